From an optimization exercise on the open Yosys and OpenROAD flow, aimed at small area, a short achievable clock period and few clock cycles; shortcuts taken in it are not production practice. RTL that was checked went through simulation tests only; none was proved equivalent to the original. Runs are listed by start time; runs that overlapped did not see each other's results, and the first one shown may already differ from the original design. The series may have gaps, and a smaller design here may also do less where the tests do not look. Only the layout flow was run in runs 4 to 7 and 10 to 12; the RTL was not checked for function there. Power is estimated from default activity; no workload was simulated.

[design/flow/run.sh]
#!/bin/bash
# synth_recipe.tcl (not shown) runs the flow's synth.tcl, then flattens the netlist and writes it again
# the make line also repeats each setting of config.mk as NAME=value (left out here)
make -C /OpenROAD-flow-scripts/flow DESIGN_CONFIG=/design/flow/config.mk WORK_HOME=/design/flow/orfs CLKGATE_MAP_FILE= SYNTH_SCRIPT=/design/flow/synth_recipe.tcl finish
[design/flow/config.mk]
export PLATFORM = sky130hd
export DESIGN_NAME = sparse_mul_top
export DESIGN_NICKNAME = sparse_mul_top
export VERILOG_FILES = /design/flow/design.v
export SDC_FILE = /design/flow/constraint.sdc
export NUM_CORES = 4
export LEC_CHECK = 0
export CAP_MARGIN = 20
export CORE_MARGIN = 2
export CORE_UTILIZATION = 40
export SLEW_MARGIN = 20
[design/flow/constraint.sdc]
create_clock -name core_clock -period 5.0 [get_ports {clk}]
set_input_delay 1.0000 -clock core_clock [delete_from_list [all_inputs] [get_ports {clk}]]
set_output_delay 1.0000 -clock core_clock [all_outputs]
set_load 0.01 [all_outputs]
[design/flow/design.v]
`timescale 1ns/1ps
module operand_fetch
(
  input  logic                                    clk,
  input  logic                                    rst_n,
  input  logic                                    start,
  output logic                                    busy,
  output logic                                    done,
  input  logic                                    poly_wr_en,
  input  logic [$clog2(64)-1:0]                   poly_wr_addr,
  input  logic [8-1:0]                 poly_wr_data,
  input  logic                                    pos_wr_en,
  input  logic [$clog2(16 / 4)-1:0]                  pos_wr_addr,
  input  logic [4-1:0][$clog2(64)-1:0]   pos_wr_data,
  input  logic                                    pass_done,
  output logic                                    term_valid,
  output logic [$clog2(64)-1:0]                   term_k,
  output logic [4-1:0][8-1:0] term_coeffs,
  output logic [4-1:0]                   term_negate,
  output logic                                    term_first_pass
);
  localparam int POS_W   = $clog2(64);
  localparam int PASS_W  = $clog2(16 / 4);
  localparam int PASSES = 16 / 4;
  localparam logic [1:0] IDLE     = 2'd0;
  localparam logic [1:0] LOAD_POS = 2'd1;
  localparam logic [1:0] STREAM   = 2'd2;
  localparam logic [1:0] DRAIN    = 2'd3;
  logic [1:0]                                   state;
  logic [$clog2(16 / 4)-1:0]                       pass;
  logic [$clog2(64)-1:0]                        k_cnt;
  logic [4-1:0][$clog2(64)-1:0]        pos_mem [PASSES];
  logic [8-1:0]                      dense_mem [4][64];
  logic [4-1:0][$clog2(64)-1:0]        pos_q;
  logic [$clog2(64)-1:0]                        rd_addr [4];
  logic [4-1:0]                        neg_next;
  assign busy = (state != IDLE);
  always_ff @(posedge clk or negedge rst_n)
  begin
    if (!rst_n)
    begin
      state <= IDLE;
      pass  <= '0;
      k_cnt <= '0;
      done  <= 1'b0;
    end
    else
    begin
      done <= 1'b0;
      case (state)
        IDLE:
          if (start)
          begin
            pass  <= '0;
            state <= LOAD_POS;
          end
        LOAD_POS:
        begin
          k_cnt <= '0;
          state <= STREAM;
        end
        STREAM:
        begin
          k_cnt <= k_cnt + 1'b1;
          if (k_cnt == POS_W'(64 - 1))
            state <= DRAIN;
        end
        DRAIN:
          if (pass_done)
          begin
            if (pass == PASS_W'(PASSES - 1))
            begin
              state <= IDLE;
              done  <= 1'b1;
            end
            else
            begin
              pass  <= pass + 1'b1;
              state <= LOAD_POS;
            end
          end
        default:
          state <= IDLE;
      endcase
    end
  end
  always_comb
  begin
    for (int l = 0; l < 4; l++)
    begin
      rd_addr[l]  = k_cnt - pos_q[l];
      neg_next[l] = (k_cnt < pos_q[l]) !=
                    ((32'(pass) * 4 + l) >= (16 / 2));
    end
  end
  always_ff @(posedge clk)
  begin
    if (pos_wr_en && !busy)
      pos_mem[pos_wr_addr] <= pos_wr_data;
    if (state == LOAD_POS)
      pos_q <= pos_mem[pass];
    for (int l = 0; l < 4; l++)
    begin
      if (poly_wr_en && !busy)
        dense_mem[l][poly_wr_addr] <= poly_wr_data;
      term_coeffs[l] <= dense_mem[l][rd_addr[l]];
    end
    term_negate     <= neg_next;
    term_k          <= k_cnt;
    term_first_pass <= (pass == '0);
  end
  always_ff @(posedge clk or negedge rst_n)
  begin
    if (!rst_n)
      term_valid <= 1'b0;
    else
      term_valid <= (state == STREAM);
  end
endmodule
`timescale 1ns/1ps
module term_accumulate
(
  input  logic                                    clk,
  input  logic                                    rst_n,
  input  logic                                    term_valid,
  input  logic [$clog2(64)-1:0]                   term_k,
  input  logic [4-1:0][8-1:0] term_coeffs,
  input  logic [4-1:0]                   term_negate,
  input  logic                                    term_first_pass,
  output logic                                    acc_valid,
  output logic [$clog2(64)-1:0]                   acc_k,
  output logic [8-1:0]                 acc_sum,
  output logic                                    acc_first_pass,
  output logic                                    acc_last
);
  localparam int COEFF_W = 8;
  localparam int POS_W   = $clog2(64);
  localparam int SUM_W  = 8 + $clog2(4);
  localparam int FOLD_W = 8 + 1;
  localparam int HI_W   = SUM_W - 8;
  logic [8-1:0]                      corr [4];
  logic [SUM_W-1:0]                             lane_sum;
  logic [SUM_W-1:0]                             s1_sum;
  logic [$clog2(64)-1:0]                        s1_k;
  logic                                         s1_valid;
  logic                                         s1_first;
  logic                                         s1_last;
  logic [HI_W-1:0]                              hi;
  logic [FOLD_W-1:0]                            fold;
  logic [FOLD_W-1:0]                            s2_fold;
  logic [$clog2(64)-1:0]                        s2_k;
  logic                                         s2_valid;
  logic                                         s2_first;
  logic                                         s2_last;
  logic [8-1:0]                      reduced;
  always_comb
  begin
    lane_sum = '0;
    for (int l = 0; l < 4; l++)
    begin
      corr[l]  = term_negate[l] ? COEFF_W'(251) - term_coeffs[l] : term_coeffs[l];
      lane_sum = lane_sum + SUM_W'(corr[l]);
    end
  end
  assign hi   = s1_sum[SUM_W-1:8];
  assign fold = FOLD_W'(s1_sum[8-1:0]) + FOLD_W'({hi, 2'b00}) + FOLD_W'(hi);
  assign reduced = (s2_fold >= FOLD_W'(251)) ? COEFF_W'(s2_fold - FOLD_W'(251))
                                                : COEFF_W'(s2_fold);
  always_ff @(posedge clk or negedge rst_n)
  begin
    if (!rst_n)
    begin
      s1_valid  <= 1'b0;
      s2_valid  <= 1'b0;
      acc_valid <= 1'b0;
    end
    else
    begin
      s1_valid  <= term_valid;
      s2_valid  <= s1_valid;
      acc_valid <= s2_valid;
    end
  end
  always_ff @(posedge clk)
  begin
    s1_sum         <= lane_sum;
    s1_k           <= term_k;
    s1_first       <= term_first_pass;
    s1_last        <= (term_k == POS_W'(64 - 1));
    s2_fold        <= fold;
    s2_k           <= s1_k;
    s2_first       <= s1_first;
    s2_last        <= s1_last;
    acc_sum        <= reduced;
    acc_k          <= s2_k;
    acc_first_pass <= s2_first;
    acc_last       <= s2_last;
  end
endmodule
`timescale 1ns/1ps
module result_store
(
  input  logic                                    clk,
  input  logic                                    rst_n,
  input  logic                                    acc_valid,
  input  logic [$clog2(64)-1:0]                   acc_k,
  input  logic [8-1:0]                 acc_sum,
  input  logic                                    acc_first_pass,
  input  logic                                    acc_last,
  output logic                                    pass_done,
  input  logic                                    res_rd_en,
  input  logic [$clog2(64)-1:0]                   res_rd_addr,
  output logic [8-1:0]                 res_rd_data,
  output logic                                    res_rd_valid
);
  localparam int COEFF_W = 8;
  localparam int PASS_W  = $clog2(16 / 4);
  localparam int PASSES  = 16 / 4;
  localparam int TOTAL_W = 8 + 1;
  logic [8-1:0]                      res_mem [64];
  logic [8-1:0]                      a_stored;
  logic [8-1:0]                      a_sum;
  logic [$clog2(64)-1:0]                        a_k;
  logic                                         a_valid;
  logic                                         a_first;
  logic                                         a_last;
  logic [TOTAL_W-1:0]                           b_total;
  logic [$clog2(64)-1:0]                        b_k;
  logic                                         b_valid;
  logic                                         b_last;
  logic [8-1:0]                      wr_data;
  logic [$clog2(16 / 4)-1:0]                       pass_cnt;
  logic                                         running;
  logic                                         ext_rd;
  assign ext_rd  = res_rd_en && !running;
  assign wr_data = (b_total >= TOTAL_W'(251)) ? COEFF_W'(b_total - TOTAL_W'(251))
                                                 : COEFF_W'(b_total);
  always_ff @(posedge clk)
  begin
    a_stored <= res_mem[acc_k];
    a_sum    <= acc_sum;
    a_k      <= acc_k;
    a_first  <= acc_first_pass;
    a_last   <= acc_last;
    b_total  <= TOTAL_W'(a_first ? COEFF_W'(0) : a_stored) + TOTAL_W'(a_sum);
    b_k      <= a_k;
    b_last   <= a_last;
    if (b_valid)
      res_mem[b_k] <= wr_data;
    if (ext_rd)
      res_rd_data <= res_mem[res_rd_addr];
  end
  always_ff @(posedge clk or negedge rst_n)
  begin
    if (!rst_n)
    begin
      a_valid      <= 1'b0;
      b_valid      <= 1'b0;
      pass_done    <= 1'b0;
      pass_cnt     <= '0;
      running      <= 1'b0;
      res_rd_valid <= 1'b0;
    end
    else
    begin
      a_valid      <= acc_valid;
      b_valid      <= a_valid;
      pass_done    <= b_valid && b_last;
      res_rd_valid <= ext_rd;
      if (acc_valid && acc_first_pass)
        running <= 1'b1;
      if (pass_done)
      begin
        if (pass_cnt == PASS_W'(PASSES - 1))
        begin
          pass_cnt <= '0;
          running  <= 1'b0;
        end
        else
          pass_cnt <= pass_cnt + 1'b1;
      end
    end
  end
endmodule
`timescale 1ns/1ps
module sparse_mul_top
(
  input  logic                                    clk,
  input  logic                                    rst_n,
  input  logic                                    start,
  output logic                                    busy,
  output logic                                    done,
  input  logic                                    poly_wr_en,
  input  logic [$clog2(64)-1:0]                   poly_wr_addr,
  input  logic [8-1:0]                 poly_wr_data,
  input  logic                                    pos_wr_en,
  input  logic [$clog2(16 / 4)-1:0]                  pos_wr_addr,
  input  logic [4*$clog2(64)-1:0]        pos_wr_data,
  input  logic                                    res_rd_en,
  input  logic [$clog2(64)-1:0]                   res_rd_addr,
  output logic [8-1:0]                 res_rd_data,
  output logic                                    res_rd_valid
);
  logic                                         pass_done;
  logic                                         term_valid;
  logic [$clog2(64)-1:0]                        term_k;
  logic [4-1:0][8-1:0]      term_coeffs;
  logic [4-1:0]                        term_negate;
  logic                                         term_first_pass;
  logic                                         acc_valid;
  logic [$clog2(64)-1:0]                        acc_k;
  logic [8-1:0]                      acc_sum;
  logic                                         acc_first_pass;
  logic                                         acc_last;
  operand_fetch u_fetch (
    .clk          (clk),
    .rst_n        (rst_n),
    .start        (start),
    .busy         (busy),
    .done         (done),
    .poly_wr_en   (poly_wr_en),
    .poly_wr_addr (poly_wr_addr),
    .poly_wr_data (poly_wr_data),
    .pos_wr_en    (pos_wr_en),
    .pos_wr_addr  (pos_wr_addr),
    .pos_wr_data  (pos_wr_data),
    .pass_done       (pass_done),
    .term_valid      (term_valid),
    .term_k          (term_k),
    .term_coeffs     (term_coeffs),
    .term_negate     (term_negate),
    .term_first_pass (term_first_pass)
  );
  term_accumulate u_accum (
    .clk   (clk),
    .rst_n (rst_n),
    .term_valid      (term_valid),
    .term_k          (term_k),
    .term_coeffs     (term_coeffs),
    .term_negate     (term_negate),
    .term_first_pass (term_first_pass),
    .acc_valid       (acc_valid),
    .acc_k           (acc_k),
    .acc_sum         (acc_sum),
    .acc_first_pass  (acc_first_pass),
    .acc_last        (acc_last)
  );
  result_store u_store (
    .clk          (clk),
    .rst_n        (rst_n),
    .acc_valid      (acc_valid),
    .acc_k          (acc_k),
    .acc_sum        (acc_sum),
    .acc_first_pass (acc_first_pass),
    .acc_last       (acc_last),
    .pass_done    (pass_done),
    .res_rd_en    (res_rd_en),
    .res_rd_addr  (res_rd_addr),
    .res_rd_data  (res_rd_data),
    .res_rd_valid (res_rd_valid)
  );
endmodule
==> impl_results.html, run 1 <==
<table>
<tr><th>Metric</th><th>Value</th></tr>
<tr><th colspan="2">Synthesis</th></tr>
<tr><td>Count of yosys warnings during synthesis</td><td>5</td></tr>
<tr><td>Total standard cell area after synthesis</td><td>0.0667 mm2</td></tr>
<tr><td>Number of flops mapped to enable cells by yosys</td><td>1,152</td></tr>
<tr><td>Synthesized instance count</td><td>3,349</td></tr>
<tr><td>Number of synthesized register bits</td><td>1,308</td></tr>
<tr><td>Share of synthesized area occupied by flip-flops and latches</td><td>56.7%</td></tr>
<tr><td>Synthesized netlist net count</td><td>3,485</td></tr>
<tr><td>Prevailing post-synth register cell</td><td>sky130_fd_sc_hd__edfxtp_1</td></tr>
<tr><td>Share of async-settable or async-resettable flops after synthesis</td><td>1.68%</td></tr>
<tr><td>Ranking of synthesized cells by area</td><td>sky130_fd_sc_hd__edfxtp_1, sky130_fd_sc_hd__mux4_2, sky130_fd_sc_hd__dfxtp_1, sky130_fd_sc_hd__mux2i_1, sky130_fd_sc_hd__ha_1</td></tr>
<tr><td>Area leader, netlist</td><td>sky130_fd_sc_hd__edfxtp_1</td></tr>
<tr><td>Syn avg cell area</td><td>19.9 um2</td></tr>
<tr><td>Proportion of netlist area held by the largest area contributor</td><td>51.9%</td></tr>
<tr><td>Distinct cell type count of the synthesized netlist</td><td>47</td></tr>
<tr><th colspan="2">Clocking</th></tr>
<tr><td># H-tree levels</td><td>4</td></tr>
<tr><td>Setup Fix Bufs, Post-CTS</td><td>0</td></tr>
<tr><td>Gates resized, CTS repair</td><td>0</td></tr>
<tr><td>Maximum count of clock buffers along a single path</td><td>3</td></tr>
<tr><td>Post-CTS clock slew at the launch and capture registers of the worst setup and hold paths</td><td>0.07 ns</td></tr>
<tr><td>Clock Tree Root</td><td>sky130_fd_sc_hd__clkbuf_16</td></tr>
<tr><td>Number of buffers created by CTS</td><td>146</td></tr>
<tr><td>Clock network latency to the later pin of the worst-skew pair</td><td>0.80 ns</td></tr>
<tr><td>Number of sinks driven by the clock tree</td><td>1,308</td></tr>
<tr><td>Hold-fix buffers, CTS</td><td>0</td></tr>
<tr><td>Clock tree from TritonCTS</td><td>built</td></tr>
<tr><th colspan="2">Critical path</th></tr>
<tr><td>Critical Path Start</td><td>u_fetch.k_cnt[0]</td></tr>
<tr><td>Required time of the critical path</td><td>5.65 ns</td></tr>
<tr><td>Flop2flop setup slack</td><td>0.77 ns</td></tr>
<tr><td>FF-to-FF Start</td><td>u_fetch.k_cnt[0]</td></tr>
<tr><td>Crit-path cells</td><td>inv_1, ha_4, inv_1, fa_4, buf_12, mux4_2, mux4_2, mux2i_1, mux2i_1</td></tr>
<tr><td>CP Max Fanout</td><td>34</td></tr>
<tr><td>Stage delay of the slowest cell on the critical path</td><td>1.10 ns</td></tr>
<tr><td>CP Data Arrival Time</td><td>4.88 ns</td></tr>
<tr><td>Gate family responsible for the most delay along the worst path</td><td>multiplexers</td></tr>
<tr><td>Sum of buffers and inverters on the critical path</td><td>3</td></tr>
<tr><td>Critical Path Sink Type</td><td>flop</td></tr>
<tr><td>Critical Setup Path Class</td><td>reg2reg</td></tr>
<tr><td>Slowest cell on the critical path</td><td>sky130_fd_sc_hd__fa_4</td></tr>
<tr><td>CP Launch Type</td><td>flop</td></tr>
<tr><td>Endpoint of the worst-slack reg-to-reg timing path</td><td>u_fetch.term_coeffs[25]</td></tr>
<tr><td>Logic depth of the worst register-to-register path</td><td>9</td></tr>
<tr><td>Logic depth of the worst setup path including buffers</td><td>9</td></tr>
<tr><td>CP endpoint</td><td>u_fetch.term_coeffs[25]</td></tr>
<tr><th colspan="2">Detailed routing</th></tr>
<tr><td>Total length of routed met2 wires</td><td>93,800 um</td></tr>
<tr><td># DRC</td><td>0</td></tr>
<tr><td>Met3 wire length</td><td>14,500 um</td></tr>
<tr><td>Per-cell via count in the routed design</td><td>6.29</td></tr>
<tr><td>WL per Instance</td><td>32.4 um</td></tr>
<tr><td>Top routing layer in use</td><td>met5</td></tr>
<tr><td>Met1 WL</td><td>72,300 um</td></tr>
<tr><td>Detail Route Antenna Nets</td><td>0</td></tr>
<tr><td>DR vias</td><td>36,600</td></tr>
<tr><td>Starting DRC count in detailed routing</td><td>4,565</td></tr>
<tr><td>Count of TritonRoute iterations in the first routing pass</td><td>8</td></tr>
<tr><td>Total Routed Length</td><td>188,000 um</td></tr>
<tr><th colspan="2">STA</th></tr>
<tr><td>Shortest clock period the worst path allows after layout</td><td>4.23 ns</td></tr>
<tr><td>Maximum operating frequency</td><td>236 MHz</td></tr>
<tr><td>Largest clock skew in the final design</td><td>0.0397 ns</td></tr>
<tr><td>Share of the clock period used by the worst path after layout</td><td>84.6%</td></tr>
<tr><td>Unrepaired setup endpoints after global routing</td><td>no</td></tr>
<tr><td>TNS Setup</td><td>0 ns</td></tr>
<tr><td>Max-slew violation count</td><td>0</td></tr>
<tr><td>Headroom to the max-slew limit</td><td>26.5%</td></tr>
<tr><td>Hold slack</td><td>0.165 ns</td></tr>
<tr><td>Least setup slack across all paths after layout</td><td>0.768 ns</td></tr>
<tr><td>Worst-margin pin slew</td><td>1.10 ns</td></tr>
<tr><td>Final setup violation count</td><td>0</td></tr>
<tr><td>Final hold vios</td><td>0</td></tr>
<tr><th colspan="2">GRT</th></tr>
<tr><td>First-pass GRT wire length</td><td>270,000 um</td></tr>
<tr><td>Initial antenna violation count</td><td>7</td></tr>
<tr><td>Number of global-route vias before repair</td><td>37,300</td></tr>
<tr><td>Grt ovf</td><td>0</td></tr>
<tr><td>Total routing resource utilization after global routing</td><td>22.3%</td></tr>
<tr><td>Pin count of the biggest net entering global routing</td><td>65</td></tr>
<tr><th colspan="2">Run status</th></tr>
<tr><td>Outcome</td><td>no timing/DRC/antenna violations</td></tr>
<tr><th colspan="2">Worst hold path</th></tr>
<tr><td>HP Class</td><td>in2async</td></tr>
<tr><th colspan="2">Floorplanning</th></tr>
<tr><td>Effective utilization at floorplan</td><td>40.4%</td></tr>
<tr><td>Total number of placement rows</td><td>149</td></tr>
<tr><td>Placeable Area</td><td>0.165 mm2</td></tr>
<tr><td>Number of top-level pins</td><td>63</td></tr>
<tr><td>Width of the die</td><td>412 um</td></tr>
<tr><td>Height of the chip</td><td>412 um</td></tr>
<tr><td>Overall die area</td><td>0.170 mm2</td></tr>
<tr><th colspan="2">Final layout</th></tr>
<tr><td>Most frequent standard cell in the layout excluding fill and tap cells</td><td>sky130_fd_sc_hd__edfxtp_1</td></tr>
<tr><td>Total Nets Final</td><td>3,636</td></tr>
<tr><td>Multi-input gate area</td><td>0.0278 mm2</td></tr>
<tr><td>Commonest cells after routing, fill and taps aside</td><td>sky130_fd_sc_hd__edfxtp_1, sky130_fd_sc_hd__mux4_2, sky130_fd_sc_hd__nor2_1</td></tr>
<tr><td>Fraction of layout instances using a drive strength above 1</td><td>40.5%</td></tr>
<tr><td>Final-layout fill cell count</td><td>14,000</td></tr>
<tr><td>Post-Layout Inst Area</td><td>0.0759 mm2</td></tr>
<tr><td>Area growth from synthesis to layout</td><td>13.9%</td></tr>
<tr><td>Sequential Area</td><td>0.0378 mm2</td></tr>
<tr><th colspan="2">Job</th></tr>
<tr><td>Max-cap violations</td><td>0</td></tr>
<tr><th colspan="2">Placement</th></tr>
<tr><td>Placement-stage worst setup slack</td><td>0.800 ns</td></tr>
<tr><td>Routability-driven placement congestion ratio</td><td>0.844</td></tr>
<tr><td>Port Buffer Count</td><td>62</td></tr>
<tr><td>Dpl cell area</td><td>0.0710 mm2</td></tr>
<tr><td>Detailed-placement wirelength estimate</td><td>123,000 um</td></tr>
</table>
==> flip-flops by register name, summed over array words and instances (netlist names), 8 cells and up <==
| signal | flops |
|---|---|
| u_store.res_rd_data | 8 |
| u_accum.s1_sum | 10 |
| u_fetch.term_coeffs | 32 |
| u_store.a_sum | 8 |
| u_store.a_stored | 8 |
| u_fetch.dense_mem | 512 |
| u_store.b_total | 9 |
| u_accum.s2_fold | 9 |
| u_accum.acc_sum | 8 |
| u_fetch.pos_q | 24 |
| u_store.res_mem | 512 |
| u_fetch.pos_mem | 96 |
==> per-layer routing <==
metal  vias to the layer above  global-route usage (%)
met1                     19600                    29.2
met3                       362                    4.40
li1                      14800                       -
met5                         -                       0
met2                      1809                    36.9
met4                         4                    8.47
==> kinds of logic after synthesis <==
| logic type | share of synthesized area (%) |
|---|---|
| compound gates | 1.30 |
| buf+inv | 2.08 |
| xor+xnor | 0.959 |
| simple gates | 2.38 |
| fa+ha+maj | 1.76 |
| mux | 34.8 |
| flops | 56.7 |
==> synthesized netlist by cell type (3+ instances only) <==
master and number:
sky130_fd_sc_hd__buf_2 71, sky130_fd_sc_hd__o21ai_0 28, sky130_fd_sc_hd__mux2i_1 98, sky130_fd_sc_hd__nand2_1 52, sky130_fd_sc_hd__o211ai_1 6, sky130_fd_sc_hd__xnor2_1 53
sky130_fd_sc_hd__buf_6 3, sky130_fd_sc_hd__o211a_1 4, sky130_fd_sc_hd__clkbuf_1 107, sky130_fd_sc_hd__mux4_2 984, sky130_fd_sc_hd__xor2_1 20, sky130_fd_sc_hd__nand4_1 9
sky130_fd_sc_hd__ha_1 68, sky130_fd_sc_hd__o22ai_1 32, sky130_fd_sc_hd__buf_1 24, sky130_fd_sc_hd__dfrtp_1 22, sky130_fd_sc_hd__a21oi_1 30, sky130_fd_sc_hd__or2_2 6
sky130_fd_sc_hd__nand3_1 34, sky130_fd_sc_hd__inv_1 65, sky130_fd_sc_hd__fa_1 16, sky130_fd_sc_hd__buf_4 34, sky130_fd_sc_hd__a21o_1 11, sky130_fd_sc_hd__nand2b_1 13
sky130_fd_sc_hd__o31ai_1 3, sky130_fd_sc_hd__o21bai_1 5, sky130_fd_sc_hd__o21a_1 7, sky130_fd_sc_hd__or3_1 3, sky130_fd_sc_hd__mux2_2 5, sky130_fd_sc_hd__and3_1 4
sky130_fd_sc_hd__nand3b_1 3, sky130_fd_sc_hd__nor2b_1 32, sky130_fd_sc_hd__dfxtp_1 134, sky130_fd_sc_hd__nor2_1 187, sky130_fd_sc_hd__edfxtp_1 1152, sky130_fd_sc_hd__nor3_1 8
==> worst min path at each step <==
stage	to	slack (ns)	depth (start not counted)
floorplan	u_accum.acc_first_pass	0.31	0
global placement	u_accum.acc_k[1]	0.31	0
detailed placement	u_accum.acc_k[1]	0.31	0
CTS	u_store.a_sum[3]	0.32	0
global route	u_store.pass_done	0.16	1
finish	u_fetch.done	0.16	1
==> per-stage QoR <==
stage | util (%) | cells
after floorplan | - | 3349
after global placement | 42.9 | 5540
after detailed placement | 43.0 | 5541
after CTS | 46.0 | 5810
after global routing | 46.0 | 5810
final | 46.0 | 5814
==> area by class of cell <==
cell class,count,share of cell area (%)
multi-input cells,1735,36.6
well taps,2189,3.61
repair buffers,243,3.15
flip-flops and latches,1308,49.8
inverters,66,0.326
diodes,4,0.0132
clock buffers,177,5.12
clock inverters,92,1.40
Testbench counts, summed over its fixed seeds: cycles 17,456.
Power of run 1 is not shown: the default activity estimate is doubtful for this run.
==> run 2: changes to the inputs <==
==> design/flow/design.v (replaced) <==
`timescale 1ns/1ps
module sparse_mul_top
(
  input  logic                                    clk,
  input  logic                                    rst_n,
  input  logic                                    start,
  output logic                                    busy,
  output logic                                    done,
  input  logic                                    poly_wr_en,
  input  logic [$clog2(64)-1:0]                   poly_wr_addr,
  input  logic [8-1:0]                 poly_wr_data,
  input  logic                                    pos_wr_en,
  input  logic [$clog2(16 / 4)-1:0]                  pos_wr_addr,
  input  logic [4*$clog2(64)-1:0]        pos_wr_data,
  input  logic                                    res_rd_en,
  input  logic [$clog2(64)-1:0]                   res_rd_addr,
  output logic [8-1:0]                 res_rd_data,
  output logic                                    res_rd_valid
);
  localparam int N       = 64;
  localparam int H       = 16;
  localparam int L       = 4;
  localparam int W       = 8;
  localparam int POS_W   = $clog2(64);
  localparam int WORDS   = 16 / 4;
  logic [N-1:0][W-1:0]          a_mem;
  logic [WORDS-1:0][L*POS_W-1:0] pos_mem;
  logic [N-1:0][W-1:0]          acc;
  logic [N-1:0][W-1:0]          acc_nxt;
  logic                         busy_q;
  logic                         first_q;
  logic [POS_W-1:0]             idx_q;      
  logic                         sp_q;       
  logic                         sm_q;       
  logic [N-1:0]                 therm_q;    
  logic                         last;
  logic                         sp_nxt;
  logic                         sm_nxt;
  logic [W-1:0]                 rd_q;
  assign busy = busy_q;
  assign last = busy_q && (idx_q == POS_W'(N - 1));
  always_ff @(posedge clk)
  begin
    for (int k = 0; k < N; k++)
      if (poly_wr_en && !busy_q && (poly_wr_addr == POS_W'(k)))
        a_mem[k] <= poly_wr_data;
    for (int w = 0; w < WORDS; w++)
      if (pos_wr_en && !busy_q && (pos_wr_addr == w))
        pos_mem[w] <= pos_wr_data;
  end
  logic [H-1:0]                 hit;
  for (genvar j = 0; j < H; j++)
  begin : g_hit
    assign hit[j] = (pos_mem[j / L][(j % L) * POS_W +: POS_W] == idx_q);
  end
  assign sp_nxt = |hit[H/2-1:0];
  assign sm_nxt = |hit[H-1:H/2];
  always_ff @(posedge clk)
  begin
    sp_q <= sp_nxt;
    sm_q <= sm_nxt;
    if (!busy_q)
      therm_q <= N'(1);
    else
      therm_q <= {therm_q[N-2:0], 1'b1};
  end
  always_ff @(posedge clk or negedge rst_n)
  begin
    if (!rst_n)
    begin
      busy_q       <= 1'b0;
      done         <= 1'b0;
      first_q      <= 1'b0;
      idx_q        <= POS_W'(N - 1);
      res_rd_valid <= 1'b0;
    end
    else
    begin
      done         <= last;
      first_q      <= start && !busy_q;
      res_rd_valid <= res_rd_en && !busy_q;
      if (start && !busy_q)
        busy_q <= 1'b1;
      else if (last)
        busy_q <= 1'b0;
      if ((start && !busy_q) || (busy_q && !last))
        idx_q <= idx_q - 1'b1;
      else
        idx_q <= POS_W'(N - 1);
    end
  end
  logic                         en;
  assign en = sp_q || sm_q;
  for (genvar k = 0; k < N; k++)
  begin : g_step
    logic [W-1:0] x;
    logic [W-1:0] y;
    logic         neg;
    logic [W:0]   s9;
    logic [W-1:0] corr;
    assign x   = first_q ? W'(0) : acc[(k + N - 1) % N];
    assign neg = en && (sm_q == therm_q[k]);
    assign y   = en ? (neg ? ~a_mem[k] : a_mem[k]) : W'(0);
    assign s9  = {1'b0, x} + {1'b0, y} + (W+1)'(neg);
    assign corr = (!neg &&  s9[W]) ? W'(256 - 251) :
                  ( neg && !s9[W]) ? W'(251)       : W'(0);
    assign acc_nxt[k] = s9[W-1:0] + corr;
  end
  always_ff @(posedge clk)
  begin
    if (busy_q)
      acc <= acc_nxt;
    rd_q <= acc[res_rd_addr];
  end
  assign res_rd_data = (rd_q >= W'(251)) ? rd_q - W'(251) : rd_q;
endmodule
==> impl_results.html, run 2 <==
<table>
<tr><th>Metric</th><th>Value</th></tr>
<tr><th colspan="2">Run status</th></tr>
<tr><td>Outcome</td><td>no timing/DRC/antenna violations</td></tr>
<tr><th colspan="2">Final layout</th></tr>
<tr><td>Registers with the most flip-flops</td><td>a_mem: 512 flops, acc: 512 flops, pos_mem: 96 flops</td></tr>
<tr><td>Final-layout fill cell count</td><td>20,500 (+47%)</td></tr>
<tr><td>Area growth from synthesis to layout</td><td>20.1%</td></tr>
<tr><td>Multi-input gate area</td><td>0.0544 mm2 (+96%)</td></tr>
<tr><td>Total Nets Final</td><td>10,700 (+190%)</td></tr>
<tr><td>Commonest cells after routing, fill and taps aside</td><td>sky130_fd_sc_hd__edfxtp_1, sky130_fd_sc_hd__ha_1, sky130_fd_sc_hd__nor2_1</td></tr>
<tr><td>Most frequent standard cell in the layout excluding fill and tap cells</td><td>sky130_fd_sc_hd__edfxtp_1</td></tr>
<tr><td>Fraction of layout instances using a drive strength above 1</td><td>18.9% (-22 points)</td></tr>
<tr><td>Final instance count without filler cells</td><td>12,600 (+120%)</td></tr>
<tr><td>Sequential Area</td><td>0.0354 mm2 (-6.5%)</td></tr>
<tr><th colspan="2">GRT</th></tr>
<tr><td>Initial antenna violation count</td><td>19 (+12)</td></tr>
<tr><td>Grt ovf</td><td>0 (unchanged)</td></tr>
<tr><td>Number of global-route vias before repair</td><td>65,100 (+75%)</td></tr>
<tr><td>Pin count of the biggest net entering global routing</td><td>128 (+97%)</td></tr>
<tr><td>Total routing resource utilization after global routing</td><td>21.4% (-0.92 points)</td></tr>
<tr><td>First-pass GRT wire length</td><td>380,000 um (+41%)</td></tr>
<tr><th colspan="2">Floorplanning</th></tr>
<tr><td>Total number of placement rows</td><td>175 (+17%)</td></tr>
<tr><td>Effective utilization at floorplan</td><td>40.2% (-0.22 points)</td></tr>
<tr><td>Number of top-level pins</td><td>63 (unchanged)</td></tr>
<tr><td>Placeable Area</td><td>0.227 mm2 (+37%)</td></tr>
<tr><td>Width of the die</td><td>481 um (+17%)</td></tr>
<tr><td>Overall die area</td><td>0.232 mm2 (+36%)</td></tr>
<tr><td>Height of the chip</td><td>481 um (+17%)</td></tr>
<tr><th colspan="2">Critical path</th></tr>
<tr><td>Logic depth of the worst register-to-register path</td><td>27 (+18)</td></tr>
<tr><td>Slowest cell on the critical path</td><td>sky130_fd_sc_hd__fa_2</td></tr>
<tr><td>Critical Path Start</td><td>sp_q</td></tr>
<tr><td>Flop2flop setup slack</td><td>0.17 ns (-0.60 ns)</td></tr>
<tr><td>CP Max Fanout</td><td>8 (-76%)</td></tr>
<tr><td>CP Data Arrival Time</td><td>5.35 ns (+0.47 ns)</td></tr>
<tr><td>Required time of the critical path</td><td>5.52 ns (-0.13 ns)</td></tr>
<tr><td>CP Launch Type</td><td>flop</td></tr>
<tr><td>Stage delay of the slowest cell on the critical path</td><td>0.39 ns (-0.71 ns)</td></tr>
<tr><td>Critical Setup Path Class</td><td>reg2reg</td></tr>
<tr><td>CP most frequent cell</td><td>sky130_fd_sc_hd__inv_1</td></tr>
<tr><td>FF-to-FF Start</td><td>sp_q</td></tr>
<tr><td>Critical Path Sink Type</td><td>flop</td></tr>
<tr><th colspan="2">Placement</th></tr>
<tr><td>Port Buffer Count</td><td>62 (unchanged)</td></tr>
<tr><td>Detailed-placement wirelength estimate</td><td>182,000 um (+48%)</td></tr>
<tr><td>Routability-driven placement congestion ratio</td><td>0.892 (+5.6%)</td></tr>
<tr><td>Placed cells</td><td>12,200 (+120%)</td></tr>
<tr><th colspan="2">Synthesis</th></tr>
<tr><td>Proportion of netlist area held by the largest area contributor</td><td>36.9% (-15 points)</td></tr>
<tr><td>Ranking of synthesized cells by area</td><td>sky130_fd_sc_hd__edfxtp_1, sky130_fd_sc_hd__ha_1, sky130_fd_sc_hd__xnor2_1, sky130_fd_sc_hd__xor2_1, sky130_fd_sc_hd__fa_1</td></tr>
<tr><td>Number of synthesized register bits</td><td>1,203 (-8.0%)</td></tr>
<tr><td>Share of async-settable or async-resettable flops after synthesis</td><td>0.831% (-0.85 points)</td></tr>
<tr><td>Distinct cell type count of the synthesized netlist</td><td>63 (+34%)</td></tr>
<tr><td>Synthesized instance count</td><td>8,613 (+160%)</td></tr>
<tr><td>Total standard cell area after synthesis</td><td>0.0911 mm2 (+37%)</td></tr>
<tr><td>Area leader, netlist</td><td>sky130_fd_sc_hd__edfxtp_1</td></tr>
<tr><td>Commonest cells in the netlist</td><td>sky130_fd_sc_hd__edfxtp_1, sky130_fd_sc_hd__ha_1, sky130_fd_sc_hd__nor2_1</td></tr>
<tr><td>Prevailing post-synth register cell</td><td>sky130_fd_sc_hd__edfxtp_1</td></tr>
<tr><td>Count leader, synth</td><td>sky130_fd_sc_hd__edfxtp_1</td></tr>
<tr><td>Syn avg cell area</td><td>10.6 um2 (-47%)</td></tr>
<tr><td>Share of synthesized area occupied by flip-flops and latches</td><td>38.8% (-18 points)</td></tr>
<tr><td>Synthesized netlist net count</td><td>9,879 (+180%)</td></tr>
<tr><td>Number of flops mapped to enable cells by yosys</td><td>1,120 (-2.8%)</td></tr>
<tr><td>Count of yosys warnings during synthesis</td><td>1 (-4)</td></tr>
<tr><th colspan="2">Clocking</th></tr>
<tr><td>Number of buffers created by CTS</td><td>150 (+2.7%)</td></tr>
<tr><td>Hold-fix buffers, CTS</td><td>0 (unchanged)</td></tr>
<tr><td>Post-CTS clock slew at the launch and capture registers of the worst setup and hold paths</td><td>0.06 ns (about the same)</td></tr>
<tr><td># H-tree levels</td><td>4 (unchanged)</td></tr>
<tr><td>Clock network latency to the later pin of the worst-skew pair</td><td>0.80 ns (about the same)</td></tr>
<tr><td>Maximum count of clock buffers along a single path</td><td>3 (unchanged)</td></tr>
<tr><td>Clock tree from TritonCTS</td><td>built</td></tr>
<tr><td>Number of sinks driven by the clock tree</td><td>1,203 (-8.0%)</td></tr>
<tr><td>Clock Tree Root</td><td>sky130_fd_sc_hd__clkbuf_16</td></tr>
<tr><th colspan="2">Detailed routing</th></tr>
<tr><td>Detail Route Antenna Nets</td><td>0 (unchanged)</td></tr>
<tr><td># DRC</td><td>0 (unchanged)</td></tr>
<tr><td>WL per Instance</td><td>20.1 um (-38%)</td></tr>
<tr><td>DR vias</td><td>64,400 (+76%)</td></tr>
<tr><td>Starting DRC count in detailed routing</td><td>4,309 (-5.6%)</td></tr>
<tr><td>Total Routed Length</td><td>253,000 um (+35%)</td></tr>
<tr><td>Per-cell via count in the routed design</td><td>5.12 (-19%)</td></tr>
<tr><td>Count of TritonRoute iterations in the first routing pass</td><td>7 (-1)</td></tr>
<tr><th colspan="2">STA</th></tr>
<tr><td>Largest clock skew in the final design</td><td>0.0295 ns (-0.0102 ns)</td></tr>
<tr><td>Headroom to the max-slew limit</td><td>26.2% (-0.26 points)</td></tr>
<tr><td>Final hold vios</td><td>0 (unchanged)</td></tr>
<tr><td>Max-slew violation count</td><td>0 (unchanged)</td></tr>
<tr><td>Worst-margin pin slew</td><td>1.11 ns (+0.00394 ns)</td></tr>
<tr><td>Maximum operating frequency</td><td>207 MHz (-12%)</td></tr>
<tr><td>Shortest clock period the worst path allows after layout</td><td>4.83 ns (+0.601 ns)</td></tr>
<tr><td>Share of the clock period used by the worst path after layout</td><td>96.7% (+12 points)</td></tr>
<tr><td>Final setup violation count</td><td>0 (unchanged)</td></tr>
<tr><td>Unrepaired setup endpoints after global routing</td><td>yes</td></tr>
<tr><th colspan="2">Worst hold path</th></tr>
<tr><td>Cell depth of the worst hold path</td><td>1</td></tr>
<tr><td>HP Class</td><td>reg2reg</td></tr>
<tr><td>Hold path startpoint</td><td>therm_q[14]</td></tr>
<tr><th colspan="2">Job</th></tr>
<tr><td>Max-cap violations</td><td>0 (unchanged)</td></tr>
</table>
[run 2: cell types whose count changed in the layout (fill, tap and decap cells not counted), moves of 585 or more]
cell | before | now
sky130_fd_sc_hd__ha_1 | 63 | 1000
sky130_fd_sc_hd__mux4_2 | 984 | 153
sky130_fd_sc_hd__nor2_1 | 176 | 912
sky130_fd_sc_hd__xnor2_1 | 43 | 760
sky130_fd_sc_hd__inv_1 | 65 | 756
sky130_fd_sc_hd__buf_4 | 150 | 735
[run 2: worst paths after layout]
| kind | end |
|---|---|
| min reg2reg | therm_q[15] |
| min | therm_q[15] |
| max in group asynchronous | busy_q |
| min in group asynchronous | done |
| max | acc[398] |
| max reg2reg | acc[398] |
[run 2: layer usage]
layer / track usage [%] / routed length, um / up-vias
met5: 0 / 27 / -
met4: 6.98 / 8320 / 4
met3: 2.66 / 12300 / 376
met2: 36.0 / 121000 / 1375
met1: 28.5 / 112000 / 31700
li1: - / - / 31000
[run 2: cells by family after synthesis]
family | share of synthesized area [%]
compound gates | 8.20
mux | 4.26
fa+ha+maj | 18.3
xor+xnor | 13.6
flops | 38.8
simple gates | 12.6
buf+inv | 4.21
[run 2: what timing repair did]
action                                  in CTS  in global routing
endpoints found under the setup margin      94                253
cloned                                       6                  7
resized for setup                          203                733
pin swaps                                   20                318
setup buffers                               12                 91
[run 2: area by class of cell]
cell class,instances,share of cell area [%]
Sequential cell,1203,32.3
Inverter,800,2.75
Clock buffer,193,3.83
Antenna cell,7,0.0160
Clock inverter,87,1.01
Tap cell,3009,3.44
Multi-Input combinational cell,6413,49.7
Timing Repair Buffer,864,6.93
[run 2: worst max-delay path, delay by kind of cell, from the launching register on]
family	cells	cell delay [ns]
simple gates	4	0.57
buf+inv	8	0.84
fa+ha+maj	5	1.46
xor+xnor	1	0.14
compound gates	9	1.18
flops	1	0.33
[run 2: through the flow]
stage	instance area, um2	util, %	setup TNS, ns	worst slack, ns	hold WS (ns)
finish	109000	48.2	0	0.167	0.477
global route	109000	48.2	-1.87	-0.113	0.493
CTS	106000	46.9	-0.191	-0.0550	0.477
detailed placement	100000	44.2	-4.93	-0.314	0.465
global placement	100000	44.2	-0.714	-0.208	0.459
floorplan	91200	-	-37.47	-0.659	0.450
Testbench counts for the RTL of run 2, summed over its fixed seeds: cycles 6,704.
Power of run 2 is not shown: the default activity estimate is doubtful for this run.
==> run 3: changes to the inputs <==
==> design/flow/design.v (replaced) <==
`timescale 1ns/1ps
module sparse_mul_top
(
  input  logic                                    clk,
  input  logic                                    rst_n,
  input  logic                                    start,
  output logic                                    busy,
  output logic                                    done,
  input  logic                                    poly_wr_en,
  input  logic [$clog2(64)-1:0]                   poly_wr_addr,
  input  logic [8-1:0]                 poly_wr_data,
  input  logic                                    pos_wr_en,
  input  logic [$clog2(16 / 4)-1:0]                  pos_wr_addr,
  input  logic [4*$clog2(64)-1:0]        pos_wr_data,
  input  logic                                    res_rd_en,
  input  logic [$clog2(64)-1:0]                   res_rd_addr,
  output logic [8-1:0]                 res_rd_data,
  output logic                                    res_rd_valid
);
  localparam int N       = 64;
  localparam int H       = 16;
  localparam int L       = 4;
  localparam int W       = 8;
  localparam int POS_W   = $clog2(64);
  localparam int WORDS   = 16 / 4;
  logic [N-1:0][W-1:0]           a_mem;
  logic [WORDS-1:0][L*POS_W-1:0] pos_mem;
  logic [N-1:0][W-1:0]           acc_v;
  logic [N-1:0]                  acc_c;
  logic [N-1:0][W-1:0]           nxt_v;
  logic [N-1:0]                  nxt_c;
  logic                          busy_q;
  logic                          first_q;    
  logic                          last_q;     
  logic [POS_W:0]                step_q;     
  logic [POS_W-1:0]              idx_q;      
  logic                          sp_q;       
  logic                          sm_q;       
  logic [N-1:0]                  therm_q;    
  logic                          sp_nxt;
  logic                          sm_nxt;
  logic                          go;
  logic [W:0]                    rd_q;
  assign busy = busy_q;
  assign go   = start && !busy_q;
  always_ff @(posedge clk)
  begin
    for (int k = 0; k < N; k++)
      if (poly_wr_en && !busy_q && (poly_wr_addr == POS_W'(k)))
        a_mem[k] <= poly_wr_data;
    for (int w = 0; w < WORDS; w++)
      if (pos_wr_en && !busy_q && (pos_wr_addr == w))
        pos_mem[w] <= pos_wr_data;
  end
  logic [H-1:0]                  hit;
  for (genvar j = 0; j < H; j++)
  begin : g_hit
    assign hit[j] = (pos_mem[j / L][(j % L) * POS_W +: POS_W] == idx_q);
  end
  assign sp_nxt = |hit[H/2-1:0];
  assign sm_nxt = |hit[H-1:H/2];
  always_ff @(posedge clk)
  begin
    sp_q <= sp_nxt && !(busy_q && step_q == (POS_W+1)'(N - 1));
    sm_q <= sm_nxt && !(busy_q && step_q == (POS_W+1)'(N - 1));
    if (!busy_q)
      therm_q <= '1;
    else if (first_q)
      therm_q <= N'(1);
    else
      therm_q <= {therm_q[N-2:0], 1'b1};
  end
  always_ff @(posedge clk or negedge rst_n)
  begin
    if (!rst_n)
    begin
      busy_q       <= 1'b0;
      done         <= 1'b0;
      first_q      <= 1'b0;
      last_q       <= 1'b0;
      step_q       <= '0;
      idx_q        <= '0;
      res_rd_valid <= 1'b0;
    end
    else
    begin
      done         <= last_q;
      first_q      <= go;
      last_q       <= busy_q && step_q == (POS_W+1)'(N - 1);
      res_rd_valid <= res_rd_en && !busy_q;
      if (go)
        busy_q <= 1'b1;
      else if (last_q)
        busy_q <= 1'b0;
      if (busy_q && !last_q)
        step_q <= step_q + 1'b1;
      else
        step_q <= '0;
      if (go || (busy_q && !last_q))
        idx_q <= idx_q - 1'b1;
      else
        idx_q <= '0;
    end
  end
  logic                          en;
  assign en = sp_q || sm_q;
  for (genvar k = 0; k < N; k++)
  begin : g_step
    logic [W-1:0]   v;
    logic           c;
    logic           neg;
    logic [W-1:0]   am;
    logic [W-3:0]   inc;
    logic [W-3:0]   h0;
    logic [W-3:0]   h1;
    logic [W-1:0]   y;
    logic [W:0]     sum;
    assign v   = first_q ? W'(0) : acc_v[(k + N - 1) % N];
    assign c   = first_q ? 1'b0  : acc_c[(k + N - 1) % N];
    assign neg = en && (sm_q == therm_q[k]);
    assign am  = en ? a_mem[k] : W'(0);
    assign inc = am[W-1:2] + 1'b1;
    assign h0  = neg ? ~inc : am[W-1:2];
    assign h1  = neg ? ~am[W-1:2] : inc;
    assign y   = {c ? h1 : h0, am[1:0] ^ {2{neg}}};
    assign sum = {1'b0, v} + {1'b0, y} + (W+1)'(c);
    assign nxt_v[k] = sum[W-1:0];
    assign nxt_c[k] = sum[W];
  end
  always_ff @(posedge clk)
  begin
    if (busy_q)
    begin
      acc_v <= nxt_v;
      acc_c <= nxt_c;
    end
    rd_q <= {acc_c[res_rd_addr], acc_v[res_rd_addr]};
  end
  assign res_rd_data = rd_q[W]                  ? rd_q[W-1:0] + W'(256 - 251) :
                       (rd_q[W-1:0] >= W'(251)) ? rd_q[W-1:0] - W'(251)       :
                                                     rd_q[W-1:0];
endmodule
==> impl_results.html, run 3 <==
<table>
<tr><th>Metric</th><th>Value</th></tr>
<tr><th colspan="2">Run status</th></tr>
<tr><td>Outcome</td><td>no timing/DRC/antenna violations</td></tr>
<tr><th colspan="2">Clocking</th></tr>
<tr><td>Clock tree from TritonCTS</td><td>built</td></tr>
<tr><td>Number of buffers created by CTS</td><td>147 (-2.0%)</td></tr>
<tr><td>Clock network latency to the later pin of the worst-skew pair</td><td>0.80 ns (about the same)</td></tr>
<tr><td>Number of sinks driven by the clock tree</td><td>1,276 (+6.1%)</td></tr>
<tr><td># H-tree levels</td><td>4 (unchanged)</td></tr>
<tr><td>Post-CTS clock slew at the launch and capture registers of the worst setup and hold paths</td><td>0.06 ns (about the same)</td></tr>
<tr><td>Setup Fix Bufs, Post-CTS</td><td>0 (-12)</td></tr>
<tr><td>Clock Tree Root</td><td>sky130_fd_sc_hd__clkbuf_16</td></tr>
<tr><td>Gates resized, CTS repair</td><td>0 (-100%)</td></tr>
<tr><td>Hold-fix buffers, CTS</td><td>0 (unchanged)</td></tr>
<tr><td>Maximum count of clock buffers along a single path</td><td>3 (unchanged)</td></tr>
<tr><th colspan="2">Synthesis</th></tr>
<tr><td>Prevailing post-synth register cell</td><td>sky130_fd_sc_hd__edfxtp_1</td></tr>
<tr><td>Share of synthesized area occupied by flip-flops and latches</td><td>46.5% (+7.7 points)</td></tr>
<tr><td>Ranking of synthesized cells by area</td><td>sky130_fd_sc_hd__edfxtp_1, sky130_fd_sc_hd__ha_1, sky130_fd_sc_hd__xnor2_1, sky130_fd_sc_hd__nor2b_1, sky130_fd_sc_hd__mux4_2</td></tr>
<tr><td>Mux cell area share after synthesis</td><td>5.23% (+0.98 points)</td></tr>
<tr><td>Fraction of the mapped netlist area in adder cells</td><td>10.8% (-7.5 points)</td></tr>
<tr><td>Proportion of netlist area held by the largest area contributor</td><td>44.1% (+7.2 points)</td></tr>
<tr><td>Area leader, netlist</td><td>sky130_fd_sc_hd__edfxtp_1</td></tr>
<tr><td>Distinct cell type count of the synthesized netlist</td><td>78 (+24%)</td></tr>
<tr><td>Share of async-settable or async-resettable flops after synthesis</td><td>1.41% (+0.58 points)</td></tr>
<tr><td>Number of synthesized register bits</td><td>1,276 (+6.1%)</td></tr>
<tr><td>Count of yosys warnings during synthesis</td><td>1 (unchanged)</td></tr>
<tr><td>Main combinational cell family by area after synthesis</td><td>simple AND/OR/NAND/NOR gates</td></tr>
<tr><td>Synthesized instance count</td><td>7,437 (-14%)</td></tr>
<tr><td>Commonest cells in the netlist</td><td>sky130_fd_sc_hd__edfxtp_1, sky130_fd_sc_hd__nand2_1, sky130_fd_sc_hd__o21ai_0</td></tr>
<tr><td>Count leader, synth</td><td>sky130_fd_sc_hd__edfxtp_1</td></tr>
<tr><td>Syn avg cell area</td><td>10.8 um2 (+2.5%)</td></tr>
<tr><td>Number of flops mapped to enable cells by yosys</td><td>1,184 (+5.7%)</td></tr>
<tr><td>Synthesized netlist net count</td><td>8,108 (-18%)</td></tr>
<tr><td>Xor/xnor share of the synthesized area</td><td>7.89% (-5.7 points)</td></tr>
<tr><td>Basic-gate share of the synthesized area counting and, or, nand and nor cells</td><td>14.0% (+1.3 points)</td></tr>
<tr><td>Area fraction in compound gates after synthesis</td><td>12.5% (+4.3 points)</td></tr>
<tr><td>Total standard cell area after synthesis</td><td>0.0806 mm2 (-12%)</td></tr>
<tr><th colspan="2">Critical path</th></tr>
<tr><td>CP Launch Type</td><td>flop</td></tr>
<tr><td>Required time of the critical path</td><td>4.00 ns (-1.52 ns)</td></tr>
<tr><td>CP Max Fanout</td><td>6 (-2)</td></tr>
<tr><td>Logic depth of the worst register-to-register path</td><td>14 (-48%)</td></tr>
<tr><td>CP Data Arrival Time</td><td>3.67 ns (-1.68 ns)</td></tr>
<tr><td>Critical Path Sink Type</td><td>output pin</td></tr>
<tr><td>Critical Setup Path Class</td><td>reg2out</td></tr>
<tr><th colspan="2">STA</th></tr>
<tr><td>TNS Setup</td><td>0 ns (unchanged)</td></tr>
<tr><td>Maximum operating frequency</td><td>214 MHz (+3.5%)</td></tr>
<tr><td>Share of the clock period used by the worst path after layout</td><td>93.4% (-3.3 points)</td></tr>
<tr><td>Max-slew violation count</td><td>0 (unchanged)</td></tr>
<tr><td>Worst-margin pin slew</td><td>1.16 ns (+0.0535 ns)</td></tr>
<tr><td>Unrepaired setup endpoints after global routing</td><td>no</td></tr>
<tr><td>Final hold vios</td><td>0 (unchanged)</td></tr>
<tr><td>Final setup violation count</td><td>0 (unchanged)</td></tr>
<tr><td>Largest clock skew in the final design</td><td>0.0305 ns (+0.00105 ns)</td></tr>
<tr><td>Shortest clock period the worst path allows after layout</td><td>4.67 ns (-0.163 ns)</td></tr>
<tr><td>Least setup slack across all paths after layout</td><td>0.330 ns (+0.163 ns)</td></tr>
<tr><td>Headroom to the max-slew limit</td><td>22.5% (-3.7 points)</td></tr>
<tr><th colspan="2">Detailed routing</th></tr>
<tr><td># DRC</td><td>0 (unchanged)</td></tr>
<tr><td>Per-cell via count in the routed design</td><td>5.60 (+9.3%)</td></tr>
<tr><td>Detail Route Antenna Nets</td><td>0 (unchanged)</td></tr>
<tr><td>Starting DRC count in detailed routing</td><td>5,463 (+27%)</td></tr>
<tr><td>DR vias</td><td>57,600 (-11%)</td></tr>
<tr><td>Count of TritonRoute iterations in the first routing pass</td><td>8 (+1)</td></tr>
<tr><td>WL per Instance</td><td>22.9 um (+14%)</td></tr>
<tr><td>Total Routed Length</td><td>236,000 um (-6.8%)</td></tr>
<tr><th colspan="2">Final layout</th></tr>
<tr><td>Area growth from synthesis to layout</td><td>11.1%</td></tr>
<tr><td>Post-Layout Inst Area</td><td>0.0895 mm2 (-18%)</td></tr>
<tr><td>Fraction of layout instances using a drive strength above 1</td><td>8.35% (-11 points)</td></tr>
<tr><td>Total Nets Final</td><td>8,180 (-24%)</td></tr>
<tr><td>Multi-input gate area</td><td>0.0408 mm2 (-25%)</td></tr>
<tr><td>Commonest cells after routing, fill and taps aside</td><td>sky130_fd_sc_hd__edfxtp_1, sky130_fd_sc_hd__nand2_1, sky130_fd_sc_hd__o21ai_0</td></tr>
<tr><td>Registers with the most flip-flops</td><td>a_mem: 512 flops, acc_v: 512 flops, pos_mem: 96 flops</td></tr>
<tr><td>Final-layout fill cell count</td><td>18,400 (-10%)</td></tr>
<tr><td>Most frequent standard cell in the layout excluding fill and tap cells</td><td>sky130_fd_sc_hd__edfxtp_1</td></tr>
<tr><td>Sequential Area</td><td>0.0375 mm2 (+6.0%)</td></tr>
<tr><th colspan="2">Power and ir drop</th></tr>
<tr><td>Max VDD drop</td><td>0.407 mV</td></tr>
<tr><td>Leakage</td><td>34.8 nW</td></tr>
<tr><td>Power density relative to cell area</td><td>612 mW/mm2</td></tr>
<tr><th colspan="2">Placement</th></tr>
<tr><td>Dpl cell area</td><td>0.0846 mm2 (-16%)</td></tr>
<tr><td>Routability-driven placement congestion ratio</td><td>0.927 (+4.0%)</td></tr>
<tr><td>Port Buffer Count</td><td>62 (unchanged)</td></tr>
<tr><td>Detailed-placement wirelength estimate</td><td>168,000 um (-8.0%)</td></tr>
<tr><td>Placement-stage worst setup slack</td><td>0.980 ns (+1.29 ns)</td></tr>
<tr><th colspan="2">Floorplanning</th></tr>
<tr><td>Effective utilization at floorplan</td><td>40.3% (+0.13 points)</td></tr>
<tr><td>Overall die area</td><td>0.205 mm2 (-11%)</td></tr>
<tr><td>Placeable Area</td><td>0.200 mm2 (-12%)</td></tr>
<tr><td>Width of the die</td><td>453 um (-5.9%)</td></tr>
<tr><td>Height of the chip</td><td>453 um (-5.9%)</td></tr>
<tr><td>Total number of placement rows</td><td>164 (-6.3%)</td></tr>
<tr><td>Number of top-level pins</td><td>63 (unchanged)</td></tr>
<tr><th colspan="2">GRT</th></tr>
<tr><td>Number of global-route vias before repair</td><td>55,900 (-14%)</td></tr>
<tr><td>Pin count of the biggest net entering global routing</td><td>133 (+3.9%)</td></tr>
<tr><td>Initial antenna violation count</td><td>15 (-4)</td></tr>
<tr><td>First-pass GRT wire length</td><td>350,000 um (-7.9%)</td></tr>
<tr><td>Grt ovf</td><td>0 (unchanged)</td></tr>
<tr><td>Total routing resource utilization after global routing</td><td>22.7% (+1.3 points)</td></tr>
<tr><th colspan="2">Worst hold path</th></tr>
<tr><td>HP Class</td><td>reg2reg</td></tr>
<tr><td>Cell depth of the worst hold path</td><td>0 (-1)</td></tr>
<tr><th colspan="2">Job</th></tr>
<tr><td>Max-cap violations</td><td>0 (unchanged)</td></tr>
</table>
run 3: changes by cell type in the layout (fill, tap and decap cells not counted), sizes merged, moves of 206 or more:
cell   previous run  this run
buf             804       134
ha             1022       491
inv             807       327
xor2            627       171
nor2            958       570
o21ai           378       613
nand2           406       625
xnor2           761       555
run 3: final timing paths:
kind / from / endpoint / slack, ns
setup / recovery: rd_q[0] / res_rd_data[2] / 0.33
hold / removal: last_q / done / 0.39
setup reg to reg: sp_q / acc_c[47] / 0.92
hold reg to reg: last_q / done / 0.39
max in group asynchronous: rst_n / busy_q / 3.70
min in group asynchronous: rst_n / step_q[3] / 0.69
run 3: cell type report:
cell class | instances | area share, %
diodes | 8 | 0.0224
clock buffers | 188 | 4.53
multi-input cells | 5580 | 45.5
inverters | 320 | 1.34
clock inverters | 85 | 0.996
flip-flops and latches | 1276 | 41.9
repair buffers | 184 | 2.00
well taps | 2656 | 3.71
run 3: power by group:
group | internal (mW) | switching (mW) | total [mW]
logic | 10.8 | 14.0 | 24.8
registers | 16.4 | 2.47 | 18.8
clock network | 6.54 | 4.64 | 11.2
total | 33.7 | 21.1 | 54.8
run 3: layer usage:
metal,global-route usage (%),vias up,part of all wire [%]
met3,3.67,387,7.1
met5,0,-,0.0055
met4,7.86,2,3.4
li1,-,27000,-
met2,36.4,1939,46
met1,31.1,28300,43
run 3: critical path, cell delays in order, from the launching register on:
cell	delay, ns
sky130_fd_sc_hd__dfxtp_1	0.33
sky130_fd_sc_hd__ha_1	0.23
sky130_fd_sc_hd__o2111a_1	0.25
sky130_fd_sc_hd__a31oi_1	0.45
sky130_fd_sc_hd__nor2_1	0.10
sky130_fd_sc_hd__xor2_1	0.81
sky130_fd_sc_hd__clkdlybuf4s50_1	0.70
run 3: cell families after synthesis:
kind of cell	Yosys count
AO/OA/AOI/OAI	1687
XOR/XNOR	726
adder cells (fa/ha/maj)	619
buffers and inverters	581
flip-flops	1276
multiplexers	231
AND/OR/NAND/NOR	2317
run 3: through the flow:
step                      utilization, %  cells  total power [mW]  hold slack [ns]
after floorplan                        -   7437              36.0            0.346
after global placement              42.3  10000              43.0            0.395
after CTS                           44.7  10300              54.9            0.388
final                               44.8  10300              54.8            0.392
after detailed placement            42.3  10000              43.4            0.354
after global routing                44.8  10300              58.3            0.406
Testbench counts for the RTL of run 3, summed over its fixed seeds: cycles 6,752.
==> run 4: changes to the inputs <==
--- a/design/flow/design.v
+++ b/design/flow/design.v
@@ -35,11 +35,12 @@
   logic [POS_W:0]                step_q;     
   logic [POS_W-1:0]              idx_q;      
-  logic                          sp_q;       
-  logic                          sm_q;       
   logic [N-1:0]                  therm_q;    
+  logic [N-1:0]                  therm_nxt;
+  logic [N-1:0]                  padd_q;     
+  logic [N-1:0]                  psub_q;     
   logic                          sp_nxt;
   logic                          sm_nxt;
   logic                          go;
-  logic [W:0]                    rd_q;
+  logic [W-1:0]                  rd_q;
   assign busy = busy_q;
   assign go   = start && !busy_q;
@@ -54,20 +55,21 @@
   end
   logic [H-1:0]                  hit;
+  logic                          mask;
   for (genvar j = 0; j < H; j++)
   begin : g_hit
     assign hit[j] = (pos_mem[j / L][(j % L) * POS_W +: POS_W] == idx_q);
   end
-  assign sp_nxt = |hit[H/2-1:0];
-  assign sm_nxt = |hit[H-1:H/2];
+  assign mask   = busy_q && !first_q && (idx_q == '0);
+  assign sp_nxt = |hit[H/2-1:0] && !mask;
+  assign sm_nxt = |hit[H-1:H/2] && !mask;
+  assign therm_nxt = !busy_q ? '1 : first_q ? N'(1) : {therm_q[N-2:0], 1'b1};
   always_ff @(posedge clk)
   begin
-    sp_q <= sp_nxt && !(busy_q && step_q == (POS_W+1)'(N - 1));
-    sm_q <= sm_nxt && !(busy_q && step_q == (POS_W+1)'(N - 1));
-    if (!busy_q)
-      therm_q <= '1;
-    else if (first_q)
-      therm_q <= N'(1);
-    else
-      therm_q <= {therm_q[N-2:0], 1'b1};
+    therm_q <= therm_nxt;
+    for (int k = 0; k < N; k++)
+    begin
+      padd_q[k] <= therm_nxt[k] ? sp_nxt : sm_nxt;
+      psub_q[k] <= therm_nxt[k] ? sm_nxt : sp_nxt;
+    end
   end
   always_ff @(posedge clk or negedge rst_n)
@@ -87,5 +89,4 @@
       done         <= last_q;
       first_q      <= go;
-      last_q       <= busy_q && step_q == (POS_W+1)'(N - 1);
       res_rd_valid <= res_rd_en && !busy_q;
       if (go)
@@ -97,4 +98,5 @@
       else
         step_q <= '0;
+      last_q <= busy_q && (step_q == (POS_W+1)'(N - 1));
       if (go || (busy_q && !last_q))
         idx_q <= idx_q - 1'b1;
@@ -103,6 +105,4 @@
     end
   end
-  logic                          en;
-  assign en = sp_q || sm_q;
   for (genvar k = 0; k < N; k++)
   begin : g_step
@@ -116,13 +116,30 @@
     logic [W-1:0]   y;
     logic [W:0]     sum;
-    assign v   = first_q ? W'(0) : acc_v[(k + N - 1) % N];
-    assign c   = first_q ? 1'b0  : acc_c[(k + N - 1) % N];
-    assign neg = en && (sm_q == therm_q[k]);
-    assign am  = en ? a_mem[k] : W'(0);
+    assign v   = acc_v[(k + N - 1) % N];
+    assign c   = acc_c[(k + N - 1) % N];
+    assign neg = psub_q[k];
+    assign am  = (padd_q[k] || psub_q[k]) ? a_mem[k] : W'(0);
     assign inc = am[W-1:2] + 1'b1;
     assign h0  = neg ? ~inc : am[W-1:2];
     assign h1  = neg ? ~am[W-1:2] : inc;
     assign y   = {c ? h1 : h0, am[1:0] ^ {2{neg}}};
-    assign sum = {1'b0, v} + {1'b0, y} + (W+1)'(c);
+    logic [W-1:0]   g0, p0;
+    logic [W-1:0]   g1, p1, g2, p2, g3, p3;
+    logic [W:0]     cy;
+    assign g0 = v & y;
+    assign p0 = v ^ y;
+    always_comb
+    begin
+      g1 = g0; p1 = p0;
+      g1[0] = g0[0] | (p0[0] & c);
+      p1[0] = 1'b0;
+      for (int i = 1; i < W; i += 2) begin g1[i] = g0[i] | (p0[i] & g1[i-1]); p1[i] = p0[i] & p1[i-1]; end
+      g2 = g1; p2 = p1;
+      for (int i = 2; i < W; i++) if (i % 4 >= 2) begin g2[i] = g1[i] | (p1[i] & g1[(i/4)*4+1]); p2[i] = p1[i] & p1[(i/4)*4+1]; end
+      g3 = g2; p3 = p2;
+      for (int i = 4; i < W; i++) if (i % 8 >= 4) begin g3[i] = g2[i] | (p2[i] & g2[(i/8)*8+3]); p3[i] = p2[i] & p2[(i/8)*8+3]; end
+    end
+    assign cy  = {g3, c};
+    assign sum = {cy[W], p0 ^ cy[W-1:0]};
     assign nxt_v[k] = sum[W-1:0];
     assign nxt_c[k] = sum[W];
@@ -130,13 +147,45 @@
   always_ff @(posedge clk)
   begin
-    if (busy_q)
+    if (busy_q || go)
     begin
-      acc_v <= nxt_v;
-      acc_c <= nxt_c;
+      for (int k = 0; k < N; k++)
+      begin
+        acc_v[k] <= go ? W'(0) : nxt_v[k];
+        acc_c[k] <= go ? 1'b0  : nxt_c[k];
+      end
     end
-    rd_q <= {acc_c[res_rd_addr], acc_v[res_rd_addr]};
   end
-  assign res_rd_data = rd_q[W]                  ? rd_q[W-1:0] + W'(256 - 251) :
-                       (rd_q[W-1:0] >= W'(251)) ? rd_q[W-1:0] - W'(251)       :
-                                                     rd_q[W-1:0];
+  logic [N-1:0]                  ge;
+  logic [W-1:0]                  sel_v;
+  logic                          sel_c;
+  logic                          sel_ge;
+  for (genvar k = 0; k < N; k++)
+  begin : g_ge
+    assign ge[k] = (acc_v[k] >= W'(251));
+  end
+  assign sel_v  = acc_v[res_rd_addr];
+  assign sel_c  = acc_c[res_rd_addr];
+  assign sel_ge = ge[res_rd_addr];
+  logic [3:0]                    lo;
+  always_comb
+  begin
+    case ({sel_c, sel_ge, sel_v[2:0]})
+      5'b10_000: lo = 4'd5;
+      5'b10_001: lo = 4'd6;
+      5'b10_010: lo = 4'd7;
+      5'b10_011: lo = 4'd8;
+      5'b10_100: lo = 4'd9;
+      5'b01_011: lo = 4'd0;
+      5'b01_100: lo = 4'd1;
+      5'b01_101: lo = 4'd2;
+      5'b01_110: lo = 4'd3;
+      5'b01_111: lo = 4'd4;
+      default:   lo = sel_v[3:0];
+    endcase
+  end
+  always_ff @(posedge clk)
+  begin
+    rd_q <= {(sel_c || sel_ge) ? 4'd0 : sel_v[7:4], lo};
+  end
+  assign res_rd_data = rd_q;
 endmodule
--- a/design/flow/config.mk
+++ b/design/flow/config.mk
@@ -9,3 +9,4 @@
 export CORE_MARGIN = 2
 export CORE_UTILIZATION = 40
+export SETUP_SLACK_MARGIN = 2.5
 export SLEW_MARGIN = 20
==> impl_results.html, run 4 <==
<table>
<tr><th>Metric</th><th>Value</th></tr>
<tr><th colspan="2">Synthesis</th></tr>
<tr><td>Count leader, synth</td><td>sky130_fd_sc_hd__edfxtp_1</td></tr>
<tr><td>Share of synthesized area occupied by flip-flops and latches</td><td>47.0% (+0.47 points)</td></tr>
<tr><td>Count of yosys warnings during synthesis</td><td>1 (unchanged)</td></tr>
<tr><td>Total standard cell area after synthesis</td><td>0.0851 mm2 (+5.6%)</td></tr>
<tr><td>Proportion of netlist area held by the largest area contributor</td><td>41.8% (-2.3 points)</td></tr>
<tr><td>Area leader, netlist</td><td>sky130_fd_sc_hd__edfxtp_1</td></tr>
<tr><td>Synthesized netlist net count</td><td>8,210 (+1.3%)</td></tr>
<tr><td>Syn avg cell area</td><td>11.4 um2 (+5.3%)</td></tr>
<tr><td>Commonest cells in the netlist</td><td>sky130_fd_sc_hd__edfxtp_1, sky130_fd_sc_hd__o21ai_0, sky130_fd_sc_hd__inv_1</td></tr>
<tr><td>Share of async-settable or async-resettable flops after synthesis</td><td>1.29% (-0.12 points)</td></tr>
<tr><td>Ranking of synthesized cells by area</td><td>sky130_fd_sc_hd__edfxtp_1, sky130_fd_sc_hd__ha_1, sky130_fd_sc_hd__fa_1, sky130_fd_sc_hd__dfxtp_1, sky130_fd_sc_hd__mux4_2</td></tr>
<tr><td>Prevailing post-synth register cell</td><td>sky130_fd_sc_hd__edfxtp_1</td></tr>
<tr><td>Number of synthesized register bits</td><td>1,400 (+9.7%)</td></tr>
<tr><td>Distinct cell type count of the synthesized netlist</td><td>62 (-21%)</td></tr>
<tr><td>Synthesized instance count</td><td>7,452 (+0.20%)</td></tr>
<tr><td>Number of flops mapped to enable cells by yosys</td><td>1,184 (unchanged)</td></tr>
<tr><th colspan="2">Floorplanning</th></tr>
<tr><td>Number of top-level pins</td><td>63 (unchanged)</td></tr>
<tr><td>Total number of placement rows</td><td>169 (+3.0%)</td></tr>
<tr><td>Width of the die</td><td>465 um (+2.7%)</td></tr>
<tr><td>Effective utilization at floorplan</td><td>40.2% (-0.089 points)</td></tr>
<tr><td>Height of the chip</td><td>465 um (+2.7%)</td></tr>
<tr><td>Placeable Area</td><td>0.212 mm2 (+5.8%)</td></tr>
<tr><td>Overall die area</td><td>0.216 mm2 (+5.5%)</td></tr>
<tr><th colspan="2">Placement</th></tr>
<tr><td>Detailed-placement wirelength estimate</td><td>187,000 um (+11%)</td></tr>
<tr><td>Port Buffer Count</td><td>62 (unchanged)</td></tr>
<tr><td>Dpl cell area</td><td>0.0894 mm2 (+5.7%)</td></tr>
<tr><td>Routability-driven placement congestion ratio</td><td>0.969 (+4.5%)</td></tr>
<tr><th colspan="2">Critical path</th></tr>
<tr><td>Critical Path Sink Type</td><td>flop</td></tr>
<tr><td>Required time of the critical path</td><td>5.62 ns (+1.62 ns)</td></tr>
<tr><td>CP Max Fanout</td><td>2 (-4)</td></tr>
<tr><td>Slowest cell on the critical path</td><td>sky130_fd_sc_hd__edfxtp_1</td></tr>
<tr><td>Crit-path cells</td><td>o21ai_4, inv_2, ha_4, inv_2, a221oi_2, a21oi_1, ha_1, o21ai_1, nand2b_1, a21o_1, a21o_1, a21oi_2, nor2b_1, o21a_1</td></tr>
<tr><td>CP Data Arrival Time</td><td>3.45 ns (-0.22 ns)</td></tr>
<tr><td>Critical Setup Path Class</td><td>reg2reg</td></tr>
<tr><td>CP Launch Type</td><td>flop</td></tr>
<tr><td>Stage delay of the slowest cell on the critical path</td><td>0.44 ns (-0.37 ns)</td></tr>
<tr><th colspan="2">Clocking</th></tr>
<tr><td>Clock network latency to the later pin of the worst-skew pair</td><td>0.86 ns (+0.06 ns)</td></tr>
<tr><td>Post-CTS clock slew at the launch and capture registers of the worst setup and hold paths</td><td>0.06 ns (about the same)</td></tr>
<tr><td>Clock tree from TritonCTS</td><td>built</td></tr>
<tr><td>Maximum count of clock buffers along a single path</td><td>3 (unchanged)</td></tr>
<tr><td>Number of buffers created by CTS</td><td>160 (+8.8%)</td></tr>
<tr><td>Clock Tree Root</td><td>sky130_fd_sc_hd__clkbuf_16</td></tr>
<tr><td>Number of sinks driven by the clock tree</td><td>1,400 (+9.7%)</td></tr>
<tr><td>Hold-fix buffers, CTS</td><td>0 (unchanged)</td></tr>
<tr><td># H-tree levels</td><td>4 (unchanged)</td></tr>
<tr><th colspan="2">GRT</th></tr>
<tr><td>Initial antenna violation count</td><td>22 (+7)</td></tr>
<tr><td>First-pass GRT wire length</td><td>423,000 um (+21%)</td></tr>
<tr><td>Total routing resource utilization after global routing</td><td>26.2% (+3.5 points)</td></tr>
<tr><td>Grt ovf</td><td>0 (unchanged)</td></tr>
<tr><td>Number of global-route vias before repair</td><td>65,000 (+16%)</td></tr>
<tr><td>Pin count of the biggest net entering global routing</td><td>120 (-9.8%)</td></tr>
<tr><th colspan="2">Final layout</th></tr>
<tr><td>Final Util</td><td>51.7% (+7.0 points)</td></tr>
<tr><td>Post-Layout Inst Area</td><td>0.110 mm2 (+22%)</td></tr>
<tr><td>Final-layout fill cell count</td><td>17,800 (-3.0%)</td></tr>
<tr><td>Area growth from synthesis to layout</td><td>28.7%</td></tr>
<tr><td>Commonest cells after routing, fill and taps aside</td><td>sky130_fd_sc_hd__edfxtp_1, sky130_fd_sc_hd__buf_4, sky130_fd_sc_hd__nor2_1</td></tr>
<tr><td>Registers with the most flip-flops</td><td>a_mem: 512 flops, acc_v: 512 flops, pos_mem: 96 flops</td></tr>
<tr><td>Total Nets Final</td><td>9,310 (+14%)</td></tr>
<tr><td>Fraction of layout instances using a drive strength above 1</td><td>34.1% (+26 points)</td></tr>
<tr><td>Most frequent standard cell in the layout excluding fill and tap cells</td><td>sky130_fd_sc_hd__edfxtp_1</td></tr>
<tr><th colspan="2">STA</th></tr>
<tr><td>Final setup violation count</td><td>0 (unchanged)</td></tr>
<tr><td>Hold slack</td><td>0.381 ns (-0.0111 ns)</td></tr>
<tr><td>Shortest clock period the worst path allows after layout</td><td>2.83 ns (-1.84 ns)</td></tr>
<tr><td>Share of the clock period used by the worst path after layout</td><td>56.6% (-37 points)</td></tr>
<tr><td>Worst-margin pin slew</td><td>1.03 ns (-0.127 ns)</td></tr>
<tr><td>Unrepaired setup endpoints after global routing</td><td>yes</td></tr>
<tr><td>Maximum operating frequency</td><td>353 MHz (+65%)</td></tr>
<tr><td>Largest clock skew in the final design</td><td>0.0405 ns (+0.0100 ns)</td></tr>
<tr><td>Max-slew violation count</td><td>0 (unchanged)</td></tr>
<tr><td>Final hold vios</td><td>0 (unchanged)</td></tr>
<tr><td>Headroom to the max-slew limit</td><td>31.1% (+8.6 points)</td></tr>
<tr><th colspan="2">Detailed routing</th></tr>
<tr><td>Starting DRC count in detailed routing</td><td>7,856 (+44%)</td></tr>
<tr><td># DRC</td><td>0 (unchanged)</td></tr>
<tr><td>WL per Instance</td><td>25.5 um (+11%)</td></tr>
<tr><td>Detail Route Antenna Nets</td><td>0 (unchanged)</td></tr>
<tr><td>Count of TritonRoute iterations in the first routing pass</td><td>8 (unchanged)</td></tr>
<tr><td>DR vias</td><td>67,800 (+18%)</td></tr>
<tr><td>Total Routed Length</td><td>294,000 um (+25%)</td></tr>
<tr><td>Per-cell via count in the routed design</td><td>5.88 (+5.1%)</td></tr>
<tr><th colspan="2">Power and ir drop</th></tr>
<tr><td>Power density relative to cell area</td><td>476 mW/mm2 (-22%)</td></tr>
<tr><td>Leakage</td><td>44.4 nW (+28%)</td></tr>
<tr><td>Max VDD drop</td><td>0.367 mV (-9.7%)</td></tr>
<tr><th colspan="2">Job</th></tr>
<tr><td>Max-cap violations</td><td>0 (unchanged)</td></tr>
<tr><th colspan="2">Run status</th></tr>
<tr><td>Outcome</td><td>no timing/DRC/antenna violations</td></tr>
<tr><th colspan="2">Worst hold path</th></tr>
<tr><td>HP Class</td><td>reg2reg</td></tr>
</table>
==> run 4: cell types whose count changed after synthesis, sizes merged, moves of 103 or more <==
cell    previous run  this run
a21oi            508       278
a221oi             1       129
and2              21       133
clkbuf           113       257
dfxtp             74       198
fa               128       256
inv              319       523
mux2i             59       190
nand2            625       323
nand3            144       255
nor2b            537       266
o21a              25       128
xnor2            555       244
==> run 4: final timing paths <==
check,start,to,slack (ns),cells after the start
worst max-delay path,a_mem[394],acc_c[49],2.17,14
worst min-delay path,last_q,done,0.38,0
worst max register to register,a_mem[394],acc_c[49],2.17,14
worst min register to register,last_q,done,0.38,0
max in group asynchronous,rst_n,first_q,3.66,1
min in group asynchronous,rst_n,done,0.66,1
==> run 4: layout make-up <==
| cell class | count | area [um2] | area share, % |
|---|---|---|---|
| repair buffers | 1241 | 10500 | 9.56 |
| flip-flops and latches | 1400 | 40500 | 37.0 |
| diodes | 10 | 25.0 | 0.0228 |
| clock buffers | 227 | 4640 | 4.24 |
| well taps | 2821 | 3530 | 3.22 |
| inverters | 524 | 1990 | 1.82 |
| clock inverters | 72 | 943 | 0.861 |
| multi-input cells | 5225 | 47400 | 43.3 |
==> run 4: per-layer routing <==
metal | part of all wire [%] | global-route usage (%) | vias up
met1 | 40 | 34.8 | 33900
met4 | 5.4 | 12.8 | 8
li1 | - | - | 29800
met5 | 0.019 | 0 | -
met3 | 9.5 | 5.54 | 734
met2 | 45 | 40.7 | 3303
==> run 4: what timing repair did <==
| action | 4_1_cts | 5_1_grt |
|---|---|---|
| cloned | 13 | 1 |
| endpoints found under the setup margin | 1565 | 692 |
| gates resized for setup | 1325 | 541 |
| pin swaps | 479 | 368 |
| setup buffers | 774 | 285 |
==> run 4: worst max-delay path: cells and delay by family, from the launching register on <==
family | cells | cell delay [ns]
AO/OA/AOI/OAI | 8 | 1.27
adder cells (fa/ha/maj) | 2 | 0.57
flip-flops | 1 | 0.44
AND/OR/NAND/NOR | 2 | 0.20
buffers and inverters | 2 | 0.10
==> run 4: logic make-up (layout without fill, tap and decap cells) <==
group,count (synthesis),after routing,synth area share (%)
adders and majority gates,706,706,12.6
xor gates and xnor gates,360,360,3.71
DFF,1400,1400,47.0
and+or+nand+nor,2097,2103,12.5
other,0,10,0
muxes,475,475,8.26
buffers and inverters,833,2064,3.82
AOI/OAI and AO/OA,1581,1581,12.1
==> run 4: where the power goes <==
group | switching, mW | total (mW) | internal [mW]
clock network | 5.28 | 12.4 | 7.15
registers | 4.70 | 21.2 | 16.5
logic | 8.54 | 18.6 | 10.0
==> run 4: through the flow <==
stage | setup slack [ns] | std cells | TNS, ns | total power [mW]
final | 2.17 | 11500 | 0 | 52.2
after global placement | 0.626 | 10100 | 0 | 33.9
after CTS | 2.22 | 11200 | 0 | 49.8
after global routing | 2.06 | 11500 | 0 | 54.5
after detailed placement | 0.633 | 10100 | 0 | 34.3
after floorplan | -0.601 | 7452 | -345.90 | 28.4
==> run 5: changes to the inputs <==
--- a/design/flow/config.mk
+++ b/design/flow/config.mk
@@ -9,4 +9,4 @@
 export CORE_MARGIN = 2
 export CORE_UTILIZATION = 40
-export SETUP_SLACK_MARGIN = 2.5
+export SETUP_SLACK_MARGIN = 1.5
 export SLEW_MARGIN = 20
==> impl_results.html, run 5 <==
<table>
<tr><th>Metric</th><th>Value</th></tr>
<tr><th colspan="2">Run status</th></tr>
<tr><td>Outcome</td><td>no timing/DRC/antenna violations</td></tr>
<tr><th colspan="2">Final layout</th></tr>
<tr><td>Area growth from synthesis to layout</td><td>11.0%</td></tr>
<tr><td>Final Util</td><td>44.6% (-7.1 points)</td></tr>
<tr><td>Registers with the most flip-flops</td><td>a_mem: 512 flops, acc_v: 512 flops, pos_mem: 96 flops</td></tr>
<tr><td>Most frequent standard cell in the layout excluding fill and tap cells</td><td>sky130_fd_sc_hd__edfxtp_1</td></tr>
<tr><td>Sequential Area</td><td>0.0400 mm2 (-1.3%)</td></tr>
<tr><td>Final instance count without filler cells</td><td>10,400 (-9.4%)</td></tr>
<tr><td>Commonest cells after routing, fill and taps aside</td><td>sky130_fd_sc_hd__edfxtp_1, sky130_fd_sc_hd__inv_1, sky130_fd_sc_hd__o21ai_0</td></tr>
<tr><td>Post-Layout Inst Area</td><td>0.0945 mm2 (-14%)</td></tr>
<tr><td>Total Nets Final</td><td>8,229 (-12%)</td></tr>
<tr><td>Final-layout fill cell count</td><td>19,100 (+7.5%)</td></tr>
<tr><td>Fraction of layout instances using a drive strength above 1</td><td>8.60% (-26 points)</td></tr>
<tr><td>Multi-input gate area</td><td>0.0420 mm2 (-12%)</td></tr>
<tr><th colspan="2">Placement</th></tr>
<tr><td>Routability-driven placement congestion ratio</td><td>0.962 (-0.70%)</td></tr>
<tr><td>Detailed-placement wirelength estimate</td><td>190,000 um (+1.8%)</td></tr>
<tr><td>Port Buffer Count</td><td>62 (unchanged)</td></tr>
<tr><td>Placed cells</td><td>10,100 (-0.049%)</td></tr>
<tr><td>Placement-stage worst setup slack</td><td>0.769 ns (+0.136 ns)</td></tr>
<tr><td>Dpl cell area</td><td>0.0892 mm2 (-0.25%)</td></tr>
<tr><th colspan="2">Floorplanning</th></tr>
<tr><td>Effective utilization at floorplan</td><td>40.2% (unchanged)</td></tr>
<tr><td>Placeable Area</td><td>0.212 mm2 (unchanged)</td></tr>
<tr><td>Number of top-level pins</td><td>63 (unchanged)</td></tr>
<tr><td>Overall die area</td><td>0.216 mm2 (unchanged)</td></tr>
<tr><td>Height of the chip</td><td>465 um (unchanged)</td></tr>
<tr><td>Width of the die</td><td>465 um (unchanged)</td></tr>
<tr><td>Total number of placement rows</td><td>169 (unchanged)</td></tr>
<tr><th colspan="2">Critical path</th></tr>
<tr><td>Logic depth of the worst register-to-register path</td><td>14 (unchanged)</td></tr>
<tr><td>Endpoint of the worst-slack reg-to-reg timing path</td><td>acc_v[7]</td></tr>
<tr><td>Crit-path cells</td><td>clkdlybuf4s50_1, buf_4, nor2b_2, o41ai_1, o22ai_1, nor3_1, nor4_1, nor4_4, nand2b_1, a311oi_1</td></tr>
<tr><td>Critical Path Sink Type</td><td>flop</td></tr>
<tr><td>CP Launch Type</td><td>input port</td></tr>
<tr><td>Sum of buffers and inverters on the critical path</td><td>2 (unchanged)</td></tr>
<tr><td>Slowest cell on the critical path</td><td>sky130_fd_sc_hd__nor4_1</td></tr>
<tr><td>Required time of the critical path</td><td>5.75 ns (+0.13 ns)</td></tr>
<tr><td>Critical Setup Path Class</td><td>in2reg</td></tr>
<tr><td>Flop2flop setup slack</td><td>1.67 ns (-0.50 ns)</td></tr>
<tr><td>CP Max Fanout</td><td>10 (+8)</td></tr>
<tr><td>Stage delay of the slowest cell on the critical path</td><td>0.72 ns (+0.28 ns)</td></tr>
<tr><td>Gate family responsible for the most delay along the worst path</td><td>simple AND/OR/NAND/NOR gates</td></tr>
<tr><td>CP Data Arrival Time</td><td>4.13 ns (+0.68 ns)</td></tr>
<tr><td>FF-to-FF Start</td><td>psub_q[0]</td></tr>
<tr><th colspan="2">Synthesis</th></tr>
<tr><td>Proportion of netlist area held by the largest area contributor</td><td>41.8% (unchanged)</td></tr>
<tr><td>Synthesized netlist net count</td><td>8,210 (unchanged)</td></tr>
<tr><td>Synthesized instance count</td><td>7,452 (unchanged)</td></tr>
<tr><td>Number of synthesized register bits</td><td>1,400 (unchanged)</td></tr>
<tr><td>Prevailing post-synth register cell</td><td>sky130_fd_sc_hd__edfxtp_1</td></tr>
<tr><td>Syn avg cell area</td><td>11.4 um2 (unchanged)</td></tr>
<tr><td>Commonest cells in the netlist</td><td>sky130_fd_sc_hd__edfxtp_1, sky130_fd_sc_hd__o21ai_0, sky130_fd_sc_hd__inv_1</td></tr>
<tr><td>Area leader, netlist</td><td>sky130_fd_sc_hd__edfxtp_1</td></tr>
<tr><td>Count leader, synth</td><td>sky130_fd_sc_hd__edfxtp_1</td></tr>
<tr><td>Count of yosys warnings during synthesis</td><td>1 (unchanged)</td></tr>
<tr><td>Total standard cell area after synthesis</td><td>0.0851 mm2 (unchanged)</td></tr>
<tr><td>Share of synthesized area occupied by flip-flops and latches</td><td>47.0% (unchanged)</td></tr>
<tr><td>Ranking of synthesized cells by area</td><td>sky130_fd_sc_hd__edfxtp_1, sky130_fd_sc_hd__ha_1, sky130_fd_sc_hd__fa_1, sky130_fd_sc_hd__dfxtp_1, sky130_fd_sc_hd__mux4_2</td></tr>
<tr><td>Number of flops mapped to enable cells by yosys</td><td>1,184 (unchanged)</td></tr>
<tr><td>Share of async-settable or async-resettable flops after synthesis</td><td>1.29% (unchanged)</td></tr>
<tr><td>Distinct cell type count of the synthesized netlist</td><td>62 (unchanged)</td></tr>
<tr><th colspan="2">GRT</th></tr>
<tr><td>Grt ovf</td><td>0 (unchanged)</td></tr>
<tr><td>Number of global-route vias before repair</td><td>59,100 (-9.0%)</td></tr>
<tr><td>Pin count of the biggest net entering global routing</td><td>120 (unchanged)</td></tr>
<tr><td>Total routing resource utilization after global routing</td><td>24.1% (-2.1 points)</td></tr>
<tr><td>First-pass GRT wire length</td><td>390,000 um (-7.8%)</td></tr>
<tr><td>Initial antenna violation count</td><td>26 (+18%)</td></tr>
<tr><th colspan="2">Power and ir drop</th></tr>
<tr><td>Fraction of power consumed by combinational cells</td><td>27.1% (-8.5 points)</td></tr>
<tr><td>Leakage</td><td>37.4 nW (-16%)</td></tr>
<tr><td>Int Pwr</td><td>29.8 mW (-11%)</td></tr>
<tr><td>Part of the total power dissipated in sequential elements</td><td>47.5% (+6.9 points)</td></tr>
<tr><td>Switching power total</td><td>16.7 mW (-10%)</td></tr>
<tr><td>Clock share of power</td><td>25.4% (+1.6 points)</td></tr>
<tr><td>Max VDD drop</td><td>0.402 mV (+9.6%)</td></tr>
<tr><td>Switching power as a share of total power</td><td>35.9% (+0.37 points)</td></tr>
<tr><td>Power density relative to cell area</td><td>492 mW/mm2 (+3.2%)</td></tr>
<tr><th colspan="2">Detailed routing</th></tr>
<tr><td>WL per Instance</td><td>25.3 um (-0.73%)</td></tr>
<tr><td>Starting DRC count in detailed routing</td><td>6,985 (-11%)</td></tr>
<tr><td>Per-cell via count in the routed design</td><td>5.91 (+0.54%)</td></tr>
<tr><td>DR vias</td><td>61,700 (-8.9%)</td></tr>
<tr><td>Detail Route Antenna Nets</td><td>0 (unchanged)</td></tr>
<tr><td>Total Routed Length</td><td>265,000 um (-10%)</td></tr>
<tr><td>Count of TritonRoute iterations in the first routing pass</td><td>7 (-1)</td></tr>
<tr><td># DRC</td><td>0 (unchanged)</td></tr>
<tr><th colspan="2">STA</th></tr>
<tr><td>Headroom to the max-slew limit</td><td>20.7% (-10 points)</td></tr>
<tr><td>Final setup violation count</td><td>0 (unchanged)</td></tr>
<tr><td>Share of the clock period used by the worst path after layout</td><td>67.6% (+11 points)</td></tr>
<tr><td>Worst-margin pin slew</td><td>1.19 ns (+0.154 ns)</td></tr>
<tr><td>Final hold vios</td><td>0 (unchanged)</td></tr>
<tr><td>Shortest clock period the worst path allows after layout</td><td>3.38 ns (+0.550 ns)</td></tr>
<tr><td>Largest clock skew in the final design</td><td>0.0438 ns (+0.00325 ns)</td></tr>
<tr><td>Maximum operating frequency</td><td>296 MHz (-16%)</td></tr>
<tr><td>Unrepaired setup endpoints after global routing</td><td>yes</td></tr>
<tr><td>Max-slew violation count</td><td>0 (unchanged)</td></tr>
<tr><td>Least setup slack across all paths after layout</td><td>1.62 ns (-0.550 ns)</td></tr>
<tr><th colspan="2">Clocking</th></tr>
<tr><td>Clock Tree Root</td><td>sky130_fd_sc_hd__clkbuf_16</td></tr>
<tr><td>Clock network latency to the later pin of the worst-skew pair</td><td>0.84 ns (-0.02 ns)</td></tr>
<tr><td>Post-CTS clock slew at the launch and capture registers of the worst setup and hold paths</td><td>0.06 ns (about the same)</td></tr>
<tr><td>Maximum count of clock buffers along a single path</td><td>3 (unchanged)</td></tr>
<tr><td># H-tree levels</td><td>4 (unchanged)</td></tr>
<tr><td>Number of sinks driven by the clock tree</td><td>1,400 (unchanged)</td></tr>
<tr><td>Number of buffers created by CTS</td><td>155 (-3.1%)</td></tr>
<tr><td>Clock tree from TritonCTS</td><td>built</td></tr>
<tr><th colspan="2">Worst hold path</th></tr>
<tr><td>Endpoint of the worst hold path</td><td>done</td></tr>
<tr><td>Hold path startpoint</td><td>last_q</td></tr>
<tr><td>HP Class</td><td>reg2reg</td></tr>
<tr><td>Cell depth of the worst hold path</td><td>0 (unchanged)</td></tr>
<tr><th colspan="2">Job</th></tr>
<tr><td>Max-cap violations</td><td>0 (unchanged)</td></tr>
</table>
## run 5: kinds of logic after synthesis
family	Yosys count	synth area share (%)
simple gates	2097	12.5
compound gates	1581	12.1
flops	1400	47.0
buf+inv	833	3.82
fa+ha+maj	706	12.6
mux	475	8.26
xor+xnor	360	3.71
## run 5: per-layer routing
| layer | GRT usage (%) | share of wire (%) | vias up |
|---|---|---|---|
| met5 | 0 | 0.030 | - |
| met4 | 10.4 | 4.6 | 12 |
| met3 | 4.67 | 8.4 | 567 |
| met2 | 38.0 | 46 | 2712 |
| met1 | 32.3 | 41 | 30800 |
| li1 | - | - | 27700 |
## run 5: layout make-up
cell class / instances / share of cell area [%]
antenna: 16 / 0.0424
clock buffer: 223 / 4.70
clock inverter: 68 / 0.809
inverter: 524 / 2.09
multi-input combinational: 5219 / 44.4
sequential: 1400 / 42.3
tap: 2821 / 3.74
timing repair buffer: 171 / 1.89
## run 5: through the flow
stage,hold slack (ns),TNS [ns],total power [mW]
6_report,0.367,0,46.5
5_1_grt,0.380,0,48.8
4_1_cts,0.370,0,46.3
3_5_place_dp,0.357,0,34.4
3_3_place_gp,0.352,0,34.1
2_1_floorplan,0.346,-345.90,28.3
## run 5: power groups by stage
stage,logic (mW),registers (mW),clock network [mW]
after floorplan,10.0,18.3,0
after global placement,12.0,22.1,0
after detailed placement,12.4,22.0,0
after CTS,12.6,21.8,12.0
after global routing,14.3,22.1,12.4
final,12.6,22.1,11.8
## run 5: what timing repair did
item	CTS	global route
setup buffers	0	1
setup endpoints to repair	0	60
resized for setup	0	29
hold buffers	0	0
## run 5: how the worst max path moves through the flow
stage                        start       end  slack (ns)  depth (start not counted)
floorplan                    start  acc_c[0]       -0.60                          1
global placement    res_rd_addr[3]   rd_q[3]        0.82                         10
detailed placement  res_rd_addr[0]   rd_q[2]        0.77                         11
CTS                      psub_q[0]  acc_v[7]        1.53                         14
global route             psub_q[0]  acc_v[7]        1.48                         14
finish              res_rd_addr[3]   rd_q[6]        1.62                         10
==> run 6: changes to the inputs <==
--- a/design/flow/design.v
+++ b/design/flow/design.v
@@ -110,18 +110,28 @@
     logic           c;
     logic           neg;
+    logic           en;
+    logic           flip;
     logic [W-1:0]   am;
-    logic [W-3:0]   inc;
-    logic [W-3:0]   h0;
-    logic [W-3:0]   h1;
+    logic [W-3:0]   ones;
     logic [W-1:0]   y;
     logic [W:0]     sum;
-    assign v   = acc_v[(k + N - 1) % N];
-    assign c   = acc_c[(k + N - 1) % N];
-    assign neg = psub_q[k];
-    assign am  = (padd_q[k] || psub_q[k]) ? a_mem[k] : W'(0);
-    assign inc = am[W-1:2] + 1'b1;
-    assign h0  = neg ? ~inc : am[W-1:2];
-    assign h1  = neg ? ~am[W-1:2] : inc;
-    assign y   = {c ? h1 : h0, am[1:0] ^ {2{neg}}};
+    assign v    = acc_v[(k + N - 1) % N];
+    assign c    = acc_c[(k + N - 1) % N];
+    assign neg  = psub_q[k];
+    assign en   = padd_q[k] || psub_q[k];
+    assign am   = a_mem[k];
+    assign flip = c ^ neg;
+    for (genvar i = 0; i < W - 2; i++)
+    begin : g_ones
+      assign ones[i] = &am[i+1:2] | (i == 0);
+    end
+    always_comb
+    begin
+      for (int i = 0; i < 2; i++)
+        y[i] = en && (am[i] ^ neg);
+      for (int i = 2; i < W; i++)
+        y[i] = en && (am[i] ^ neg ^ (flip && ones[i-2]));
+      y[2] = en ? (am[2] ^ c) : c;
+    end
     logic [W-1:0]   g0, p0;
     logic [W-1:0]   g1, p1, g2, p2, g3, p3;
--- a/design/flow/config.mk
+++ b/design/flow/config.mk
@@ -9,4 +9,4 @@
 export CORE_MARGIN = 2
 export CORE_UTILIZATION = 40
-export SETUP_SLACK_MARGIN = 1.5
+export SETUP_SLACK_MARGIN = 2.5
 export SLEW_MARGIN = 20
==> impl_results.html, run 6 <==
<table>
<tr><th>Metric</th><th>Value</th></tr>
<tr><th colspan="2">Floorplanning</th></tr>
<tr><td>Number of top-level pins</td><td>63 (unchanged)</td></tr>
<tr><td>Total number of placement rows</td><td>167 (-1.2%)</td></tr>
<tr><td>Placeable Area</td><td>0.207 mm2 (-2.3%)</td></tr>
<tr><td>Overall die area</td><td>0.211 mm2 (-2.3%)</td></tr>
<tr><td>Effective utilization at floorplan</td><td>40.2% (about the same)</td></tr>
<tr><td>Width of the die</td><td>460 um (-1.2%)</td></tr>
<tr><td>Height of the chip</td><td>460 um (-1.2%)</td></tr>
<tr><th colspan="2">Placement</th></tr>
<tr><td>Routability-driven placement congestion ratio</td><td>0.962 (about the same)</td></tr>
<tr><td>Detailed-placement wirelength estimate</td><td>187,000 um (-1.7%)</td></tr>
<tr><td>Port Buffer Count</td><td>62 (unchanged)</td></tr>
<tr><th colspan="2">Detailed routing</th></tr>
<tr><td>DR vias</td><td>65,200 (+5.6%)</td></tr>
<tr><td>Starting DRC count in detailed routing</td><td>7,646 (+9.5%)</td></tr>
<tr><td># DRC</td><td>0 (unchanged)</td></tr>
<tr><td>Count of TritonRoute iterations in the first routing pass</td><td>9 (+2)</td></tr>
<tr><td>Total Routed Length</td><td>292,000 um (+10%)</td></tr>
<tr><td>Per-cell via count in the routed design</td><td>5.91 (-0.12%)</td></tr>
<tr><td>WL per Instance</td><td>26.5 um (+4.5%)</td></tr>
<tr><td>Detail Route Antenna Nets</td><td>0 (unchanged)</td></tr>
<tr><th colspan="2">Clocking</th></tr>
<tr><td>Number of sinks driven by the clock tree</td><td>1,400 (unchanged)</td></tr>
<tr><td>Maximum count of clock buffers along a single path</td><td>3 (unchanged)</td></tr>
<tr><td>Post-CTS clock slew at the launch and capture registers of the worst setup and hold paths</td><td>0.06 ns (about the same)</td></tr>
<tr><td>Number of buffers created by CTS</td><td>161 (+3.9%)</td></tr>
<tr><td>Clock network latency to the later pin of the worst-skew pair</td><td>0.84 ns (about the same)</td></tr>
<tr><td># H-tree levels</td><td>4 (unchanged)</td></tr>
<tr><td>Clock tree from TritonCTS</td><td>built</td></tr>
<tr><td>Clock Tree Root</td><td>sky130_fd_sc_hd__clkbuf_16</td></tr>
<tr><th colspan="2">Synthesis</th></tr>
<tr><td>Synthesized netlist net count</td><td>8,025 (-2.3%)</td></tr>
<tr><td>Distinct cell type count of the synthesized netlist</td><td>73 (+18%)</td></tr>
<tr><td>Proportion of netlist area held by the largest area contributor</td><td>42.8% (+1.0 points)</td></tr>
<tr><td>Synthesized instance count</td><td>7,330 (-1.6%)</td></tr>
<tr><td>Number of flops mapped to enable cells by yosys</td><td>1,184 (unchanged)</td></tr>
<tr><td>Share of async-settable or async-resettable flops after synthesis</td><td>1.29% (unchanged)</td></tr>
<tr><td>Count leader, synth</td><td>sky130_fd_sc_hd__edfxtp_1</td></tr>
<tr><td>Number of synthesized register bits</td><td>1,400 (unchanged)</td></tr>
<tr><td>Total standard cell area after synthesis</td><td>0.0831 mm2 (-2.3%)</td></tr>
<tr><td>Ranking of synthesized cells by area</td><td>sky130_fd_sc_hd__edfxtp_1, sky130_fd_sc_hd__fa_1, sky130_fd_sc_hd__ha_1, sky130_fd_sc_hd__dfxtp_1, sky130_fd_sc_hd__mux4_2</td></tr>
<tr><td>Share of synthesized area occupied by flip-flops and latches</td><td>48.1% (+1.1 points)</td></tr>
<tr><td>Prevailing post-synth register cell</td><td>sky130_fd_sc_hd__edfxtp_1</td></tr>
<tr><td>Count of yosys warnings during synthesis</td><td>1 (unchanged)</td></tr>
<tr><td>Syn avg cell area</td><td>11.3 um2 (-0.70%)</td></tr>
<tr><td>Area leader, netlist</td><td>sky130_fd_sc_hd__edfxtp_1</td></tr>
<tr><td>Commonest cells in the netlist</td><td>sky130_fd_sc_hd__edfxtp_1, sky130_fd_sc_hd__nor2_1, sky130_fd_sc_hd__o21ai_0</td></tr>
<tr><th colspan="2">Worst hold path</th></tr>
<tr><td>HP Class</td><td>reg2reg</td></tr>
<tr><th colspan="2">Final layout</th></tr>
<tr><td>Final-layout fill cell count</td><td>17,700 (-7.5%)</td></tr>
<tr><td>Most frequent standard cell in the layout excluding fill and tap cells</td><td>sky130_fd_sc_hd__edfxtp_1</td></tr>
<tr><td>Fraction of layout instances using a drive strength above 1</td><td>32.1% (+23 points)</td></tr>
<tr><td>Final Util</td><td>51.0% (+6.4 points)</td></tr>
<tr><td>Commonest cells after routing, fill and taps aside</td><td>sky130_fd_sc_hd__edfxtp_1, sky130_fd_sc_hd__nor2_1, sky130_fd_sc_hd__buf_4</td></tr>
<tr><td>Total Nets Final</td><td>8,881 (+7.9%)</td></tr>
<tr><td>Area growth from synthesis to layout</td><td>26.9%</td></tr>
<tr><td>Registers with the most flip-flops</td><td>a_mem: 512 flops, acc_v: 512 flops, pos_mem: 96 flops</td></tr>
<tr><th colspan="2">GRT</th></tr>
<tr><td>Initial antenna violation count</td><td>21 (-19%)</td></tr>
<tr><td>Total routing resource utilization after global routing</td><td>26.0% (+1.9 points)</td></tr>
<tr><td>Number of global-route vias before repair</td><td>62,000 (+5.0%)</td></tr>
<tr><td>First-pass GRT wire length</td><td>405,000 um (+4.0%)</td></tr>
<tr><td>Pin count of the biggest net entering global routing</td><td>131 (+9.2%)</td></tr>
<tr><td>Grt ovf</td><td>0 (unchanged)</td></tr>
<tr><th colspan="2">STA</th></tr>
<tr><td>TNS Setup</td><td>0 ns (unchanged)</td></tr>
<tr><td>Largest clock skew in the final design</td><td>0.0403 ns (-0.00354 ns)</td></tr>
<tr><td>Max-slew violation count</td><td>0 (unchanged)</td></tr>
<tr><td>Headroom to the max-slew limit</td><td>31.9% (+11 points)</td></tr>
<tr><td>Hold slack</td><td>0.380 ns (+0.0125 ns)</td></tr>
<tr><td>Worst-margin pin slew</td><td>1.02 ns (-0.165 ns)</td></tr>
<tr><td>Final setup violation count</td><td>0 (unchanged)</td></tr>
<tr><td>Final hold vios</td><td>0 (unchanged)</td></tr>
<tr><td>Unrepaired setup endpoints after global routing</td><td>yes</td></tr>
<tr><td>Shortest clock period the worst path allows after layout</td><td>2.93 ns (-0.449 ns)</td></tr>
<tr><td>Share of the clock period used by the worst path after layout</td><td>58.6% (-9.0 points)</td></tr>
<tr><td>Maximum operating frequency</td><td>341 MHz (+15%)</td></tr>
<tr><th colspan="2">Run status</th></tr>
<tr><td>Outcome</td><td>no timing/DRC/antenna violations</td></tr>
<tr><th colspan="2">Power and ir drop</th></tr>
<tr><td>Power density relative to cell area</td><td>483 mW/mm2 (-1.7%)</td></tr>
<tr><td>Leakage</td><td>42.7 nW (+14%)</td></tr>
<tr><td>PnR Total Power</td><td>51.0 mW (+9.8%)</td></tr>
<tr><td>Max VDD drop</td><td>0.445 mV (+11%)</td></tr>
<tr><th colspan="2">Critical path</th></tr>
<tr><td>CP Launch Type</td><td>input port</td></tr>
<tr><td>Critical Path Sink Type</td><td>flop</td></tr>
<tr><td>CP Data Arrival Time</td><td>3.68 ns (-0.45 ns)</td></tr>
<tr><td>Critical Setup Path Class</td><td>in2reg</td></tr>
<tr><td>Required time of the critical path</td><td>5.75 ns (about the same)</td></tr>
<tr><td>CP Max Fanout</td><td>15 (+5)</td></tr>
<tr><th colspan="2">Job</th></tr>
<tr><td>Max-cap violations</td><td>0 (unchanged)</td></tr>
</table>
## run 6: cell count changes after synthesis, moves of 65 or more
cell,previous run,this run
sky130_fd_sc_hd__nor2_1,476,725
sky130_fd_sc_hd__nand2_1,323,455
sky130_fd_sc_hd__nor2b_1,266,137
sky130_fd_sc_hd__a311oi_1,2,127
sky130_fd_sc_hd__nand3_1,255,112
sky130_fd_sc_hd__o311ai_0,67,2
sky130_fd_sc_hd__xor2_1,116,243
## run 6: area by class of cell
| cell class | count | area [um2] | area share, % |
|---|---|---|---|
| clock inverters | 87 | 1020 | 0.969 |
| clock buffers | 217 | 4510 | 4.27 |
| well taps | 2704 | 3380 | 3.21 |
| multi-input cells | 5166 | 44900 | 42.6 |
| inverters | 520 | 2400 | 2.28 |
| repair buffers | 935 | 8810 | 8.35 |
| repair inverters | 2 | 17.5 | 0.0166 |
| diodes | 7 | 17.5 | 0.0166 |
| flip-flops and latches | 1400 | 40400 | 38.3 |
## run 6: per-layer routing
metal  track usage [%]  part of all wire (%)  vias to the layer above
li1                  -                     -                    28700
met1              33.0                    38                    32500
met2              41.9                    47                     3139
met3              4.64                   8.3                      837
met4              14.4                   6.6                        8
met5                 0                 0.017                        -
## run 6: worst paths after layout
check | startpoint | end | slack, ns | cells after the start
max | res_rd_addr[3] | rd_q[0] | 2.07 | 10
min | last_q | done | 0.38 | 0
max reg2reg | acc_v[439] | rd_q[0] | 2.11 | 9
min reg2reg | last_q | done | 0.38 | 0
max in group asynchronous | rst_n | idx_q[2] | 3.62 | 1
min in group asynchronous | rst_n | idx_q[1] | 0.70 | 1
## run 6: cell families (layout without fill, tap and decap cells)
family	after synthesis	after routing	share of synthesized area, %
AND/OR/NAND/NOR	2244	2252	13.0
other	0	7	0
flip-flops	1400	1400	48.1
buffers and inverters	772	1761	3.72
XOR/XNOR	428	428	4.51
AO/OA/AOI/OAI	1473	1473	11.5
multiplexers	370	370	7.15
adder cells (fa/ha/maj)	643	643	12.0
## run 6: timing repair
item	CTS	global route
setup buffers	463	312
endpoints found under the setup margin	1117	1149
pin swaps	441	466
resized for setup	1052	728
gates cloned	15	15
hold buffers	0	0
## run 6: power breakdown
| group | switching [mW] | internal (mW) | total (mW) |
|---|---|---|---|
| logic | 8.15 | 9.07 | 17.2 |
| registers | 5.01 | 16.3 | 21.4 |
| clock network | 5.24 | 7.18 | 12.4 |
## run 6: metrics by stage
| step | cell area, um2 | cells | setup slack [ns] |
|---|---|---|---|
| final | 105000 | 11000 | 2.07 |
| after global routing | 105000 | 11000 | 2.03 |
| after CTS | 100000 | 10700 | 2.14 |
| after detailed placement | 87400 | 9922 | 0.628 |
| after global placement | 87400 | 9922 | 0.722 |
| after floorplan | 83900 | 7330 | -0.601 |
## run 6: critical path, cell delays in order
cell	delay (ns)
sky130_fd_sc_hd__buf_4	0.32
sky130_fd_sc_hd__buf_4	0.25
sky130_fd_sc_hd__mux4_2	0.51
sky130_fd_sc_hd__o21ai_1	0.12
sky130_fd_sc_hd__o21ai_0	0.21
sky130_fd_sc_hd__a311oi_2	0.49
sky130_fd_sc_hd__nor2_2	0.10
sky130_fd_sc_hd__mux2_4	0.27
sky130_fd_sc_hd__mux2_4	0.27
sky130_fd_sc_hd__a21oi_2	0.10
==> run 7: changes to the inputs <==
--- a/design/flow/config.mk
+++ b/design/flow/config.mk
@@ -8,5 +8,7 @@
 export CAP_MARGIN = 20
 export CORE_MARGIN = 2
-export CORE_UTILIZATION = 40
+export CORE_UTILIZATION = 55
+export CTS_BUF_LIST = sky130_fd_sc_hd__clkbuf_8
+export CTS_CLUSTER_SIZE = 20
 export SETUP_SLACK_MARGIN = 2.5
 export SLEW_MARGIN = 20
==> impl_results.html, run 7 <==
<table>
<tr><th>Metric</th><th>Value</th></tr>
<tr><th colspan="2">Synthesis</th></tr>
<tr><td>Number of flops mapped to enable cells by yosys</td><td>1,184 (unchanged)</td></tr>
<tr><td>Number of synthesized register bits</td><td>1,400 (unchanged)</td></tr>
<tr><td>Total standard cell area after synthesis</td><td>0.0831 mm2 (unchanged)</td></tr>
<tr><td>Share of async-settable or async-resettable flops after synthesis</td><td>1.29% (unchanged)</td></tr>
<tr><td>Share of synthesized area occupied by flip-flops and latches</td><td>48.1% (unchanged)</td></tr>
<tr><td>Count leader, synth</td><td>sky130_fd_sc_hd__edfxtp_1</td></tr>
<tr><td>Synthesized netlist net count</td><td>8,025 (unchanged)</td></tr>
<tr><td>Commonest cells in the netlist</td><td>sky130_fd_sc_hd__edfxtp_1, sky130_fd_sc_hd__nor2_1, sky130_fd_sc_hd__o21ai_0</td></tr>
<tr><td>Count of yosys warnings during synthesis</td><td>1 (unchanged)</td></tr>
<tr><td>Ranking of synthesized cells by area</td><td>sky130_fd_sc_hd__edfxtp_1, sky130_fd_sc_hd__fa_1, sky130_fd_sc_hd__ha_1, sky130_fd_sc_hd__dfxtp_1, sky130_fd_sc_hd__mux4_2</td></tr>
<tr><td>Synthesized instance count</td><td>7,330 (unchanged)</td></tr>
<tr><td>Proportion of netlist area held by the largest area contributor</td><td>42.8% (unchanged)</td></tr>
<tr><td>Syn avg cell area</td><td>11.3 um2 (unchanged)</td></tr>
<tr><td>Area leader, netlist</td><td>sky130_fd_sc_hd__edfxtp_1</td></tr>
<tr><td>Distinct cell type count of the synthesized netlist</td><td>73 (unchanged)</td></tr>
<tr><td>Prevailing post-synth register cell</td><td>sky130_fd_sc_hd__edfxtp_1</td></tr>
<tr><th colspan="2">STA</th></tr>
<tr><td>TNS Setup</td><td>0 ns (unchanged)</td></tr>
<tr><td>Share of the clock period used by the worst path after layout</td><td>58.6% (-0.075 points)</td></tr>
<tr><td>Unrepaired setup endpoints after global routing</td><td>yes</td></tr>
<tr><td>Largest clock skew in the final design</td><td>0.0610 ns (+0.0207 ns)</td></tr>
<tr><td>Maximum operating frequency</td><td>342 MHz (+0.13%)</td></tr>
<tr><td>Worst-margin pin slew</td><td>1.06 ns (+0.0364 ns)</td></tr>
<tr><td>Final setup violation count</td><td>0 (unchanged)</td></tr>
<tr><td>Shortest clock period the worst path allows after layout</td><td>2.93 ns (-0.00376 ns)</td></tr>
<tr><td>Headroom to the max-slew limit</td><td>29.4% (-2.4 points)</td></tr>
<tr><td>Final hold vios</td><td>0 (unchanged)</td></tr>
<tr><td>Max-slew violation count</td><td>0 (unchanged)</td></tr>
<tr><th colspan="2">Clocking</th></tr>
<tr><td># H-tree levels</td><td>4 (unchanged)</td></tr>
<tr><td>Number of sinks driven by the clock tree</td><td>1,400 (unchanged)</td></tr>
<tr><td>Clock Tree Root</td><td>sky130_fd_sc_hd__clkbuf_8</td></tr>
<tr><td>Clock tree from TritonCTS</td><td>built</td></tr>
<tr><td>Clock network latency to the later pin of the worst-skew pair</td><td>1.03 ns (+0.19 ns)</td></tr>
<tr><td>Maximum count of clock buffers along a single path</td><td>3 (unchanged)</td></tr>
<tr><td>Number of buffers created by CTS</td><td>234 (+45%)</td></tr>
<tr><td>Hold-fix buffers, CTS</td><td>0 (unchanged)</td></tr>
<tr><td>Post-CTS clock slew at the launch and capture registers of the worst setup and hold paths</td><td>0.07 ns (about the same)</td></tr>
<tr><th colspan="2">Detailed routing</th></tr>
<tr><td>Count of TritonRoute iterations in the first routing pass</td><td>10 (+1)</td></tr>
<tr><td>DR vias</td><td>65,500 (+0.42%)</td></tr>
<tr><td># DRC</td><td>0 (unchanged)</td></tr>
<tr><td>WL per Instance</td><td>27.7 um (+4.7%)</td></tr>
<tr><td>Total Routed Length</td><td>290,000 um (-0.69%)</td></tr>
<tr><td>Starting DRC count in detailed routing</td><td>7,194 (-5.9%)</td></tr>
<tr><td>Detail Route Antenna Nets</td><td>0 (unchanged)</td></tr>
<tr><td>Per-cell via count in the routed design</td><td>6.25 (+5.8%)</td></tr>
<tr><th colspan="2">Power and ir drop</th></tr>
<tr><td>PnR Total Power</td><td>49.1 mW (-3.7%)</td></tr>
<tr><td>Leakage</td><td>42.4 nW (-0.68%)</td></tr>
<tr><td>Power density relative to cell area</td><td>477 mW/mm2 (-1.3%)</td></tr>
<tr><td>Max VDD drop</td><td>0.358 mV (-19%)</td></tr>
<tr><th colspan="2">Critical path</th></tr>
<tr><td>CP Max Fanout</td><td>5 (-10)</td></tr>
<tr><td>Critical Path Sink Type</td><td>flop</td></tr>
<tr><td>Critical Setup Path Class</td><td>reg2reg</td></tr>
<tr><td>CP Launch Type</td><td>flop</td></tr>
<tr><td>CP Data Arrival Time</td><td>3.87 ns (+0.19 ns)</td></tr>
<tr><td>Required time of the critical path</td><td>5.94 ns (+0.19 ns)</td></tr>
<tr><th colspan="2">Final layout</th></tr>
<tr><td>Final Util</td><td>68.6% (+18 points)</td></tr>
<tr><td>Area growth from synthesis to layout</td><td>23.9%</td></tr>
<tr><td>Fraction of layout instances using a drive strength above 1</td><td>31.5% (-0.51 points)</td></tr>
<tr><td>Commonest cells after routing, fill and taps aside</td><td>sky130_fd_sc_hd__edfxtp_1, sky130_fd_sc_hd__nor2_1, sky130_fd_sc_hd__buf_4</td></tr>
<tr><td>Total Nets Final</td><td>8,935 (+0.61%)</td></tr>
<tr><td>Registers with the most flip-flops</td><td>a_mem: 512 flops, acc_v: 512 flops, pos_mem: 96 flops</td></tr>
<tr><td>Final-layout fill cell count</td><td>11,200 (-37%)</td></tr>
<tr><td>Most frequent standard cell in the layout excluding fill and tap cells</td><td>sky130_fd_sc_hd__edfxtp_1</td></tr>
<tr><th colspan="2">Job</th></tr>
<tr><td>Max-cap violations</td><td>0 (unchanged)</td></tr>
<tr><th colspan="2">Placement</th></tr>
<tr><td>Detailed-placement wirelength estimate</td><td>190,000 um (+1.9%)</td></tr>
<tr><td>Routability-driven placement congestion ratio</td><td>0.992 (+3.1%)</td></tr>
<tr><td>Port Buffer Count</td><td>62 (unchanged)</td></tr>
<tr><th colspan="2">Floorplanning</th></tr>
<tr><td>Placeable Area</td><td>0.150 mm2 (-28%)</td></tr>
<tr><td>Effective utilization at floorplan</td><td>55.4% (+15 points)</td></tr>
<tr><td>Total number of placement rows</td><td>142 (-15%)</td></tr>
<tr><td>Overall die area</td><td>0.154 mm2 (-27%)</td></tr>
<tr><td>Width of the die</td><td>393 um (-15%)</td></tr>
<tr><td>Height of the chip</td><td>393 um (-15%)</td></tr>
<tr><td>Number of top-level pins</td><td>63 (unchanged)</td></tr>
<tr><th colspan="2">GRT</th></tr>
<tr><td>Total routing resource utilization after global routing</td><td>36.6% (+11 points)</td></tr>
<tr><td>Pin count of the biggest net entering global routing</td><td>103 (-21%)</td></tr>
<tr><td>Grt ovf</td><td>0 (unchanged)</td></tr>
<tr><td>First-pass GRT wire length</td><td>408,000 um (+0.55%)</td></tr>
<tr><td>Number of global-route vias before repair</td><td>61,800 (-0.39%)</td></tr>
<tr><td>Initial antenna violation count</td><td>21 (unchanged)</td></tr>
<tr><th colspan="2">Worst hold path</th></tr>
<tr><td>HP Class</td><td>reg2reg</td></tr>
<tr><th colspan="2">Run status</th></tr>
<tr><td>Outcome</td><td>no timing/DRC/antenna violations</td></tr>
</table>
==> run 7: kinds of logic (layout without fill, tap and decap cells) <==
| family | Yosys count | count (layout) | synth area share, % |
|---|---|---|---|
| AO/OA/AOI/OAI | 1473 | 1473 | 11.5 |
| adder cells (fa/ha/maj) | 643 | 643 | 12.0 |
| XOR/XNOR | 428 | 428 | 4.51 |
| AND/OR/NAND/NOR | 2244 | 2250 | 13.0 |
| multiplexers | 370 | 370 | 7.15 |
| other | 0 | 6 | 0 |
| buffers and inverters | 772 | 1888 | 3.72 |
| flip-flops | 1400 | 1400 | 48.1 |
==> run 7: through the flow <==
stage / worst slack (ns) / instances / instance area (um2) / hold slack [ns]
3_3_place_gp: 0.576 / 9274 / 86900 / 0.349
5_1_grt: 2.06 / 10500 / 103000 / 0.396
4_1_cts: 2.13 / 10200 / 98400 / 0.374
6_report: 2.07 / 10500 / 103000 / 0.371
3_5_place_dp: 0.546 / 9274 / 86900 / 0.361
2_1_floorplan: -0.601 / 7330 / 83900 / 0.346
==> run 7: worst paths after layout <==
| check | start | endpoint | slack [ns] | cells after the start |
|---|---|---|---|---|
| setup / recovery | acc_v[360] | rd_q[0] | 2.07 | 7 |
| hold / removal | last_q | done | 0.37 | 0 |
| setup reg to reg | acc_v[360] | rd_q[0] | 2.07 | 7 |
| hold reg to reg | last_q | done | 0.37 | 0 |
| max in group asynchronous | rst_n | busy_q | 3.81 | 1 |
| min in group asynchronous | rst_n | res_rd_valid | 0.52 | 1 |
==> run 7: cell type report <==
class	count	area, um2	area share, %
tap	2016	2520	2.45
timing repair buffer	918	8350	8.11
clock buffer	267	3670	3.57
sequential	1400	40400	39.3
inverter	520	2380	2.32
clock inverter	181	1200	1.17
multi-input combinational	5164	44300	43.1
antenna	6	15.0	0.0146
timing repair inverter	2	13.8	0.0134
==> run 7: worst max-delay path: stages (launching register included) <==
cell	delay, ns
sky130_fd_sc_hd__edfxtp_1	0.53
sky130_fd_sc_hd__mux4_2	0.50
sky130_fd_sc_hd__a22oi_1	0.34
sky130_fd_sc_hd__a21oi_1	0.18
sky130_fd_sc_hd__or4_4	0.62
sky130_fd_sc_hd__mux2_4	0.31
sky130_fd_sc_hd__mux2_4	0.27
sky130_fd_sc_hd__a21oi_2	0.09
==> run 7: layer usage <==
layer  share of wire [%]  vias up  global-route usage (%)  routed length (um)
met5               0.020        -                       0                  57
met2                  46     3275                    58.2              134000
met3                 9.6      907                    7.61               27900
met4                 7.2       10                    21.2               20900
li1                    -    28800                       -                   -
met1                  37    32500                    46.5              108000
==> run 7: what timing repair did <==
item                        CTS  global route
setup buffers               475           253
pin swaps                   429           411
cloned                       11             7
resized for setup           952           695
setup endpoints to repair  1017           855
==> run 7: power breakdown <==
part / switching [mW] / leakage, nW / total (mW) / internal, mW
clock network: 5.07 / 2.78 / 10.7 / 5.59
registers: 5.18 / 13.5 / 21.5 / 16.4
logic: 8.07 / 26.1 / 16.9 / 8.86
total: 18.3 / 42.4 / 49.1 / 30.8
==> run 8: changes to the inputs <==
--- a/design/flow/design.v
+++ b/design/flow/design.v
@@ -35,5 +35,4 @@
   logic [POS_W:0]                step_q;     
   logic [POS_W-1:0]              idx_q;      
-  logic [N-1:0]                  therm_q;    
   logic [N-1:0]                  therm_nxt;
   logic [N-1:0]                  padd_q;     
@@ -63,8 +62,10 @@
   assign sp_nxt = |hit[H/2-1:0] && !mask;
   assign sm_nxt = |hit[H-1:H/2] && !mask;
-  assign therm_nxt = !busy_q ? '1 : first_q ? N'(1) : {therm_q[N-2:0], 1'b1};
+  for (genvar k = 0; k < N; k++)
+  begin : g_therm
+    assign therm_nxt[k] = !busy_q || ((POS_W+1)'(k) <= step_q);
+  end
   always_ff @(posedge clk)
   begin
-    therm_q <= therm_nxt;
     for (int k = 0; k < N; k++)
     begin
@@ -166,36 +167,29 @@
     end
   end
-  logic [N-1:0]                  ge;
+  logic [N-1:0]                  fix;
   logic [W-1:0]                  sel_v;
   logic                          sel_c;
-  logic                          sel_ge;
+  logic                          sel_fix;
   for (genvar k = 0; k < N; k++)
-  begin : g_ge
-    assign ge[k] = (acc_v[k] >= W'(251));
+  begin : g_fix
+    assign fix[k] = acc_c[k] || (acc_v[k] >= W'(251));
   end
-  assign sel_v  = acc_v[res_rd_addr];
-  assign sel_c  = acc_c[res_rd_addr];
-  assign sel_ge = ge[res_rd_addr];
-  logic [3:0]                    lo;
-  always_comb
-  begin
-    case ({sel_c, sel_ge, sel_v[2:0]})
-      5'b10_000: lo = 4'd5;
-      5'b10_001: lo = 4'd6;
-      5'b10_010: lo = 4'd7;
-      5'b10_011: lo = 4'd8;
-      5'b10_100: lo = 4'd9;
-      5'b01_011: lo = 4'd0;
-      5'b01_100: lo = 4'd1;
-      5'b01_101: lo = 4'd2;
-      5'b01_110: lo = 4'd3;
-      5'b01_111: lo = 4'd4;
-      default:   lo = sel_v[3:0];
-    endcase
-  end
+  assign sel_v   = acc_v[res_rd_addr];
+  assign sel_c   = acc_c[res_rd_addr];
+  assign sel_fix = fix[res_rd_addr];
+  logic                          rd_c;
+  logic                          rd_fix;
+  logic                          lo_and;
   always_ff @(posedge clk)
   begin
-    rd_q <= {(sel_c || sel_ge) ? 4'd0 : sel_v[7:4], lo};
+    rd_q   <= sel_v;
+    rd_c   <= sel_c;
+    rd_fix <= sel_fix;
   end
-  assign res_rd_data = rd_q;
+  assign lo_and = rd_q[1] && rd_q[0];
+  assign res_rd_data[W-1:4] = rd_fix ? 4'd0 : rd_q[W-1:4];
+  assign res_rd_data[3]     = rd_fix ? (rd_c && (rd_q[2] || lo_and)) : rd_q[3];
+  assign res_rd_data[2]     = rd_q[2] ^ (rd_fix && !lo_and);
+  assign res_rd_data[1]     = rd_q[1] ^ (rd_fix && rd_q[0]);
+  assign res_rd_data[0]     = rd_q[0] ^ rd_fix;
 endmodule
==> impl_results.html, run 8 <==
<table>
<tr><th>Metric</th><th>Value</th></tr>
<tr><th colspan="2">Final layout</th></tr>
<tr><td>Final instance count without filler cells</td><td>10,200 (-2.2%)</td></tr>
<tr><td>Commonest cells after routing, fill and taps aside</td><td>sky130_fd_sc_hd__edfxtp_1, sky130_fd_sc_hd__buf_4, sky130_fd_sc_hd__nor2_1</td></tr>
<tr><td>Registers with the most flip-flops</td><td>a_mem: 512 flops, acc_v: 512 flops, pos_mem: 96 flops</td></tr>
<tr><td>Total Nets Final</td><td>8,799 (-1.5%)</td></tr>
<tr><td>Fraction of layout instances using a drive strength above 1</td><td>32.2% (+0.65 points)</td></tr>
<tr><td>Final-layout fill cell count</td><td>10,900 (-2.7%)</td></tr>
<tr><td>Most frequent standard cell in the layout excluding fill and tap cells</td><td>sky130_fd_sc_hd__edfxtp_1</td></tr>
<tr><td>Area growth from synthesis to layout</td><td>24.6%</td></tr>
<tr><th colspan="2">Floorplanning</th></tr>
<tr><td>Number of top-level pins</td><td>63 (unchanged)</td></tr>
<tr><td>Total number of placement rows</td><td>141 (-0.70%)</td></tr>
<tr><td>Overall die area</td><td>0.152 mm2 (-1.6%)</td></tr>
<tr><td>Effective utilization at floorplan</td><td>55.3% (-0.068 points)</td></tr>
<tr><td>Placeable Area</td><td>0.148 mm2 (-1.5%)</td></tr>
<tr><td>Height of the chip</td><td>389 um (-0.82%)</td></tr>
<tr><td>Width of the die</td><td>389 um (-0.82%)</td></tr>
<tr><th colspan="2">Synthesis</th></tr>
<tr><td>Prevailing post-synth register cell</td><td>sky130_fd_sc_hd__edfxtp_1</td></tr>
<tr><td>Share of synthesized area occupied by flip-flops and latches</td><td>47.4% (-0.66 points)</td></tr>
<tr><td>Synthesized instance count</td><td>7,078 (-3.4%)</td></tr>
<tr><td>Commonest cells in the netlist</td><td>sky130_fd_sc_hd__edfxtp_1, sky130_fd_sc_hd__nor2_1, sky130_fd_sc_hd__o21ai_0</td></tr>
<tr><td>Proportion of netlist area held by the largest area contributor</td><td>43.5% (+0.72 points)</td></tr>
<tr><td>Syn avg cell area</td><td>11.5 um2 (+1.9%)</td></tr>
<tr><td>Area leader, netlist</td><td>sky130_fd_sc_hd__edfxtp_1</td></tr>
<tr><td>Ranking of synthesized cells by area</td><td>sky130_fd_sc_hd__edfxtp_1, sky130_fd_sc_hd__fa_1, sky130_fd_sc_hd__ha_1, sky130_fd_sc_hd__mux4_2, sky130_fd_sc_hd__o21ai_0</td></tr>
<tr><td>Count leader, synth</td><td>sky130_fd_sc_hd__edfxtp_1</td></tr>
<tr><td>Share of async-settable or async-resettable flops after synthesis</td><td>1.34% (+0.058 points)</td></tr>
<tr><td>Total standard cell area after synthesis</td><td>0.0817 mm2 (-1.6%)</td></tr>
<tr><td>Synthesized netlist net count</td><td>7,776 (-3.1%)</td></tr>
<tr><td>Number of flops mapped to enable cells by yosys</td><td>1,184 (unchanged)</td></tr>
<tr><td>Number of synthesized register bits</td><td>1,340 (-4.3%)</td></tr>
<tr><td>Distinct cell type count of the synthesized netlist</td><td>57 (-22%)</td></tr>
<tr><td>Count of yosys warnings during synthesis</td><td>1 (unchanged)</td></tr>
<tr><th colspan="2">Placement</th></tr>
<tr><td>Detailed-placement wirelength estimate</td><td>181,000 um (-4.8%)</td></tr>
<tr><td>Routability-driven placement congestion ratio</td><td>0.938 (-5.4%)</td></tr>
<tr><td>Port Buffer Count</td><td>62 (unchanged)</td></tr>
<tr><td>Placed cells</td><td>8,922 (-3.8%)</td></tr>
<tr><th colspan="2">STA</th></tr>
<tr><td>Final hold vios</td><td>0 (unchanged)</td></tr>
<tr><td>Largest clock skew in the final design</td><td>0.0382 ns (-0.0227 ns)</td></tr>
<tr><td>Shortest clock period the worst path allows after layout</td><td>2.99 ns (+0.0629 ns)</td></tr>
<tr><td>Headroom to the max-slew limit</td><td>27.3% (-2.1 points)</td></tr>
<tr><td>Maximum operating frequency</td><td>334 MHz (-2.1%)</td></tr>
<tr><td>Share of the clock period used by the worst path after layout</td><td>59.8% (+1.3 points)</td></tr>
<tr><td>Unrepaired setup endpoints after global routing</td><td>yes</td></tr>
<tr><td>TNS Setup</td><td>0 ns (unchanged)</td></tr>
<tr><td>Final setup violation count</td><td>0 (unchanged)</td></tr>
<tr><td>Worst-margin pin slew</td><td>1.09 ns (+0.0318 ns)</td></tr>
<tr><td>Max-slew violation count</td><td>0 (unchanged)</td></tr>
<tr><th colspan="2">Critical path</th></tr>
<tr><td>Slowest cell on the critical path</td><td>sky130_fd_sc_hd__dfxtp_4</td></tr>
<tr><td>Stage delay of the slowest cell on the critical path</td><td>0.43 ns (-0.19 ns)</td></tr>
<tr><td>Gate family responsible for the most delay along the worst path</td><td>flip-flops</td></tr>
<tr><td>Critical Path Sink Type</td><td>output pin</td></tr>
<tr><td>Sum of buffers and inverters on the critical path</td><td>1 (+1)</td></tr>
<tr><td>Crit-path cells</td><td>ha_4, xor2_4, buf_6</td></tr>
<tr><td>Critical Setup Path Class</td><td>reg2out</td></tr>
<tr><td>CP Max Fanout</td><td>5 (unchanged)</td></tr>
<tr><td>CP Launch Type</td><td>flop</td></tr>
<tr><td>Required time of the critical path</td><td>4.00 ns (-1.94 ns)</td></tr>
<tr><td>CP Data Arrival Time</td><td>1.99 ns (-1.88 ns)</td></tr>
<tr><th colspan="2">Run status</th></tr>
<tr><td>Outcome</td><td>no timing/DRC/antenna violations</td></tr>
<tr><th colspan="2">Clocking</th></tr>
<tr><td>Post-CTS clock slew at the launch and capture registers of the worst setup and hold paths</td><td>0.06 ns (about the same)</td></tr>
<tr><td>Maximum count of clock buffers along a single path</td><td>3 (unchanged)</td></tr>
<tr><td>Clock Tree Root</td><td>sky130_fd_sc_hd__clkbuf_8</td></tr>
<tr><td># H-tree levels</td><td>4 (unchanged)</td></tr>
<tr><td>Number of buffers created by CTS</td><td>228 (-2.6%)</td></tr>
<tr><td>Number of sinks driven by the clock tree</td><td>1,340 (-4.3%)</td></tr>
<tr><td>Clock network latency to the later pin of the worst-skew pair</td><td>0.99 ns (-0.04 ns)</td></tr>
<tr><td>Clock tree from TritonCTS</td><td>built</td></tr>
<tr><td>Hold-fix buffers, CTS</td><td>0 (unchanged)</td></tr>
<tr><th colspan="2">Detailed routing</th></tr>
<tr><td>Total length of routed met2 wires</td><td>127,000 um (-4.9%)</td></tr>
<tr><td>Starting DRC count in detailed routing</td><td>7,027 (-2.3%)</td></tr>
<tr><td>WL per Instance</td><td>27.1 um (-2.0%)</td></tr>
<tr><td>Per-cell via count in the routed design</td><td>6.30 (+0.74%)</td></tr>
<tr><td>Met1 WL</td><td>111,000 um (+3.0%)</td></tr>
<tr><td>Top routing layer in use</td><td>met5</td></tr>
<tr><td># DRC</td><td>0 (unchanged)</td></tr>
<tr><td>Met3 wire length</td><td>26,200 um (-6.0%)</td></tr>
<tr><td>Detail Route Antenna Nets</td><td>0 (unchanged)</td></tr>
<tr><td>Total Routed Length</td><td>278,000 um (-4.2%)</td></tr>
<tr><td>DR vias</td><td>64,500 (-1.5%)</td></tr>
<tr><td>Count of TritonRoute iterations in the first routing pass</td><td>6 (-4)</td></tr>
<tr><th colspan="2">GRT</th></tr>
<tr><td>First-pass GRT wire length</td><td>395,000 um (-3.2%)</td></tr>
<tr><td>Number of global-route vias before repair</td><td>60,400 (-2.2%)</td></tr>
<tr><td>Total routing resource utilization after global routing</td><td>35.4% (-1.1 points)</td></tr>
<tr><td>Initial antenna violation count</td><td>15 (-29%)</td></tr>
<tr><td>Pin count of the biggest net entering global routing</td><td>105 (+1.9%)</td></tr>
<tr><td>Grt ovf</td><td>0 (unchanged)</td></tr>
<tr><th colspan="2">Worst hold path</th></tr>
<tr><td>HP Class</td><td>in2async</td></tr>
<tr><th colspan="2">Power and ir drop</th></tr>
<tr><td>Leakage</td><td>41.8 nW (-1.5%)</td></tr>
<tr><td>Max VDD drop</td><td>0.360 mV (+0.57%)</td></tr>
<tr><td>Power density relative to cell area</td><td>623 mW/mm2 (+30%)</td></tr>
<tr><th colspan="2">Job</th></tr>
<tr><td>Max-cap violations</td><td>0 (unchanged)</td></tr>
</table>
-- run 8: cell types whose count changed in the layout (fill, tap and decap cells not counted), moves of 33 or more --
cell,before,now
sky130_fd_sc_hd__xor2_1,241,180
sky130_fd_sc_hd__inv_1,404,181
sky130_fd_sc_hd__nor3_2,117,19
sky130_fd_sc_hd__and2_1,159,224
sky130_fd_sc_hd__xnor2_2,60,102
sky130_fd_sc_hd__xnor2_1,123,195
sky130_fd_sc_hd__nor2_1,669,597
sky130_fd_sc_hd__dfxtp_1,64,6
sky130_fd_sc_hd__a21o_1,192,244
sky130_fd_sc_hd__nor4_1,36,3
sky130_fd_sc_hd__buf_4,664,802
sky130_fd_sc_hd__mux2i_1,133,85
sky130_fd_sc_hd__nand3_1,109,144
-- run 8: final cells by class --
type	count	area (um2)	share of cell area [%]
clock inverters	179	1330	1.30
clock buffers	254	3500	3.43
well taps	1930	2410	2.37
multi-input cells	5208	44900	44.1
repair buffers	1035	9060	8.89
diodes	10	25.0	0.0246
repair inverters	1	5.00	0.00491
inverters	287	1440	1.41
flip-flops and latches	1340	39200	38.5
-- run 8: cells by family after synthesis --
| logic type | after synthesis | synth area share, % |
|---|---|---|
| simple gates | 2110 | 12.5 |
| compound gates | 1608 | 12.8 |
| flops | 1340 | 47.4 |
| fa+ha+maj | 646 | 12.2 |
| buf+inv | 538 | 2.55 |
| xor+xnor | 492 | 5.27 |
| mux | 344 | 7.20 |
-- run 8: path summary, 6_finish.rpt --
check | from | endpoint | slack (ns) | depth (start not counted)
min in group core_clock | poly_wr_data[2] | a_mem[426] | 0.54 | 1
worst min register to register | last_q | done | 0.63 | 0
worst max register to register | a_mem[346] | acc_c[43] | 2.30 | 8
worst min-delay path | rst_n | done | 0.40 | 2
worst max-delay path | rd_fix | res_rd_data[1] | 2.01 | 3
max in group asynchronous | rst_n | step_q[4] | 4.22 | 2
-- run 8: layer usage --
layer,global-route usage (%),vias to the layer above
met4,15.4,12
met2,55.1,3215
met5,0,-
met3,7.19,672
li1,-,28500
met1,48.4,32100
-- run 8: through the flow --
stage                     setup WS (ns)  instance area (um2)  power (mW)  hold slack, ns  utilization (%)
final                              2.01               102000        63.4           0.397             69.0
after floorplan                  -0.601                83000        36.2           0.366                -
after global routing               1.99               102000        66.9           0.380             69.0
after global placement             1.18                85500        43.7           0.651             57.9
after detailed placement           1.20                85500        44.2           0.650             57.9
after CTS                          1.96                97200        59.1           0.350             65.9
-- run 8: where the power goes --
group / switching (mW) / internal (mW)
clock network: 4.91 / 5.63
logic: 14.8 / 15.8
registers: 5.26 / 17.0
total: 24.9 / 38.5
-- run 8: worst register-to-register path, delay by kind of cell, from the launching register on --
kind,cells,cell delay [ns]
compound gates,4,0.96
simple gates,3,0.62
flops,1,0.53
fa+ha+maj,1,0.37
-- run 8: timing repair --
action	in CTS	in global routing
gates cloned	10	9
resized for setup	744	717
pin swaps	446	490
setup endpoints to repair	1628	669
setup buffers	611	249
Testbench counts for the RTL of run 8, summed over its fixed seeds: cycles 6,752.
==> run 9: changes to the inputs <==
--- a/design/flow/config.mk
+++ b/design/flow/config.mk
@@ -9,6 +9,4 @@
 export CORE_MARGIN = 2
 export CORE_UTILIZATION = 55
-export CTS_BUF_LIST = sky130_fd_sc_hd__clkbuf_8
-export CTS_CLUSTER_SIZE = 20
 export SETUP_SLACK_MARGIN = 2.5
 export SLEW_MARGIN = 20
==> impl_results.html, run 9 <==
<table>
<tr><th>Metric</th><th>Value</th></tr>
<tr><th colspan="2">Floorplanning</th></tr>
<tr><td>Number of top-level pins</td><td>63 (unchanged)</td></tr>
<tr><td>Width of the die</td><td>389 um (unchanged)</td></tr>
<tr><td>Height of the chip</td><td>389 um (unchanged)</td></tr>
<tr><td>Effective utilization at floorplan</td><td>55.3% (unchanged)</td></tr>
<tr><td>Total number of placement rows</td><td>141 (unchanged)</td></tr>
<tr><td>Placeable Area</td><td>0.148 mm2 (unchanged)</td></tr>
<tr><td>Overall die area</td><td>0.152 mm2 (unchanged)</td></tr>
<tr><th colspan="2">Detailed routing</th></tr>
<tr><td>DR vias</td><td>64,200 (-0.42%)</td></tr>
<tr><td>Per-cell via count in the routed design</td><td>6.35 (+0.81%)</td></tr>
<tr><td># DRC</td><td>0 (unchanged)</td></tr>
<tr><td>Total Routed Length</td><td>279,000 um (+0.26%)</td></tr>
<tr><td>Detail Route Antenna Nets</td><td>0 (unchanged)</td></tr>
<tr><td>Count of TritonRoute iterations in the first routing pass</td><td>10 (+4)</td></tr>
<tr><td>Starting DRC count in detailed routing</td><td>7,203 (+2.5%)</td></tr>
<tr><td>WL per Instance</td><td>27.5 um (+1.5%)</td></tr>
<tr><th colspan="2">GRT</th></tr>
<tr><td>Number of global-route vias before repair</td><td>60,100 (-0.50%)</td></tr>
<tr><td>Grt ovf</td><td>0 (unchanged)</td></tr>
<tr><td>Pin count of the biggest net entering global routing</td><td>105 (unchanged)</td></tr>
<tr><td>Total routing resource utilization after global routing</td><td>35.5% (+0.076 points)</td></tr>
<tr><td>Initial antenna violation count</td><td>14 (-1)</td></tr>
<tr><td>First-pass GRT wire length</td><td>395,000 um (about the same)</td></tr>
<tr><th colspan="2">STA</th></tr>
<tr><td>Final setup violation count</td><td>0 (unchanged)</td></tr>
<tr><td>Worst-margin pin slew</td><td>1.15 ns (+0.0593 ns)</td></tr>
<tr><td>Final hold vios</td><td>0 (unchanged)</td></tr>
<tr><td>Max-slew violation count</td><td>0 (unchanged)</td></tr>
<tr><td>Maximum operating frequency</td><td>351 MHz (+5.0%)</td></tr>
<tr><td>Shortest clock period the worst path allows after layout</td><td>2.85 ns (-0.142 ns)</td></tr>
<tr><td>Headroom to the max-slew limit</td><td>22.6% (-4.8 points)</td></tr>
<tr><td>TNS Setup</td><td>0 ns (unchanged)</td></tr>
<tr><td>Hold slack</td><td>0.585 ns (+0.188 ns)</td></tr>
<tr><td>Unrepaired setup endpoints after global routing</td><td>yes</td></tr>
<tr><td>Least setup slack across all paths after layout</td><td>2.15 ns (+0.142 ns)</td></tr>
<tr><td>Largest clock skew in the final design</td><td>0.0284 ns (-0.00981 ns)</td></tr>
<tr><td>Share of the clock period used by the worst path after layout</td><td>57.0% (-2.8 points)</td></tr>
<tr><th colspan="2">Clocking</th></tr>
<tr><td>Clock Tree Root</td><td>sky130_fd_sc_hd__clkbuf_16</td></tr>
<tr><td>Hold-fix buffers, CTS</td><td>0 (unchanged)</td></tr>
<tr><td>Number of buffers created by CTS</td><td>153 (-33%)</td></tr>
<tr><td>Clock tree from TritonCTS</td><td>built</td></tr>
<tr><td>Clock network latency to the later pin of the worst-skew pair</td><td>0.81 ns (-0.18 ns)</td></tr>
<tr><td>Post-CTS clock slew at the launch and capture registers of the worst setup and hold paths</td><td>0.06 ns (about the same)</td></tr>
<tr><td># H-tree levels</td><td>4 (unchanged)</td></tr>
<tr><td>Maximum count of clock buffers along a single path</td><td>3 (unchanged)</td></tr>
<tr><td>Number of sinks driven by the clock tree</td><td>1,340 (unchanged)</td></tr>
<tr><th colspan="2">Final layout</th></tr>
<tr><td>Final Util</td><td>69.5% (+0.50 points)</td></tr>
<tr><td>Post-Layout Inst Area</td><td>0.103 mm2 (+0.73%)</td></tr>
<tr><td>Commonest cells after routing, fill and taps aside</td><td>sky130_fd_sc_hd__edfxtp_1, sky130_fd_sc_hd__buf_4, sky130_fd_sc_hd__nor2_1</td></tr>
<tr><td>Registers with the most flip-flops</td><td>a_mem: 512 flops, acc_v: 512 flops, pos_mem: 96 flops</td></tr>
<tr><td>Fraction of layout instances using a drive strength above 1</td><td>31.8% (-0.40 points)</td></tr>
<tr><td>Final instance count without filler cells</td><td>10,100 (-1.2%)</td></tr>
<tr><td>Most frequent standard cell in the layout excluding fill and tap cells</td><td>sky130_fd_sc_hd__edfxtp_1</td></tr>
<tr><td>Final-layout fill cell count</td><td>10,700 (-1.7%)</td></tr>
<tr><td>Sequential Area</td><td>0.0392 mm2 (about the same)</td></tr>
<tr><td>Area growth from synthesis to layout</td><td>25.6%</td></tr>
<tr><td>Multi-input gate area</td><td>0.0449 mm2 (about the same)</td></tr>
<tr><td>Total Nets Final</td><td>8,752 (-0.53%)</td></tr>
<tr><th colspan="2">Run status</th></tr>
<tr><td>Outcome</td><td>no timing/DRC/antenna violations</td></tr>
<tr><th colspan="2">Critical path</th></tr>
<tr><td>Stage delay of the slowest cell on the critical path</td><td>0.45 ns (+0.02 ns)</td></tr>
<tr><td>Critical Path Sink Type</td><td>output pin</td></tr>
<tr><td>CP Data Arrival Time</td><td>1.85 ns (-0.14 ns)</td></tr>
<tr><td>Slowest cell on the critical path</td><td>sky130_fd_sc_hd__dfxtp_4</td></tr>
<tr><td>Sum of buffers and inverters on the critical path</td><td>1 (unchanged)</td></tr>
<tr><td>CP Max Fanout</td><td>6 (+1)</td></tr>
<tr><td>Gate family responsible for the most delay along the worst path</td><td>flip-flops</td></tr>
<tr><td>Critical Setup Path Class</td><td>reg2out</td></tr>
<tr><td>Crit-path cells</td><td>ha_4, xor2_4, buf_6</td></tr>
<tr><td>CP Launch Type</td><td>flop</td></tr>
<tr><td>Required time of the critical path</td><td>4.00 ns (about the same)</td></tr>
<tr><th colspan="2">Placement</th></tr>
<tr><td>Placement-stage worst setup slack</td><td>1.20 ns (unchanged)</td></tr>
<tr><td>Routability-driven placement congestion ratio</td><td>0.938 (unchanged)</td></tr>
<tr><td>Dpl cell area</td><td>0.0855 mm2 (unchanged)</td></tr>
<tr><td>Detailed-placement wirelength estimate</td><td>181,000 um (unchanged)</td></tr>
<tr><td>Placed cells</td><td>8,922 (unchanged)</td></tr>
<tr><td>Port Buffer Count</td><td>62 (unchanged)</td></tr>
<tr><th colspan="2">Power and ir drop</th></tr>
<tr><td>Power density relative to cell area</td><td>631 mW/mm2 (+1.3%)</td></tr>
<tr><td>Part of the total power dissipated in sequential elements</td><td>34.4% (-0.7 points)</td></tr>
<tr><td>Max VDD drop</td><td>0.354 mV (-1.9%)</td></tr>
<tr><td>Fraction of power consumed by combinational cells</td><td>47.5% (-0.7 points)</td></tr>
<tr><td>Leakage</td><td>41.8 nW (about the same)</td></tr>
<tr><td>Clock share of power</td><td>18.1% (+1.5 points)</td></tr>
<tr><td>Int Pwr</td><td>39.8 mW (+3.4%)</td></tr>
<tr><td>Switching power as a share of total power</td><td>38.5% (-0.81 points)</td></tr>
<tr><td>PnR Total Power</td><td>64.7 mW (+2.0%)</td></tr>
<tr><td>Switching power total</td><td>24.9 mW (about the same)</td></tr>
<tr><th colspan="2">Synthesis</th></tr>
<tr><td>Commonest cells in the netlist</td><td>sky130_fd_sc_hd__edfxtp_1, sky130_fd_sc_hd__nor2_1, sky130_fd_sc_hd__o21ai_0</td></tr>
<tr><td>Count leader, synth</td><td>sky130_fd_sc_hd__edfxtp_1</td></tr>
<tr><td>Total standard cell area after synthesis</td><td>0.0817 mm2 (unchanged)</td></tr>
<tr><td>Synthesized netlist net count</td><td>7,776 (unchanged)</td></tr>
<tr><td>Share of synthesized area occupied by flip-flops and latches</td><td>47.4% (unchanged)</td></tr>
<tr><td>Proportion of netlist area held by the largest area contributor</td><td>43.5% (unchanged)</td></tr>
<tr><td>Number of flops mapped to enable cells by yosys</td><td>1,184 (unchanged)</td></tr>
<tr><td>Distinct cell type count of the synthesized netlist</td><td>57 (unchanged)</td></tr>
<tr><td>Syn avg cell area</td><td>11.5 um2 (unchanged)</td></tr>
<tr><td>Synthesized instance count</td><td>7,078 (unchanged)</td></tr>
<tr><td>Ranking of synthesized cells by area</td><td>sky130_fd_sc_hd__edfxtp_1, sky130_fd_sc_hd__fa_1, sky130_fd_sc_hd__ha_1, sky130_fd_sc_hd__mux4_2, sky130_fd_sc_hd__o21ai_0</td></tr>
<tr><td>Area leader, netlist</td><td>sky130_fd_sc_hd__edfxtp_1</td></tr>
<tr><td>Prevailing post-synth register cell</td><td>sky130_fd_sc_hd__edfxtp_1</td></tr>
<tr><td>Number of synthesized register bits</td><td>1,340 (unchanged)</td></tr>
<tr><td>Count of yosys warnings during synthesis</td><td>1 (unchanged)</td></tr>
<tr><td>Share of async-settable or async-resettable flops after synthesis</td><td>1.34% (unchanged)</td></tr>
<tr><th colspan="2">Job</th></tr>
<tr><td>Max-cap violations</td><td>0 (unchanged)</td></tr>
<tr><th colspan="2">Worst hold path</th></tr>
<tr><td>HP Class</td><td>in2async</td></tr>
</table>
run 9: cell counts after synthesis:
Identical to the previous run, type by type.
run 9: cell type report:
cell class | count | area share, %
multi-input combinational | 5207 | 43.8
sequential | 1340 | 38.2
timing repair buffer | 1064 | 9.19
clock buffer | 203 | 4.10
tap | 1930 | 2.35
inverter | 287 | 1.41
clock inverter | 82 | 0.941
antenna | 5 | 0.0122
timing repair inverter | 1 | 0.00488
run 9: power by group through the flow:
stage	Clock, mW	Sequential (mW)	Combinational, mW
2_1_floorplan	0	19.1	17.1
5_1_grt	12.2	22.4	33.6
3_3_place_gp	0	23.3	20.4
4_1_cts	11.8	22.0	26.5
6_report	11.7	22.2	30.8
3_5_place_dp	0	23.1	21.1
run 9: worst register-to-register path, stage by stage (launching register included):
cell and delay, ns:
sky130_fd_sc_hd__edfxtp_1 0.42, sky130_fd_sc_hd__buf_6 0.15, sky130_fd_sc_hd__buf_4 0.15, sky130_fd_sc_hd__nand2_1 0.05, sky130_fd_sc_hd__o21ai_0 0.07, sky130_fd_sc_hd__a222oi_1 0.61
sky130_fd_sc_hd__ha_1 0.37, sky130_fd_sc_hd__a21o_1 0.21, sky130_fd_sc_hd__a21oi_2 0.19, sky130_fd_sc_hd__nor2b_2 0.07, sky130_fd_sc_hd__o21a_1 0.17
run 9: kinds of logic after synthesis:
group	share of synthesized area, %
and+or+nand+nor	12.5
AOI/OAI and AO/OA	12.8
DFF	47.4
adders and majority gates	12.2
buffers and inverters	2.55
xor gates and xnor gates	5.27
muxes	7.20
run 9: routing by layer:
metal / wire (um) / part of all wire (%) / track usage [%]
met1: 110000 / 39 / 48.5
met2: 126000 / 45 / 55.1
met3: 27300 / 9.8 / 7.10
met4: 15300 / 5.5 / 15.9
met5: 132 / 0.047 / 0
run 9: what timing repair did:
item | in CTS | in global routing
setup endpoints to repair | 1676 | 718
resized for setup | 740 | 720
gates cloned | 14 | 12
setup buffers | 616 | 265
pin swaps | 447 | 507
run 9: final timing paths:
check                               start              to  slack, ns  cells past startpoint
worst min-delay path                rst_n    res_rd_valid       0.58                      2
max in group asynchronous           rst_n       step_q[4]       4.03                      2
worst min register to register     last_q            done       0.63                      0
worst max-delay path               rd_fix  res_rd_data[1]       2.15                      3
min in group core_clock            last_q            done       0.63                      0
worst max register to register  acc_c[44]       acc_c[45]       2.30                     10
==> run 10: changes to the inputs <==
--- a/design/flow/design.v
+++ b/design/flow/design.v
@@ -178,18 +178,21 @@
   assign sel_c   = acc_c[res_rd_addr];
   assign sel_fix = fix[res_rd_addr];
-  logic                          rd_c;
-  logic                          rd_fix;
-  logic                          lo_and;
+  logic                          sel_lo;
+  logic [3:0]                    rd_x;
+  assign sel_lo = sel_v[1] && sel_v[0];
   always_ff @(posedge clk)
   begin
-    rd_q   <= sel_v;
-    rd_c   <= sel_c;
-    rd_fix <= sel_fix;
+    rd_q[W-1:4] <= sel_fix ? 4'd0 : sel_v[W-1:4];
+    rd_q[3]     <= !sel_fix && sel_v[3];
+    rd_q[2:1]   <= sel_v[2:1];
+    rd_q[0]     <= sel_v[0] ^ sel_fix;
+    rd_x[3]     <= sel_fix && sel_c && (sel_v[2] || sel_lo);
+    rd_x[2]     <= sel_fix && !sel_lo;
+    rd_x[1]     <= sel_fix && sel_v[0];
+    rd_x[0]     <= 1'b0;
   end
-  assign lo_and = rd_q[1] && rd_q[0];
-  assign res_rd_data[W-1:4] = rd_fix ? 4'd0 : rd_q[W-1:4];
-  assign res_rd_data[3]     = rd_fix ? (rd_c && (rd_q[2] || lo_and)) : rd_q[3];
-  assign res_rd_data[2]     = rd_q[2] ^ (rd_fix && !lo_and);
-  assign res_rd_data[1]     = rd_q[1] ^ (rd_fix && rd_q[0]);
-  assign res_rd_data[0]     = rd_q[0] ^ rd_fix;
+  assign res_rd_data[W-1:4] = rd_q[W-1:4];
+  assign res_rd_data[3]     = rd_q[3] || rd_x[3];
+  assign res_rd_data[2:1]   = rd_q[2:1] ^ rd_x[2:1];
+  assign res_rd_data[0]     = rd_q[0];
 endmodule
==> impl_results.html, run 10 <==
<table>
<tr><th>Metric</th><th>Value</th></tr>
<tr><th colspan="2">Floorplanning</th></tr>
<tr><td>Number of top-level pins</td><td>63 (unchanged)</td></tr>
<tr><td>Effective utilization at floorplan</td><td>55.4% (about the same)</td></tr>
<tr><td>Overall die area</td><td>0.152 mm2 (+0.21%)</td></tr>
<tr><td>Placeable Area</td><td>0.148 mm2 (+0.12%)</td></tr>
<tr><td>Height of the chip</td><td>390 um (+0.11%)</td></tr>
<tr><td>Width of the die</td><td>390 um (+0.11%)</td></tr>
<tr><td>Total number of placement rows</td><td>141 (unchanged)</td></tr>
<tr><th colspan="2">Final layout</th></tr>
<tr><td>Area growth from synthesis to layout</td><td>25.8%</td></tr>
<tr><td>Most frequent standard cell in the layout excluding fill and tap cells</td><td>sky130_fd_sc_hd__edfxtp_1</td></tr>
<tr><td>Post-Layout Inst Area</td><td>0.103 mm2 (+0.45%)</td></tr>
<tr><td>Final-layout fill cell count</td><td>10,600 (-0.77%)</td></tr>
<tr><td>Registers with the most flip-flops</td><td>a_mem: 512 flops, acc_v: 512 flops, pos_mem: 96 flops</td></tr>
<tr><td>Fraction of layout instances using a drive strength above 1</td><td>32.3% (+0.50 points)</td></tr>
<tr><td>Final Util</td><td>69.7% (+0.23 points)</td></tr>
<tr><td>Commonest cells after routing, fill and taps aside</td><td>sky130_fd_sc_hd__edfxtp_1, sky130_fd_sc_hd__buf_4, sky130_fd_sc_hd__nor2_1</td></tr>
<tr><td>Total Nets Final</td><td>8,806 (+0.62%)</td></tr>
<tr><th colspan="2">Power and ir drop</th></tr>
<tr><td>Leakage</td><td>42.0 nW (+0.51%)</td></tr>
<tr><td>Part of the total power dissipated in sequential elements</td><td>33.8% (-0.6 points)</td></tr>
<tr><td>Power density relative to cell area</td><td>641 mW/mm2 (+1.6%)</td></tr>
<tr><td>Max VDD drop</td><td>0.411 mV (+16%)</td></tr>
<tr><td>Switching power as a share of total power</td><td>39.0% (+0.52 points)</td></tr>
<tr><td>Clock share of power</td><td>18.3% (+0.2 points)</td></tr>
<tr><td>Fraction of power consumed by combinational cells</td><td>47.9% (+0.4 points)</td></tr>
<tr><td>Switching power total</td><td>25.8 mW (+3.5%)</td></tr>
<tr><td>Int Pwr</td><td>40.3 mW (+1.2%)</td></tr>
<tr><th colspan="2">Critical path</th></tr>
<tr><td>CP Max Fanout</td><td>8 (+2)</td></tr>
<tr><td>CP Launch Type</td><td>input port</td></tr>
<tr><td>CP endpoint</td><td>a_mem[207]</td></tr>
<tr><td>FF-to-FF Start</td><td>acc_c[48]</td></tr>
<tr><td>Logic depth of the worst register-to-register path</td><td>9 (-1)</td></tr>
<tr><td>Endpoint of the worst-slack reg-to-reg timing path</td><td>acc_c[49]</td></tr>
<tr><td>Critical Path Start</td><td>poly_wr_addr[0]</td></tr>
<tr><td>Flop2flop setup slack</td><td>2.23 ns (-0.07 ns)</td></tr>
<tr><td>Critical Setup Path Class</td><td>in2reg</td></tr>
<tr><td>Required time of the critical path</td><td>5.44 ns (+1.44 ns)</td></tr>
<tr><td>CP Data Arrival Time</td><td>3.28 ns (+1.43 ns)</td></tr>
<tr><td>Critical Path Sink Type</td><td>flop</td></tr>
<tr><th colspan="2">Synthesis</th></tr>
<tr><td>Proportion of netlist area held by the largest area contributor</td><td>43.4% (-0.092 points)</td></tr>
<tr><td>Number of synthesized register bits</td><td>1,341 (+0.075%)</td></tr>
<tr><td>Count of yosys warnings during synthesis</td><td>1 (unchanged)</td></tr>
<tr><td>Ranking of synthesized cells by area</td><td>sky130_fd_sc_hd__edfxtp_1, sky130_fd_sc_hd__fa_1, sky130_fd_sc_hd__ha_1, sky130_fd_sc_hd__mux4_2, sky130_fd_sc_hd__o21ai_0</td></tr>
<tr><td>Synthesized instance count</td><td>7,132 (+0.76%)</td></tr>
<tr><td>Synthesized netlist net count</td><td>7,830 (+0.69%)</td></tr>
<tr><td>Count leader, synth</td><td>sky130_fd_sc_hd__edfxtp_1</td></tr>
<tr><td>Syn avg cell area</td><td>11.5 um2 (-0.55%)</td></tr>
<tr><td>Area leader, netlist</td><td>sky130_fd_sc_hd__edfxtp_1</td></tr>
<tr><td>Commonest cells in the netlist</td><td>sky130_fd_sc_hd__edfxtp_1, sky130_fd_sc_hd__nor2_1, sky130_fd_sc_hd__o21ai_0</td></tr>
<tr><td>Number of flops mapped to enable cells by yosys</td><td>1,184 (unchanged)</td></tr>
<tr><td>Prevailing post-synth register cell</td><td>sky130_fd_sc_hd__edfxtp_1</td></tr>
<tr><td>Share of synthesized area occupied by flip-flops and latches</td><td>47.4% (-0.076 points)</td></tr>
<tr><td>Total standard cell area after synthesis</td><td>0.0819 mm2 (+0.21%)</td></tr>
<tr><td>Share of async-settable or async-resettable flops after synthesis</td><td>1.34% (about the same)</td></tr>
<tr><td>Distinct cell type count of the synthesized netlist</td><td>68 (+19%)</td></tr>
<tr><th colspan="2">Clocking</th></tr>
<tr><td>Clock tree from TritonCTS</td><td>built</td></tr>
<tr><td>Maximum count of clock buffers along a single path</td><td>3 (unchanged)</td></tr>
<tr><td># H-tree levels</td><td>4 (unchanged)</td></tr>
<tr><td>Clock Tree Root</td><td>sky130_fd_sc_hd__clkbuf_16</td></tr>
<tr><td>Post-CTS clock slew at the launch and capture registers of the worst setup and hold paths</td><td>0.06 ns (about the same)</td></tr>
<tr><td>Number of sinks driven by the clock tree</td><td>1,341 (+0.075%)</td></tr>
<tr><td>Number of buffers created by CTS</td><td>153 (unchanged)</td></tr>
<tr><td>Hold-fix buffers, CTS</td><td>0 (unchanged)</td></tr>
<tr><td>Clock network latency to the later pin of the worst-skew pair</td><td>0.81 ns (about the same)</td></tr>
<tr><th colspan="2">STA</th></tr>
<tr><td>Headroom to the max-slew limit</td><td>24.4% (+1.9 points)</td></tr>
<tr><td>Worst-margin pin slew</td><td>1.12 ns (-0.0282 ns)</td></tr>
<tr><td>Unrepaired setup endpoints after global routing</td><td>yes</td></tr>
<tr><td>Shortest clock period the worst path allows after layout</td><td>2.84 ns (-0.00797 ns)</td></tr>
<tr><td>Max-slew violation count</td><td>0 (unchanged)</td></tr>
<tr><td>Share of the clock period used by the worst path after layout</td><td>56.8% (-0.16 points)</td></tr>
<tr><td>TNS Setup</td><td>0 ns (unchanged)</td></tr>
<tr><td>Largest clock skew in the final design</td><td>0.0248 ns (-0.00368 ns)</td></tr>
<tr><td>Final setup violation count</td><td>0 (unchanged)</td></tr>
<tr><td>Final hold vios</td><td>0 (unchanged)</td></tr>
<tr><td>Maximum operating frequency</td><td>352 MHz (+0.28%)</td></tr>
<tr><th colspan="2">Placement</th></tr>
<tr><td>Routability-driven placement congestion ratio</td><td>0.962 (+2.5%)</td></tr>
<tr><td>Detailed-placement wirelength estimate</td><td>192,000 um (+6.1%)</td></tr>
<tr><td>Port Buffer Count</td><td>62 (unchanged)</td></tr>
<tr><td>Dpl cell area</td><td>0.0856 mm2 (+0.15%)</td></tr>
<tr><th colspan="2">Worst hold path</th></tr>
<tr><td>Cell depth of the worst hold path</td><td>0</td></tr>
<tr><td>HP Class</td><td>reg2reg</td></tr>
<tr><th colspan="2">GRT</th></tr>
<tr><td>First-pass GRT wire length</td><td>411,000 um (+4.0%)</td></tr>
<tr><td>Number of global-route vias before repair</td><td>61,500 (+2.3%)</td></tr>
<tr><td>Pin count of the biggest net entering global routing</td><td>148 (+41%)</td></tr>
<tr><td>Grt ovf</td><td>0 (unchanged)</td></tr>
<tr><td>Initial antenna violation count</td><td>23 (+9)</td></tr>
<tr><td>Total routing resource utilization after global routing</td><td>37.3% (+1.8 points)</td></tr>
<tr><th colspan="2">Detailed routing</th></tr>
<tr><td>Starting DRC count in detailed routing</td><td>7,702 (+6.9%)</td></tr>
<tr><td>Per-cell via count in the routed design</td><td>6.40 (+0.78%)</td></tr>
<tr><td>Detail Route Antenna Nets</td><td>0 (unchanged)</td></tr>
<tr><td># DRC</td><td>0 (unchanged)</td></tr>
<tr><td>Count of TritonRoute iterations in the first routing pass</td><td>9 (-1)</td></tr>
<tr><td>DR vias</td><td>65,100 (+1.3%)</td></tr>
<tr><td>Total Routed Length</td><td>290,000 um (+4.0%)</td></tr>
<tr><td>WL per Instance</td><td>28.5 um (+3.4%)</td></tr>
<tr><th colspan="2">Job</th></tr>
<tr><td>Max-cap violations</td><td>0 (unchanged)</td></tr>
<tr><th colspan="2">Run status</th></tr>
<tr><td>Outcome</td><td>no timing/DRC/antenna violations</td></tr>
</table>
==> run 10: cell count changes in the layout (fill, tap and decap cells not counted), moves of 11 or more <==
cell and change:
sky130_fd_sc_hd__nand2_1 +27, sky130_fd_sc_hd__buf_12 +12, sky130_fd_sc_hd__nor2b_1 +15, sky130_fd_sc_hd__clkbuf_1 -15, sky130_fd_sc_hd__clkinv_2 +11, sky130_fd_sc_hd__mux4_2 -14, sky130_fd_sc_hd__nand3_1 +20, sky130_fd_sc_hd__buf_4 +15
sky130_fd_sc_hd__nor2_1 -25, sky130_fd_sc_hd__nor3_1 +21
==> run 10: worst min-delay path by stage <==
stage                 from  endpoint  slack, ns
finish              last_q      done       0.45
global route        last_q      done       0.48
CTS                 last_q      done       0.46
detailed placement  last_q      done       0.44
global placement    last_q      done       0.45
floorplan           last_q      done       0.37
==> run 10: power groups by stage <==
| stage | Sequential [mW] | Clock [mW] | Combinational, mW |
|---|---|---|---|
| after detailed placement | 23.3 | 0 | 21.3 |
| final | 22.3 | 12.1 | 31.7 |
| after global placement | 23.4 | 0 | 20.6 |
| after floorplan | 19.1 | 0 | 17.0 |
| after global routing | 22.4 | 12.6 | 34.4 |
| after CTS | 22.0 | 12.1 | 27.8 |
==> run 10: cell families (layout without fill, tap and decap cells) <==
family          Yosys count  after routing  share of synthesized area (%)
simple gates           2160           2164                           12.8
buf+inv                 546           1649                           2.71
compound gates         1612           1612                           12.8
flops                  1341           1341                           47.4
mux                     337            337                           6.89
fa+ha+maj               646            646                           12.2
other cells               0              6                              0
xor+xnor                490            490                           5.24
==> run 10: per-stage QoR <==
| stage | power [mW] | hold WS [ns] | cells | setup WS [ns] |
|---|---|---|---|---|
| 2_1_floorplan | 36.1 | 0.366 | 7132 | -0.601 |
| 3_3_place_gp | 44.0 | 0.452 | 8981 | 0.638 |
| 3_5_place_dp | 44.6 | 0.440 | 8981 | 1.04 |
| 4_1_cts | 62.0 | 0.463 | 9932 | 2.20 |
| 5_1_grt | 69.3 | 0.476 | 10200 | 2.16 |
| 6_report | 66.0 | 0.453 | 10200 | 2.16 |
==> run 10: worst max-delay path: stages <==
cell and delay [ns]:
sky130_fd_sc_hd__clkdlybuf4s50_1 0.64, sky130_fd_sc_hd__nor2b_1 0.47, sky130_fd_sc_hd__nand2_2 0.58, sky130_fd_sc_hd__nor2_2 0.59
==> run 10: timing repair <==
action	4_1_cts	5_1_grt
setup endpoints to repair	1287	779
pin swaps	507	513
cloned	11	2
setup buffers	654	235
gates resized for setup	894	632
==> run 10: final cells by class <==
class                   count  area, um2  share of cell area (%)
multi-input cells        5249      45200                    43.8
clock inverters            98       1270                    1.23
well taps                1930       2410                    2.34
clock buffers             188       4140                    4.02
inverters                 280       1410                    1.36
repair buffers           1081       9390                    9.11
repair inverters            2       10.0                 0.00971
diodes                      6       15.0                  0.0146
flip-flops and latches   1341      39300                    38.1
==> run 10: metal layers <==
| layer | vias up | wire length [um] | GRT usage (%) |
|---|---|---|---|
| met5 | - | 137 | 1.18 |
| met4 | 18 | 21300 | 23.0 |
| met3 | 948 | 30400 | 8.82 |
| met2 | 3531 | 129000 | 56.7 |
| met1 | 32100 | 109000 | 48.4 |
| li1 | 28500 | - | - |
==> run 11: changes to the inputs <==
--- a/design/flow/design.v
+++ b/design/flow/design.v
@@ -44,9 +44,21 @@
   assign busy = busy_q;
   assign go   = start && !busy_q;
-  always_ff @(posedge clk)
-  begin
+  logic                          pw_en_q;
+  logic [POS_W-1:0]              pw_addr_q;
+  logic [W-1:0]                  pw_data_q;
+  always_ff @(posedge clk or negedge rst_n)
+  begin
+    if (!rst_n)
+      pw_en_q <= 1'b0;
+    else
+      pw_en_q <= poly_wr_en && !busy_q;
+  end
+  always_ff @(posedge clk)
+  begin
+    pw_addr_q <= poly_wr_addr;
+    pw_data_q <= poly_wr_data;
     for (int k = 0; k < N; k++)
-      if (poly_wr_en && !busy_q && (poly_wr_addr == POS_W'(k)))
-        a_mem[k] <= poly_wr_data;
+      if (pw_en_q && (pw_addr_q == POS_W'(k)))
+        a_mem[k] <= pw_data_q;
     for (int w = 0; w < WORDS; w++)
       if (pos_wr_en && !busy_q && (pos_wr_addr == w))
--- a/design/flow/config.mk
+++ b/design/flow/config.mk
@@ -9,4 +9,4 @@
 export CORE_MARGIN = 2
 export CORE_UTILIZATION = 55
-export SETUP_SLACK_MARGIN = 2.5
+export SETUP_SLACK_MARGIN = 2.2
 export SLEW_MARGIN = 20
==> impl_results.html, run 11 <==
<table>
<tr><th>Metric</th><th>Value</th></tr>
<tr><th colspan="2">Power and ir drop</th></tr>
<tr><td>Max VDD drop</td><td>0.378 mV (-8.2%)</td></tr>
<tr><td>Leakage</td><td>37.6 nW (-10%)</td></tr>
<tr><td>PnR Total Power</td><td>59.7 mW (-9.5%)</td></tr>
<tr><td>Power density relative to cell area</td><td>631 mW/mm2 (-1.5%)</td></tr>
<tr><th colspan="2">Job</th></tr>
<tr><td>Max-cap violations</td><td>0 (unchanged)</td></tr>
<tr><th colspan="2">GRT</th></tr>
<tr><td>Number of global-route vias before repair</td><td>57,700 (-6.1%)</td></tr>
<tr><td>Pin count of the biggest net entering global routing</td><td>163 (+10%)</td></tr>
<tr><td>Total routing resource utilization after global routing</td><td>35.8% (-1.5 points)</td></tr>
<tr><td>First-pass GRT wire length</td><td>394,000 um (-4.1%)</td></tr>
<tr><td>Grt ovf</td><td>0 (unchanged)</td></tr>
<tr><td>Initial antenna violation count</td><td>24 (+4.3%)</td></tr>
<tr><th colspan="2">Detailed routing</th></tr>
<tr><td>Per-cell via count in the routed design</td><td>6.42 (+0.39%)</td></tr>
<tr><td>Detail Route Antenna Nets</td><td>0 (unchanged)</td></tr>
<tr><td># DRC</td><td>0 (unchanged)</td></tr>
<tr><td>Count of TritonRoute iterations in the first routing pass</td><td>7 (-2)</td></tr>
<tr><td>WL per Instance</td><td>28.9 um (+1.6%)</td></tr>
<tr><td>DR vias</td><td>61,100 (-6.1%)</td></tr>
<tr><td>Starting DRC count in detailed routing</td><td>7,835 (+1.7%)</td></tr>
<tr><td>Total Routed Length</td><td>276,000 um (-4.9%)</td></tr>
<tr><th colspan="2">Critical path</th></tr>
<tr><td>Logic depth of the worst register-to-register path</td><td>6 (-3)</td></tr>
<tr><td>Critical Path Sink Type</td><td>flop</td></tr>
<tr><td>Critical Setup Path Class</td><td>reg2reg</td></tr>
<tr><td>Sum of buffers and inverters on the critical path</td><td>0 (-1)</td></tr>
<tr><td>Slowest cell on the critical path</td><td>sky130_fd_sc_hd__o21ai_1</td></tr>
<tr><td>Flop2flop setup slack</td><td>2.13 ns (-0.10 ns)</td></tr>
<tr><td>FF-to-FF Start</td><td>step_q[1]</td></tr>
<tr><td>Endpoint of the worst-slack reg-to-reg timing path</td><td>psub_q[34]</td></tr>
<tr><td>CP Data Arrival Time</td><td>3.56 ns (+0.28 ns)</td></tr>
<tr><td>Stage delay of the slowest cell on the critical path</td><td>0.78 ns (+0.14 ns)</td></tr>
<tr><td>Gate family responsible for the most delay along the worst path</td><td>compound AO/OA/AOI/OAI gates</td></tr>
<tr><td>CP Max Fanout</td><td>9 (+1)</td></tr>
<tr><td>CP Launch Type</td><td>flop</td></tr>
<tr><td>Required time of the critical path</td><td>5.69 ns (+0.25 ns)</td></tr>
<tr><td>Crit-path cells</td><td>and2_1, nor3_2, o21ai_1, o21bai_1, nand3_1, o21ai_2</td></tr>
<tr><th colspan="2">Clocking</th></tr>
<tr><td>Clock network latency to the later pin of the worst-skew pair</td><td>0.81 ns (about the same)</td></tr>
<tr><td># H-tree levels</td><td>4 (unchanged)</td></tr>
<tr><td>Maximum count of clock buffers along a single path</td><td>3 (unchanged)</td></tr>
<tr><td>Hold-fix buffers, CTS</td><td>0 (unchanged)</td></tr>
<tr><td>Post-CTS clock slew at the launch and capture registers of the worst setup and hold paths</td><td>0.06 ns (about the same)</td></tr>
<tr><td>Clock tree from TritonCTS</td><td>built</td></tr>
<tr><td>Clock Tree Root</td><td>sky130_fd_sc_hd__clkbuf_16</td></tr>
<tr><td>Number of buffers created by CTS</td><td>156 (+2.0%)</td></tr>
<tr><td>Number of sinks driven by the clock tree</td><td>1,356 (+1.1%)</td></tr>
<tr><th colspan="2">STA</th></tr>
<tr><td>Final setup violation count</td><td>0 (unchanged)</td></tr>
<tr><td>Max-slew violation count</td><td>0 (unchanged)</td></tr>
<tr><td>Worst-margin pin slew</td><td>1.21 ns (+0.0877 ns)</td></tr>
<tr><td>Largest clock skew in the final design</td><td>0.0329 ns (+0.00818 ns)</td></tr>
<tr><td>Share of the clock period used by the worst path after layout</td><td>57.5% (+0.66 points)</td></tr>
<tr><td>Final hold vios</td><td>0 (unchanged)</td></tr>
<tr><td>Unrepaired setup endpoints after global routing</td><td>yes</td></tr>
<tr><td>Headroom to the max-slew limit</td><td>19.2% (-5.3 points)</td></tr>
<tr><td>Shortest clock period the worst path allows after layout</td><td>2.87 ns (+0.0330 ns)</td></tr>
<tr><td>Maximum operating frequency</td><td>348 MHz (-1.1%)</td></tr>
<tr><td>Least setup slack across all paths after layout</td><td>2.13 ns (-0.0330 ns)</td></tr>
<tr><th colspan="2">Synthesis</th></tr>
<tr><td>Prevailing post-synth register cell</td><td>sky130_fd_sc_hd__edfxtp_1</td></tr>
<tr><td>Number of flops mapped to enable cells by yosys</td><td>1,184 (unchanged)</td></tr>
<tr><td>Synthesized instance count</td><td>7,132 (unchanged)</td></tr>
<tr><td>Ranking of synthesized cells by area</td><td>sky130_fd_sc_hd__edfxtp_1, sky130_fd_sc_hd__fa_1, sky130_fd_sc_hd__ha_1, sky130_fd_sc_hd__mux4_2, sky130_fd_sc_hd__dfxtp_1</td></tr>
<tr><td>Area leader, netlist</td><td>sky130_fd_sc_hd__edfxtp_1</td></tr>
<tr><td>Count leader, synth</td><td>sky130_fd_sc_hd__edfxtp_1</td></tr>
<tr><td>Proportion of netlist area held by the largest area contributor</td><td>43.2% (-0.18 points)</td></tr>
<tr><td>Count of yosys warnings during synthesis</td><td>1 (unchanged)</td></tr>
<tr><td>Share of async-settable or async-resettable flops after synthesis</td><td>1.40% (+0.059 points)</td></tr>
<tr><td>Synthesized netlist net count</td><td>7,830 (unchanged)</td></tr>
<tr><td>Total standard cell area after synthesis</td><td>0.0822 mm2 (+0.42%)</td></tr>
<tr><td>Commonest cells in the netlist</td><td>sky130_fd_sc_hd__edfxtp_1, sky130_fd_sc_hd__nor2_1, sky130_fd_sc_hd__o21ai_0</td></tr>
<tr><td>Share of synthesized area occupied by flip-flops and latches</td><td>47.5% (+0.17 points)</td></tr>
<tr><td>Syn avg cell area</td><td>11.5 um2 (+0.42%)</td></tr>
<tr><td>Number of synthesized register bits</td><td>1,356 (+1.1%)</td></tr>
<tr><td>Distinct cell type count of the synthesized netlist</td><td>70 (+2.9%)</td></tr>
<tr><th colspan="2">Final layout</th></tr>
<tr><td>Fraction of layout instances using a drive strength above 1</td><td>17.6% (-15 points)</td></tr>
<tr><td>Area growth from synthesis to layout</td><td>15.1%</td></tr>
<tr><td>Sequential Area</td><td>0.0394 mm2 (+0.44%)</td></tr>
<tr><td>Registers with the most flip-flops</td><td>a_mem: 512 flops, acc_v: 512 flops, pos_mem: 96 flops</td></tr>
<tr><td>Total Nets Final</td><td>8,155 (-7.4%)</td></tr>
<tr><td>Multi-input gate area</td><td>0.0422 mm2 (-6.6%)</td></tr>
<tr><td>Commonest cells after routing, fill and taps aside</td><td>sky130_fd_sc_hd__edfxtp_1, sky130_fd_sc_hd__nor2_1, sky130_fd_sc_hd__o21ai_0</td></tr>
<tr><td>Final-layout fill cell count</td><td>11,600 (+9.5%)</td></tr>
<tr><td>Most frequent standard cell in the layout excluding fill and tap cells</td><td>sky130_fd_sc_hd__edfxtp_1</td></tr>
<tr><td>Post-Layout Inst Area</td><td>0.0947 mm2 (-8.1%)</td></tr>
<tr><th colspan="2">Worst hold path</th></tr>
<tr><td>Endpoint of the worst hold path</td><td>done</td></tr>
<tr><td>HP Class</td><td>reg2reg</td></tr>
<tr><td>Hold path startpoint</td><td>last_q</td></tr>
<tr><td>Cell depth of the worst hold path</td><td>0 (unchanged)</td></tr>
<tr><th colspan="2">Floorplanning</th></tr>
<tr><td>Height of the chip</td><td>391 um (+0.21%)</td></tr>
<tr><td>Effective utilization at floorplan</td><td>55.5% (+0.10 points)</td></tr>
<tr><td>Overall die area</td><td>0.153 mm2 (+0.42%)</td></tr>
<tr><td>Total number of placement rows</td><td>141 (unchanged)</td></tr>
<tr><td>Width of the die</td><td>391 um (+0.21%)</td></tr>
<tr><td>Number of top-level pins</td><td>63 (unchanged)</td></tr>
<tr><td>Placeable Area</td><td>0.148 mm2 (+0.24%)</td></tr>
<tr><th colspan="2">Placement</th></tr>
<tr><td>Port Buffer Count</td><td>62 (unchanged)</td></tr>
<tr><td>Detailed-placement wirelength estimate</td><td>190,000 um (-1.1%)</td></tr>
<tr><td>Routability-driven placement congestion ratio</td><td>0.955 (-0.78%)</td></tr>
<tr><td>Dpl cell area</td><td>0.0851 mm2 (-0.62%)</td></tr>
<tr><td>Placement-stage worst setup slack</td><td>0.984 ns (-0.0561 ns)</td></tr>
<tr><th colspan="2">Run status</th></tr>
<tr><td>Outcome</td><td>no timing/DRC/antenna violations</td></tr>
</table>
==> run 11: changes by cell type in the layout (fill, tap and decap cells not counted), sizes merged, moves of 9 or more <==
| cell | change |
|---|---|
| buf | -666 |
| bufinv | -11 |
| clkbuf | +31 |
| clkdlybuf4s50 | +14 |
| clkinv | -37 |
| dfxtp | +14 |
| inv | +32 |
| mux4 | +9 |
| nor3 | -10 |
| o31a | +9 |
| o32ai | -15 |
==> run 11: logic make-up after synthesis <==
| group | after synthesis | share of synthesized area, % |
|---|---|---|
| simple gates | 2137 | 12.6 |
| xor+xnor | 490 | 5.22 |
| compound gates | 1605 | 12.8 |
| flops | 1356 | 47.5 |
| fa+ha+maj | 646 | 12.2 |
| mux | 338 | 7.00 |
| buf+inv | 560 | 2.75 |
==> run 11: where the power goes <==
part           internal [mW]  switching (mW)
logic                   11.8            12.8
registers               17.1            6.05
clock network           6.90            5.05
total                   35.8            23.9
==> run 11: worst max path at each step <==
| stage | slack (ns) | endpoint | cells past startpoint | from |
|---|---|---|---|---|
| 4_1_cts | 1.98 | psub_q[34] | 9 | idx_q[2] |
| 3_5_place_dp | 0.98 | rd_q[0] | 7 | res_rd_addr[1] |
| 3_3_place_gp | 1.03 | rd_q[0] | 7 | res_rd_addr[1] |
| 5_1_grt | 2.11 | a_mem[203] | 3 | pw_addr_q[3] |
| 6_report | 2.13 | psub_q[34] | 6 | step_q[1] |
| 2_1_floorplan | -0.60 | acc_c[0] | 1 | start |
==> run 11: layout make-up <==
cell class              instances  share of cell area (%)
clock inverters                67                   0.949
flip-flops and latches       1356                    41.6
inverters                     296                    1.49
well taps                    1930                    2.55
clock buffers                 222                    4.76
repair buffers                427                    4.02
multi-input cells            5220                    44.6
diodes                          4                  0.0106
==> run 11: through the flow <==
| stage | TNS (ns) | utilization (%) | hold WS (ns) | std cells |
|---|---|---|---|---|
| after floorplan | -345.87 | - | 0.366 | 7132 |
| after global placement | 0 | 57.4 | 0.496 | 8945 |
| after detailed placement | 0 | 57.4 | 0.497 | 8946 |
| after CTS | 0 | 62.6 | 0.499 | 9405 |
| after global routing | 0 | 63.9 | 0.498 | 9519 |
| final | 0 | 63.9 | 0.477 | 9522 |
==> run 11: metal layers <==
layer  up-vias  global-route usage (%)  share of wire [%]
met5         -                       0              0.044
met4        18                    17.7                5.9
met3       746                    9.16                 10
met2      2955                    54.4                 45
met1     30300                    47.8                 39
li1      27100                       -                  -
==> run 11: what timing repair did <==
action / 4_1_cts / 5_1_grt
pin swaps: 13 / 114
endpoints found under the hold margin: 0 / 0
cloned: 6 / 2
setup endpoints to repair: 473 / 450
gates resized for setup: 353 / 300
setup buffers: 164 / 110
==> run 12: changes to the inputs <==
--- a/design/flow/config.mk
+++ b/design/flow/config.mk
@@ -9,4 +9,4 @@
 export CORE_MARGIN = 2
 export CORE_UTILIZATION = 55
-export SETUP_SLACK_MARGIN = 2.2
+export SETUP_SLACK_MARGIN = 2.5
 export SLEW_MARGIN = 20
==> impl_results.html, run 12 <==
<table>
<tr><th>Metric</th><th>Value</th></tr>
<tr><th colspan="2">Floorplanning</th></tr>
<tr><td>Effective utilization at floorplan</td><td>55.5% (unchanged)</td></tr>
<tr><td>Width of the die</td><td>391 um (unchanged)</td></tr>
<tr><td>Height of the chip</td><td>391 um (unchanged)</td></tr>
<tr><td>Total number of placement rows</td><td>141 (unchanged)</td></tr>
<tr><td>Placeable Area</td><td>0.148 mm2 (unchanged)</td></tr>
<tr><td>Number of top-level pins</td><td>63 (unchanged)</td></tr>
<tr><td>Overall die area</td><td>0.153 mm2 (unchanged)</td></tr>
<tr><th colspan="2">Worst hold path</th></tr>
<tr><td>Hold path startpoint</td><td>last_q</td></tr>
<tr><td>Cell depth of the worst hold path</td><td>0 (unchanged)</td></tr>
<tr><td>Endpoint of the worst hold path</td><td>done</td></tr>
<tr><td>HP Class</td><td>reg2reg</td></tr>
<tr><th colspan="2">Detailed routing</th></tr>
<tr><td>Count of TritonRoute iterations in the first routing pass</td><td>8 (+1)</td></tr>
<tr><td>Per-cell via count in the routed design</td><td>6.42 (about the same)</td></tr>
<tr><td>WL per Instance</td><td>29.1 um (+0.65%)</td></tr>
<tr><td>Starting DRC count in detailed routing</td><td>8,096 (+3.3%)</td></tr>
<tr><td>Total Routed Length</td><td>296,000 um (+7.6%)</td></tr>
<tr><td># DRC</td><td>0 (unchanged)</td></tr>
<tr><td>DR vias</td><td>65,400 (+6.9%)</td></tr>
<tr><td>Detail Route Antenna Nets</td><td>0 (unchanged)</td></tr>
<tr><th colspan="2">Synthesis</th></tr>
<tr><td>Area leader, netlist</td><td>sky130_fd_sc_hd__edfxtp_1</td></tr>
<tr><td>Synthesized instance count</td><td>7,132 (unchanged)</td></tr>
<tr><td>Commonest cells in the netlist</td><td>sky130_fd_sc_hd__edfxtp_1, sky130_fd_sc_hd__nor2_1, sky130_fd_sc_hd__o21ai_0</td></tr>
<tr><td>Total standard cell area after synthesis</td><td>0.0822 mm2 (unchanged)</td></tr>
<tr><td>Ranking of synthesized cells by area</td><td>sky130_fd_sc_hd__edfxtp_1, sky130_fd_sc_hd__fa_1, sky130_fd_sc_hd__ha_1, sky130_fd_sc_hd__mux4_2, sky130_fd_sc_hd__dfxtp_1</td></tr>
<tr><td>Distinct cell type count of the synthesized netlist</td><td>70 (unchanged)</td></tr>
<tr><td>Prevailing post-synth register cell</td><td>sky130_fd_sc_hd__edfxtp_1</td></tr>
<tr><td>Count of yosys warnings during synthesis</td><td>1 (unchanged)</td></tr>
<tr><td>Number of synthesized register bits</td><td>1,356 (unchanged)</td></tr>
<tr><td>Synthesized netlist net count</td><td>7,830 (unchanged)</td></tr>
<tr><td>Number of flops mapped to enable cells by yosys</td><td>1,184 (unchanged)</td></tr>
<tr><td>Proportion of netlist area held by the largest area contributor</td><td>43.2% (unchanged)</td></tr>
<tr><td>Syn avg cell area</td><td>11.5 um2 (unchanged)</td></tr>
<tr><td>Share of async-settable or async-resettable flops after synthesis</td><td>1.40% (unchanged)</td></tr>
<tr><td>Count leader, synth</td><td>sky130_fd_sc_hd__edfxtp_1</td></tr>
<tr><td>Share of synthesized area occupied by flip-flops and latches</td><td>47.5% (unchanged)</td></tr>
<tr><th colspan="2">GRT</th></tr>
<tr><td>Grt ovf</td><td>0 (unchanged)</td></tr>
<tr><td>Number of global-route vias before repair</td><td>60,300 (+4.5%)</td></tr>
<tr><td>First-pass GRT wire length</td><td>404,000 um (+2.6%)</td></tr>
<tr><td>Total routing resource utilization after global routing</td><td>36.6% (+0.79 points)</td></tr>
<tr><td>Initial antenna violation count</td><td>21 (-13%)</td></tr>
<tr><td>Pin count of the biggest net entering global routing</td><td>140 (-14%)</td></tr>
<tr><th colspan="2">Critical path</th></tr>
<tr><td>Flop2flop setup slack</td><td>2.09 ns (-0.04 ns)</td></tr>
<tr><td>CP Max Fanout</td><td>8 (-1)</td></tr>
<tr><td>CP Launch Type</td><td>flop</td></tr>
<tr><td>Endpoint of the worst-slack reg-to-reg timing path</td><td>a_mem[245]</td></tr>
<tr><td>CP Data Arrival Time</td><td>3.34 ns (-0.22 ns)</td></tr>
<tr><td>Required time of the critical path</td><td>5.43 ns (-0.26 ns)</td></tr>
<tr><td>Critical Path Sink Type</td><td>flop</td></tr>
<tr><td>Critical Setup Path Class</td><td>reg2reg</td></tr>
<tr><td>FF-to-FF Start</td><td>pw_addr_q[1]</td></tr>
<tr><td>Logic depth of the worst register-to-register path</td><td>3 (-3)</td></tr>
<tr><th colspan="2">Final layout</th></tr>
<tr><td>Registers with the most flip-flops</td><td>a_mem: 512 flops, acc_v: 512 flops, pos_mem: 96 flops</td></tr>
<tr><td>Commonest cells after routing, fill and taps aside</td><td>sky130_fd_sc_hd__edfxtp_1, sky130_fd_sc_hd__buf_4, sky130_fd_sc_hd__nor2_1</td></tr>
<tr><td>Total Nets Final</td><td>8,803 (+7.9%)</td></tr>
<tr><td>Multi-input gate area</td><td>0.0450 mm2 (+6.6%)</td></tr>
<tr><td>Area growth from synthesis to layout</td><td>26.2%</td></tr>
<tr><td>Fraction of layout instances using a drive strength above 1</td><td>31.9% (+14 points)</td></tr>
<tr><td>Most frequent standard cell in the layout excluding fill and tap cells</td><td>sky130_fd_sc_hd__edfxtp_1</td></tr>
<tr><td>Final-layout fill cell count</td><td>10,500 (-9.5%)</td></tr>
<tr><td>Final instance count without filler cells</td><td>10,200 (+6.9%)</td></tr>
<tr><td>Sequential Area</td><td>0.0396 mm2 (+0.40%)</td></tr>
<tr><th colspan="2">Placement</th></tr>
<tr><td>Port Buffer Count</td><td>62 (unchanged)</td></tr>
<tr><td>Detailed-placement wirelength estimate</td><td>185,000 um (-2.7%)</td></tr>
<tr><td>Placed cells</td><td>8,940 (-0.067%)</td></tr>
<tr><td>Routability-driven placement congestion ratio</td><td>0.965 (+1.1%)</td></tr>
<tr><th colspan="2">Clocking</th></tr>
<tr><td>Clock tree from TritonCTS</td><td>built</td></tr>
<tr><td>Clock network latency to the later pin of the worst-skew pair</td><td>0.81 ns (about the same)</td></tr>
<tr><td>Maximum count of clock buffers along a single path</td><td>3 (unchanged)</td></tr>
<tr><td>Clock Tree Root</td><td>sky130_fd_sc_hd__clkbuf_16</td></tr>
<tr><td>Number of buffers created by CTS</td><td>154 (-1.3%)</td></tr>
<tr><td># H-tree levels</td><td>4 (unchanged)</td></tr>
<tr><td>Number of sinks driven by the clock tree</td><td>1,356 (unchanged)</td></tr>
<tr><td>Post-CTS clock slew at the launch and capture registers of the worst setup and hold paths</td><td>0.06 ns (about the same)</td></tr>
<tr><th colspan="2">STA</th></tr>
<tr><td>Share of the clock period used by the worst path after layout</td><td>58.2% (+0.76 points)</td></tr>
<tr><td>TNS Setup</td><td>0 ns (unchanged)</td></tr>
<tr><td>Worst-margin pin slew</td><td>1.19 ns (-0.0142 ns)</td></tr>
<tr><td>Largest clock skew in the final design</td><td>0.0316 ns (-0.00134 ns)</td></tr>
<tr><td>Maximum operating frequency</td><td>343 MHz (-1.3%)</td></tr>
<tr><td>Unrepaired setup endpoints after global routing</td><td>yes</td></tr>
<tr><td>Shortest clock period the worst path allows after layout</td><td>2.91 ns (+0.0379 ns)</td></tr>
<tr><td>Hold slack</td><td>0.421 ns (-0.0561 ns)</td></tr>
<tr><td>Final hold vios</td><td>0 (unchanged)</td></tr>
<tr><td>Max-slew violation count</td><td>0 (unchanged)</td></tr>
<tr><td>Final setup violation count</td><td>0 (unchanged)</td></tr>
<tr><td>Headroom to the max-slew limit</td><td>19.8% (+0.61 points)</td></tr>
<tr><th colspan="2">Power and ir drop</th></tr>
<tr><td>Max VDD drop</td><td>0.467 mV (+24%)</td></tr>
<tr><td>Leakage</td><td>42.4 nW (+13%)</td></tr>
<tr><td>Power density relative to cell area</td><td>644 mW/mm2 (+2.1%)</td></tr>
<tr><th colspan="2">Run status</th></tr>
<tr><td>Outcome</td><td>no timing/DRC/antenna violations</td></tr>
<tr><th colspan="2">Job</th></tr>
<tr><td>Max-cap violations</td><td>0 (unchanged)</td></tr>
</table>
## run 12: cell counts after synthesis
No cell type changed its count.
## run 12: kinds of logic after synthesis
family | Yosys count | share of synthesized area (%)
muxes | 338 | 7.00
buffers and inverters | 560 | 2.75
AOI/OAI and AO/OA | 1605 | 12.8
adders and majority gates | 646 | 12.2
xor gates and xnor gates | 490 | 5.22
and+or+nand+nor | 2137 | 12.6
DFF | 1356 | 47.5
## run 12: through the flow
step / worst slack, ns / power [mW] / instance area [um2] / util (%)
2_1_floorplan: -0.600 / 36.2 / 83000 / -
3_3_place_gp: 0.941 / 44.0 / 85600 / 57.8
3_5_place_dp: 0.968 / 44.5 / 85600 / 57.8
4_1_cts: 2.25 / 61.0 / 98100 / 66.2
5_1_grt: 2.13 / 70.0 / 104000 / 70.0
6_report: 2.09 / 66.9 / 104000 / 70.0
## run 12: worst max-delay path, stage by stage (launching register included)
cell and delay [ns]:
sky130_fd_sc_hd__dfxtp_1 0.52, sky130_fd_sc_hd__nor2b_1 0.34, sky130_fd_sc_hd__nand3_1 0.88, sky130_fd_sc_hd__nor2_2 0.78
## run 12: metal layers
layer	wire, um	GRT usage (%)
met1	112000	48.6
met2	131000	55.8
met3	32600	8.60
met4	21100	19.6
met5	196	0
## run 12: repair_timing
item | CTS | global route
hold buffers | 0 | 0
setup endpoints to repair | 830 | 867
gates cloned | 16 | 28
pin swaps | 448 | 443
setup buffers | 579 | 316
resized for setup | 824 | 743
## run 12: power by group
group | switching, mW | internal [mW] | total, mW
logic | 15.8 | 16.5 | 32.3
clock network | 4.98 | 6.78 | 11.8
registers | 5.65 | 17.1 | 22.8
## run 12: how the worst max path moves through the flow
stage	from	to	slack (ns)
6_report	pw_addr_q[1]	a_mem[245]	2.09
5_1_grt	pw_addr_q[2]	a_mem[282]	2.13
4_1_cts	pw_addr_q[3]	a_mem[346]	2.25
3_5_place_dp	res_rd_addr[2]	rd_q[0]	0.97
3_3_place_gp	res_rd_addr[2]	rd_q[0]	0.94
2_1_floorplan	start	acc_c[0]	-0.60
## run 12: layout make-up
class | instances | share of cell area [%]
antenna | 8 | 0.0193
multi-input combinational | 5218 | 43.4
timing repair buffer | 1079 | 9.73
inverter | 296 | 1.41
tap | 1930 | 2.33
sequential | 1356 | 38.1
clock buffer | 229 | 4.20
clock inverter | 60 | 0.816
==> run 13: changes to the inputs <==
--- a/design/flow/design.v
+++ b/design/flow/design.v
@@ -35,4 +35,5 @@
   logic [POS_W:0]                step_q;     
   logic [POS_W-1:0]              idx_q;      
+  logic [N-1:0]                  therm_q;    
   logic [N-1:0]                  therm_nxt;
   logic [N-1:0]                  padd_q;     
@@ -44,20 +45,22 @@
   assign busy = busy_q;
   assign go   = start && !busy_q;
-  logic                          pw_en_q;
-  logic [POS_W-1:0]              pw_addr_q;
+  logic [7:0]                    pw_hi_q;
+  logic [7:0]                    pw_lo_q;
   logic [W-1:0]                  pw_data_q;
   always_ff @(posedge clk or negedge rst_n)
   begin
     if (!rst_n)
-      pw_en_q <= 1'b0;
+      pw_hi_q <= '0;
     else
-      pw_en_q <= poly_wr_en && !busy_q;
-  end
-  always_ff @(posedge clk)
-  begin
-    pw_addr_q <= poly_wr_addr;
+      for (int i = 0; i < 8; i++)
+        pw_hi_q[i] <= poly_wr_en && !busy_q && (poly_wr_addr[5:3] == 3'(i));
+  end
+  always_ff @(posedge clk)
+  begin
+    for (int i = 0; i < 8; i++)
+      pw_lo_q[i] <= (poly_wr_addr[2:0] == 3'(i));
     pw_data_q <= poly_wr_data;
     for (int k = 0; k < N; k++)
-      if (pw_en_q && (pw_addr_q == POS_W'(k)))
+      if (pw_hi_q[k / 8] && pw_lo_q[k % 8])
         a_mem[k] <= pw_data_q;
     for (int w = 0; w < WORDS; w++)
@@ -74,10 +77,8 @@
   assign sp_nxt = |hit[H/2-1:0] && !mask;
   assign sm_nxt = |hit[H-1:H/2] && !mask;
-  for (genvar k = 0; k < N; k++)
-  begin : g_therm
-    assign therm_nxt[k] = !busy_q || ((POS_W+1)'(k) <= step_q);
-  end
-  always_ff @(posedge clk)
-  begin
+  assign therm_nxt = !busy_q ? '1 : first_q ? N'(1) : {therm_q[N-2:0], 1'b1};
+  always_ff @(posedge clk)
+  begin
+    therm_q <= therm_nxt;
     for (int k = 0; k < N; k++)
     begin
--- a/design/flow/config.mk
+++ b/design/flow/config.mk
@@ -9,4 +9,4 @@
 export CORE_MARGIN = 2
 export CORE_UTILIZATION = 55
-export SETUP_SLACK_MARGIN = 2.5
+export SETUP_SLACK_MARGIN = 2.0
 export SLEW_MARGIN = 20
==> impl_results.html, run 13 <==
<table>
<tr><th>Metric</th><th>Value</th></tr>
<tr><th colspan="2">Critical path</th></tr>
<tr><td>Required time of the critical path</td><td>5.68 ns (+0.25 ns)</td></tr>
<tr><td>CP endpoint</td><td>rd_q[0]</td></tr>
<tr><td>Critical Setup Path Class</td><td>in2reg</td></tr>
<tr><td>FF-to-FF Start</td><td>acc_v[329]</td></tr>
<tr><td>Critical Path Sink Type</td><td>flop</td></tr>
<tr><td>Crit-path cells</td><td>clkdlybuf4s50_1, nor2b_1, o311ai_1, a211oi_1, a31oi_2, nand3_1, ha_1</td></tr>
<tr><td>Endpoint of the worst-slack reg-to-reg timing path</td><td>rd_q[0]</td></tr>
<tr><td>CP Launch Type</td><td>input port</td></tr>
<tr><td>Logic depth of the worst register-to-register path</td><td>8 (+5)</td></tr>
<tr><td>Stage delay of the slowest cell on the critical path</td><td>0.96 ns (+0.08 ns)</td></tr>
<tr><td>CP Max Fanout</td><td>16 (+8)</td></tr>
<tr><td>Slowest cell on the critical path</td><td>sky130_fd_sc_hd__clkdlybuf4s50_1</td></tr>
<tr><td>Flop2flop setup slack</td><td>2.10 ns (about the same)</td></tr>
<tr><td>CP Data Arrival Time</td><td>3.71 ns (+0.37 ns)</td></tr>
<tr><td>Critical Path Start</td><td>res_rd_addr[4]</td></tr>
<tr><th colspan="2">Synthesis</th></tr>
<tr><td>Number of synthesized register bits</td><td>1,427 (+5.2%)</td></tr>
<tr><td>Ranking of synthesized cells by area</td><td>sky130_fd_sc_hd__edfxtp_1, sky130_fd_sc_hd__fa_1, sky130_fd_sc_hd__ha_1, sky130_fd_sc_hd__dfxtp_1, sky130_fd_sc_hd__mux4_2</td></tr>
<tr><td>Synthesized netlist net count</td><td>7,765 (-0.83%)</td></tr>
<tr><td>Count of yosys warnings during synthesis</td><td>1 (unchanged)</td></tr>
<tr><td>Count leader, synth</td><td>sky130_fd_sc_hd__edfxtp_1</td></tr>
<tr><td>Share of synthesized area occupied by flip-flops and latches</td><td>48.6% (+1.1 points)</td></tr>
<tr><td>Synthesized instance count</td><td>7,070 (-0.87%)</td></tr>
<tr><td>Area leader, netlist</td><td>sky130_fd_sc_hd__edfxtp_1</td></tr>
<tr><td>Syn avg cell area</td><td>11.8 um2 (+2.4%)</td></tr>
<tr><td>Total standard cell area after synthesis</td><td>0.0834 mm2 (+1.5%)</td></tr>
<tr><td>Share of async-settable or async-resettable flops after synthesis</td><td>1.82% (+0.42 points)</td></tr>
<tr><td>Distinct cell type count of the synthesized netlist</td><td>59 (-16%)</td></tr>
<tr><td>Prevailing post-synth register cell</td><td>sky130_fd_sc_hd__edfxtp_1</td></tr>
<tr><td>Proportion of netlist area held by the largest area contributor</td><td>42.6% (-0.62 points)</td></tr>
<tr><td>Number of flops mapped to enable cells by yosys</td><td>1,184 (unchanged)</td></tr>
<tr><td>Commonest cells in the netlist</td><td>sky130_fd_sc_hd__edfxtp_1, sky130_fd_sc_hd__o21ai_0, sky130_fd_sc_hd__nor2_1</td></tr>
<tr><th colspan="2">Final layout</th></tr>
<tr><td>Final-layout fill cell count</td><td>12,000 (+14%)</td></tr>
<tr><td>Fraction of layout instances using a drive strength above 1</td><td>12.8% (-19 points)</td></tr>
<tr><td>Commonest cells after routing, fill and taps aside</td><td>sky130_fd_sc_hd__edfxtp_1, sky130_fd_sc_hd__o21ai_0, sky130_fd_sc_hd__nor2_1</td></tr>
<tr><td>Total Nets Final</td><td>8,000 (-9.1%)</td></tr>
<tr><td>Registers with the most flip-flops</td><td>a_mem: 512 flops, acc_v: 512 flops, pos_mem: 96 flops</td></tr>
<tr><td>Most frequent standard cell in the layout excluding fill and tap cells</td><td>sky130_fd_sc_hd__edfxtp_1</td></tr>
<tr><td>Area growth from synthesis to layout</td><td>12.4%</td></tr>
<tr><td>Final instance count without filler cells</td><td>9,489 (-6.8%)</td></tr>
<tr><th colspan="2">Clocking</th></tr>
<tr><td># H-tree levels</td><td>4 (unchanged)</td></tr>
<tr><td>Post-CTS clock slew at the launch and capture registers of the worst setup and hold paths</td><td>0.06 ns (about the same)</td></tr>
<tr><td>Number of sinks driven by the clock tree</td><td>1,427 (+5.2%)</td></tr>
<tr><td>Clock tree from TritonCTS</td><td>built</td></tr>
<tr><td>Maximum count of clock buffers along a single path</td><td>3 (unchanged)</td></tr>
<tr><td>Clock Tree Root</td><td>sky130_fd_sc_hd__clkbuf_16</td></tr>
<tr><td>Clock network latency to the later pin of the worst-skew pair</td><td>0.82 ns (about the same)</td></tr>
<tr><td>Number of buffers created by CTS</td><td>159 (+3.2%)</td></tr>
<tr><th colspan="2">Job</th></tr>
<tr><td>Max-cap violations</td><td>0 (unchanged)</td></tr>
<tr><th colspan="2">Detailed routing</th></tr>
<tr><td>Count of TritonRoute iterations in the first routing pass</td><td>9 (+1)</td></tr>
<tr><td>DR vias</td><td>59,500 (-8.9%)</td></tr>
<tr><td>Per-cell via count in the routed design</td><td>6.27 (-2.3%)</td></tr>
<tr><td>Starting DRC count in detailed routing</td><td>6,791 (-16%)</td></tr>
<tr><td># DRC</td><td>0 (unchanged)</td></tr>
<tr><td>Detail Route Antenna Nets</td><td>0 (unchanged)</td></tr>
<tr><td>Total Routed Length</td><td>250,000 um (-15%)</td></tr>
<tr><td>WL per Instance</td><td>26.4 um (-9.4%)</td></tr>
<tr><th colspan="2">STA</th></tr>
<tr><td>Final setup violation count</td><td>0 (unchanged)</td></tr>
<tr><td>Headroom to the max-slew limit</td><td>25.8% (+6.0 points)</td></tr>
<tr><td>Largest clock skew in the final design</td><td>0.0477 ns (+0.0161 ns)</td></tr>
<tr><td>Worst-margin pin slew</td><td>1.11 ns (-0.0826 ns)</td></tr>
<tr><td>Share of the clock period used by the worst path after layout</td><td>60.5% (+2.3 points)</td></tr>
<tr><td>Shortest clock period the worst path allows after layout</td><td>3.03 ns (+0.115 ns)</td></tr>
<tr><td>Maximum operating frequency</td><td>330 MHz (-3.8%)</td></tr>
<tr><td>Final hold vios</td><td>0 (unchanged)</td></tr>
<tr><td>Least setup slack across all paths after layout</td><td>1.97 ns (-0.115 ns)</td></tr>
<tr><td>Unrepaired setup endpoints after global routing</td><td>no</td></tr>
<tr><td>Max-slew violation count</td><td>0 (unchanged)</td></tr>
<tr><th colspan="2">Run status</th></tr>
<tr><td>Outcome</td><td>no timing/DRC/antenna violations</td></tr>
<tr><th colspan="2">Floorplanning</th></tr>
<tr><td>Effective utilization at floorplan</td><td>55.5% (about the same)</td></tr>
<tr><td>Total number of placement rows</td><td>142 (+0.71%)</td></tr>
<tr><td>Number of top-level pins</td><td>63 (unchanged)</td></tr>
<tr><td>Height of the chip</td><td>394 um (+0.72%)</td></tr>
<tr><td>Overall die area</td><td>0.155 mm2 (+1.4%)</td></tr>
<tr><td>Placeable Area</td><td>0.150 mm2 (+1.4%)</td></tr>
<tr><td>Width of the die</td><td>394 um (+0.72%)</td></tr>
<tr><th colspan="2">Worst hold path</th></tr>
<tr><td>HP Class</td><td>in2async</td></tr>
<tr><th colspan="2">GRT</th></tr>
<tr><td>First-pass GRT wire length</td><td>365,000 um (-9.8%)</td></tr>
<tr><td>Initial antenna violation count</td><td>27 (+29%)</td></tr>
<tr><td>Pin count of the biggest net entering global routing</td><td>142 (+1.4%)</td></tr>
<tr><td>Grt ovf</td><td>0 (unchanged)</td></tr>
<tr><td>Total routing resource utilization after global routing</td><td>31.9% (-4.7 points)</td></tr>
<tr><td>Number of global-route vias before repair</td><td>55,500 (-8.1%)</td></tr>
<tr><th colspan="2">Placement</th></tr>
<tr><td>Placement-stage worst setup slack</td><td>0.998 ns (+0.0298 ns)</td></tr>
<tr><td>Detailed-placement wirelength estimate</td><td>171,000 um (-7.3%)</td></tr>
<tr><td>Port Buffer Count</td><td>62 (unchanged)</td></tr>
<tr><td>Placed cells</td><td>8,969 (+0.32%)</td></tr>
<tr><td>Routability-driven placement congestion ratio</td><td>0.926 (-4.1%)</td></tr>
<tr><th colspan="2">Power and ir drop</th></tr>
<tr><td>Leakage</td><td>38.1 nW (-10%)</td></tr>
<tr><td>Max VDD drop</td><td>0.311 mV (-33%)</td></tr>
<tr><td>Power density relative to cell area</td><td>497 mW/mm2 (-23%)</td></tr>
</table>
[run 13: changes by cell type in the layout (fill, tap and decap cells not counted), sizes merged, moves of 20 or more]
| cell | before | now |
|---|---|---|
| nand2 | 497 | 451 |
| nand3 | 162 | 121 |
| diode | 8 | 32 |
| buf | 999 | 263 |
| dfxtp | 153 | 217 |
| clkbuf | 252 | 220 |
| nor2 | 620 | 545 |
| clkinv | 93 | 73 |
| a21oi | 280 | 259 |
| mux2i | 98 | 127 |
| inv | 245 | 311 |
| and2 | 252 | 319 |
[run 13: kinds of logic (layout without fill, tap and decap cells)]
kind of cell | Yosys count | in the layout | synth area share (%)
AND/OR/NAND/NOR | 1993 | 1995 | 11.8
AO/OA/AOI/OAI | 1560 | 1560 | 12.3
flip-flops | 1427 | 1427 | 48.6
adder cells (fa/ha/maj) | 643 | 643 | 11.9
buffers and inverters | 575 | 944 | 2.72
XOR/XNOR | 491 | 491 | 5.15
multiplexers | 381 | 381 | 7.52
other | 0 | 32 | 0
[run 13: stage by stage]
step	hold WS, ns	total power, mW	instance area [um2]	util (%)	TNS [ns]
finish	0.227	46.6	93800	62.4	0
global route	0.235	49.0	93700	62.4	0
CTS	0.190	45.9	92300	61.4	0
detailed placement	0.364	33.7	86400	57.5	0
global placement	0.363	33.4	86400	57.5	0
floorplan	0.346	28.2	83700	-	-353.86
[run 13: worst min-delay path by stage]
stage          slack, ns    from      endpoint
3_5_place_dp        0.36  last_q          done
5_1_grt             0.24   rst_n      idx_q[2]
4_1_cts             0.19   rst_n        busy_q
6_report            0.23   rst_n  res_rd_valid
2_1_floorplan       0.35  last_q          done
3_3_place_gp        0.36  last_q          done
[run 13: critical path: cells and delay by family]
kind / cells / cell delay [ns]
buffers and inverters: 1 / 0.96
AND/OR/NAND/NOR: 2 / 0.49
adder cells (fa/ha/maj): 1 / 0.26
AO/OA/AOI/OAI: 3 / 0.99
[run 13: metal layers]
metal  wire [um]  global-route usage [%]  up-vias  share of wire [%]
met2      113000                    48.9     2740                 45
met1      104000                    45.5    29500                 42
met4        8600                    10.8       12                3.4
met3       24400                    6.35      523                9.8
li1            -                       -    26700                  -
met5          75                       0        -              0.030
[run 13: where the power goes]
group	leakage, nW	internal (mW)	total, mW	switching, mW
Combinational	21.8	6.90	13.0	6.12
Sequential	13.8	16.6	21.5	4.92
Clock	2.60	6.90	12.0	5.10
[run 13: area by class of cell]
| cell class | count | area, um2 | share of cell area (%) |
|---|---|---|---|
| Clock inverter | 77 | 940 | 1.00 |
| Inverter | 327 | 1370 | 1.46 |
| Sequential cell | 1427 | 40700 | 43.4 |
| Tap cell | 2016 | 2520 | 2.69 |
| Antenna cell | 32 | 80.1 | 0.0854 |
| Clock buffer | 220 | 4430 | 4.72 |
| Timing Repair Buffer | 320 | 2840 | 3.03 |
| Multi-Input combinational cell | 5070 | 40900 | 43.6 |
[run 13: what timing repair did]
action	CTS	global route
setup endpoints to repair	369	262
resized for setup	107	125
pin swaps	5	0
hold buffers	0	0
cloned	2	0
setup buffers	35	154
endpoints found under the hold margin	0	0
Testbench counts for the RTL of run 13, summed over its fixed seeds: cycles 6,752.
==> run 14: changes to the inputs <==
--- a/design/flow/config.mk
+++ b/design/flow/config.mk
@@ -9,4 +9,4 @@
 export CORE_MARGIN = 2
 export CORE_UTILIZATION = 55
-export SETUP_SLACK_MARGIN = 2.0
+export SETUP_SLACK_MARGIN = 2.2
 export SLEW_MARGIN = 20
==> impl_results.html, run 14 <==
<table>
<tr><th>Metric</th><th>Value</th></tr>
<tr><th colspan="2">Critical path</th></tr>
<tr><td>Critical Path Sink Type</td><td>output pin</td></tr>
<tr><td>Logic depth of the worst register-to-register path</td><td>11 (+3)</td></tr>
<tr><td>Required time of the critical path</td><td>4.00 ns (-1.68 ns)</td></tr>
<tr><td>Flop2flop setup slack</td><td>2.25 ns (+0.15 ns)</td></tr>
<tr><td>CP Launch Type</td><td>flop</td></tr>
<tr><td>CP Data Arrival Time</td><td>1.75 ns (-1.96 ns)</td></tr>
<tr><td>Endpoint of the worst-slack reg-to-reg timing path</td><td>acc_c[42]</td></tr>
<tr><td>Critical Setup Path Class</td><td>reg2out</td></tr>
<tr><td>CP Max Fanout</td><td>1 (-15)</td></tr>
<tr><td>FF-to-FF Start</td><td>acc_c[41]</td></tr>
<tr><th colspan="2">Synthesis</th></tr>
<tr><td>Number of synthesized register bits</td><td>1,427 (unchanged)</td></tr>
<tr><td>Distinct cell type count of the synthesized netlist</td><td>59 (unchanged)</td></tr>
<tr><td>Share of async-settable or async-resettable flops after synthesis</td><td>1.82% (unchanged)</td></tr>
<tr><td>Prevailing post-synth register cell</td><td>sky130_fd_sc_hd__edfxtp_1</td></tr>
<tr><td>Total standard cell area after synthesis</td><td>0.0834 mm2 (unchanged)</td></tr>
<tr><td>Ranking of synthesized cells by area</td><td>sky130_fd_sc_hd__edfxtp_1, sky130_fd_sc_hd__fa_1, sky130_fd_sc_hd__ha_1, sky130_fd_sc_hd__dfxtp_1, sky130_fd_sc_hd__mux4_2</td></tr>
<tr><td>Share of synthesized area occupied by flip-flops and latches</td><td>48.6% (unchanged)</td></tr>
<tr><td>Commonest cells in the netlist</td><td>sky130_fd_sc_hd__edfxtp_1, sky130_fd_sc_hd__o21ai_0, sky130_fd_sc_hd__nor2_1</td></tr>
<tr><td>Number of flops mapped to enable cells by yosys</td><td>1,184 (unchanged)</td></tr>
<tr><td>Fraction of the mapped netlist area in adder cells</td><td>11.9% (unchanged)</td></tr>
<tr><td>Count leader, synth</td><td>sky130_fd_sc_hd__edfxtp_1</td></tr>
<tr><td>Area leader, netlist</td><td>sky130_fd_sc_hd__edfxtp_1</td></tr>
<tr><td>Synthesized netlist net count</td><td>7,765 (unchanged)</td></tr>
<tr><td>Main combinational cell family by area after synthesis</td><td>compound AO/OA/AOI/OAI gates</td></tr>
<tr><td>Mux cell area share after synthesis</td><td>7.52% (unchanged)</td></tr>
<tr><td>Proportion of netlist area held by the largest area contributor</td><td>42.6% (unchanged)</td></tr>
<tr><td>Synthesized instance count</td><td>7,070 (unchanged)</td></tr>
<tr><td>Xor/xnor share of the synthesized area</td><td>5.15% (unchanged)</td></tr>
<tr><td>Basic-gate share of the synthesized area counting and, or, nand and nor cells</td><td>11.8% (unchanged)</td></tr>
<tr><td>Syn avg cell area</td><td>11.8 um2 (unchanged)</td></tr>
<tr><td>Count of yosys warnings during synthesis</td><td>1 (unchanged)</td></tr>
<tr><td>Area fraction in compound gates after synthesis</td><td>12.3% (unchanged)</td></tr>
<tr><th colspan="2">Placement</th></tr>
<tr><td>Placed cells</td><td>8,960 (-0.10%)</td></tr>
<tr><td>Routability-driven placement congestion ratio</td><td>0.915 (-1.2%)</td></tr>
<tr><td>Port Buffer Count</td><td>62 (unchanged)</td></tr>
<tr><td>Detailed-placement wirelength estimate</td><td>171,000 um (-0.11%)</td></tr>
<tr><th colspan="2">Final layout</th></tr>
<tr><td>Final instance count without filler cells</td><td>9,626 (+1.4%)</td></tr>
<tr><td>Registers with the most flip-flops</td><td>a_mem: 512 flops, acc_v: 512 flops, pos_mem: 96 flops</td></tr>
<tr><td>Most frequent standard cell in the layout excluding fill and tap cells</td><td>sky130_fd_sc_hd__edfxtp_1</td></tr>
<tr><td>Fraction of layout instances using a drive strength above 1</td><td>17.7% (+4.9 points)</td></tr>
<tr><td>Area growth from synthesis to layout</td><td>15.4%</td></tr>
<tr><td>Total Nets Final</td><td>8,126 (+1.6%)</td></tr>
<tr><td>Commonest cells after routing, fill and taps aside</td><td>sky130_fd_sc_hd__edfxtp_1, sky130_fd_sc_hd__o21ai_0, sky130_fd_sc_hd__nor2_1</td></tr>
<tr><th colspan="2">Job</th></tr>
<tr><td>Max-cap violations</td><td>0 (unchanged)</td></tr>
<tr><th colspan="2">Detailed routing</th></tr>
<tr><td># DRC</td><td>0 (unchanged)</td></tr>
<tr><td>WL per Instance</td><td>26.6 um (+0.86%)</td></tr>
<tr><td>Total Routed Length</td><td>256,000 um (+2.3%)</td></tr>
<tr><td>DR vias</td><td>60,500 (+1.6%)</td></tr>
<tr><td>Starting DRC count in detailed routing</td><td>6,947 (+2.3%)</td></tr>
<tr><td>Per-cell via count in the routed design</td><td>6.28 (+0.19%)</td></tr>
<tr><td>Count of TritonRoute iterations in the first routing pass</td><td>9 (unchanged)</td></tr>
<tr><td>Detail Route Antenna Nets</td><td>0 (unchanged)</td></tr>
<tr><th colspan="2">STA</th></tr>
<tr><td>Largest clock skew in the final design</td><td>0.0391 ns (-0.00861 ns)</td></tr>
<tr><td>Final setup violation count</td><td>0 (unchanged)</td></tr>
<tr><td>Share of the clock period used by the worst path after layout</td><td>55.0% (-5.5 points)</td></tr>
<tr><td>Unrepaired setup endpoints after global routing</td><td>yes</td></tr>
<tr><td>Worst-margin pin slew</td><td>1.19 ns (+0.0765 ns)</td></tr>
<tr><td>Final hold vios</td><td>0 (unchanged)</td></tr>
<tr><td>Max-slew violation count</td><td>0 (unchanged)</td></tr>
<tr><td>Shortest clock period the worst path allows after layout</td><td>2.75 ns (-0.275 ns)</td></tr>
<tr><td>Hold slack</td><td>0.209 ns (-0.0173 ns)</td></tr>
<tr><td>Headroom to the max-slew limit</td><td>20.7% (-5.1 points)</td></tr>
<tr><td>Maximum operating frequency</td><td>363 MHz (+10%)</td></tr>
<tr><th colspan="2">Floorplanning</th></tr>
<tr><td>Placeable Area</td><td>0.150 mm2 (unchanged)</td></tr>
<tr><td>Total number of placement rows</td><td>142 (unchanged)</td></tr>
<tr><td>Width of the die</td><td>394 um (unchanged)</td></tr>
<tr><td>Effective utilization at floorplan</td><td>55.5% (unchanged)</td></tr>
<tr><td>Number of top-level pins</td><td>63 (unchanged)</td></tr>
<tr><td>Overall die area</td><td>0.155 mm2 (unchanged)</td></tr>
<tr><td>Height of the chip</td><td>394 um (unchanged)</td></tr>
<tr><th colspan="2">GRT</th></tr>
<tr><td>Total routing resource utilization after global routing</td><td>32.3% (+0.48 points)</td></tr>
<tr><td>Number of global-route vias before repair</td><td>56,900 (+2.7%)</td></tr>
<tr><td>Pin count of the biggest net entering global routing</td><td>140 (-1.4%)</td></tr>
<tr><td>Grt ovf</td><td>0 (unchanged)</td></tr>
<tr><td>First-pass GRT wire length</td><td>371,000 um (+1.8%)</td></tr>
<tr><td>Initial antenna violation count</td><td>21 (-22%)</td></tr>
<tr><th colspan="2">Power and ir drop</th></tr>
<tr><td>Power density relative to cell area</td><td>491 mW/mm2 (-1.1%)</td></tr>
<tr><td>Leakage</td><td>39.4 nW (+3.2%)</td></tr>
<tr><td>Max VDD drop</td><td>0.350 mV (+13%)</td></tr>
<tr><th colspan="2">Clocking</th></tr>
<tr><td>Number of sinks driven by the clock tree</td><td>1,427 (unchanged)</td></tr>
<tr><td>Clock tree from TritonCTS</td><td>built</td></tr>
<tr><td># H-tree levels</td><td>4 (unchanged)</td></tr>
<tr><td>Hold-fix buffers, CTS</td><td>0 (unchanged)</td></tr>
<tr><td>Number of buffers created by CTS</td><td>160 (+0.63%)</td></tr>
<tr><td>Clock Tree Root</td><td>sky130_fd_sc_hd__clkbuf_16</td></tr>
<tr><td>Maximum count of clock buffers along a single path</td><td>3 (unchanged)</td></tr>
<tr><td>Post-CTS clock slew at the launch and capture registers of the worst setup and hold paths</td><td>0.06 ns (about the same)</td></tr>
<tr><td>Clock network latency to the later pin of the worst-skew pair</td><td>0.83 ns (about the same)</td></tr>
<tr><th colspan="2">Run status</th></tr>
<tr><td>Outcome</td><td>no timing/DRC/antenna violations</td></tr>
<tr><th colspan="2">Worst hold path</th></tr>
<tr><td>HP Class</td><td>in2async</td></tr>
</table>
run 14: cell counts after synthesis:
No cell type changed its count.
run 14: logic make-up after synthesis:
family	count (synthesis)
and+or+nand+nor	1993
AOI/OAI and AO/OA	1560
DFF	1427
adders and majority gates	643
buffers and inverters	575
xor gates and xnor gates	491
muxes	381
run 14: what timing repair did:
item,in CTS,in global routing
hold endpoints to repair,0,0
pin swaps,3,116
resized for setup,367,269
setup buffers,183,135
setup endpoints to repair,465,292
gates cloned,1,6
run 14: critical path, cell delays in order (launching register included):
cell,delay (ns)
sky130_fd_sc_hd__dfxtp_2,0.37
sky130_fd_sc_hd__xor2_4,0.29
sky130_fd_sc_hd__clkdlybuf4s15_2,0.28
run 14: final cells by class:
cell class / instances / area, um2
well taps: 2016 / 2520
flip-flops and latches: 1427 / 40900
clock buffers: 230 / 4560
repair buffers: 445 / 3900
inverters: 327 / 1550
clock inverters: 72 / 826
diodes: 39 / 97.6
fillers: 11800 / 54000
multi-input cells: 5070 / 41900
run 14: routing by layer:
metal	share of wire, %	GRT usage [%]
met1	41	46.0
met2	45	49.5
met3	10	6.33
met4	3.7	11.6
met5	0.0051	0
run 14: power by group:
group	leakage, nW	switching (mW)	internal, mW
Sequential	13.8	4.81	16.6
Clock	2.64	5.22	6.87
Combinational	22.9	6.52	7.26
run 14: worst max-delay path by stage:
stage	from	to	slack [ns]	depth (start not counted)
global placement	res_rd_addr[0]	rd_x[3]	1.03	7
finish	rd_q[2]	res_rd_data[2]	2.25	2
detailed placement	res_rd_addr[0]	rd_x[3]	1.03	7
global route	busy_q	acc_v[487]	2.16	6
floorplan	start	acc_c[0]	-0.61	1
CTS	busy_q	busy	2.16	1
run 14: metrics by stage:
| step | power [mW] | setup TNS (ns) | utilization [%] | instance area, um2 | setup WS (ns) |
|---|---|---|---|---|---|
| 3_3_place_gp | 33.5 | 0 | 57.4 | 86300 | 1.03 |
| 2_1_floorplan | 28.2 | -353.86 | - | 83700 | -0.614 |
| 5_1_grt | 49.6 | 0 | 64.0 | 96200 | 2.16 |
| 6_report | 47.3 | 0 | 64.1 | 96300 | 2.25 |
| 3_5_place_dp | 33.7 | 0 | 57.4 | 86300 | 1.03 |
| 4_1_cts | 46.6 | 0 | 62.6 | 94100 | 2.16 |
==> run 15: changes to the inputs <==
--- a/design/flow/config.mk
+++ b/design/flow/config.mk
@@ -9,4 +9,4 @@
 export CORE_MARGIN = 2
 export CORE_UTILIZATION = 55
-export SETUP_SLACK_MARGIN = 2.2
+export SETUP_SLACK_MARGIN = 2.3
 export SLEW_MARGIN = 20
==> impl_results.html, run 15 <==
<table>
<tr><th>Metric</th><th>Value</th></tr>
<tr><th colspan="2">Placement</th></tr>
<tr><td>Detailed-placement wirelength estimate</td><td>172,000 um (+0.43%)</td></tr>
<tr><td>Placement-stage worst setup slack</td><td>0.983 ns (-0.0496 ns)</td></tr>
<tr><td>Port Buffer Count</td><td>62 (unchanged)</td></tr>
<tr><td>Routability-driven placement congestion ratio</td><td>0.952 (+4.0%)</td></tr>
<tr><th colspan="2">Final layout</th></tr>
<tr><td>Total Nets Final</td><td>8,322 (+2.4%)</td></tr>
<tr><td>Commonest cells after routing, fill and taps aside</td><td>sky130_fd_sc_hd__edfxtp_1, sky130_fd_sc_hd__nor2_1, sky130_fd_sc_hd__o21ai_0</td></tr>
<tr><td>Final-layout fill cell count</td><td>11,600 (-2.1%)</td></tr>
<tr><td>Fraction of layout instances using a drive strength above 1</td><td>22.7% (+4.9 points)</td></tr>
<tr><td>Sequential Area</td><td>0.0410 mm2 (+0.10%)</td></tr>
<tr><td>Final Util</td><td>65.7% (+1.6 points)</td></tr>
<tr><td>Registers with the most flip-flops</td><td>a_mem: 512 flops, acc_v: 512 flops, pos_mem: 96 flops</td></tr>
<tr><td>Most frequent standard cell in the layout excluding fill and tap cells</td><td>sky130_fd_sc_hd__edfxtp_1</td></tr>
<tr><td>Multi-input gate area</td><td>0.0427 mm2 (+2.0%)</td></tr>
<tr><td>Area growth from synthesis to layout</td><td>18.3%</td></tr>
<tr><th colspan="2">STA</th></tr>
<tr><td>TNS Setup</td><td>0 ns (unchanged)</td></tr>
<tr><td>Maximum operating frequency</td><td>365 MHz (+0.54%)</td></tr>
<tr><td>Final setup violation count</td><td>0 (unchanged)</td></tr>
<tr><td>Final hold vios</td><td>0 (unchanged)</td></tr>
<tr><td>Largest clock skew in the final design</td><td>0.0319 ns (-0.00714 ns)</td></tr>
<tr><td>Least setup slack across all paths after layout</td><td>2.26 ns (+0.0148 ns)</td></tr>
<tr><td>Unrepaired setup endpoints after global routing</td><td>yes</td></tr>
<tr><td>Max-slew violation count</td><td>0 (unchanged)</td></tr>
<tr><td>Headroom to the max-slew limit</td><td>22.9% (+2.2 points)</td></tr>
<tr><td>Worst-margin pin slew</td><td>1.16 ns (-0.0326 ns)</td></tr>
<tr><td>Share of the clock period used by the worst path after layout</td><td>54.7% (-0.30 points)</td></tr>
<tr><td>Shortest clock period the worst path allows after layout</td><td>2.74 ns (-0.0148 ns)</td></tr>
<tr><th colspan="2">Clocking</th></tr>
<tr><td>Clock Tree Root</td><td>sky130_fd_sc_hd__clkbuf_16</td></tr>
<tr><td>Clock network latency to the later pin of the worst-skew pair</td><td>0.81 ns (-0.02 ns)</td></tr>
<tr><td># H-tree levels</td><td>4 (unchanged)</td></tr>
<tr><td>Number of buffers created by CTS</td><td>161 (+0.63%)</td></tr>
<tr><td>Hold-fix buffers, CTS</td><td>0 (unchanged)</td></tr>
<tr><td>Maximum count of clock buffers along a single path</td><td>3 (unchanged)</td></tr>
<tr><td>Post-CTS clock slew at the launch and capture registers of the worst setup and hold paths</td><td>0.06 ns (about the same)</td></tr>
<tr><td>Number of sinks driven by the clock tree</td><td>1,427 (unchanged)</td></tr>
<tr><td>Clock tree from TritonCTS</td><td>built</td></tr>
<tr><th colspan="2">Synthesis</th></tr>
<tr><td>Share of synthesized area occupied by flip-flops and latches</td><td>48.6% (unchanged)</td></tr>
<tr><td>Commonest cells in the netlist</td><td>sky130_fd_sc_hd__edfxtp_1, sky130_fd_sc_hd__o21ai_0, sky130_fd_sc_hd__nor2_1</td></tr>
<tr><td>Count of yosys warnings during synthesis</td><td>1 (unchanged)</td></tr>
<tr><td>Ranking of synthesized cells by area</td><td>sky130_fd_sc_hd__edfxtp_1, sky130_fd_sc_hd__fa_1, sky130_fd_sc_hd__ha_1, sky130_fd_sc_hd__dfxtp_1, sky130_fd_sc_hd__mux4_2</td></tr>
<tr><td>Synthesized netlist net count</td><td>7,765 (unchanged)</td></tr>
<tr><td>Area leader, netlist</td><td>sky130_fd_sc_hd__edfxtp_1</td></tr>
<tr><td>Proportion of netlist area held by the largest area contributor</td><td>42.6% (unchanged)</td></tr>
<tr><td>Syn avg cell area</td><td>11.8 um2 (unchanged)</td></tr>
<tr><td>Total standard cell area after synthesis</td><td>0.0834 mm2 (unchanged)</td></tr>
<tr><td>Share of async-settable or async-resettable flops after synthesis</td><td>1.82% (unchanged)</td></tr>
<tr><td>Number of synthesized register bits</td><td>1,427 (unchanged)</td></tr>
<tr><td>Count leader, synth</td><td>sky130_fd_sc_hd__edfxtp_1</td></tr>
<tr><td>Synthesized instance count</td><td>7,070 (unchanged)</td></tr>
<tr><td>Distinct cell type count of the synthesized netlist</td><td>59 (unchanged)</td></tr>
<tr><td>Prevailing post-synth register cell</td><td>sky130_fd_sc_hd__edfxtp_1</td></tr>
<tr><td>Number of flops mapped to enable cells by yosys</td><td>1,184 (unchanged)</td></tr>
<tr><th colspan="2">Critical path</th></tr>
<tr><td>FF-to-FF Start</td><td>psub_q[41]</td></tr>
<tr><td>Endpoint of the worst-slack reg-to-reg timing path</td><td>acc_c[41]</td></tr>
<tr><td>Critical Path Start</td><td>res_rd_addr[4]</td></tr>
<tr><td>Crit-path cells</td><td>clkdlybuf4s50_1, nor2b_2, o311ai_2, a211oi_2, buf_4, a31oi_4, nand3_1, ha_2</td></tr>
<tr><td>Sum of buffers and inverters on the critical path</td><td>2 (+1)</td></tr>
<tr><td>Slowest cell on the critical path</td><td>sky130_fd_sc_hd__clkdlybuf4s50_1</td></tr>
<tr><td>Logic depth of the worst setup path including buffers</td><td>8 (+6)</td></tr>
<tr><td>Critical Path Sink Type</td><td>flop</td></tr>
<tr><td>CP Data Arrival Time</td><td>3.42 ns (+1.67 ns)</td></tr>
<tr><td>Gate family responsible for the most delay along the worst path</td><td>buffers and inverters</td></tr>
<tr><td>Required time of the critical path</td><td>5.69 ns (+1.69 ns)</td></tr>
<tr><td>CP Max Fanout</td><td>7 (+6)</td></tr>
<tr><td>CP endpoint</td><td>rd_q[0]</td></tr>
<tr><td>Stage delay of the slowest cell on the critical path</td><td>0.78 ns (+0.41 ns)</td></tr>
<tr><td>Logic depth of the worst register-to-register path</td><td>12 (+1)</td></tr>
<tr><td>Flop2flop setup slack</td><td>2.28 ns (+0.03 ns)</td></tr>
<tr><td>Critical Setup Path Class</td><td>in2reg</td></tr>
<tr><td>CP Launch Type</td><td>input port</td></tr>
<tr><th colspan="2">Detailed routing</th></tr>
<tr><td>Detail Route Antenna Nets</td><td>0 (unchanged)</td></tr>
<tr><td># DRC</td><td>0 (unchanged)</td></tr>
<tr><td>Total Routed Length</td><td>258,000 um (+0.76%)</td></tr>
<tr><td>Starting DRC count in detailed routing</td><td>7,236 (+4.2%)</td></tr>
<tr><td>Per-cell via count in the routed design</td><td>6.26 (-0.37%)</td></tr>
<tr><td>WL per Instance</td><td>26.3 um (-1.1%)</td></tr>
<tr><td>Count of TritonRoute iterations in the first routing pass</td><td>7 (-2)</td></tr>
<tr><td>DR vias</td><td>61,400 (+1.5%)</td></tr>
<tr><th colspan="2">Floorplanning</th></tr>
<tr><td>Overall die area</td><td>0.155 mm2 (unchanged)</td></tr>
<tr><td>Effective utilization at floorplan</td><td>55.5% (unchanged)</td></tr>
<tr><td>Number of top-level pins</td><td>63 (unchanged)</td></tr>
<tr><td>Placeable Area</td><td>0.150 mm2 (unchanged)</td></tr>
<tr><td>Total number of placement rows</td><td>142 (unchanged)</td></tr>
<tr><td>Width of the die</td><td>394 um (unchanged)</td></tr>
<tr><td>Height of the chip</td><td>394 um (unchanged)</td></tr>
<tr><th colspan="2">Power and ir drop</th></tr>
<tr><td>Leakage</td><td>40.8 nW (+3.7%)</td></tr>
<tr><td>Max VDD drop</td><td>0.369 mV (+5.2%)</td></tr>
<tr><td>Power density relative to cell area</td><td>486 mW/mm2 (-1.0%)</td></tr>
<tr><td>PnR Total Power</td><td>48.0 mW (+1.5%)</td></tr>
<tr><th colspan="2">Job</th></tr>
<tr><td>Max-cap violations</td><td>0 (unchanged)</td></tr>
<tr><th colspan="2">Worst hold path</th></tr>
<tr><td>HP Class</td><td>in2async</td></tr>
<tr><th colspan="2">GRT</th></tr>
<tr><td>First-pass GRT wire length</td><td>375,000 um (+1.0%)</td></tr>
<tr><td>Pin count of the biggest net entering global routing</td><td>163 (+16%)</td></tr>
<tr><td>Initial antenna violation count</td><td>25 (+19%)</td></tr>
<tr><td>Grt ovf</td><td>0 (unchanged)</td></tr>
<tr><td>Total routing resource utilization after global routing</td><td>32.7% (+0.35 points)</td></tr>
<tr><td>Number of global-route vias before repair</td><td>57,300 (+0.56%)</td></tr>
<tr><th colspan="2">Run status</th></tr>
<tr><td>Outcome</td><td>no timing/DRC/antenna violations</td></tr>
</table>
## run 15: per-stage QoR
step           hold WS [ns]  std cells  instance area, um2
2_1_floorplan         0.346       7070               83800
3_3_place_gp          0.377       8974               86600
3_5_place_dp          0.353       8974               86600
4_1_cts               0.209       9536               95300
5_1_grt               0.249       9787               98700
6_report              0.231       9807               98800
## run 15: report_power, final
group / internal [mW] / leakage [nW] / total [mW] / switching [mW]
registers: 16.6 / 13.8 / 21.4 / 4.81
logic: 7.87 / 24.4 / 14.7 / 6.82
clock network: 6.77 / 2.60 / 11.9 / 5.13
total: 31.2 / 40.8 / 48.0 / 16.8
## run 15: cell families after synthesis
kind of cell / count (synthesis) / synth area share (%)
AND/OR/NAND/NOR: 1993 / 11.8
AO/OA/AOI/OAI: 1560 / 12.3
flip-flops: 1427 / 48.6
adder cells (fa/ha/maj): 643 / 11.9
buffers and inverters: 575 / 2.72
XOR/XNOR: 491 / 5.15
multiplexers: 381 / 7.52
## run 15: what timing repair did
action	in CTS	in global routing
setup endpoints to repair	434	332
pin swaps	43	414
setup buffers	252	246
gates cloned	8	0
resized for setup	417	511
## run 15: worst min path at each step
stage / startpoint / endpoint / slack (ns) / cells past startpoint
2_1_floorplan: last_q / done / 0.35 / 0
3_3_place_gp: last_q / done / 0.38 / 0
3_5_place_dp: last_q / done / 0.35 / 0
4_1_cts: rst_n / last_q / 0.21 / 1
5_1_grt: rst_n / last_q / 0.25 / 1
6_report: rst_n / res_rd_valid / 0.23 / 1
## run 15: cell type report
cell class,count,area share [%]
sequential,1427,41.5
multi-input combinational,5072,43.3
clock inverter,88,0.849
timing repair buffer,638,5.57
tap,2016,2.55
clock buffer,214,4.53
inverter,327,1.70
antenna,25,0.0633
## run 15: per-layer routing
metal	track usage (%)	wire, um	vias up
li1	-	-	27400
met1	46.8	107000	30700
met2	50.3	117000	2833
met3	5.92	24700	500
met4	11.4	9770	6
met5	0	40	-
==> run 16: changes to the inputs <==
--- a/design/flow/design.v
+++ b/design/flow/design.v
@@ -182,5 +182,4 @@
   logic [N-1:0]                  fix;
   logic [W-1:0]                  sel_v;
-  logic                          sel_c;
   logic                          sel_fix;
   for (genvar k = 0; k < N; k++)
@@ -189,5 +188,4 @@
   end
   assign sel_v   = acc_v[res_rd_addr];
-  assign sel_c   = acc_c[res_rd_addr];
   assign sel_fix = fix[res_rd_addr];
   logic                          sel_lo;
@@ -200,5 +198,5 @@
     rd_q[2:1]   <= sel_v[2:1];
     rd_q[0]     <= sel_v[0] ^ sel_fix;
-    rd_x[3]     <= sel_fix && sel_c && (sel_v[2] || sel_lo);
+    rd_x[3]     <= sel_fix && !sel_v[W-1] && (sel_v[2] || sel_lo);
     rd_x[2]     <= sel_fix && !sel_lo;
     rd_x[1]     <= sel_fix && sel_v[0];
--- a/design/flow/config.mk
+++ b/design/flow/config.mk
@@ -9,4 +9,4 @@
 export CORE_MARGIN = 2
 export CORE_UTILIZATION = 55
-export SETUP_SLACK_MARGIN = 2.3
+export SETUP_SLACK_MARGIN = 2.2
 export SLEW_MARGIN = 20
==> impl_results.html, run 16 <==
<table>
<tr><th>Metric</th><th>Value</th></tr>
<tr><th colspan="2">Run status</th></tr>
<tr><td>Outcome</td><td>no timing/DRC/antenna violations</td></tr>
<tr><th colspan="2">Critical path</th></tr>
<tr><td>CP Data Arrival Time</td><td>3.45 ns (+0.03 ns)</td></tr>
<tr><td>CP Launch Type</td><td>input port</td></tr>
<tr><td>Required time of the critical path</td><td>5.67 ns (-0.02 ns)</td></tr>
<tr><td>Flop2flop setup slack</td><td>2.23 ns (-0.05 ns)</td></tr>
<tr><td>Endpoint of the worst-slack reg-to-reg timing path</td><td>rd_q[0]</td></tr>
<tr><td>Critical Path Sink Type</td><td>flop</td></tr>
<tr><td>Critical Setup Path Class</td><td>in2reg</td></tr>
<tr><td>CP Max Fanout</td><td>71 (+64)</td></tr>
<tr><td>FF-to-FF Start</td><td>acc_v[370]</td></tr>
<tr><td>Logic depth of the worst register-to-register path</td><td>7 (-5)</td></tr>
<tr><th colspan="2">Final layout</th></tr>
<tr><td>Fraction of layout instances using a drive strength above 1</td><td>16.3% (-6.3 points)</td></tr>
<tr><td>Area growth from synthesis to layout</td><td>14.9%</td></tr>
<tr><td>Post-Layout Inst Area</td><td>0.0955 mm2 (-3.3%)</td></tr>
<tr><td>Total Nets Final</td><td>8,098 (-2.7%)</td></tr>
<tr><td>Final instance count without filler cells</td><td>9,590 (-2.2%)</td></tr>
<tr><td>Commonest cells after routing, fill and taps aside</td><td>sky130_fd_sc_hd__edfxtp_1, sky130_fd_sc_hd__o21ai_0, sky130_fd_sc_hd__nor2_1</td></tr>
<tr><td>Most frequent standard cell in the layout excluding fill and tap cells</td><td>sky130_fd_sc_hd__edfxtp_1</td></tr>
<tr><td>Registers with the most flip-flops</td><td>a_mem: 512 flops, acc_v: 512 flops, pos_mem: 96 flops</td></tr>
<tr><th colspan="2">Synthesis</th></tr>
<tr><td>Synthesized netlist net count</td><td>7,795 (+0.39%)</td></tr>
<tr><td>Count leader, synth</td><td>sky130_fd_sc_hd__edfxtp_1</td></tr>
<tr><td>Proportion of netlist area held by the largest area contributor</td><td>42.8% (+0.20 points)</td></tr>
<tr><td>Share of synthesized area occupied by flip-flops and latches</td><td>48.8% (+0.23 points)</td></tr>
<tr><td>Ranking of synthesized cells by area</td><td>sky130_fd_sc_hd__edfxtp_1, sky130_fd_sc_hd__fa_1, sky130_fd_sc_hd__ha_1, sky130_fd_sc_hd__dfxtp_1, sky130_fd_sc_hd__mux4_2</td></tr>
<tr><td>Share of async-settable or async-resettable flops after synthesis</td><td>1.82% (unchanged)</td></tr>
<tr><td>Synthesized instance count</td><td>7,100 (+0.42%)</td></tr>
<tr><td>Number of synthesized register bits</td><td>1,427 (unchanged)</td></tr>
<tr><td>Distinct cell type count of the synthesized netlist</td><td>62 (+5.1%)</td></tr>
<tr><td>Count of yosys warnings during synthesis</td><td>1 (unchanged)</td></tr>
<tr><td>Area leader, netlist</td><td>sky130_fd_sc_hd__edfxtp_1</td></tr>
<tr><td>Total standard cell area after synthesis</td><td>0.0831 mm2 (-0.47%)</td></tr>
<tr><td>Number of flops mapped to enable cells by yosys</td><td>1,184 (unchanged)</td></tr>
<tr><td>Prevailing post-synth register cell</td><td>sky130_fd_sc_hd__edfxtp_1</td></tr>
<tr><td>Commonest cells in the netlist</td><td>sky130_fd_sc_hd__edfxtp_1, sky130_fd_sc_hd__o21ai_0, sky130_fd_sc_hd__nor2_1</td></tr>
<tr><td>Syn avg cell area</td><td>11.7 um2 (-0.89%)</td></tr>
<tr><th colspan="2">Detailed routing</th></tr>
<tr><td>DR vias</td><td>60,500 (-1.5%)</td></tr>
<tr><td>Per-cell via count in the routed design</td><td>6.31 (+0.73%)</td></tr>
<tr><td># DRC</td><td>0 (unchanged)</td></tr>
<tr><td>Detail Route Antenna Nets</td><td>0 (unchanged)</td></tr>
<tr><td>Count of TritonRoute iterations in the first routing pass</td><td>7 (unchanged)</td></tr>
<tr><td>WL per Instance</td><td>27.6 um (+4.9%)</td></tr>
<tr><td>Met1 WL</td><td>110,000 um (+3.3%)</td></tr>
<tr><td>Starting DRC count in detailed routing</td><td>7,202 (-0.47%)</td></tr>
<tr><td>Total length of routed met2 wires</td><td>117,000 um (+0.49%)</td></tr>
<tr><td>Top routing layer in use</td><td>met5</td></tr>
<tr><td>Met3 wire length</td><td>27,800 um (+12%)</td></tr>
<tr><td>Total Routed Length</td><td>265,000 um (+2.6%)</td></tr>
<tr><th colspan="2">STA</th></tr>
<tr><td>Max-slew violation count</td><td>0 (unchanged)</td></tr>
<tr><td>Largest clock skew in the final design</td><td>0.0485 ns (+0.0166 ns)</td></tr>
<tr><td>Unrepaired setup endpoints after global routing</td><td>yes</td></tr>
<tr><td>TNS Setup</td><td>0 ns (unchanged)</td></tr>
<tr><td>Final setup violation count</td><td>0 (unchanged)</td></tr>
<tr><td>Worst-margin pin slew</td><td>1.13 ns (-0.0246 ns)</td></tr>
<tr><td>Shortest clock period the worst path allows after layout</td><td>2.78 ns (+0.0425 ns)</td></tr>
<tr><td>Headroom to the max-slew limit</td><td>24.6% (+1.6 points)</td></tr>
<tr><td>Share of the clock period used by the worst path after layout</td><td>55.6% (+0.85 points)</td></tr>
<tr><td>Maximum operating frequency</td><td>360 MHz (-1.5%)</td></tr>
<tr><td>Final hold vios</td><td>0 (unchanged)</td></tr>
<tr><th colspan="2">GRT</th></tr>
<tr><td>Grt ovf</td><td>0 (unchanged)</td></tr>
<tr><td>Total routing resource utilization after global routing</td><td>34.2% (+1.5 points)</td></tr>
<tr><td>First-pass GRT wire length</td><td>380,000 um (+1.2%)</td></tr>
<tr><td>Initial antenna violation count</td><td>26 (+4.0%)</td></tr>
<tr><td>Number of global-route vias before repair</td><td>55,900 (-2.3%)</td></tr>
<tr><td>Pin count of the biggest net entering global routing</td><td>145 (-11%)</td></tr>
<tr><th colspan="2">Power and ir drop</th></tr>
<tr><td>Switching power as a share of total power</td><td>35.6% (+0.71 points)</td></tr>
<tr><td>Max VDD drop</td><td>0.362 mV (-1.8%)</td></tr>
<tr><td>PnR Total Power</td><td>47.7 mW (-0.55%)</td></tr>
<tr><td>Fraction of power consumed by combinational cells</td><td>27.9% (-2.7 points)</td></tr>
<tr><td>Int Pwr</td><td>30.7 mW (-1.6%)</td></tr>
<tr><td>Clock share of power</td><td>26.1% (+1.3 points)</td></tr>
<tr><td>Leakage</td><td>39.0 nW (-4.5%)</td></tr>
<tr><td>Power density relative to cell area</td><td>500 mW/mm2 (+2.9%)</td></tr>
<tr><td>Part of the total power dissipated in sequential elements</td><td>46.0% (+1.4 points)</td></tr>
<tr><td>Switching power total</td><td>17.0 mW (+1.5%)</td></tr>
<tr><th colspan="2">Floorplanning</th></tr>
<tr><td>Number of top-level pins</td><td>63 (unchanged)</td></tr>
<tr><td>Width of the die</td><td>393 um (-0.23%)</td></tr>
<tr><td>Height of the chip</td><td>393 um (-0.23%)</td></tr>
<tr><td>Effective utilization at floorplan</td><td>55.4% (-0.13 points)</td></tr>
<tr><td>Overall die area</td><td>0.154 mm2 (-0.47%)</td></tr>
<tr><td>Total number of placement rows</td><td>142 (unchanged)</td></tr>
<tr><td>Placeable Area</td><td>0.150 mm2 (-0.24%)</td></tr>
<tr><th colspan="2">Clocking</th></tr>
<tr><td>Maximum count of clock buffers along a single path</td><td>3 (unchanged)</td></tr>
<tr><td>Clock network latency to the later pin of the worst-skew pair</td><td>0.80 ns (about the same)</td></tr>
<tr><td># H-tree levels</td><td>4 (unchanged)</td></tr>
<tr><td>Number of sinks driven by the clock tree</td><td>1,427 (unchanged)</td></tr>
<tr><td>Number of buffers created by CTS</td><td>160 (-0.62%)</td></tr>
<tr><td>Clock Tree Root</td><td>sky130_fd_sc_hd__clkbuf_16</td></tr>
<tr><td>Hold-fix buffers, CTS</td><td>0 (unchanged)</td></tr>
<tr><td>Clock tree from TritonCTS</td><td>built</td></tr>
<tr><td>Post-CTS clock slew at the launch and capture registers of the worst setup and hold paths</td><td>0.07 ns (about the same)</td></tr>
<tr><th colspan="2">Placement</th></tr>
<tr><td>Port Buffer Count</td><td>62 (unchanged)</td></tr>
<tr><td>Detailed-placement wirelength estimate</td><td>180,000 um (+4.9%)</td></tr>
<tr><td>Dpl cell area</td><td>0.0860 mm2 (-0.69%)</td></tr>
<tr><td>Routability-driven placement congestion ratio</td><td>0.942 (-1.0%)</td></tr>
<tr><td>Placed cells</td><td>9,001 (+0.30%)</td></tr>
<tr><th colspan="2">Worst hold path</th></tr>
<tr><td>HP Class</td><td>in2async</td></tr>
<tr><th colspan="2">Job</th></tr>
<tr><td>Max-cap violations</td><td>0 (unchanged)</td></tr>
</table>
[run 16: cell type report]
type / instances / area (um2)
clock inverter: 76 / 1030
clock buffer: 225 / 4620
sequential: 1427 / 40900
fill: 11800 / 54500
timing repair buffer: 381 / 3350
antenna: 32 / 80.1
multi-input combinational: 5103 / 41400
inverter: 330 / 1560
tap: 2016 / 2520
[run 16: worst max path at each step]
stage,to,from,cells after the start
floorplan,acc_c[0],start,1
global placement,rd_q[0],res_rd_addr[2],8
detailed placement,rd_q[0],res_rd_addr[2],8
CTS,psub_q[49],idx_q[4],6
global route,acc_c[58],acc_c[57],10
finish,rd_x[3],res_rd_addr[1],8
[run 16: power groups by stage]
stage	clock [mW]	sequential, mW	combinational [mW]
after floorplan	0	18.4	9.60
after global placement	0	22.4	11.3
after detailed placement	0	22.3	11.7
after CTS	12.6	21.7	12.8
after global routing	13.1	22.0	14.9
final	12.5	22.0	13.3
[run 16: repair_timing]
action	in CTS	in global routing
gates cloned	5	1
gates resized for setup	352	242
setup buffers	139	111
endpoints found under the setup margin	483	215
pin swaps	6	94
[run 16: metrics by stage]
stage / utilization, % / hold WS (ns) / worst slack (ns)
2_1_floorplan: - / 0.346 / -0.601
3_3_place_gp: 57.3 / 0.364 / 0.869
3_5_place_dp: 57.3 / 0.354 / 0.916
4_1_cts: 62.5 / 0.201 / 2.20
5_1_grt: 63.6 / 0.236 / 2.15
6_report: 63.7 / 0.229 / 2.22
[run 16: cells by family after synthesis]
family | after synthesis | synth area share [%]
buf+inv | 573 | 2.72
mux | 358 | 6.77
flops | 1427 | 48.8
simple gates | 2034 | 12.1
fa+ha+maj | 643 | 12.0
xor+xnor | 490 | 5.17
compound gates | 1575 | 12.4
[run 16: worst max-delay path, cell delays in order]
cell                       delay (ns)
sky130_fd_sc_hd__buf_12          0.30
sky130_fd_sc_hd__buf_6           0.31
sky130_fd_sc_hd__mux4_2          0.38
sky130_fd_sc_hd__mux4_2          0.52
sky130_fd_sc_hd__and2_1          0.18
sky130_fd_sc_hd__a211oi_1        0.31
sky130_fd_sc_hd__a31oi_1         0.10
sky130_fd_sc_hd__o221a_1         0.24
[run 16: layer usage]
metal	vias to the layer above	GRT usage [%]
li1	26900	-
met1	30000	49.1
met2	2971	50.9
met3	525	8.13
met4	14	11.8
met5	-	0
Testbench counts for the RTL of run 16, summed over its fixed seeds: cycles 6,752.
==> run 17: changes to the inputs <==
--- a/design/flow/config.mk
+++ b/design/flow/config.mk
@@ -9,4 +9,4 @@
 export CORE_MARGIN = 2
 export CORE_UTILIZATION = 55
-export SETUP_SLACK_MARGIN = 2.2
+export SETUP_SLACK_MARGIN = 2.1
 export SLEW_MARGIN = 20
==> impl_results.html, run 17 <==
<table>
<tr><th>Metric</th><th>Value</th></tr>
<tr><th colspan="2">Run status</th></tr>
<tr><td>Outcome</td><td>no timing/DRC/antenna violations</td></tr>
<tr><th colspan="2">Floorplanning</th></tr>
<tr><td>Width of the die</td><td>393 um (unchanged)</td></tr>
<tr><td>Number of top-level pins</td><td>63 (unchanged)</td></tr>
<tr><td>Total number of placement rows</td><td>142 (unchanged)</td></tr>
<tr><td>Effective utilization at floorplan</td><td>55.4% (unchanged)</td></tr>
<tr><td>Height of the chip</td><td>393 um (unchanged)</td></tr>
<tr><td>Placeable Area</td><td>0.150 mm2 (unchanged)</td></tr>
<tr><td>Overall die area</td><td>0.154 mm2 (unchanged)</td></tr>
<tr><th colspan="2">Job</th></tr>
<tr><td>Max-cap violations</td><td>0 (unchanged)</td></tr>
<tr><th colspan="2">Critical path</th></tr>
<tr><td>Critical Setup Path Class</td><td>reg2reg</td></tr>
<tr><td>Critical Path Sink Type</td><td>flop</td></tr>
<tr><td>Slowest cell on the critical path</td><td>sky130_fd_sc_hd__edfxtp_1</td></tr>
<tr><td>CP most frequent cell</td><td>sky130_fd_sc_hd__o311ai_0</td></tr>
<tr><td>Stage delay of the slowest cell on the critical path</td><td>0.60 ns (+0.08 ns)</td></tr>
<tr><td>CP Max Fanout</td><td>3 (-96%)</td></tr>
<tr><td>Required time of the critical path</td><td>5.75 ns (+0.08 ns)</td></tr>
<tr><td>CP Data Arrival Time</td><td>3.61 ns (+0.16 ns)</td></tr>
<tr><td>Crit-path cells</td><td>a21oi_1, o311ai_0, o31ai_1, o311ai_0, nor3_1, a2111oi_2, buf_4, o221a_1</td></tr>
<tr><td>CP Launch Type</td><td>flop</td></tr>
<tr><th colspan="2">GRT</th></tr>
<tr><td>Initial antenna violation count</td><td>24 (-7.7%)</td></tr>
<tr><td>Grt ovf</td><td>0 (unchanged)</td></tr>
<tr><td>Total routing resource utilization after global routing</td><td>32.7% (-1.5 points)</td></tr>
<tr><td>First-pass GRT wire length</td><td>367,000 um (-3.4%)</td></tr>
<tr><td>Pin count of the biggest net entering global routing</td><td>133 (-8.3%)</td></tr>
<tr><td>Number of global-route vias before repair</td><td>54,900 (-1.9%)</td></tr>
<tr><th colspan="2">Final layout</th></tr>
<tr><td>Most frequent standard cell in the layout excluding fill and tap cells</td><td>sky130_fd_sc_hd__edfxtp_1</td></tr>
<tr><td>Total Nets Final</td><td>8,023 (-0.93%)</td></tr>
<tr><td>Sequential Area</td><td>0.0408 mm2 (-0.16%)</td></tr>
<tr><td>Post-Layout Inst Area</td><td>0.0938 mm2 (-1.7%)</td></tr>
<tr><td>Commonest cells after routing, fill and taps aside</td><td>sky130_fd_sc_hd__edfxtp_1, sky130_fd_sc_hd__o21ai_0, sky130_fd_sc_hd__nor2_1</td></tr>
<tr><td>Registers with the most flip-flops</td><td>a_mem: 512 flops, acc_v: 512 flops, pos_mem: 96 flops</td></tr>
<tr><td>Final-layout fill cell count</td><td>12,100 (+2.6%)</td></tr>
<tr><td>Multi-input gate area</td><td>0.0408 mm2 (-1.6%)</td></tr>
<tr><td>Fraction of layout instances using a drive strength above 1</td><td>13.4% (-2.9 points)</td></tr>
<tr><td>Area growth from synthesis to layout</td><td>13.0%</td></tr>
<tr><th colspan="2">Clocking</th></tr>
<tr><td>Number of buffers created by CTS</td><td>160 (unchanged)</td></tr>
<tr><td>Clock tree from TritonCTS</td><td>built</td></tr>
<tr><td>Hold-fix buffers, CTS</td><td>0 (unchanged)</td></tr>
<tr><td>Number of sinks driven by the clock tree</td><td>1,427 (unchanged)</td></tr>
<tr><td>Clock Tree Root</td><td>sky130_fd_sc_hd__clkbuf_16</td></tr>
<tr><td># H-tree levels</td><td>4 (unchanged)</td></tr>
<tr><td>Maximum count of clock buffers along a single path</td><td>3 (unchanged)</td></tr>
<tr><td>Clock network latency to the later pin of the worst-skew pair</td><td>0.82 ns (+0.02 ns)</td></tr>
<tr><td>Post-CTS clock slew at the launch and capture registers of the worst setup and hold paths</td><td>0.06 ns (about the same)</td></tr>
<tr><th colspan="2">Power and ir drop</th></tr>
<tr><td>Fraction of power consumed by combinational cells</td><td>27.8% (about the same)</td></tr>
<tr><td>Switching power as a share of total power</td><td>34.8% (-0.77 points)</td></tr>
<tr><td>Max VDD drop</td><td>0.371 mV (+2.4%)</td></tr>
<tr><td>Clock share of power</td><td>26.3% (+0.2 points)</td></tr>
<tr><td>Part of the total power dissipated in sequential elements</td><td>45.9% (about the same)</td></tr>
<tr><td>PnR Total Power</td><td>47.2 mW (-1.2%)</td></tr>
<tr><td>Switching power total</td><td>16.4 mW (-3.3%)</td></tr>
<tr><td>Leakage</td><td>38.2 nW (-2.0%)</td></tr>
<tr><td>Int Pwr</td><td>30.7 mW (about the same)</td></tr>
<tr><td>Power density relative to cell area</td><td>503 mW/mm2 (+0.55%)</td></tr>
<tr><th colspan="2">Synthesis</th></tr>
<tr><td>Basic-gate share of the synthesized area counting and, or, nand and nor cells</td><td>12.1% (unchanged)</td></tr>
<tr><td>Distinct cell type count of the synthesized netlist</td><td>62 (unchanged)</td></tr>
<tr><td>Proportion of netlist area held by the largest area contributor</td><td>42.8% (unchanged)</td></tr>
<tr><td>Main combinational cell family by area after synthesis</td><td>compound AO/OA/AOI/OAI gates</td></tr>
<tr><td>Area leader, netlist</td><td>sky130_fd_sc_hd__edfxtp_1</td></tr>
<tr><td>Synthesized instance count</td><td>7,100 (unchanged)</td></tr>
<tr><td>Prevailing post-synth register cell</td><td>sky130_fd_sc_hd__edfxtp_1</td></tr>
<tr><td>Area fraction in compound gates after synthesis</td><td>12.4% (unchanged)</td></tr>
<tr><td>Synthesized netlist net count</td><td>7,795 (unchanged)</td></tr>
<tr><td>Count of yosys warnings during synthesis</td><td>1 (unchanged)</td></tr>
<tr><td>Mux cell area share after synthesis</td><td>6.77% (unchanged)</td></tr>
<tr><td>Share of async-settable or async-resettable flops after synthesis</td><td>1.82% (unchanged)</td></tr>
<tr><td>Ranking of synthesized cells by area</td><td>sky130_fd_sc_hd__edfxtp_1, sky130_fd_sc_hd__fa_1, sky130_fd_sc_hd__ha_1, sky130_fd_sc_hd__dfxtp_1, sky130_fd_sc_hd__mux4_2</td></tr>
<tr><td>Fraction of the mapped netlist area in adder cells</td><td>12.0% (unchanged)</td></tr>
<tr><td>Commonest cells in the netlist</td><td>sky130_fd_sc_hd__edfxtp_1, sky130_fd_sc_hd__o21ai_0, sky130_fd_sc_hd__nor2_1</td></tr>
<tr><td>Xor/xnor share of the synthesized area</td><td>5.17% (unchanged)</td></tr>
<tr><td>Number of synthesized register bits</td><td>1,427 (unchanged)</td></tr>
<tr><td>Syn avg cell area</td><td>11.7 um2 (unchanged)</td></tr>
<tr><td>Count leader, synth</td><td>sky130_fd_sc_hd__edfxtp_1</td></tr>
<tr><td>Number of flops mapped to enable cells by yosys</td><td>1,184 (unchanged)</td></tr>
<tr><td>Share of synthesized area occupied by flip-flops and latches</td><td>48.8% (unchanged)</td></tr>
<tr><td>Total standard cell area after synthesis</td><td>0.0831 mm2 (unchanged)</td></tr>
<tr><th colspan="2">STA</th></tr>
<tr><td>Unrepaired setup endpoints after global routing</td><td>no</td></tr>
<tr><td>Maximum operating frequency</td><td>349 MHz (-3.0%)</td></tr>
<tr><td>Headroom to the max-slew limit</td><td>23.6% (-1.0 points)</td></tr>
<tr><td>Share of the clock period used by the worst path after layout</td><td>57.3% (+1.7 points)</td></tr>
<tr><td>Final hold vios</td><td>0 (unchanged)</td></tr>
<tr><td>Largest clock skew in the final design</td><td>0.0408 ns (-0.00771 ns)</td></tr>
<tr><td>Shortest clock period the worst path allows after layout</td><td>2.87 ns (+0.0870 ns)</td></tr>
<tr><td>Final setup violation count</td><td>0 (unchanged)</td></tr>
<tr><td>TNS Setup</td><td>0 ns (unchanged)</td></tr>
<tr><td>Max-slew violation count</td><td>0 (unchanged)</td></tr>
<tr><td>Least setup slack across all paths after layout</td><td>2.13 ns (-0.0870 ns)</td></tr>
<tr><td>Worst-margin pin slew</td><td>1.15 ns (+0.0150 ns)</td></tr>
<tr><th colspan="2">Placement</th></tr>
<tr><td>Placement-stage worst setup slack</td><td>0.743 ns (-0.173 ns)</td></tr>
<tr><td>Detailed-placement wirelength estimate</td><td>174,000 um (-3.3%)</td></tr>
<tr><td>Port Buffer Count</td><td>62 (unchanged)</td></tr>
<tr><td>Dpl cell area</td><td>0.0859 mm2 (-0.12%)</td></tr>
<tr><td>Routability-driven placement congestion ratio</td><td>0.941 (about the same)</td></tr>
<tr><th colspan="2">Detailed routing</th></tr>
<tr><td>DR vias</td><td>59,600 (-1.5%)</td></tr>
<tr><td>WL per Instance</td><td>26.8 um (-2.9%)</td></tr>
<tr><td>Detail Route Antenna Nets</td><td>0 (unchanged)</td></tr>
<tr><td>Total length of routed met2 wires</td><td>114,000 um (-2.8%)</td></tr>
<tr><td># DRC</td><td>0 (unchanged)</td></tr>
<tr><td>Per-cell via count in the routed design</td><td>6.27 (-0.64%)</td></tr>
<tr><td>Met1 WL</td><td>107,000 um (-3.0%)</td></tr>
<tr><td>Total Routed Length</td><td>255,000 um (-3.8%)</td></tr>
<tr><td>Top routing layer in use</td><td>met5</td></tr>
<tr><td>Met3 wire length</td><td>25,100 um (-9.7%)</td></tr>
<tr><td>Count of TritonRoute iterations in the first routing pass</td><td>11 (+4)</td></tr>
<tr><td>Starting DRC count in detailed routing</td><td>6,487 (-9.9%)</td></tr>
<tr><th colspan="2">Worst hold path</th></tr>
<tr><td>HP Class</td><td>reg2reg</td></tr>
</table>
[run 17: cell count changes in the layout (fill, tap and decap cells not counted), sizes merged, moves of 5 or more]
cell	previous run	this run
clkdlybuf4s50	48	54
clkinv	103	60
buf	322	248
inv	283	327
diode	32	20
bufinv	13	18
[run 17: stage by stage]
step                std cells  hold WS, ns  utilization (%)
floorplan                7100        0.346                -
global placement         8993        0.369             57.3
detailed placement       8993        0.369             57.3
CTS                      9358        0.385             61.6
global route             9485        0.398             62.5
finish                   9504        0.387             62.6
[run 17: area by class of cell]
type / count / share of cell area [%]
clock buffers: 223 / 4.82
inverters: 330 / 1.53
well taps: 2016 / 2.69
diodes: 20 / 0.0533
multi-input cells: 5102 / 43.5
repair buffers: 307 / 2.89
flip-flops and latches: 1427 / 43.5
clock inverters: 79 / 1.07
[run 17: power groups by stage]
| stage | registers (mW) | logic [mW] | clock network (mW) |
|---|---|---|---|
| after detailed placement | 22.0 | 11.7 | 0 |
| after global placement | 22.1 | 11.3 | 0 |
| after CTS | 21.6 | 12.3 | 12.6 |
| after floorplan | 18.4 | 9.60 | 0 |
| final | 21.7 | 13.1 | 12.4 |
| after global routing | 21.7 | 14.7 | 13.0 |
[run 17: routing by layer]
layer  vias to the layer above  global-route usage, %
met1                     29600                   46.8
met2                      2789                   49.6
met5                         -                      0
met4                         6                   11.0
li1                      26800                      -
met3                       450                   6.98
[run 17: timing repair]
action / CTS / global route
setup endpoints to repair: 324 / 243
gates resized for setup: 187 / 196
pin swaps: 2 / 6
setup buffers: 62 / 124
gates cloned: 1 / 2
[run 17: kinds of logic (layout without fill, tap and decap cells)]
family	Yosys count	count (layout)
AND/OR/NAND/NOR	2034	2036
buffers and inverters	573	939
flip-flops	1427	1427
XOR/XNOR	490	490
adder cells (fa/ha/maj)	643	643
multiplexers	358	358
AO/OA/AOI/OAI	1575	1575
other	0	20
[run 17: worst paths after layout]
| kind | from | to | slack, ns | cells after the start |
|---|---|---|---|---|
| min in group asynchronous | rst_n | first_q | 0.58 | 2 |
| max in group asynchronous | rst_n | busy_q | 4.10 | 2 |
| worst min-delay path | last_q | done | 0.39 | 0 |
| worst max-delay path | acc_v[441] | rd_x[3] | 2.13 | 8 |
| worst min register to register | last_q | done | 0.39 | 0 |
| worst max register to register | acc_v[441] | rd_x[3] | 2.13 | 8 |
[run 17: worst max-delay path, delay by kind of cell (launching register included)]
kind                   cells  cell delay [ns]
AO/OA/AOI/OAI              6             1.81
flip-flops                 1             0.60
buffers and inverters      1             0.21
AND/OR/NAND/NOR            1             0.18
==> run 18: changes to the inputs <==
--- a/design/flow/design.v
+++ b/design/flow/design.v
@@ -182,4 +182,5 @@
   logic [N-1:0]                  fix;
   logic [W-1:0]                  sel_v;
+  logic                          sel_c;
   logic                          sel_fix;
   for (genvar k = 0; k < N; k++)
@@ -188,4 +189,5 @@
   end
   assign sel_v   = acc_v[res_rd_addr];
+  assign sel_c   = acc_c[res_rd_addr];
   assign sel_fix = fix[res_rd_addr];
   logic                          sel_lo;
@@ -198,5 +200,5 @@
     rd_q[2:1]   <= sel_v[2:1];
     rd_q[0]     <= sel_v[0] ^ sel_fix;
-    rd_x[3]     <= sel_fix && !sel_v[W-1] && (sel_v[2] || sel_lo);
+    rd_x[3]     <= sel_fix && sel_c && (sel_v[2] || sel_lo);
     rd_x[2]     <= sel_fix && !sel_lo;
     rd_x[1]     <= sel_fix && sel_v[0];
--- a/design/flow/config.mk
+++ b/design/flow/config.mk
@@ -8,5 +8,6 @@
 export CAP_MARGIN = 20
 export CORE_MARGIN = 2
-export CORE_UTILIZATION = 55
-export SETUP_SLACK_MARGIN = 2.1
+export CORE_UTILIZATION = 65
+export PLACE_DENSITY = 0.7
+export SETUP_SLACK_MARGIN = 2.2
 export SLEW_MARGIN = 20
==> impl_results.html, run 18 <==
<table>
<tr><th>Metric</th><th>Value</th></tr>
<tr><th colspan="2">Placement</th></tr>
<tr><td>Detailed-placement wirelength estimate</td><td>164,000 um (-6.0%)</td></tr>
<tr><td>Routability-driven placement congestion ratio</td><td>0.948 (+0.71%)</td></tr>
<tr><td>Port Buffer Count</td><td>62 (unchanged)</td></tr>
<tr><td>Dpl cell area</td><td>0.0859 mm2 (about the same)</td></tr>
<tr><th colspan="2">Power and ir drop</th></tr>
<tr><td>Leakage</td><td>39.0 nW (+2.0%)</td></tr>
<tr><td>Part of the total power dissipated in sequential elements</td><td>45.8% (about the same)</td></tr>
<tr><td>Max VDD drop</td><td>0.425 mV (+15%)</td></tr>
<tr><td>Power density relative to cell area</td><td>490 mW/mm2 (-2.5%)</td></tr>
<tr><td>Clock share of power</td><td>24.9% (-1.4 points)</td></tr>
<tr><td>Switching power total</td><td>16.3 mW (-0.87%)</td></tr>
<tr><td>Int Pwr</td><td>30.4 mW (-1.3%)</td></tr>
<tr><td>Fraction of power consumed by combinational cells</td><td>29.3% (+1.5 points)</td></tr>
<tr><td>PnR Total Power</td><td>46.7 mW (-1.1%)</td></tr>
<tr><td>Switching power as a share of total power</td><td>34.9% (+0.090 points)</td></tr>
<tr><th colspan="2">Synthesis</th></tr>
<tr><td>Count of yosys warnings during synthesis</td><td>1 (unchanged)</td></tr>
<tr><td>Total standard cell area after synthesis</td><td>0.0834 mm2 (+0.47%)</td></tr>
<tr><td>Distinct cell type count of the synthesized netlist</td><td>59 (-4.8%)</td></tr>
<tr><td>Syn avg cell area</td><td>11.8 um2 (+0.90%)</td></tr>
<tr><td>Number of flops mapped to enable cells by yosys</td><td>1,184 (unchanged)</td></tr>
<tr><td>Number of synthesized register bits</td><td>1,427 (unchanged)</td></tr>
<tr><td>Share of async-settable or async-resettable flops after synthesis</td><td>1.82% (unchanged)</td></tr>
<tr><td>Synthesized netlist net count</td><td>7,765 (-0.38%)</td></tr>
<tr><td>Prevailing post-synth register cell</td><td>sky130_fd_sc_hd__edfxtp_1</td></tr>
<tr><td>Synthesized instance count</td><td>7,070 (-0.42%)</td></tr>
<tr><td>Ranking of synthesized cells by area</td><td>sky130_fd_sc_hd__edfxtp_1, sky130_fd_sc_hd__fa_1, sky130_fd_sc_hd__ha_1, sky130_fd_sc_hd__dfxtp_1, sky130_fd_sc_hd__mux4_2</td></tr>
<tr><td>Share of synthesized area occupied by flip-flops and latches</td><td>48.6% (-0.23 points)</td></tr>
<tr><td>Count leader, synth</td><td>sky130_fd_sc_hd__edfxtp_1</td></tr>
<tr><td>Proportion of netlist area held by the largest area contributor</td><td>42.6% (-0.20 points)</td></tr>
<tr><td>Area leader, netlist</td><td>sky130_fd_sc_hd__edfxtp_1</td></tr>
<tr><td>Commonest cells in the netlist</td><td>sky130_fd_sc_hd__edfxtp_1, sky130_fd_sc_hd__o21ai_0, sky130_fd_sc_hd__nor2_1</td></tr>
<tr><th colspan="2">Final layout</th></tr>
<tr><td>Area growth from synthesis to layout</td><td>14.1%</td></tr>
<tr><td>Final-layout fill cell count</td><td>8,506 (-29%)</td></tr>
<tr><td>Total Nets Final</td><td>8,086 (+0.79%)</td></tr>
<tr><td>Fraction of layout instances using a drive strength above 1</td><td>17.0% (+3.6 points)</td></tr>
<tr><td>Registers with the most flip-flops</td><td>a_mem: 512 flops, acc_v: 512 flops, pos_mem: 96 flops</td></tr>
<tr><td>Commonest cells after routing, fill and taps aside</td><td>sky130_fd_sc_hd__edfxtp_1, sky130_fd_sc_hd__o21ai_0, sky130_fd_sc_hd__nor2_1</td></tr>
<tr><td>Most frequent standard cell in the layout excluding fill and tap cells</td><td>sky130_fd_sc_hd__edfxtp_1</td></tr>
<tr><td>Post-Layout Inst Area</td><td>0.0952 mm2 (+1.4%)</td></tr>
<tr><th colspan="2">STA</th></tr>
<tr><td>Share of the clock period used by the worst path after layout</td><td>55.7% (-1.7 points)</td></tr>
<tr><td>Unrepaired setup endpoints after global routing</td><td>yes</td></tr>
<tr><td>Largest clock skew in the final design</td><td>0.0211 ns (-0.0197 ns)</td></tr>
<tr><td>Worst-margin pin slew</td><td>0.996 ns (-0.151 ns)</td></tr>
<tr><td>Final setup violation count</td><td>0 (unchanged)</td></tr>
<tr><td>Max-slew violation count</td><td>0 (unchanged)</td></tr>
<tr><td>Headroom to the max-slew limit</td><td>32.9% (+9.3 points)</td></tr>
<tr><td>Maximum operating frequency</td><td>359 MHz (+3.0%)</td></tr>
<tr><td>Final hold vios</td><td>0 (unchanged)</td></tr>
<tr><td>Shortest clock period the worst path allows after layout</td><td>2.78 ns (-0.0835 ns)</td></tr>
<tr><th colspan="2">Critical path</th></tr>
<tr><td>Crit-path cells</td><td>clkdlybuf4s50_1</td></tr>
<tr><td>Stage delay of the slowest cell on the critical path</td><td>0.57 ns (-0.03 ns)</td></tr>
<tr><td>Slowest cell on the critical path</td><td>sky130_fd_sc_hd__clkdlybuf4s50_1</td></tr>
<tr><td>Gate family responsible for the most delay along the worst path</td><td>buffers and inverters</td></tr>
<tr><td>Required time of the critical path</td><td>4.00 ns (-1.75 ns)</td></tr>
<tr><td>CP Data Arrival Time</td><td>1.78 ns (-1.83 ns)</td></tr>
<tr><td>CP Max Fanout</td><td>1 (-2)</td></tr>
<tr><td>Critical Path Sink Type</td><td>output pin</td></tr>
<tr><td>CP Launch Type</td><td>flop</td></tr>
<tr><td>Critical Setup Path Class</td><td>reg2out</td></tr>
<tr><td>Sum of buffers and inverters on the critical path</td><td>1 (unchanged)</td></tr>
<tr><th colspan="2">Detailed routing</th></tr>
<tr><td># DRC</td><td>0 (unchanged)</td></tr>
<tr><td>Count of TritonRoute iterations in the first routing pass</td><td>7 (-4)</td></tr>
<tr><td>DR vias</td><td>61,200 (+2.8%)</td></tr>
<tr><td>WL per Instance</td><td>26.9 um (+0.21%)</td></tr>
<tr><td>Per-cell via count in the routed design</td><td>6.65 (+6.1%)</td></tr>
<tr><td>Detail Route Antenna Nets</td><td>0 (unchanged)</td></tr>
<tr><td>Starting DRC count in detailed routing</td><td>7,474 (+15%)</td></tr>
<tr><td>Total Routed Length</td><td>247,000 um (-2.9%)</td></tr>
<tr><th colspan="2">Clocking</th></tr>
<tr><td>Clock network latency to the later pin of the worst-skew pair</td><td>0.81 ns (about the same)</td></tr>
<tr><td>Number of buffers created by CTS</td><td>154 (-3.8%)</td></tr>
<tr><td>Number of sinks driven by the clock tree</td><td>1,427 (unchanged)</td></tr>
<tr><td>Post-CTS clock slew at the launch and capture registers of the worst setup and hold paths</td><td>0.06 ns (about the same)</td></tr>
<tr><td>Clock tree from TritonCTS</td><td>built</td></tr>
<tr><td>Maximum count of clock buffers along a single path</td><td>3 (unchanged)</td></tr>
<tr><td># H-tree levels</td><td>4 (unchanged)</td></tr>
<tr><td>Clock Tree Root</td><td>sky130_fd_sc_hd__clkbuf_16</td></tr>
<tr><td>Hold-fix buffers, CTS</td><td>0 (unchanged)</td></tr>
<tr><th colspan="2">Floorplanning</th></tr>
<tr><td>Overall die area</td><td>0.131 mm2 (-15%)</td></tr>
<tr><td>Placeable Area</td><td>0.128 mm2 (-15%)</td></tr>
<tr><td>Height of the chip</td><td>362 um (-7.7%)</td></tr>
<tr><td>Width of the die</td><td>362 um (-7.7%)</td></tr>
<tr><td>Effective utilization at floorplan</td><td>65.4% (+10 points)</td></tr>
<tr><td>Total number of placement rows</td><td>131 (-7.7%)</td></tr>
<tr><td>Number of top-level pins</td><td>63 (unchanged)</td></tr>
<tr><th colspan="2">GRT</th></tr>
<tr><td>Grt ovf</td><td>0 (unchanged)</td></tr>
<tr><td>Total routing resource utilization after global routing</td><td>36.9% (+4.2 points)</td></tr>
<tr><td>First-pass GRT wire length</td><td>358,000 um (-2.3%)</td></tr>
<tr><td>Number of global-route vias before repair</td><td>57,500 (+4.8%)</td></tr>
<tr><td>Initial antenna violation count</td><td>20 (-17%)</td></tr>
<tr><td>Pin count of the biggest net entering global routing</td><td>165 (+24%)</td></tr>
<tr><th colspan="2">Job</th></tr>
<tr><td>Max-cap violations</td><td>0 (unchanged)</td></tr>
<tr><th colspan="2">Worst hold path</th></tr>
<tr><td>HP Class</td><td>in2async</td></tr>
<tr><th colspan="2">Run status</th></tr>
<tr><td>Outcome</td><td>no timing/DRC/antenna violations</td></tr>
</table>
run 18: changes by cell type after synthesis, sizes merged, moves of 5 or more:
cell / change
nor4: -5
nand4: -6
clkbuf: +9
a211oi: -7
and4: +6
a21oi: -9
mux4: +34
mux2i: -8
nor2: -10
nand2: -8
run 18: power by group through the flow:
stage	clock (mW)	combinational (mW)	sequential [mW]
2_1_floorplan	0	9.73	18.4
3_3_place_gp	0	11.2	21.9
5_1_grt	12.1	15.3	21.4
4_1_cts	11.6	13.1	21.1
3_5_place_dp	0	11.8	21.7
6_report	11.6	13.7	21.4
run 18: repair_timing:
item | 4_1_cts | 5_1_grt
setup buffers | 157 | 126
pin swaps | 6 | 146
setup endpoints to repair | 441 | 244
gates resized for setup | 356 | 263
gates cloned | 2 | 6
run 18: worst paths after layout:
check | start | endpoint | slack (ns) | cells after the start
max | rd_q[5] | res_rd_data[5] | 2.22 | 1
min | rst_n | res_rd_valid | 0.25 | 1
max reg2reg | acc_c[43] | acc_c[44] | 2.25 | 10
min reg2reg | last_q | done | 0.36 | 0
max in group asynchronous | rst_n | first_q | 4.19 | 1
min in group core_clock | last_q | done | 0.36 | 0
run 18: per-stage QoR:
step | cells | setup slack [ns] | util, % | setup TNS, ns | hold WS [ns]
6_report | 9209 | 2.22 | 74.6 | 0 | 0.252
5_1_grt | 9191 | 2.14 | 74.6 | 0 | 0.289
4_1_cts | 9054 | 2.13 | 73.0 | 0 | 0.235
3_5_place_dp | 8606 | 0.958 | 67.3 | 0 | 0.364
3_3_place_gp | 8606 | 1.02 | 67.3 | 0 | 0.347
2_1_floorplan | 7070 | -0.614 | - | -353.86 | 0.346
run 18: metal layers:
layer  wire (um)  GRT usage [%]
met1       95300           49.9
met2      112000           57.0
met3       26900           8.48
met4       13000           17.1
met5         164              0
run 18: cell type report:
type / count / area [um2] / area share [%]
antenna: 23 / 57.6 / 0.0605
clock buffer: 215 / 4350 / 4.57
clock inverter: 74 / 813 / 0.854
inverter: 327 / 1580 / 1.66
multi-input combinational: 5071 / 41800 / 43.9
sequential: 1427 / 40900 / 43.0
tap: 1662 / 2080 / 2.18
timing repair buffer: 410 / 3600 / 3.78
run 18: cell families (layout without fill, tap and decap cells):
kind of cell | count (synthesis) | count (layout) | share of synthesized area [%]
xor+xnor | 491 | 491 | 5.15
flops | 1427 | 1427 | 48.6
other cells | 0 | 23 | 0
compound gates | 1560 | 1560 | 12.3
fa+ha+maj | 643 | 643 | 11.9
mux | 381 | 381 | 7.52
simple gates | 1993 | 1996 | 11.8
buf+inv | 575 | 1026 | 2.72
Testbench counts for the RTL of run 18, summed over its fixed seeds: cycles 6,752.
==> run 19: changes to the inputs <==
--- a/design/flow/config.mk
+++ b/design/flow/config.mk
@@ -8,6 +8,5 @@
 export CAP_MARGIN = 20
 export CORE_MARGIN = 2
-export CORE_UTILIZATION = 65
-export PLACE_DENSITY = 0.7
+export CORE_UTILIZATION = 60
 export SETUP_SLACK_MARGIN = 2.2
 export SLEW_MARGIN = 20
==> impl_results.html, run 19 <==
<table>
<tr><th>Metric</th><th>Value</th></tr>
<tr><th colspan="2">Run status</th></tr>
<tr><td>Outcome</td><td>no timing/DRC/antenna violations</td></tr>
<tr><th colspan="2">Critical path</th></tr>
<tr><td>Crit-path cells</td><td>buf_16, buf_16, buf_4, mux4_2, mux4_2, mux4_2, o21a_1</td></tr>
<tr><td>CP Data Arrival Time</td><td>3.45 ns (+1.67 ns)</td></tr>
<tr><td>Required time of the critical path</td><td>5.67 ns (+1.67 ns)</td></tr>
<tr><td>Critical Setup Path Class</td><td>in2reg</td></tr>
<tr><td>CP Launch Type</td><td>input port</td></tr>
<tr><td>Sum of buffers and inverters on the critical path</td><td>3 (+2)</td></tr>
<tr><td>Stage delay of the slowest cell on the critical path</td><td>0.56 ns (about the same)</td></tr>
<tr><td>Slowest cell on the critical path</td><td>sky130_fd_sc_hd__mux4_2</td></tr>
<tr><td>Gate family responsible for the most delay along the worst path</td><td>multiplexers</td></tr>
<tr><td>Critical Path Sink Type</td><td>flop</td></tr>
<tr><td>CP Max Fanout</td><td>23 (+22)</td></tr>
<tr><td>CP most frequent cell</td><td>sky130_fd_sc_hd__mux4_2</td></tr>
<tr><th colspan="2">STA</th></tr>
<tr><td>Share of the clock period used by the worst path after layout</td><td>55.6% (-0.084 points)</td></tr>
<tr><td>Shortest clock period the worst path allows after layout</td><td>2.78 ns (-0.00419 ns)</td></tr>
<tr><td>Headroom to the max-slew limit</td><td>23.6% (-9.3 points)</td></tr>
<tr><td>Least setup slack across all paths after layout</td><td>2.22 ns (+0.00419 ns)</td></tr>
<tr><td>Final hold vios</td><td>0 (unchanged)</td></tr>
<tr><td>Worst-margin pin slew</td><td>1.13 ns (+0.138 ns)</td></tr>
<tr><td>Unrepaired setup endpoints after global routing</td><td>yes</td></tr>
<tr><td>Largest clock skew in the final design</td><td>0.0456 ns (+0.0246 ns)</td></tr>
<tr><td>Max-slew violation count</td><td>0 (unchanged)</td></tr>
<tr><td>Final setup violation count</td><td>0 (unchanged)</td></tr>
<tr><td>Maximum operating frequency</td><td>360 MHz (+0.15%)</td></tr>
<tr><th colspan="2">Detailed routing</th></tr>
<tr><td>WL per Instance</td><td>27.0 um (+0.44%)</td></tr>
<tr><td>DR vias</td><td>61,200 (-0.031%)</td></tr>
<tr><td>Count of TritonRoute iterations in the first routing pass</td><td>9 (+2)</td></tr>
<tr><td>Total Routed Length</td><td>254,000 um (+2.6%)</td></tr>
<tr><td>Detail Route Antenna Nets</td><td>0 (unchanged)</td></tr>
<tr><td>Starting DRC count in detailed routing</td><td>7,946 (+6.3%)</td></tr>
<tr><td># DRC</td><td>0 (unchanged)</td></tr>
<tr><td>Per-cell via count in the routed design</td><td>6.50 (-2.2%)</td></tr>
<tr><th colspan="2">GRT</th></tr>
<tr><td>Grt ovf</td><td>0 (unchanged)</td></tr>
<tr><td>Number of global-route vias before repair</td><td>56,400 (-1.8%)</td></tr>
<tr><td>Total routing resource utilization after global routing</td><td>35.2% (-1.7 points)</td></tr>
<tr><td>Initial antenna violation count</td><td>27 (+35%)</td></tr>
<tr><td>First-pass GRT wire length</td><td>366,000 um (+2.2%)</td></tr>
<tr><td>Pin count of the biggest net entering global routing</td><td>142 (-14%)</td></tr>
<tr><th colspan="2">Floorplanning</th></tr>
<tr><td>Number of top-level pins</td><td>63 (unchanged)</td></tr>
<tr><td>Total number of placement rows</td><td>136 (+3.8%)</td></tr>
<tr><td>Width of the die</td><td>377 um (+4.0%)</td></tr>
<tr><td>Placeable Area</td><td>0.138 mm2 (+8.1%)</td></tr>
<tr><td>Overall die area</td><td>0.142 mm2 (+8.2%)</td></tr>
<tr><td>Height of the chip</td><td>377 um (+4.0%)</td></tr>
<tr><td>Effective utilization at floorplan</td><td>60.5% (-4.9 points)</td></tr>
<tr><th colspan="2">Clocking</th></tr>
<tr><td>Maximum count of clock buffers along a single path</td><td>3 (unchanged)</td></tr>
<tr><td>Number of sinks driven by the clock tree</td><td>1,427 (unchanged)</td></tr>
<tr><td>Hold-fix buffers, CTS</td><td>0 (unchanged)</td></tr>
<tr><td>Clock Tree Root</td><td>sky130_fd_sc_hd__clkbuf_16</td></tr>
<tr><td>Post-CTS clock slew at the launch and capture registers of the worst setup and hold paths</td><td>0.06 ns (about the same)</td></tr>
<tr><td>Clock network latency to the later pin of the worst-skew pair</td><td>0.82 ns (about the same)</td></tr>
<tr><td>Clock tree from TritonCTS</td><td>built</td></tr>
<tr><td># H-tree levels</td><td>4 (unchanged)</td></tr>
<tr><td>Number of buffers created by CTS</td><td>158 (+2.6%)</td></tr>
<tr><th colspan="2">Placement</th></tr>
<tr><td>Detailed-placement wirelength estimate</td><td>171,000 um (+4.5%)</td></tr>
<tr><td>Dpl cell area</td><td>0.0860 mm2 (+0.20%)</td></tr>
<tr><td>Port Buffer Count</td><td>62 (unchanged)</td></tr>
<tr><td>Routability-driven placement congestion ratio</td><td>0.976 (+2.9%)</td></tr>
<tr><td>Placement-stage worst setup slack</td><td>1.04 ns (+0.0835 ns)</td></tr>
<tr><th colspan="2">Final layout</th></tr>
<tr><td>Post-Layout Inst Area</td><td>0.0962 mm2 (+1.1%)</td></tr>
<tr><td>Registers with the most flip-flops</td><td>a_mem: 512 flops, acc_v: 512 flops, pos_mem: 96 flops</td></tr>
<tr><td>Most frequent standard cell in the layout excluding fill and tap cells</td><td>sky130_fd_sc_hd__edfxtp_1</td></tr>
<tr><td>Commonest cells after routing, fill and taps aside</td><td>sky130_fd_sc_hd__edfxtp_1, sky130_fd_sc_hd__o21ai_0, sky130_fd_sc_hd__nor2_1</td></tr>
<tr><td>Fraction of layout instances using a drive strength above 1</td><td>17.7% (+0.62 points)</td></tr>
<tr><td>Area growth from synthesis to layout</td><td>15.3%</td></tr>
<tr><td>Total Nets Final</td><td>8,133 (+0.58%)</td></tr>
<tr><td>Final-layout fill cell count</td><td>9,860 (+16%)</td></tr>
<tr><td>Sequential Area</td><td>0.0409 mm2 (about the same)</td></tr>
<tr><td>Multi-input gate area</td><td>0.0419 mm2 (+0.25%)</td></tr>
<tr><th colspan="2">Synthesis</th></tr>
<tr><td>Proportion of netlist area held by the largest area contributor</td><td>42.6% (unchanged)</td></tr>
<tr><td>Count leader, synth</td><td>sky130_fd_sc_hd__edfxtp_1</td></tr>
<tr><td>Synthesized netlist net count</td><td>7,765 (unchanged)</td></tr>
<tr><td>Prevailing post-synth register cell</td><td>sky130_fd_sc_hd__edfxtp_1</td></tr>
<tr><td>Total standard cell area after synthesis</td><td>0.0834 mm2 (unchanged)</td></tr>
<tr><td>Commonest cells in the netlist</td><td>sky130_fd_sc_hd__edfxtp_1, sky130_fd_sc_hd__o21ai_0, sky130_fd_sc_hd__nor2_1</td></tr>
<tr><td>Number of synthesized register bits</td><td>1,427 (unchanged)</td></tr>
<tr><td>Syn avg cell area</td><td>11.8 um2 (unchanged)</td></tr>
<tr><td>Number of flops mapped to enable cells by yosys</td><td>1,184 (unchanged)</td></tr>
<tr><td>Count of yosys warnings during synthesis</td><td>1 (unchanged)</td></tr>
<tr><td>Share of synthesized area occupied by flip-flops and latches</td><td>48.6% (unchanged)</td></tr>
<tr><td>Share of async-settable or async-resettable flops after synthesis</td><td>1.82% (unchanged)</td></tr>
<tr><td>Synthesized instance count</td><td>7,070 (unchanged)</td></tr>
<tr><td>Ranking of synthesized cells by area</td><td>sky130_fd_sc_hd__edfxtp_1, sky130_fd_sc_hd__fa_1, sky130_fd_sc_hd__ha_1, sky130_fd_sc_hd__dfxtp_1, sky130_fd_sc_hd__mux4_2</td></tr>
<tr><td>Area leader, netlist</td><td>sky130_fd_sc_hd__edfxtp_1</td></tr>
<tr><td>Distinct cell type count of the synthesized netlist</td><td>59 (unchanged)</td></tr>
<tr><th colspan="2">Job</th></tr>
<tr><td>Max-cap violations</td><td>0 (unchanged)</td></tr>
<tr><th colspan="2">Worst hold path</th></tr>
<tr><td>HP Class</td><td>in2async</td></tr>
<tr><th colspan="2">Power and ir drop</th></tr>
<tr><td>Leakage</td><td>39.4 nW (+1.2%)</td></tr>
<tr><td>Power density relative to cell area</td><td>498 mW/mm2 (+1.7%)</td></tr>
<tr><td>Max VDD drop</td><td>0.314 mV (-26%)</td></tr>
</table>
[run 19: area by class of cell]
class                   count  area share, %
well taps                1794           2.33
flip-flops and latches   1427           42.5
diodes                     43          0.112
multi-input cells        5071           43.6
inverters                 327           1.63
repair buffers            453           4.03
clock inverters            86           1.31
clock buffers             209           4.52
[run 19: cells by family (layout without fill, tap and decap cells)]
logic type | count (synthesis) | in the layout | share of synthesized area (%)
buffers and inverters | 575 | 1075 | 2.72
XOR/XNOR | 491 | 491 | 5.15
AO/OA/AOI/OAI | 1560 | 1560 | 12.3
adder cells (fa/ha/maj) | 643 | 643 | 11.9
flip-flops | 1427 | 1427 | 48.6
other | 0 | 43 | 0
AND/OR/NAND/NOR | 1993 | 1996 | 11.8
multiplexers | 381 | 381 | 7.52
[run 19: path summary, 6_finish.rpt]
check,start,end,slack (ns),depth (start not counted)
worst max register to register,acc_c[41],acc_c[42],2.23,11
worst max-delay path,res_rd_addr[0],rd_x[3],2.22,7
min in group core_clock,last_q,done,0.37,0
worst min register to register,last_q,done,0.37,0
worst min-delay path,rst_n,busy_q,0.23,1
max in group asynchronous,rst_n,idx_q[4],4.26,1
[run 19: worst register-to-register path, stage by stage, from the launching register on]
cell and delay (ns):
sky130_fd_sc_hd__edfxtp_1 0.55, sky130_fd_sc_hd__inv_2 0.13, sky130_fd_sc_hd__fa_1 0.18, sky130_fd_sc_hd__inv_1 0.06, sky130_fd_sc_hd__fa_2 0.41, sky130_fd_sc_hd__a21o_1 0.21, sky130_fd_sc_hd__a21o_1 0.19, sky130_fd_sc_hd__a21o_1 0.18
sky130_fd_sc_hd__a21o_1 0.20, sky130_fd_sc_hd__a21oi_2 0.16, sky130_fd_sc_hd__nor2b_1 0.09, sky130_fd_sc_hd__o21a_1 0.17
[run 19: per-stage QoR]
step	setup TNS, ns	utilization (%)	total power, mW	cells	hold slack [ns]
global route	0	69.8	50.1	9382	0.255
CTS	0	68.3	47.0	9220	0.203
detailed placement	0	62.4	33.6	8737	0.355
global placement	0	62.4	33.2	8737	0.352
floorplan	-353.86	-	28.2	7070	0.346
finish	0	69.8	47.9	9410	0.231
[run 19: report_power, final]
group / internal (mW) / switching (mW) / total [mW]
Combinational: 7.33 / 6.60 / 13.9
Clock: 7.36 / 5.18 / 12.5
Sequential: 16.6 / 4.87 / 21.5
[run 19: metal layers]
layer  vias to the layer above  wire length, um  GRT usage, %
li1                      27000                -             -
met1                     30300           104000          51.2
met2                      3300           111000          51.3
met3                       548            29200          7.98
met4                        12            10000          14.1
met5                         -               75             0
[run 19: what timing repair did]
action,CTS,global route
gates cloned,3,2
resized for setup,387,250
setup buffers,185,145
pin swaps,5,143
endpoints found under the setup margin,455,269

==> re-timing with driven ports <==
The flow's constraints put no driver on any port. The routed layouts listed below were extracted and timed again, unchanged, in two steps.
Step 1 sets driving cells, clkbuf_16 on the clock port and buf_2 on the other inputs (assumed; they add their load-dependent delay and slew).
Step 2 adds t to the input delays and takes it off the output delays; t is the mean of the earliest and latest rising clock arrival at the registers after step 1. Input paths then give back, and output paths get back, about the clock's delay inside the block.
Slacks: ideal / step 1 / step 2; pairs: ideal / step 1.
run | t, ns | setup WS [ns] | clock arrival spread, ns
run 1 | 0.866 | 0.768 / 0.768 / 0.768 | 0.047 / 0.048
run 2 | 0.871 | 0.167 / 0.167 / 0.167 | 0.032 / 0.033
run 3 | 0.879 | 0.330 / 0.238 / 0.919 | 0.033 / 0.033
run 4 | 0.925 | 2.170 / 2.023 / 1.098 | 0.042 / 0.042
run 5 | 0.899 | 1.619 / 1.568 / 0.669 | 0.045 / 0.045
run 6 | 0.909 | 2.069 / 1.902 / 0.993 | 0.049 / 0.049
run 7 | 1.089 | 2.072 / 2.072 / 0.986 | 0.061 / 0.062
run 8 | 1.054 | 2.009 / 1.926 / 1.294 | 0.049 / 0.049
run 9 | 0.892 | 2.151 / 2.058 / 1.447 | 0.034 / 0.034
run 10 | 0.896 | 2.159 / 2.175 / 1.279 | 0.029 / 0.028
run 11 | 0.891 | 2.126 / 2.126 / 1.251 | 0.033 / 0.033
run 12 | 0.883 | 2.088 / 2.088 / 1.292 | 0.038 / 0.037
run 13 | 0.885 | 1.973 / 1.950 / 1.065 | 0.049 / 0.049
run 14 | 0.899 | 2.248 / 2.119 / 1.220 | 0.046 / 0.046
run 15 | 0.883 | 2.263 / 2.146 / 1.263 | 0.033 / 0.033
run 16 | 0.861 | 2.220 / 2.109 / 1.248 | 0.056 / 0.055
run 17 | 0.879 | 2.133 / 2.077 / 1.232 | 0.048 / 0.049
run 18 | 0.877 | 2.217 / 2.137 / 1.270 | 0.022 / 0.023
run 19 | 0.875 | 2.221 / 2.022 / 1.148 | 0.051 / 0.051
After both steps every run listed still meets setup and hold. The setup slack of run 7, which loses most, moves by 0.000 ns with the drivers and by -1.086 ns with both steps.
